Source: an optimization exercise on an open RTL-to-GDS flow (aim: small area and a short achievable clock period). Production flows keep margins and buffers that such runs may drop.
RTL that was checked went through simulation tests only; none was proved equivalent to the original.
Order is by start time. A run may have started before the one above it ended, and the first run may already hold edits.
Not every run is shown, and edits may drop behaviour that the tests do not exercise.
No functional check of the RTL was part of runs 3 to 9.
Power figures rest on the tool's default switching activity, not on a simulated workload.

==> config.mk <==
export PLATFORM = sky130hd
export DESIGN_NAME = dual_mem_controller
export DESIGN_NICKNAME = dual_mem_controller
export VERILOG_FILES = /design/flow/design.v
export SDC_FILE = /design/flow/constraint.sdc
export NUM_CORES = 4
export LEC_CHECK = 0
export CAP_MARGIN = 20
export CORE_MARGIN = 2
export CORE_UTILIZATION = 40
export SLEW_MARGIN = 20
==> constraint.sdc <==
create_clock -name core_clock -period 5.8 [get_ports {CLK}]
set_input_delay 1.1600 -clock core_clock [delete_from_list [all_inputs] [get_ports {CLK}]]
set_output_delay 1.1600 -clock core_clock [all_outputs]
set_load 0.01 [all_outputs]
==> design.v <==
module dmem_read_queue #(
    parameter int BLOCK_ADDR_W = 13,
    parameter int DEPTH        = 4
) (
    input  logic                    CLK,
    input  logic                    nRST,
    input  logic                    req0_valid,
    input  logic [BLOCK_ADDR_W-1:0] req0_addr,
    input  logic                    req1_valid,
    input  logic [BLOCK_ADDR_W-1:0] req1_addr,
    input  logic                    rd_deq,
    output logic                    rd_head_valid,
    output logic [BLOCK_ADDR_W-1:0] rd_head_addr,
    output logic                    rd_head_port
);
    localparam int PTR_W = $clog2(DEPTH);
    localparam int ENT_W = BLOCK_ADDR_W + 1;
    logic [ENT_W-1:0] q [DEPTH];
    logic [PTR_W:0]   head;
    logic [PTR_W:0]   tail;
    logic [PTR_W:0]   count;
    logic [PTR_W-1:0] tail_idx;
    logic [PTR_W-1:0] tail_idx_1;
    logic [1:0]       enq_cnt;
    logic [ENT_W-1:0] first_entry;
    logic [ENT_W-1:0] second_entry;
    assign count      = tail - head;
    assign tail_idx   = tail[PTR_W-1:0];
    assign tail_idx_1 = tail_idx + 1'b1;
    assign rd_head_valid = (count != '0);
    assign {rd_head_addr, rd_head_port} = q[head[PTR_W-1:0]];
    assign enq_cnt = {1'b0, req0_valid} + {1'b0, req1_valid};
    always_comb begin
        first_entry  = {req0_addr, 1'b0};
        second_entry = {req1_addr, 1'b1};
        if (!req0_valid) begin
            first_entry = second_entry;
        end
    end
    always_ff @(posedge CLK) begin
        if (enq_cnt != 2'd0) begin
            q[tail_idx] <= first_entry;
        end
        if (enq_cnt == 2'd2) begin
            q[tail_idx_1] <= second_entry;
        end
    end
    always_ff @(posedge CLK or negedge nRST) begin
        if (!nRST) begin
            head <= '0;
            tail <= '0;
        end else begin
            tail <= tail + {{(PTR_W-1){1'b0}}, enq_cnt};
            if (rd_deq) begin
                head <= head + 1'b1;
            end
        end
    end
endmodule
module dmem_write_queue #(
    parameter int BLOCK_ADDR_W = 13,
    parameter int DATA_W       = 64,
    parameter int DEPTH        = 8
) (
    input  logic                    CLK,
    input  logic                    nRST,
    input  logic                    req0_valid,
    input  logic [BLOCK_ADDR_W-1:0] req0_addr,
    input  logic [DATA_W-1:0]       req0_data,
    input  logic                    req1_valid,
    input  logic [BLOCK_ADDR_W-1:0] req1_addr,
    input  logic [DATA_W-1:0]       req1_data,
    input  logic                    wr_deq,
    input  logic [BLOCK_ADDR_W-1:0] search_addr,
    output logic                    wr_head_valid,
    output logic [BLOCK_ADDR_W-1:0] wr_head_addr,
    output logic [DATA_W-1:0]       wr_head_data,
    output logic                    wr_empty,
    output logic                    slow_down,
    output logic                    fwd_hit,
    output logic [DATA_W-1:0]       fwd_data
);
    localparam int PTR_W = $clog2(DEPTH);
    localparam int SLOW_DOWN_LEVEL = DEPTH / 2;
    logic [BLOCK_ADDR_W-1:0] q_addr [DEPTH];
    logic [DATA_W-1:0]       q_data [DEPTH];
    logic [PTR_W:0]   head;
    logic [PTR_W:0]   tail;
    logic [PTR_W:0]   count;
    logic [PTR_W-1:0] head_idx;
    logic [PTR_W-1:0] tail_idx;
    logic [PTR_W-1:0] tail_idx_1;
    logic [PTR_W-1:0] slot;
    logic [1:0]              enq_cnt;
    logic [BLOCK_ADDR_W-1:0] first_addr;
    logic [DATA_W-1:0]       first_data;
    assign count      = tail - head;
    assign head_idx   = head[PTR_W-1:0];
    assign tail_idx   = tail[PTR_W-1:0];
    assign tail_idx_1 = tail_idx + 1'b1;
    assign wr_empty      = (head == tail);
    assign wr_head_valid = !wr_empty;
    assign wr_head_addr  = q_addr[head_idx];
    assign wr_head_data  = q_data[head_idx];
    assign slow_down = (count > (PTR_W+1)'(SLOW_DOWN_LEVEL));
    assign enq_cnt = {1'b0, req0_valid} + {1'b0, req1_valid};
    assign first_addr = req0_valid ? req0_addr : req1_addr;
    assign first_data = req0_valid ? req0_data : req1_data;
    always_ff @(posedge CLK) begin
        if (enq_cnt != 2'd0) begin
            q_addr[tail_idx] <= first_addr;
            q_data[tail_idx] <= first_data;
        end
        if (enq_cnt == 2'd2) begin
            q_addr[tail_idx_1] <= req1_addr;
            q_data[tail_idx_1] <= req1_data;
        end
    end
    always_ff @(posedge CLK or negedge nRST) begin
        if (!nRST) begin
            head <= '0;
            tail <= '0;
        end else begin
            tail <= tail + {{(PTR_W-1){1'b0}}, enq_cnt};
            if (wr_deq) begin
                head <= head + 1'b1;
            end
        end
    end
    always_comb begin
        fwd_hit  = 1'b0;
        fwd_data = '0;
        slot     = head_idx;
        for (int i = 0; i < DEPTH; i++) begin
            slot = head_idx + PTR_W'(i);
            if (((PTR_W+1)'(i) < count) && (q_addr[slot] == search_addr)) begin
                fwd_hit  = 1'b1;
                fwd_data = q_data[slot];
            end
        end
    end
endmodule
module mem_access_ctrl #(
    parameter int BLOCK_ADDR_W = 13,
    parameter int WORD_W       = 32
) (
    input  logic                    CLK,
    input  logic                    nRST,
    input  logic                    imem0_ren,
    input  logic [BLOCK_ADDR_W-1:0] imem0_addr,
    input  logic                    imem1_ren,
    input  logic [BLOCK_ADDR_W-1:0] imem1_addr,
    input  logic                    rd_head_valid,
    input  logic [BLOCK_ADDR_W-1:0] rd_head_addr,
    input  logic                    rd_head_port,
    input  logic                    wr_head_valid,
    input  logic [BLOCK_ADDR_W-1:0] wr_head_addr,
    input  logic [2*WORD_W-1:0]     wr_head_data,
    input  logic                    wr_empty,
    input  logic                    fwd_hit,
    input  logic [2*WORD_W-1:0]     fwd_data,
    input  logic [1:0]              ram_state,
    input  logic [WORD_W-1:0]       ram_load,
    input  logic                    dcache0_flushed,
    input  logic                    dcache1_flushed,
    output logic                    rd_deq,
    output logic                    wr_deq,
    output logic [BLOCK_ADDR_W-1:0] search_addr,
    output logic                    ram_ren,
    output logic                    ram_wen,
    output logic [BLOCK_ADDR_W:0]   ram_addr,
    output logic [WORD_W-1:0]       ram_store,
    output logic                    imem0_hit,
    output logic [2*WORD_W-1:0]     imem0_load,
    output logic                    imem1_hit,
    output logic [2*WORD_W-1:0]     imem1_load,
    output logic                    dmem0_valid,
    output logic [2*WORD_W-1:0]     dmem0_data,
    output logic                    dmem1_valid,
    output logic [2*WORD_W-1:0]     dmem1_data,
    output logic                    flushed
);
    localparam logic [1:0] RAM_ACCESS = 2'd2;
    localparam logic [1:0] ARBITRATE = 2'd0;
    localparam logic [1:0] ACCESS_0  = 2'd1;
    localparam logic [1:0] ACCESS_1  = 2'd2;
    localparam logic [1:0] HALT      = 2'd3;
    localparam logic [1:0] OP_IMEM0      = 2'd0;
    localparam logic [1:0] OP_IMEM1      = 2'd1;
    localparam logic [1:0] OP_DMEM_READ  = 2'd2;
    localparam logic [1:0] OP_DMEM_WRITE = 2'd3;
    logic [1:0] state;
    logic [1:0] next_state;
    logic [1:0]              work_op,         next_work_op;
    logic                    work_port,       next_work_port;
    logic [BLOCK_ADDR_W-1:0] work_addr,       next_work_addr;
    logic [2*WORD_W-1:0]     work_read_data,  next_work_read_data;
    logic [2*WORD_W-1:0]     work_write_data, next_work_write_data;
    logic       lru;
    logic       next_lru;
    logic [1:0] resp_valid;
    logic [1:0] next_resp_valid;
    logic       ram_done;
    logic       is_write;
    logic       first_access;
    assign ram_done    = (ram_state == RAM_ACCESS);
    assign is_write    = (work_op == OP_DMEM_WRITE);
    assign search_addr = work_addr;
    assign dmem0_valid = resp_valid[0];
    assign dmem0_data  = work_read_data;
    assign dmem1_valid = resp_valid[1];
    assign dmem1_data  = work_read_data;
    always_ff @(posedge CLK or negedge nRST) begin
        if (!nRST) begin
            state        <= ARBITRATE;
            lru          <= 1'b0;
            resp_valid   <= 2'b00;
            flushed      <= 1'b0;
            first_access <= 1'b0;
        end else begin
            state        <= next_state;
            lru          <= next_lru;
            resp_valid   <= next_resp_valid;
            flushed      <= (state == HALT);
            first_access <= (state == ARBITRATE);
        end
    end
    always_ff @(posedge CLK) begin
        work_op         <= next_work_op;
        work_port       <= next_work_port;
        work_addr       <= next_work_addr;
        work_read_data  <= next_work_read_data;
        work_write_data <= next_work_write_data;
    end
    always_comb begin
        next_state           = state;
        next_work_op         = work_op;
        next_work_port       = work_port;
        next_work_addr       = work_addr;
        next_work_read_data  = work_read_data;
        next_work_write_data = work_write_data;
        next_lru             = lru;
        next_resp_valid      = 2'b00;
        rd_deq               = 1'b0;
        wr_deq               = 1'b0;
        ram_ren   = 1'b0;
        ram_wen   = 1'b0;
        ram_addr  = {work_addr, 1'b0};
        ram_store = work_write_data[WORD_W-1:0];
        imem0_hit  = 1'b0;
        imem0_load = work_read_data;
        imem1_hit  = 1'b0;
        imem1_load = work_read_data;
        case (state)
            ARBITRATE: begin
                if (dcache0_flushed && dcache1_flushed && wr_empty) begin
                    next_state = HALT;
                end else if (rd_head_valid) begin
                    rd_deq         = 1'b1;
                    next_work_op   = OP_DMEM_READ;
                    next_work_port = rd_head_port;
                    next_work_addr = rd_head_addr;
                    next_state     = ACCESS_0;
                end else if (wr_head_valid) begin
                    wr_deq               = 1'b1;
                    next_work_op         = OP_DMEM_WRITE;
                    next_work_port       = 1'b0;
                    next_work_addr       = wr_head_addr;
                    next_work_write_data = wr_head_data;
                    next_state           = ACCESS_0;
                end else if (imem0_ren && imem1_ren) begin
                    next_work_op   = lru ? OP_IMEM1 : OP_IMEM0;
                    next_work_port = lru;
                    next_work_addr = lru ? imem1_addr : imem0_addr;
                    next_lru       = !lru;
                    next_state     = ACCESS_0;
                end else if (imem0_ren) begin
                    next_work_op   = OP_IMEM0;
                    next_work_port = 1'b0;
                    next_work_addr = imem0_addr;
                    next_lru       = 1'b1;
                    next_state     = ACCESS_0;
                end else if (imem1_ren) begin
                    next_work_op   = OP_IMEM1;
                    next_work_port = 1'b1;
                    next_work_addr = imem1_addr;
                    next_lru       = 1'b0;
                    next_state     = ACCESS_0;
                end
            end
            ACCESS_0: begin
                if ((work_op == OP_DMEM_READ) && first_access && fwd_hit) begin
                    next_work_read_data        = fwd_data;
                    next_resp_valid[work_port] = 1'b1;
                    next_state                 = ARBITRATE;
                end else begin
                    ram_ren = !is_write;
                    ram_wen = is_write;
                    if (ram_done) begin
                        next_work_read_data[WORD_W-1:0] = ram_load;
                        next_state                      = ACCESS_1;
                    end
                end
            end
            ACCESS_1: begin
                ram_ren   = !is_write;
                ram_wen   = is_write;
                ram_addr  = {work_addr, 1'b1};
                ram_store = work_write_data[2*WORD_W-1:WORD_W];
                if (ram_done) begin
                    next_work_read_data[2*WORD_W-1:WORD_W] = ram_load;
                    next_state                             = ARBITRATE;
                    if (work_op == OP_DMEM_READ) begin
                        next_resp_valid[work_port] = 1'b1;
                    end
                    if ((work_op == OP_IMEM0) && imem0_ren && (imem0_addr == work_addr)) begin
                        imem0_hit  = 1'b1;
                        imem0_load = {ram_load, work_read_data[WORD_W-1:0]};
                    end
                    if ((work_op == OP_IMEM1) && imem1_ren && (imem1_addr == work_addr)) begin
                        imem1_hit  = 1'b1;
                        imem1_load = {ram_load, work_read_data[WORD_W-1:0]};
                    end
                end
            end
            default: begin
                next_state = HALT;
            end
        endcase
    end
endmodule
module dual_mem_controller (
    input  logic        CLK,
    input  logic        nRST,
    input  logic        imem0_ren,
    input  logic [12:0] imem0_addr,
    input  logic        imem1_ren,
    input  logic [12:0] imem1_addr,
    input  logic        dmem0_rd_valid,
    input  logic [12:0] dmem0_rd_addr,
    input  logic        dmem1_rd_valid,
    input  logic [12:0] dmem1_rd_addr,
    input  logic        dmem0_wr_valid,
    input  logic [12:0] dmem0_wr_addr,
    input  logic [63:0] dmem0_wr_data,
    input  logic        dmem1_wr_valid,
    input  logic [12:0] dmem1_wr_addr,
    input  logic [63:0] dmem1_wr_data,
    input  logic        dcache0_flushed,
    input  logic        dcache1_flushed,
    input  logic [1:0]  ram_state,
    input  logic [31:0] ram_load,
    output logic        imem0_hit,
    output logic [63:0] imem0_load,
    output logic        imem1_hit,
    output logic [63:0] imem1_load,
    output logic        dmem0_rd_resp_valid,
    output logic [63:0] dmem0_rd_resp_data,
    output logic        dmem1_rd_resp_valid,
    output logic [63:0] dmem1_rd_resp_data,
    output logic        slow_down,
    output logic        flushed,
    output logic        ram_ren,
    output logic        ram_wen,
    output logic [13:0] ram_addr,
    output logic [31:0] ram_store
);
    logic        rd_head_valid;
    logic [12:0] rd_head_addr;
    logic        rd_head_port;
    logic        rd_deq;
    logic        wr_head_valid;
    logic [12:0] wr_head_addr;
    logic [63:0] wr_head_data;
    logic        wr_empty;
    logic        wr_deq;
    logic [12:0] search_addr;
    logic        fwd_hit;
    logic [63:0] fwd_data;
    dmem_read_queue #(.BLOCK_ADDR_W(13), .DEPTH(4)) read_q_i (
        .CLK           (CLK),
        .nRST          (nRST),
        .req0_valid    (dmem0_rd_valid),
        .req0_addr     (dmem0_rd_addr),
        .req1_valid    (dmem1_rd_valid),
        .req1_addr     (dmem1_rd_addr),
        .rd_deq        (rd_deq),
        .rd_head_valid (rd_head_valid),
        .rd_head_addr  (rd_head_addr),
        .rd_head_port  (rd_head_port)
    );
    dmem_write_queue #(.BLOCK_ADDR_W(13), .DATA_W(64), .DEPTH(8)) write_q_i (
        .CLK           (CLK),
        .nRST          (nRST),
        .req0_valid    (dmem0_wr_valid),
        .req0_addr     (dmem0_wr_addr),
        .req0_data     (dmem0_wr_data),
        .req1_valid    (dmem1_wr_valid),
        .req1_addr     (dmem1_wr_addr),
        .req1_data     (dmem1_wr_data),
        .wr_deq        (wr_deq),
        .search_addr   (search_addr),
        .wr_head_valid (wr_head_valid),
        .wr_head_addr  (wr_head_addr),
        .wr_head_data  (wr_head_data),
        .wr_empty      (wr_empty),
        .slow_down     (slow_down),
        .fwd_hit       (fwd_hit),
        .fwd_data      (fwd_data)
    );
    mem_access_ctrl #(.BLOCK_ADDR_W(13), .WORD_W(32)) access_ctrl_i (
        .CLK             (CLK),
        .nRST            (nRST),
        .imem0_ren       (imem0_ren),
        .imem0_addr      (imem0_addr),
        .imem1_ren       (imem1_ren),
        .imem1_addr      (imem1_addr),
        .rd_head_valid   (rd_head_valid),
        .rd_head_addr    (rd_head_addr),
        .rd_head_port    (rd_head_port),
        .wr_head_valid   (wr_head_valid),
        .wr_head_addr    (wr_head_addr),
        .wr_head_data    (wr_head_data),
        .wr_empty        (wr_empty),
        .fwd_hit         (fwd_hit),
        .fwd_data        (fwd_data),
        .ram_state       (ram_state),
        .ram_load        (ram_load),
        .dcache0_flushed (dcache0_flushed),
        .dcache1_flushed (dcache1_flushed),
        .rd_deq          (rd_deq),
        .wr_deq          (wr_deq),
        .search_addr     (search_addr),
        .ram_ren         (ram_ren),
        .ram_wen         (ram_wen),
        .ram_addr        (ram_addr),
        .ram_store       (ram_store),
        .imem0_hit       (imem0_hit),
        .imem0_load      (imem0_load),
        .imem1_hit       (imem1_hit),
        .imem1_load      (imem1_load),
        .dmem0_valid     (dmem0_rd_resp_valid),
        .dmem0_data      (dmem0_rd_resp_data),
        .dmem1_valid     (dmem1_rd_resp_valid),
        .dmem1_data      (dmem1_rd_resp_data),
        .flushed         (flushed)
    );
endmodule
==> run.sh <==
#!/bin/bash
# synth_recipe.tcl (not shown) runs the flow's synth.tcl, then flattens the netlist and writes it again
# the make line also repeats each setting of config.mk as NAME=value (left out here)
make -C /OpenROAD-flow-scripts/flow DESIGN_CONFIG=/design/flow/config.mk WORK_HOME=/design/flow/orfs CLKGATE_MAP_FILE= SYNTH_SCRIPT=/design/flow/synth_recipe.tcl finish
==> summary.md, run 1 <==
| Metric | Value |
|---|---|
| Clock Path Buffers | 3 |
| Worst EP arrival | ~4.5 ns |
| Total wire length after detailed routing | between 200000 and 300000 um |
| Setup TNS Final | 0 ns |
| Core area | 0.162 sq mm |
| Simple-Gate Fraction of Synth Area | 0.101 |
| Root Driver | clkbuf_16 |
| Worst slew pin tran | 1.20 ns |
| Initial Util | 0.402 |
| Final worst setup slack | 0.144 ns |
| P_leak | 25.9 nW |
| Worst VDD drop | 0.981 mV |
| Residual DRC count | 0 |
| Main synth FF type | edfxtp_1 |
| Adder-Cell Fraction of Synth Area | 0.00494 |
| Level count of the clock H-tree | 3 |
| Post-synthesis compound-gate area fraction | 0.120 |
| Setup-failing EPs final | 0 |
| Detail Route Antenna Nets | 0 |
| All-Layer GR Usage | 0.297 |
| CTS tree | done |
| Post-synth ARST share | 0.0251 |
| Area after detailed placement | approximately 0.072 sq mm |
| Hold path cells | 1 |
| Share of cells above drive strength 1 | 0.186 |
| Post-route design area | 0.0756 sq mm |
| Post-synth top area cell | edfxtp_1 |
| Final min period | 5.66 ns |
| Clock power share | 0.141 |
| Max cap viols | 0 |
| Drt wl/cell | 31.0 um |
| Rel. slew slack | 0.199 |
| Yosys top cell area share | 0.373 |
| Status | complete, no violations |
| Nets | 6265 |
| Main area contributors after synthesis | edfxtp_1 37%, mux4_2 23%, mux2i_1 7.4% |
| Multi-input gate area | 0.0371 sq mm |
| Die H | slightly above 400 um |
| Final period utilization | 0.975 |
| Worst Path Required | about 4.6 ns |
| Drt first pass iters | 7 |
| Vias/cell | ~6.7 |
| XOR/XNOR share of the synthesized area | 0.0185 |
| Switching power | 20.6 mW |
| Synth cell types | 77 |
| CP Capture Type | output pin |
| Skew final | approximately 0.025 ns |
| Synthesized instance count | 5924 |
| Combinational power share | 0.617 |
| Largest net degree at the start of global routing | 155 |
| Remaining global-route overflow | 0 |
| Clock Sinks | between 800 and 900 |
| Mux share of post-synthesis cell area | 0.316 |
| EDFF count, synth | 812 |
| R2R depth | 13 |
| Rows | about 150 |
| Yosys warnings | 3 |
| Crit Path Category | reg -> out |
| Die Width | approximately 410 um |
| Die area | 0.167 sq mm |
| Critical-path maximum fanout | 48 |
| Clk slew on worst S/H paths | 0.06 ns |
| Sequential share of power | 0.242 |
| Routability cong. | approximately 0.94 |
| Yosys reg bits | 837 |
| Clock buffer count from CTS | 97 |
| Number of global-route vias before repair | 52000 |
| DRT iter0 DRCs | 7709 |
| RSZ-0062 raised after global routing | no |
| Worst setup SP type | flop |
| Area delta synth->final | 15.8% |
| Largest family of logic cells by synthesized area | multiplexers |
| # hold bufs at CTS | 0 |
| Pwr Density | 612 mW/mm^2 |
| Synthesized area | approximately 0.065 sq mm |
| Avg Cell Area, Syn | 11.0 sq um |
| Switch share | 0.446 |
| Syn nets | 6198 |
| Pre-CTS setup slack | between 0.3 and 0.4 ns |
| Fill count | 14700 |
| Hpwl dp | 156000 um |
| P_int | between 20 and 30 mW |
| Initial antenna violation count | 19 |
| Sequential fraction of the synthesis area | 0.383 |
| Slew Limit Fails | 0 |
| FF+latch area | 0.0250 sq mm |
| Final Hold Fails | 0 |
| Boundary Pins | 560 |
| Global-route wire length before repair | 366000 um |
| PortBufs | 559 |
| Clk Latency, worst-skew pair | 0.74 ns |
| Vias post-DR | between 50000 and 60000 |
| FMAX | approximately 180 MHz |
| Worst hold path class | reg -> reg |
## cell usage after synthesis (all sizes together) (42+ instances only)
library cell  count
edfxtp          812
nand2           808
a21oi           737
mux4            659
nor2            646
mux2i           482
clkbuf          401
buf             345
xnor2            93
o21ai            91
mux2             88
a22o             55
o22ai            55
xor2             44
nor3             42
## per-stage QoR
step | total power [mW] | hold WS (ns) | util | cells
6_report | 46.2 | 0.494 | 0.466 | 8253
5_1_grt | 48.2 | 0.515 | 0.465 | 8248
4_1_cts | 45.7 | 0.491 | 0.465 | 8242
3_5_place_dp | 39.0 | 0.477 | 0.443 | 8051
3_3_place_gp | 38.5 | 0.479 | 0.443 | 8049
2_1_floorplan | 30.5 | 0.458 | - | 5924
## worst max-delay path, cell delays in order, from the launching register on
cell and delay (ns):
dfrtp_4 0.54, buf_6 0.26, ha_1 0.36, xnor2_2 0.67
mux2i_1 0.16, a32oi_1 0.18, o21ai_1 0.09, a2111o_1 0.43
nor3_2 0.23, nor3_2 0.09, a311oi_2 0.21, buf_4 0.18
nor2_1 0.07, dlygate4sd2_1 0.29
## final cells by class
| class | instances | area share |
|---|---|---|
| timing repair buffer | 714 | 0.0977 |
| sequential | 837 | 0.331 |
| multi-input combinational | 4313 | 0.490 |
| tap | 2175 | 0.0360 |
| clock inverter | 67 | 0.0101 |
| clock buffer | 113 | 0.0335 |
| inverter | 28 | 0.00141 |
| antenna | 6 | 0.000199 |
## registers in the layout, indices dropped and copies added (netlist names)
| name | count |
|---|---|
| write_q_i.q_data | 512 |
| write_q_i.q_addr | 104 |
| access_ctrl_i.work_read_data | 64 |
| access_ctrl_i.work_write_data | 64 |
| read_q_i.q | 56 |
| access_ctrl_i.work_addr | 13 |
| write_q_i.head | 4 |
| write_q_i.tail | 4 |
| read_q_i.head | 3 |
| read_q_i.tail | 3 |
| access_ctrl_i.resp_valid | 2 |
| access_ctrl_i.state | 2 |
| access_ctrl_i.work_op | 2 |
| access_ctrl_i.first_access | 1 |
| access_ctrl_i.flushed | 1 |
| access_ctrl_i.lru | 1 |
| access_ctrl_i.work_port | 1 |
## final timing paths
path	endpoint	slack, ns	from
min reg2reg	read_q_i.tail[2]	0.49	read_q_i.tail[2]
max	ram_ren	0.14	write_q_i.head[1]
min in group asynchronous	access_ctrl_i.resp_valid[1]	0.80	nRST
max in group asynchronous	write_q_i.head[1]	4.71	nRST
max reg2reg	access_ctrl_i.work_read_data[37]	0.73	write_q_i.head[1]
min	read_q_i.tail[2]	0.49	read_q_i.tail[2]
## layer usage
metal / share of wire / global-route usage / vias up / wire length, um
met1: 0.36 / 0.374 / 27100 / 91000
met3: 0.13 / 0.0885 / 840 / 34400
met4: 0.060 / 0.166 / 32 / 15400
met5: 0.00076 / 0 / - / 194
li1: - / - / 22800 / -
met2: 0.45 / 0.457 / 4200 / 115000
## cell usage in the layout, fill, tap and decap left out, types with 18 or more instances in the layout
master / synthesis / layout
nor3_1: 42 / 40
a31oi_1: 34 / 34
and3_1: 33 / 32
xnor2_1: 92 / 89
dfrtp_1: 21 / 18
mux4_2: 659 / 659
clkbuf_16: 0 / 99
xor2_1: 44 / 42
a21oi_1: 737 / 733
clkdlybuf4s50_1: 0 / 557
inv_1: 22 / 21
nor2_1: 646 / 642
o21ai_0: 89 / 82
a22o_1: 55 / 55
ha_1: 21 / 18
a311o_1: 31 / 31
buf_12: 0 / 36
a221oi_1: 34 / 34
nand2_1: 808 / 804
buf_4: 147 / 106
mux2_2: 88 / 88
o211ai_1: 36 / 36
a311oi_1: 33 / 32
edfxtp_1: 812 / 812
a22oi_1: 36 / 36
nand4_1: 22 / 22
o31ai_1: 35 / 33
o311a_1: 33 / 33
o22ai_1: 55 / 55
a32o_1: 32 / 32
nand3_1: 34 / 29
mux2i_1: 482 / 481
## cell families after synthesis
| logic type | count (synthesis) |
|---|---|
| compound gates | 1275 |
| xor+xnor | 137 |
| fa+ha+maj | 24 |
| buf+inv | 774 |
| flops | 837 |
| mux | 1229 |
| simple gates | 1648 |
## power groups by stage
stage | sequential [mW] | combinational [mW] | clock [mW]
after floorplan | 10.5 | 20.1 | 0
after global routing | 11.3 | 30.1 | 6.77
final | 11.2 | 28.5 | 6.53
after CTS | 11.1 | 28.1 | 6.55
after detailed placement | 11.2 | 27.8 | 0
after global placement | 11.0 | 27.4 | 0
## what timing repair did
item	CTS	global route
setup endpoints to repair	1	1
gates cloned	2	0
setup buffers	9	3
pin swaps	3	2
hold endpoints to repair	0	0
resized for setup	11	5
==> run 2: changes to the inputs <==
==> design.v (replaced) <==
module dmem_read_queue #(
    parameter int BLOCK_ADDR_W = 13,
    parameter int DEPTH        = 4
) (
    input  logic                    CLK,
    input  logic                    nRST,
    input  logic                    req0_valid,
    input  logic [BLOCK_ADDR_W-1:0] req0_addr,
    input  logic                    req1_valid,
    input  logic [BLOCK_ADDR_W-1:0] req1_addr,
    input  logic                    rd_deq,
    output logic                    rd_head_valid,
    output logic [BLOCK_ADDR_W-1:0] rd_head_addr,
    output logic                    rd_head_port
);
    localparam int PTR_W = $clog2(DEPTH);
    logic [BLOCK_ADDR_W-1:0] q_addr [DEPTH];
    logic                    q_port [DEPTH];
    logic [PTR_W:0]   head;
    logic [PTR_W:0]   tail;
    logic [PTR_W-1:0] tail_idx;
    logic [PTR_W-1:0] tail_idx_1;
    assign tail_idx   = tail[PTR_W-1:0];
    assign tail_idx_1 = tail_idx + 1'b1;
    assign rd_head_valid = (head != tail);
    assign rd_head_addr  = q_addr[head[PTR_W-1:0]];
    assign rd_head_port  = q_port[head[PTR_W-1:0]];
    logic [DEPTH-1:0] take0, take1, keep;
    always_comb begin
        for (int i = 0; i < DEPTH; i++) begin
            take0[i] = (PTR_W'(i) == tail_idx) && req0_valid;
            take1[i] = ((PTR_W'(i) == tail_idx) && !req0_valid && req1_valid) ||
                       ((PTR_W'(i) == tail_idx_1) && req0_valid && req1_valid);
            keep[i]  = !(take0[i] || take1[i]);
        end
    end
    always_ff @(posedge CLK) begin
        for (int i = 0; i < DEPTH; i++) begin
            q_addr[i] <= ({BLOCK_ADDR_W{keep[i]}}  & q_addr[i]) |
                         ({BLOCK_ADDR_W{take0[i]}} & req0_addr) |
                         ({BLOCK_ADDR_W{take1[i]}} & req1_addr);
            q_port[i] <= (keep[i] & q_port[i]) | take1[i];
        end
    end
    always_ff @(posedge CLK or negedge nRST) begin
        if (!nRST) begin
            head <= '0;
            tail <= '0;
        end else begin
            tail <= tail + {{(PTR_W-1){1'b0}}, req0_valid & req1_valid, req0_valid ^ req1_valid};
            if (rd_deq) begin
                head <= head + 1'b1;
            end
        end
    end
endmodule
module dmem_write_queue #(
    parameter int BLOCK_ADDR_W = 13,
    parameter int DATA_W       = 64,
    parameter int DEPTH        = 6
) (
    input  logic                    CLK,
    input  logic                    nRST,
    input  logic                    req0_valid,
    input  logic [BLOCK_ADDR_W-1:0] req0_addr,
    input  logic [DATA_W-1:0]       req0_data,
    input  logic                    req1_valid,
    input  logic [BLOCK_ADDR_W-1:0] req1_addr,
    input  logic [DATA_W-1:0]       req1_data,
    input  logic                    wr_deq,
    input  logic [BLOCK_ADDR_W-1:0] search_addr,
    input  logic                    sel_search,
    output logic [BLOCK_ADDR_W-1:0] wr_head_addr,
    output logic                    wr_empty,
    output logic                    slow_down,
    output logic                    fwd_hit,
    output logic [DATA_W-1:0]       data_out
);
    logic [BLOCK_ADDR_W-1:0] q_addr [DEPTH];
    logic [DATA_W-1:0]       q_data [DEPTH];
    logic [DEPTH-1:0] head;
    logic [DEPTH-1:0] tail;
    logic [DEPTH-1:0] valid;
    logic [DEPTH-1:0] tail_r1;
    logic [DEPTH-1:0] tail_r2;
    logic [DEPTH-1:0] head_r1;
    logic [DEPTH-1:0] wen;
    logic [DEPTH-1:0] match;
    logic [DEPTH-1:0] youngest;
    logic [DEPTH-1:0] sel;
    logic [2:0]       n_free;
    assign tail_r1 = {tail[DEPTH-2:0], tail[DEPTH-1]};
    assign tail_r2 = {tail_r1[DEPTH-2:0], tail_r1[DEPTH-1]};
    assign head_r1 = {head[DEPTH-2:0], head[DEPTH-1]};
    assign wr_empty = ~|valid;
    always_comb begin
        n_free = '0;
        for (int i = 0; i < DEPTH; i++) begin
            n_free = n_free + {2'b00, ~valid[i]};
        end
    end
    assign slow_down = (n_free < 3'd2);
    assign wen = ((req0_valid | req1_valid) ? tail : '0) |
                 ((req0_valid & req1_valid) ? tail_r1 : '0);
    logic [DEPTH-1:0] take0, take1, keep;
    assign take0 = wen & tail & {DEPTH{req0_valid}};
    assign take1 = wen & ~take0;
    assign keep  = ~wen;
    always_ff @(posedge CLK) begin
        for (int i = 0; i < DEPTH; i++) begin
            q_addr[i] <= ({BLOCK_ADDR_W{keep[i]}}  & q_addr[i]) |
                         ({BLOCK_ADDR_W{take0[i]}} & req0_addr) |
                         ({BLOCK_ADDR_W{take1[i]}} & req1_addr);
            q_data[i] <= ({DATA_W{keep[i]}}  & q_data[i]) |
                         ({DATA_W{take0[i]}} & req0_data) |
                         ({DATA_W{take1[i]}} & req1_data);
        end
    end
    always_ff @(posedge CLK or negedge nRST) begin
        if (!nRST) begin
            head  <= DEPTH'(1);
            tail  <= DEPTH'(1);
            valid <= '0;
        end else begin
            if (req0_valid & req1_valid) begin
                tail <= tail_r2;
            end else if (req0_valid | req1_valid) begin
                tail <= tail_r1;
            end
            if (wr_deq) begin
                head <= head_r1;
            end
            valid <= (valid & ~(wr_deq ? head : '0)) | wen;
        end
    end
    always_comb begin
        for (int i = 0; i < DEPTH; i++) begin
            match[i] = valid[i] && (q_addr[i] == search_addr);
        end
    end
    always_comb begin
        logic stop;
        logic blk;
        for (int i = 0; i < DEPTH; i++) begin
            stop = 1'b0;
            blk  = 1'b0;
            for (int k = 1; k < DEPTH; k++) begin
                stop = stop | tail[(i+k)%DEPTH];
                blk  = blk | (match[(i+k)%DEPTH] & ~stop);
            end
            youngest[i] = match[i] & ~blk;
        end
    end
    assign fwd_hit = |match;
    assign sel = sel_search ? youngest : head;
    always_comb begin
        data_out     = '0;
        wr_head_addr = '0;
        for (int i = 0; i < DEPTH; i++) begin
            data_out     = data_out | (sel[i] ? q_data[i] : '0);
            wr_head_addr = wr_head_addr | (head[i] ? q_addr[i] : '0);
        end
    end
endmodule
module mem_access_ctrl #(
    parameter int BLOCK_ADDR_W = 13,
    parameter int WORD_W       = 32
) (
    input  logic                    CLK,
    input  logic                    nRST,
    input  logic                    imem0_ren,
    input  logic [BLOCK_ADDR_W-1:0] imem0_addr,
    input  logic                    imem1_ren,
    input  logic [BLOCK_ADDR_W-1:0] imem1_addr,
    input  logic                    rd_head_valid,
    input  logic [BLOCK_ADDR_W-1:0] rd_head_addr,
    input  logic                    rd_head_port,
    input  logic [BLOCK_ADDR_W-1:0] wr_head_addr,
    input  logic                    wr_empty,
    input  logic                    fwd_hit,
    input  logic [2*WORD_W-1:0]     q_data,
    input  logic [1:0]              ram_state,
    input  logic [WORD_W-1:0]       ram_load,
    input  logic                    dcache0_flushed,
    input  logic                    dcache1_flushed,
    output logic                    rd_deq,
    output logic                    wr_deq,
    output logic [BLOCK_ADDR_W-1:0] search_addr,
    output logic                    sel_search,
    output logic                    ram_ren,
    output logic                    ram_wen,
    output logic [BLOCK_ADDR_W:0]   ram_addr,
    output logic [WORD_W-1:0]       ram_store,
    output logic                    imem0_hit,
    output logic [2*WORD_W-1:0]     imem0_load,
    output logic                    imem1_hit,
    output logic [2*WORD_W-1:0]     imem1_load,
    output logic                    dmem0_valid,
    output logic [2*WORD_W-1:0]     dmem0_data,
    output logic                    dmem1_valid,
    output logic [2*WORD_W-1:0]     dmem1_data,
    output logic                    flushed
);
    logic acc0, acc1, halt, arb;
    logic srch;
    logic                    w_read;
    logic                    w_write;
    logic                    w_port;
    logic [BLOCK_ADDR_W-1:0] w_addr;
    logic [2*WORD_W-1:0]     w_data;
    logic       lru;
    logic [1:0] resp_valid;
    logic ram_done;
    logic halt_req;
    logic pick_rd, pick_wr, pick_f, pick_any;
    logic f_port;
    logic fwd_take;
    logic acc0_done, acc1_done;
    logic lo_en, hi_en;
    assign arb      = ~(acc0 | acc1 | halt);
    assign ram_done = (ram_state == 2'd2);
    assign halt_req = dcache0_flushed & dcache1_flushed & wr_empty;
    assign pick_rd  = ~halt_req & rd_head_valid;
    assign pick_wr  = ~rd_head_valid & ~wr_empty;
    assign pick_f   = ~halt_req & ~rd_head_valid & wr_empty & (imem0_ren | imem1_ren);
    assign pick_any = ~halt_req & (rd_head_valid | ~wr_empty | imem0_ren | imem1_ren);
    assign f_port   = imem1_ren & (~imem0_ren | lru);
    assign rd_deq = arb & pick_rd;
    assign wr_deq = arb & pick_wr;
    assign search_addr = w_addr;
    assign sel_search  = srch;
    assign fwd_take    = srch & fwd_hit;
    assign acc0_done   = acc0 & ~fwd_take & ram_done;
    assign acc1_done   = acc1 & ram_done;
    always_ff @(posedge CLK or negedge nRST) begin
        if (!nRST) begin
            acc0       <= 1'b0;
            acc1       <= 1'b0;
            halt       <= 1'b0;
            srch       <= 1'b0;
            lru        <= 1'b0;
            resp_valid <= 2'b00;
            flushed    <= 1'b0;
        end else begin
            acc0       <= arb ? pick_any : (acc0 & ~fwd_take & ~ram_done);
            acc1       <= acc0_done | (acc1 & ~ram_done);
            halt       <= halt | (arb & halt_req);
            srch       <= arb & pick_rd;
            if (arb & pick_f) begin
                lru <= ~f_port;
            end
            resp_valid <= (w_read & (fwd_take | acc1_done)) ? {w_port, ~w_port} : 2'b00;
            flushed    <= halt;
        end
    end
    always_ff @(posedge CLK) begin
        if (arb) begin
            w_read  <= rd_head_valid;
            w_write <= ~rd_head_valid & ~wr_empty;
            w_port  <= rd_head_valid ? rd_head_port : f_port;
            w_addr  <= rd_head_valid ? rd_head_addr :
                       (~wr_empty    ? wr_head_addr :
                       (f_port       ? imem1_addr : imem0_addr));
        end
    end
    assign lo_en = arb | srch | acc0_done;
    assign hi_en = arb | srch | acc1_done;
    always_ff @(posedge CLK) begin
        w_data[WORD_W-1:0] <=
            ({WORD_W{~lo_en}} & w_data[WORD_W-1:0]) |
            ({WORD_W{acc0_done}} & ram_load) |
            ({WORD_W{lo_en & ~acc0_done}} & q_data[WORD_W-1:0]);
        w_data[2*WORD_W-1:WORD_W] <=
            ({WORD_W{~hi_en}} & w_data[2*WORD_W-1:WORD_W]) |
            ({WORD_W{acc1_done}} & ram_load) |
            ({WORD_W{hi_en & ~acc1}} & q_data[2*WORD_W-1:WORD_W]);
    end
    assign ram_ren   = ((acc0 & ~fwd_take) | acc1) & ~w_write;
    assign ram_wen   = (acc0 | acc1) & w_write;
    assign ram_addr  = {w_addr, acc1};
    assign ram_store = acc1 ? w_data[2*WORD_W-1:WORD_W] : w_data[WORD_W-1:0];
    assign dmem0_valid = resp_valid[0];
    assign dmem1_valid = resp_valid[1];
    assign dmem0_data  = w_data;
    assign dmem1_data  = w_data;
    assign imem0_hit  = acc1_done & ~w_read & ~w_write & ~w_port & imem0_ren & (imem0_addr == w_addr);
    assign imem1_hit  = acc1_done & ~w_read & ~w_write &  w_port & imem1_ren & (imem1_addr == w_addr);
    assign imem0_load = {ram_load, w_data[WORD_W-1:0]};
    assign imem1_load = {ram_load, w_data[WORD_W-1:0]};
endmodule
module dual_mem_controller (
    input  logic        CLK,
    input  logic        nRST,
    input  logic        imem0_ren,
    input  logic [12:0] imem0_addr,
    input  logic        imem1_ren,
    input  logic [12:0] imem1_addr,
    input  logic        dmem0_rd_valid,
    input  logic [12:0] dmem0_rd_addr,
    input  logic        dmem1_rd_valid,
    input  logic [12:0] dmem1_rd_addr,
    input  logic        dmem0_wr_valid,
    input  logic [12:0] dmem0_wr_addr,
    input  logic [63:0] dmem0_wr_data,
    input  logic        dmem1_wr_valid,
    input  logic [12:0] dmem1_wr_addr,
    input  logic [63:0] dmem1_wr_data,
    input  logic        dcache0_flushed,
    input  logic        dcache1_flushed,
    input  logic [1:0]  ram_state,
    input  logic [31:0] ram_load,
    output logic        imem0_hit,
    output logic [63:0] imem0_load,
    output logic        imem1_hit,
    output logic [63:0] imem1_load,
    output logic        dmem0_rd_resp_valid,
    output logic [63:0] dmem0_rd_resp_data,
    output logic        dmem1_rd_resp_valid,
    output logic [63:0] dmem1_rd_resp_data,
    output logic        slow_down,
    output logic        flushed,
    output logic        ram_ren,
    output logic        ram_wen,
    output logic [13:0] ram_addr,
    output logic [31:0] ram_store
);
    logic        rd_head_valid;
    logic [12:0] rd_head_addr;
    logic        rd_head_port;
    logic        rd_deq;
    logic [12:0] wr_head_addr;
    logic        wr_empty;
    logic        wr_deq;
    logic [12:0] search_addr;
    logic        sel_search;
    logic        fwd_hit;
    logic [63:0] q_data;
    dmem_read_queue #(.BLOCK_ADDR_W(13), .DEPTH(4)) read_q_i (
        .CLK           (CLK),
        .nRST          (nRST),
        .req0_valid    (dmem0_rd_valid),
        .req0_addr     (dmem0_rd_addr),
        .req1_valid    (dmem1_rd_valid),
        .req1_addr     (dmem1_rd_addr),
        .rd_deq        (rd_deq),
        .rd_head_valid (rd_head_valid),
        .rd_head_addr  (rd_head_addr),
        .rd_head_port  (rd_head_port)
    );
    dmem_write_queue #(.BLOCK_ADDR_W(13), .DATA_W(64), .DEPTH(6)) write_q_i (
        .CLK           (CLK),
        .nRST          (nRST),
        .req0_valid    (dmem0_wr_valid),
        .req0_addr     (dmem0_wr_addr),
        .req0_data     (dmem0_wr_data),
        .req1_valid    (dmem1_wr_valid),
        .req1_addr     (dmem1_wr_addr),
        .req1_data     (dmem1_wr_data),
        .wr_deq        (wr_deq),
        .search_addr   (search_addr),
        .sel_search    (sel_search),
        .wr_head_addr  (wr_head_addr),
        .wr_empty      (wr_empty),
        .slow_down     (slow_down),
        .fwd_hit       (fwd_hit),
        .data_out      (q_data)
    );
    mem_access_ctrl #(.BLOCK_ADDR_W(13), .WORD_W(32)) access_ctrl_i (
        .CLK             (CLK),
        .nRST            (nRST),
        .imem0_ren       (imem0_ren),
        .imem0_addr      (imem0_addr),
        .imem1_ren       (imem1_ren),
        .imem1_addr      (imem1_addr),
        .rd_head_valid   (rd_head_valid),
        .rd_head_addr    (rd_head_addr),
        .rd_head_port    (rd_head_port),
        .wr_head_addr    (wr_head_addr),
        .wr_empty        (wr_empty),
        .fwd_hit         (fwd_hit),
        .q_data          (q_data),
        .ram_state       (ram_state),
        .ram_load        (ram_load),
        .dcache0_flushed (dcache0_flushed),
        .dcache1_flushed (dcache1_flushed),
        .rd_deq          (rd_deq),
        .wr_deq          (wr_deq),
        .search_addr     (search_addr),
        .sel_search      (sel_search),
        .ram_ren         (ram_ren),
        .ram_wen         (ram_wen),
        .ram_addr        (ram_addr),
        .ram_store       (ram_store),
        .imem0_hit       (imem0_hit),
        .imem0_load      (imem0_load),
        .imem1_hit       (imem1_hit),
        .imem1_load      (imem1_load),
        .dmem0_valid     (dmem0_rd_resp_valid),
        .dmem0_data      (dmem0_rd_resp_data),
        .dmem1_valid     (dmem1_rd_resp_valid),
        .dmem1_data      (dmem1_rd_resp_data),
        .flushed         (flushed)
    );
endmodule
==> summary.md, run 2 <==
| Metric | Value |
|---|---|
| Status | complete, no violations |
| Largest register FFs | 384 |
| Number of global-route vias before repair | 29200 |
| XOR/XNOR share of the synthesized area | 0.0282 |
| Worst Path Required | approximately 4.6 ns |
| All-Layer GR Usage | 0.337 |
| Pwr Density | ~400 mW/mm^2 |
| Routability cong. | 0.905 |
| FMAX | 198 MHz |
| Fill count | 7409 |
| Synth cell types | 78 |
| Simple-Gate Fraction of Synth Area | 0.193 |
| P_leak | around 15 nW |
| Remaining global-route overflow | 0 |
| Post-synth top area cell | dfxtp_1 |
| Rel. slew slack | 0.193 |
| Placed cell count | 4932 |
| Clock Path Buffers | 3 |
| Die Width | 284 um |
| Root Driver | clkbuf_16 |
| Critical-path maximum fanout | 9 |
| RSZ-0062 raised after global routing | no |
| # hold bufs at CTS | 0 |
| Setup TNS Final | 0 ns |
| Area delta synth->final | 23.1% |
| Boundary Pins | 560 |
| Level count of the clock H-tree | 3 |
| Final Hold Fails | 0 |
| DRT iter0 DRCs | ~3800 |
| Clock buffer count from CTS | 71 |
| Top flop regs | write_q_i.q_data x384, write_q_i.q_addr x78, access_ctrl_i.w_data x64 |
| Post-CTS Setup Inserts | 0 |
| Synth top cells by count | 1135 x nand2_1, 640 x a22oi_1, 582 x dfxtp_1 |
| Die area | ~0.081 sq mm |
| Crit Path Category | reg -> out |
| Synthesized area | roughly 0.031 sq mm |
| CP Capture Type | output pin |
| Syn nets | 4021 |
| Clk Latency, worst-skew pair | 0.65 ns |
| Final hold slack | around 0.43 ns |
| Worst setup SP type | flop |
| Share of cells above drive strength 1 | 0.0692 |
| Vias post-DR | 30800 |
| Initial antenna violation count | 31 |
| Pwr Total | about 15 mW |
| Cts repair resizes | 0 |
| PortBufs | 559 |
| Total wire length after detailed routing | 141000 um |
| Worst EP arrival | 3.89 ns |
| Mux share of post-synthesis cell area | 0.0118 |
| Yosys reg bits | 630 |
| Yosys warnings | 7 |
| Hpwl dp | 89200 um |
| Rows | about 100 |
| Initial Util | 0.404 |
| Drt first pass iters | 7 |
| EDFF count, synth | 16 |
| Final min period | 5.05 ns |
| Largest family of logic cells by synthesized area | compound AO/OA/AOI/OAI gates |
| Vias/cell | 6.07 |
| Worst hold path class | reg -> reg |
| Clk slew on worst S/H paths | 0.06 ns |
| Main area contributors after synthesis | dfxtp_1 37%, a22oi_1 15%, nand2_1 14% |
| Synthesized instance count | about 3800 |
| Commonest cells after routing, fill and taps aside | 1135 x nand2_1, 634 x a22oi_1, 582 x dfxtp_1 |
| Global-route wire length before repair | 204000 um |
| Largest net degree at the start of global routing | 79 |
| Core area | 0.0775 sq mm |
| Final period utilization | 0.871 |
| Commonest non-fill, non-tap cell in the layout | nand2_1 |
| Avg Cell Area, Syn | ~8.3 sq um |
| Skew final | roughly 0.026 ns |
| Nets | between 4000 and 5000 |
| Drt wl/cell | 27.9 um |
| Largest Register | write_q_i.q_data |
| Residual DRC count | 0 |
| Setup-failing EPs final | 0 |
| Yosys top cell area share | 0.372 |
| Detail Route Antenna Nets | 0 |
| Max cap viols | 0 |
| Sequential fraction of the synthesis area | 0.413 |
| Adder-Cell Fraction of Synth Area | 0.00511 |
| Post-synth ARST share | 0.0508 |
| Worst slew pin tran | 1.21 ns |
| Slew Limit Fails | 0 |
| CTS tree | done |
| Most frequent cell after synthesis | nand2_1 |
| Worst VDD drop | 0.283 mV |
| Main synth FF type | dfxtp_1 |
| Util after Layout | 0.498 |
| Post-synthesis compound-gate area fraction | 0.257 |
| Finished Layout Cells | 5068 |
| Die H | 284 um |
| Clock Sinks | 630 |
## run 2: changes by cell type after synthesis, sizes merged, moves of 481 or more
| cell | before | now |
|---|---|---|
| a21oi | 737 | 23 |
| a22oi | 36 | 640 |
| dfxtp | 4 | 582 |
| edfxtp | 812 | 16 |
| mux2i | 482 | 1 |
| mux4 | 659 | 0 |
| nor2 | 646 | 102 |
## run 2: cells by family after synthesis
family                   count (synthesis)
AND/OR/NAND/NOR                       1441
AO/OA/AOI/OAI                         1007
flip-flops                             630
buffers and inverters                  537
XOR/XNOR                               101
multiplexers                            33
adder cells (fa/ha/maj)                 11
## run 2: per-stage QoR
stage | setup slack [ns] | instance area [sq um]
after floorplan | 1.84 | 31300
after global placement | 0.850 | 36200
after detailed placement | 0.839 | 36200
after CTS | 0.839 | 38500
after global routing | 0.647 | 38500
final | 0.751 | 38500
## run 2: worst paths after layout
| check | cells after the start | slack [ns] | endpoint | from |
|---|---|---|---|---|
| max | 8 | 0.75 | ram_ren | access_ctrl_i.w_addr[5] |
| min | 0 | 0.43 | access_ctrl_i.flushed | access_ctrl_i.halt |
| max reg2reg | 9 | 1.49 | access_ctrl_i.w_data[30] | access_ctrl_i.w_addr[5] |
| min reg2reg | 0 | 0.43 | access_ctrl_i.flushed | access_ctrl_i.halt |
| max in group asynchronous | 1 | 4.66 | asynchronous set/reset pin | nRST |
| min in group asynchronous | 1 | 0.60 | read_q_i.tail[0] | nRST |
## run 2: critical path, cell delays in order, from the launching register on
cell,delay (ns)
edfxtp_1,0.80
xnor2_1,0.19
nand4_1,0.19
nor4_2,0.67
nor2_1,0.15
a31oi_1,0.40
nand2b_1,0.19
a21oi_1,0.08
clkdlybuf4s50_1,0.56
## run 2: routing by layer
layer,up-vias,part of all wire,global-route usage
met1,14800,0.40,0.434
met5,-,0.0013,0
met3,364,0.11,0.0792
met4,26,0.049,0.157
met2,1921,0.45,0.531
li1,13700,-,-
## run 2: cell type report
class / instances / area, sq um / share of cell area
inverters: 51 / 191 / 0.00497
flip-flops and latches: 630 / 12900 / 0.336
clock buffers: 106 / 2030 / 0.0526
well taps: 1040 / 1300 / 0.0338
repair buffers: 618 / 6110 / 0.158
multi-input cells: 2593 / 15700 / 0.407
diodes: 12 / 30.0 / 0.000779
clock inverters: 18 / 272 / 0.00704
## run 2: where the power goes
group / leakage [nW] / total [mW] / internal [mW] / switching [mW]
Sequential: 5.39 / 6.63 / 5.63 / 1.01
Clock: 1.11 / 4.52 / 2.58 / 1.93
Combinational: 8.83 / 4.15 / 1.61 / 2.54
Total: 15.3 / 15.3 / 9.82 / 5.48
==> run 3: changes to the inputs <==
--- a/design.v
+++ b/design.v
@@ -68,12 +68,12 @@
     input  logic [BLOCK_ADDR_W-1:0] req1_addr,
     input  logic [DATA_W-1:0]       req1_data,
     input  logic                    wr_deq,
-    input  logic [BLOCK_ADDR_W-1:0] search_addr,
-    input  logic                    sel_search,
+    input  logic                    rd_deq,
+    input  logic [BLOCK_ADDR_W-1:0] rd_addr,
     output logic [BLOCK_ADDR_W-1:0] wr_head_addr,
     output logic                    wr_empty,
     output logic                    slow_down,
-    output logic                    fwd_hit,
+    output logic                    fwd_take,
     output logic [DATA_W-1:0]       data_out
 );
     logic [BLOCK_ADDR_W-1:0] q_addr [DEPTH];
@@ -81,29 +81,20 @@
     logic [DEPTH-1:0] head;
     logic [DEPTH-1:0] tail;
     logic [DEPTH-1:0] valid;
-    logic [DEPTH-1:0] tail_r1;
-    logic [DEPTH-1:0] tail_r2;
-    logic [DEPTH-1:0] head_r1;
-    logic [DEPTH-1:0] wen;
-    logic [DEPTH-1:0] match;
-    logic [DEPTH-1:0] youngest;
     logic [DEPTH-1:0] sel;
+    logic [DEPTH-1:0] head_n;
+    logic [DEPTH-1:0] tail_n;
+    logic [DEPTH-1:0] valid_n;
+    logic [DEPTH-1:0] wen;
+    logic [DEPTH-1:0] take0, take1, keep;
+    logic [DEPTH-1:0] match_n;
+    logic [DEPTH-1:0] youngest_n;
+    logic             eq0, eq1;
     logic [2:0]       n_free;
-    assign tail_r1 = {tail[DEPTH-2:0], tail[DEPTH-1]};
-    assign tail_r2 = {tail_r1[DEPTH-2:0], tail_r1[DEPTH-1]};
-    assign head_r1 = {head[DEPTH-2:0], head[DEPTH-1]};
     assign wr_empty = ~|valid;
-    always_comb begin
-        n_free = '0;
-        for (int i = 0; i < DEPTH; i++) begin
-            n_free = n_free + {2'b00, ~valid[i]};
-        end
-    end
-    assign slow_down = (n_free < 3'd2);
-    assign wen = ((req0_valid | req1_valid) ? tail : '0) |
-                 ((req0_valid & req1_valid) ? tail_r1 : '0);
-    logic [DEPTH-1:0] take0, take1, keep;
-    assign take0 = wen & tail & {DEPTH{req0_valid}};
+    assign wen   = ((req0_valid | req1_valid) ? tail : '0) |
+                   ((req0_valid & req1_valid) ? {tail[DEPTH-2:0], tail[DEPTH-1]} : '0);
+    assign take0 = (req0_valid ? tail : '0);
     assign take1 = wen & ~take0;
     assign keep  = ~wen;
     always_ff @(posedge CLK) begin
@@ -116,26 +107,26 @@
                          ({DATA_W{take1[i]}} & req1_data);
         end
     end
-    always_ff @(posedge CLK or negedge nRST) begin
-        if (!nRST) begin
-            head  <= DEPTH'(1);
-            tail  <= DEPTH'(1);
-            valid <= '0;
-        end else begin
-            if (req0_valid & req1_valid) begin
-                tail <= tail_r2;
-            end else if (req0_valid | req1_valid) begin
-                tail <= tail_r1;
-            end
-            if (wr_deq) begin
-                head <= head_r1;
-            end
-            valid <= (valid & ~(wr_deq ? head : '0)) | wen;
+    always_comb begin
+        tail_n = tail;
+        if (req0_valid & req1_valid) begin
+            tail_n = {tail[DEPTH-3:0], tail[DEPTH-1:DEPTH-2]};
+        end else if (req0_valid | req1_valid) begin
+            tail_n = {tail[DEPTH-2:0], tail[DEPTH-1]};
+        end
+        head_n  = wr_deq ? {head[DEPTH-2:0], head[DEPTH-1]} : head;
+        valid_n = (valid & ~(wr_deq ? head : '0)) | wen;
+        n_free  = '0;
+        for (int i = 0; i < DEPTH; i++) begin
+            n_free = n_free + {2'b00, ~valid_n[i]};
         end
     end
+    assign eq0 = (req0_addr == rd_addr);
+    assign eq1 = (req1_addr == rd_addr);
     always_comb begin
         for (int i = 0; i < DEPTH; i++) begin
-            match[i] = valid[i] && (q_addr[i] == search_addr);
+            match_n[i] = (take0[i] & eq0) | (take1[i] & eq1) |
+                         (keep[i] & valid[i] & (q_addr[i] == rd_addr));
         end
     end
     always_comb begin
@@ -145,14 +136,29 @@
             stop = 1'b0;
             blk  = 1'b0;
             for (int k = 1; k < DEPTH; k++) begin
-                stop = stop | tail[(i+k)%DEPTH];
-                blk  = blk | (match[(i+k)%DEPTH] & ~stop);
+                stop = stop | tail_n[(i+k)%DEPTH];
+                blk  = blk | (match_n[(i+k)%DEPTH] & ~stop);
             end
-            youngest[i] = match[i] & ~blk;
+            youngest_n[i] = match_n[i] & ~blk;
+        end
+    end
+    always_ff @(posedge CLK or negedge nRST) begin
+        if (!nRST) begin
+            head      <= DEPTH'(1);
+            tail      <= DEPTH'(1);
+            sel       <= DEPTH'(1);
+            valid     <= '0;
+            slow_down <= 1'b0;
+            fwd_take  <= 1'b0;
+        end else begin
+            head      <= head_n;
+            tail      <= tail_n;
+            sel       <= rd_deq ? youngest_n : head_n;
+            valid     <= valid_n;
+            slow_down <= (n_free < 3'd2);
+            fwd_take  <= rd_deq & (|match_n);
         end
     end
-    assign fwd_hit = |match;
-    assign sel = sel_search ? youngest : head;
     always_comb begin
         data_out     = '0;
         wr_head_addr = '0;
@@ -177,7 +183,7 @@
     input  logic                    rd_head_port,
     input  logic [BLOCK_ADDR_W-1:0] wr_head_addr,
     input  logic                    wr_empty,
-    input  logic                    fwd_hit,
+    input  logic                    fwd_take,
     input  logic [2*WORD_W-1:0]     q_data,
     input  logic [1:0]              ram_state,
     input  logic [WORD_W-1:0]       ram_load,
@@ -185,8 +191,6 @@
     input  logic                    dcache1_flushed,
     output logic                    rd_deq,
     output logic                    wr_deq,
-    output logic [BLOCK_ADDR_W-1:0] search_addr,
-    output logic                    sel_search,
     output logic                    ram_ren,
     output logic                    ram_wen,
     output logic [BLOCK_ADDR_W:0]   ram_addr,
@@ -202,7 +206,6 @@
     output logic                    flushed
 );
     logic acc0, acc1, halt, arb;
-    logic srch;
     logic                    w_read;
     logic                    w_write;
     logic                    w_port;
@@ -212,32 +215,27 @@
     logic [1:0] resp_valid;
     logic ram_done;
     logic halt_req;
-    logic pick_rd, pick_wr, pick_f, pick_any;
+    logic pick_f, pick_any;
     logic f_port;
-    logic fwd_take;
     logic acc0_done, acc1_done;
-    logic lo_en, hi_en;
+    logic s_rd, s_wr, s_f0, s_f1;
+    logic lo_keep, lo_ram, lo_hi, lo_q;
+    logic hi_keep, hi_ram, hi_q;
     assign arb      = ~(acc0 | acc1 | halt);
     assign ram_done = (ram_state == 2'd2);
     assign halt_req = dcache0_flushed & dcache1_flushed & wr_empty;
-    assign pick_rd  = ~halt_req & rd_head_valid;
-    assign pick_wr  = ~rd_head_valid & ~wr_empty;
     assign pick_f   = ~halt_req & ~rd_head_valid & wr_empty & (imem0_ren | imem1_ren);
     assign pick_any = ~halt_req & (rd_head_valid | ~wr_empty | imem0_ren | imem1_ren);
     assign f_port   = imem1_ren & (~imem0_ren | lru);
-    assign rd_deq = arb & pick_rd;
-    assign wr_deq = arb & pick_wr;
-    assign search_addr = w_addr;
-    assign sel_search  = srch;
-    assign fwd_take    = srch & fwd_hit;
-    assign acc0_done   = acc0 & ~fwd_take & ram_done;
-    assign acc1_done   = acc1 & ram_done;
+    assign rd_deq = arb & ~halt_req & rd_head_valid;
+    assign wr_deq = arb & ~rd_head_valid & ~wr_empty;
+    assign acc0_done = acc0 & ~fwd_take & ram_done;
+    assign acc1_done = acc1 & ram_done;
     always_ff @(posedge CLK or negedge nRST) begin
         if (!nRST) begin
             acc0       <= 1'b0;
             acc1       <= 1'b0;
             halt       <= 1'b0;
-            srch       <= 1'b0;
             lru        <= 1'b0;
             resp_valid <= 2'b00;
             flushed    <= 1'b0;
@@ -245,7 +243,6 @@
             acc0       <= arb ? pick_any : (acc0 & ~fwd_take & ~ram_done);
             acc1       <= acc0_done | (acc1 & ~ram_done);
             halt       <= halt | (arb & halt_req);
-            srch       <= arb & pick_rd;
             if (arb & pick_f) begin
                 lru <= ~f_port;
             end
@@ -253,32 +250,44 @@
             flushed    <= halt;
         end
     end
+    assign s_rd = arb & rd_head_valid;
+    assign s_wr = arb & ~rd_head_valid & ~wr_empty;
+    assign s_f1 = arb & ~rd_head_valid & wr_empty & f_port;
+    assign s_f0 = arb & ~rd_head_valid & wr_empty & ~f_port;
     always_ff @(posedge CLK) begin
         if (arb) begin
             w_read  <= rd_head_valid;
             w_write <= ~rd_head_valid & ~wr_empty;
             w_port  <= rd_head_valid ? rd_head_port : f_port;
-            w_addr  <= rd_head_valid ? rd_head_addr :
-                       (~wr_empty    ? wr_head_addr :
-                       (f_port       ? imem1_addr : imem0_addr));
         end
+        w_addr <= ({BLOCK_ADDR_W{~arb}} & w_addr) |
+                  ({BLOCK_ADDR_W{s_rd}} & rd_head_addr) |
+                  ({BLOCK_ADDR_W{s_wr}} & wr_head_addr) |
+                  ({BLOCK_ADDR_W{s_f0}} & imem0_addr) |
+                  ({BLOCK_ADDR_W{s_f1}} & imem1_addr);
     end
-    assign lo_en = arb | srch | acc0_done;
-    assign hi_en = arb | srch | acc1_done;
+    assign lo_q    = arb | fwd_take;
+    assign lo_ram  = acc0_done & ~w_write;
+    assign lo_hi   = acc0_done & w_write;
+    assign lo_keep = ~(lo_q | acc0_done);
+    assign hi_q    = arb | fwd_take;
+    assign hi_ram  = acc1_done;
+    assign hi_keep = ~(hi_q | acc1_done);
     always_ff @(posedge CLK) begin
         w_data[WORD_W-1:0] <=
-            ({WORD_W{~lo_en}} & w_data[WORD_W-1:0]) |
-            ({WORD_W{acc0_done}} & ram_load) |
-            ({WORD_W{lo_en & ~acc0_done}} & q_data[WORD_W-1:0]);
+            ({WORD_W{lo_keep}} & w_data[WORD_W-1:0]) |
+            ({WORD_W{lo_ram}}  & ram_load) |
+            ({WORD_W{lo_hi}}   & w_data[2*WORD_W-1:WORD_W]) |
+            ({WORD_W{lo_q}}    & q_data[WORD_W-1:0]);
         w_data[2*WORD_W-1:WORD_W] <=
-            ({WORD_W{~hi_en}} & w_data[2*WORD_W-1:WORD_W]) |
-            ({WORD_W{acc1_done}} & ram_load) |
-            ({WORD_W{hi_en & ~acc1}} & q_data[2*WORD_W-1:WORD_W]);
+            ({WORD_W{hi_keep}} & w_data[2*WORD_W-1:WORD_W]) |
+            ({WORD_W{hi_ram}}  & ram_load) |
+            ({WORD_W{hi_q}}    & q_data[2*WORD_W-1:WORD_W]);
     end
     assign ram_ren   = ((acc0 & ~fwd_take) | acc1) & ~w_write;
     assign ram_wen   = (acc0 | acc1) & w_write;
     assign ram_addr  = {w_addr, acc1};
-    assign ram_store = acc1 ? w_data[2*WORD_W-1:WORD_W] : w_data[WORD_W-1:0];
+    assign ram_store = w_data[WORD_W-1:0];
     assign dmem0_valid = resp_valid[0];
     assign dmem1_valid = resp_valid[1];
     assign dmem0_data  = w_data;
@@ -331,9 +340,7 @@
     logic [12:0] wr_head_addr;
     logic        wr_empty;
     logic        wr_deq;
-    logic [12:0] search_addr;
-    logic        sel_search;
-    logic        fwd_hit;
+    logic        fwd_take;
     logic [63:0] q_data;
     dmem_read_queue #(.BLOCK_ADDR_W(13), .DEPTH(4)) read_q_i (
         .CLK           (CLK),
@@ -357,12 +364,12 @@
         .req1_addr     (dmem1_wr_addr),
         .req1_data     (dmem1_wr_data),
         .wr_deq        (wr_deq),
-        .search_addr   (search_addr),
-        .sel_search    (sel_search),
+        .rd_deq        (rd_deq),
+        .rd_addr       (rd_head_addr),
         .wr_head_addr  (wr_head_addr),
         .wr_empty      (wr_empty),
         .slow_down     (slow_down),
-        .fwd_hit       (fwd_hit),
+        .fwd_take      (fwd_take),
         .data_out      (q_data)
     );
     mem_access_ctrl #(.BLOCK_ADDR_W(13), .WORD_W(32)) access_ctrl_i (
@@ -377,7 +384,7 @@
         .rd_head_port    (rd_head_port),
         .wr_head_addr    (wr_head_addr),
         .wr_empty        (wr_empty),
-        .fwd_hit         (fwd_hit),
+        .fwd_take        (fwd_take),
         .q_data          (q_data),
         .ram_state       (ram_state),
         .ram_load        (ram_load),
@@ -385,8 +392,6 @@
         .dcache1_flushed (dcache1_flushed),
         .rd_deq          (rd_deq),
         .wr_deq          (wr_deq),
-        .search_addr     (search_addr),
-        .sel_search      (sel_search),
         .ram_ren         (ram_ren),
         .ram_wen         (ram_wen),
         .ram_addr        (ram_addr),
==> flow/run.sh (new file) <==
#!/bin/bash
set -euo pipefail
export BUFFER_PORTS_ARGS="-buffer_cell sky130_fd_sc_hd__buf_1"
bash standard.sh finish > make_finish.log 2>&1
==> standard.sh (new file) <==
#!/bin/bash
# synth_recipe.tcl (not shown) runs the flow's synth.tcl, then flattens the netlist and writes it again
# the make line also repeats each setting of config.mk as NAME=value (left out here)
make -C /OpenROAD-flow-scripts/flow DESIGN_CONFIG=/design/flow/config.mk WORK_HOME=/design/flow/orfs CLKGATE_MAP_FILE= SYNTH_SCRIPT=/design/flow/synth_recipe.tcl "${@:-finish}"
removed: run.sh
==> summary.md, run 3 <==
| Metric | Value |
|---|---|
| Post-synth top area cell | dfxtp_1 |
| Met1 WL | 54500 um |
| Worst path slowest cell | or4_1 |
| Worst EP arrival | 5.09 ns |
| XOR/XNOR share of the synthesized area | 0.0180 |
| R2r endpoint | write_q_i.sel[5] |
| DR WL met3 | 15200 um |
| Commonest cells after routing, fill and taps aside | 1105 x nand2_1, 779 x a22oi_1, 595 x dfxtp_1 |
| Util after Layout | 0.450 |
| Root Driver | clkbuf_16 |
| Boundary Pins | 560 |
| DR top layer | met5 |
| Skew final | 0.0284 ns |
| Vias post-DR | between 30000 and 40000 |
| Synth top cells by count | 1105 x nand2_1, 779 x a22oi_1, 595 x dfxtp_1 |
| Die Width | 283 um |
| Post-route design area | around 0.035 sq mm |
| Detail Route Antenna Nets | 0 |
| Initial antenna violation count | 31 |
| Largest family of logic cells by synthesized area | compound AO/OA/AOI/OAI gates |
| Drt first pass iters | 9 |
| Crit-path cells | inv_1, ha_1, buf_4, nor2b_1, a21o_1, o22ai_1, or4_1, nand3b_4, nor2_1, a221oi_1, or3_1, a41oi_1, o31ai_1 |
| Die H | 283 um |
| Critical-path maximum fanout | 13 |
| Main area contributors after synthesis | dfxtp_1 38%, a22oi_1 19%, nand2_1 13% |
| FMAX | 216 MHz |
| Level count of the clock H-tree | 3 |
| Area delta synth->final | 11.8% |
| Cts repair resizes | 0 |
| Status | complete, no violations |
| Largest register FFs | 384 |
| Slew Limit Fails | 0 |
| Sequential fraction of the synthesis area | 0.418 |
| Rows | 102 |
| Final min period | 4.63 ns |
| Most frequent cell after synthesis | nand2_1 |
| Clock Sinks | 637 |
| All-Layer GR Usage | 0.342 |
| Drt wl/cell | approximately 28 um |
| Setup-failing EPs final | 0 |
| Residual DRC count | 0 |
| Total wire length after detailed routing | 142000 um |
| Crit Path Category | reg -> reg |
| Synthesized area | between 0.03 and 0.04 sq mm |
| Adder-Cell Fraction of Synth Area | 0.00515 |
| Largest Register | write_q_i.q_data |
| Worst VDD drop | 0.265 mV |
| Core area | 0.0772 sq mm |
| Vias/cell | 6.17 |
| Yosys top cell area share | 0.383 |
| Avg Cell Area, Syn | 8.22 sq um |
| Simple-Gate Fraction of Synth Area | 0.171 |
| P_leak | ~14 nW |
| Yosys reg bits | 637 |
| Clock Path Buffers | 3 |
| Met2 routed WL | about 63000 um |
| Initial Util | 0.403 |
| Global-route wire length before repair | 203000 um |
| CP Capture Type | flop |
| RSZ-0062 raised after global routing | no |
| Max incr delay on CP | approximately 0.64 ns |
| Worst slew pin tran | ~1.3 ns |
| Pwr Density | 558 mW/mm^2 |
| Top flop regs | write_q_i.q_data x384, write_q_i.q_addr x78, access_ctrl_i.w_data x64 |
| Nets | ~4200 |
| Clock buffer count from CTS | 73 |
| Mux share of post-synthesis cell area | 0.0129 |
| Hold path cells | 0 |
| Final Hold Fails | 0 |
| Worst Path Required | ~6.3 ns |
| Number of global-route vias before repair | 29100 |
| EDFF count, synth | 3 |
| Hold_sp | access_ctrl_i.halt |
| Clk slew on worst S/H paths | 0.06 ns |
| Share of cells above drive strength 1 | 0.0639 |
| Post-CTS Setup Inserts | 0 |
| Worst hold path class | reg -> reg |
| Worst setup SP type | flop |
| Hpwl dp | 91100 um |
| Reg2reg start | read_q_i.head[0] |
| Synth cell types | 76 |
| Syn nets | 4044 |
| Final period utilization | 0.798 |
| Reg-to-reg slack, setup | 1.17 ns |
| Largest net degree at the start of global routing | 74 |
| Clk Latency, worst-skew pair | approximately 0.63 ns |
| Max cap viols | 0 |
| Post-synth ARST share | 0.0612 |
| Synthesized instance count | between 3000 and 4000 |
| Commonest non-fill, non-tap cell in the layout | nand2_1 |
| Main synth FF type | dfxtp_1 |
| Setup TNS Final | 0 ns |
| Rel. slew slack | 0.163 |
| R2R depth | 13 |
| # hold bufs at CTS | 0 |
| Post-synthesis compound-gate area fraction | 0.278 |
| DRT iter0 DRCs | 3915 |
| Routability cong. | 1.05 |
| WHS Endpoint | access_ctrl_i.flushed |
| Area after detailed placement | between 0.03 and 0.04 sq mm |
| Die area | 0.0799 sq mm |
| PortBufs | 559 |
| Yosys warnings | 7 |
| Remaining global-route overflow | 0 |
| CTS tree | done |
==> run 3: changes by cell type in the layout (fill, tap and decap cells not counted), moves of 43 or more <==
cell	change
buf_1	+558
xnor2_1	-43
a22oi_1	+145
clkdlybuf4s50_1	-558
a221o_1	+81
nor3b_1	-47
nor2_1	-53
==> run 3: per-layer routing <==
layer | global-route usage | up-vias
met4 | 0.211 | 14
met2 | 0.525 | 2039
li1 | - | 13900
met5 | 0 | -
met3 | 0.0888 | 436
met1 | 0.430 | 14900
==> run 3: kinds of logic after synthesis <==
logic type	after synthesis
simple gates	1310
flops	637
compound gates	1153
fa+ha+maj	11
buf+inv	572
xor+xnor	64
mux	36
==> run 3: worst max path at each step <==
| stage | endpoint | cells after the start | startpoint | slack (ns) |
|---|---|---|---|---|
| 2_1_floorplan | write_q_i.slow_down | 13 | dmem0_wr_valid | 1.50 |
| 5_1_grt | write_q_i.sel[5] | 13 | read_q_i.head[0] | 0.94 |
| 3_3_place_gp | write_q_i.sel[2] | 12 | dmem0_wr_valid | 1.24 |
| 6_report | write_q_i.sel[5] | 13 | read_q_i.head[0] | 1.17 |
| 4_1_cts | write_q_i.slow_down | 13 | write_q_i.valid[5] | 1.30 |
| 3_5_place_dp | write_q_i.sel[2] | 12 | dmem0_wr_valid | 1.23 |
==> run 3: power breakdown <==
group	internal, mW	total (mW)	switching [mW]
combinational	2.48	7.38	4.90
sequential	5.86	7.30	1.44
clock	2.73	4.70	1.97
total	11.1	19.4	8.30
==> run 3: final cells by class <==
type	count	area, sq um
multi-input cells	2574	15200
diodes	24	60.1
well taps	1040	1300
repair buffers	622	2580
inverters	44	165
fillers	7802	42500
clock buffers	109	2170
clock inverters	21	241
flip-flops and latches	637	13000
==> run 3: per-stage QoR <==
stage	hold WS, ns	std cells	worst slack (ns)	power [mW]
floorplan	0.368	3783	1.50	12.0
global placement	0.438	4917	1.24	14.4
detailed placement	0.436	4917	1.23	14.5
CTS	0.443	5047	1.30	19.1
global route	0.443	5065	0.936	20.3
finish	0.444	5071	1.17	19.4
==> run 3: worst max-delay path: cells and delay by family (launching register included) <==
family,cells,cell delay (ns)
simple gates,5,2.02
compound gates,5,1.12
fa+ha+maj,1,0.46
flops,1,0.43
buf+inv,2,0.41
==> run 4: changes to the inputs <==
==> run.sh (new file) <==
#!/bin/bash
# synth_recipe.tcl (not shown) runs the flow's synth.tcl, then flattens the netlist and writes it again
# the make line also repeats each setting of config.mk as NAME=value (left out here)
make -C /OpenROAD-flow-scripts/flow DESIGN_CONFIG=/design/flow/config.mk WORK_HOME=/design/flow/orfs CLKGATE_MAP_FILE= SYNTH_SCRIPT=/design/flow/synth_recipe.tcl finish
--- a/config.mk
+++ b/config.mk
@@ -8,4 +8,5 @@
 export CAP_MARGIN = 20
 export CORE_MARGIN = 2
 export CORE_UTILIZATION = 40
+export SETUP_SLACK_MARGIN = 2.5
 export SLEW_MARGIN = 20
removed: flow/run.sh
removed: standard.sh
==> summary.md, run 4 <==
| Metric | Value |
|---|---|
| Reg-to-reg slack, setup | ~1.9 ns |
| Crit-path cells | inv_4, ha_4, buf_6, buf_4, a22oi_2, a22o_2, o22ai_1, or4_4, nand2b_4, nor4_4, nor3_4, o21a_1, or4_1, a31o_1 |
| Clk Latency, worst-skew pair | 0.64 ns |
| Drt first pass iters | 8 |
| Post-synth ARST share | 0.0612 |
| Sequential fraction of the synthesis area | 0.418 |
| Clk slew on worst S/H paths | 0.06 ns |
| Die area | around 0.080 sq mm |
| Main synth FF type | dfxtp_1 |
| RSZ-0062 raised after global routing | yes |
| Crit Path Category | reg -> reg |
| Yosys top cell area share | 0.383 |
| Hold_sp | access_ctrl_i.halt |
| DRT iter0 DRCs | 4562 |
| Routability cong. | 1.06 |
| Pwr Density | between 500 and 600 mW/mm^2 |
| Max incr delay on CP | roughly 0.56 ns |
| PortBufs | approximately 560 |
| Area delta synth->final | 28.0% |
| Vias post-DR | 31900 |
| Final period utilization | 0.670 |
| Clock Sinks | 637 |
| Remaining global-route overflow | 0 |
| Worst Path Required | roughly 6.3 ns |
| CP Capture Type | flop |
| Core area | 0.0772 sq mm |
| Util after Layout | 0.515 |
| Critical-path maximum fanout | 8 |
| Commonest cells after routing, fill and taps aside | 1098 x nand2_1, 774 x a22oi_1, 595 x dfxtp_1 |
| Final hold slack | 0.405 ns |
| Status | complete, no violations |
| Die Width | around 280 um |
| Post-route design area | 0.0398 sq mm |
| Residual DRC count | 0 |
| R2r endpoint | write_q_i.sel[2] |
| Vias/cell | 6.19 |
| Initial Util | 0.403 |
| Global-route wire length before repair | 208000 um |
| Worst EP arrival | around 4.4 ns |
| Final Hold Fails | 0 |
| Worst path slowest cell | or4_4 |
| Synth cell types | 76 |
| Nets | ~4300 |
| Yosys reg bits | around 640 |
| Root Driver | clkbuf_16 |
| Slew Limit Fails | 0 |
| Synth top cells by count | 1105 x nand2_1, 779 x a22oi_1, 595 x dfxtp_1 |
| All-Layer GR Usage | 0.351 |
| Share of cells above drive strength 1 | 0.113 |
| Most frequent cell after synthesis | nand2_1 |
| Final min period | 3.89 ns |
| Yosys warnings | 7 |
| Avg Cell Area, Syn | 8.22 sq um |
| Worst VDD drop | 0.325 mV |
| Drt wl/cell | 28.5 um |
| Die H | 283 um |
| WHS Endpoint | access_ctrl_i.flushed |
| Max cap viols | 0 |
| CTS tree | done |
| Final worst setup slack | 1.91 ns |
| Commonest non-fill, non-tap cell in the layout | nand2_1 |
| Largest register FFs | around 380 |
| Synthesized area | 0.0311 sq mm |
| Boundary Pins | 560 |
| Clock Path Buffers | 3 |
| Clock buffer count from CTS | 74 |
| Largest net degree at the start of global routing | 80 |
| Crit path buf inv count | 3 |
| Pwr Total | 21.4 mW |
| EDFF count, synth | 3 |
| Fill count | 7407 |
| Syn nets | 4044 |
| Placed cell count | 4915 |
| Pre-CTS setup slack | 1.10 ns |
| Hpwl dp | 92300 um |
| Worst setup SP type | flop |
| Post-synth top area cell | dfxtp_1 |
| Level count of the clock H-tree | 3 |
| Total wire length after detailed routing | 147000 um |
| Finished Layout Cells | 5161 |
| # hold bufs at CTS | 0 |
| Largest Register | write_q_i.q_data |
| Worst hold path class | reg -> reg |
| Synthesized instance count | between 3000 and 4000 |
| CP delay by family, top | simple AND/OR/NAND/NOR gates |
| Initial antenna violation count | 27 |
| R2R depth | 14 |
| P_leak | 16.4 nW |
| Worst slew pin tran | 1.16 ns |
| Area after detailed placement | 0.0359 sq mm |
| Main area contributors after synthesis | dfxtp_1 38%, a22oi_1 19%, nand2_1 13% |
| FMAX | 257 MHz |
| Rows | 102 |
| Top flop regs | write_q_i.q_data x384, write_q_i.q_addr x78, access_ctrl_i.w_data x64 |
| Reg2reg start | read_q_i.head[1] |
| Setup-failing EPs final | 0 |
| Hold path cells | 0 |
| Rel. slew slack | 0.226 |
| Detail Route Antenna Nets | 0 |
| Number of global-route vias before repair | 29600 |
| Skew final | 0.0272 ns |
| Setup TNS Final | 0 ns |
[run 4: cell counts after synthesis]
No cell type changed its count.
[run 4: cell type report]
class / count / area [sq um] / area share
Antenna cell: 22 / 55.1 / 0.00138
Clock buffer: 112 / 2270 / 0.0570
Clock inverter: 23 / 251 / 0.00632
Inverter: 44 / 170 / 0.00428
Multi-Input combinational cell: 2574 / 15800 / 0.398
Sequential cell: 637 / 13000 / 0.327
Tap cell: 1040 / 1300 / 0.0327
Timing Repair Buffer: 709 / 6880 / 0.173
[run 4: cells by family after synthesis]
logic type / after synthesis / share of synthesized area
flip-flops: 637 / 0.418
XOR/XNOR: 64 / 0.0180
AO/OA/AOI/OAI: 1153 / 0.278
AND/OR/NAND/NOR: 1310 / 0.171
multiplexers: 36 / 0.0129
buffers and inverters: 572 / 0.0974
adder cells (fa/ha/maj): 11 / 0.00515
[run 4: timing repair]
item / in CTS / in global routing
endpoints found under the setup margin: 523 / 62
endpoints found under the hold margin: 0 / 0
resized for setup: 250 / 60
setup buffers: 68 / 17
pin swaps: 66 / 45
gates cloned: 3 / 1
[run 4: metal layers]
layer,GRT usage,routed length (um)
met1,0.450,56300
met2,0.553,66300
met3,0.0689,15300
met4,0.199,9010
met5,0,82
[run 4: how the worst max path moves through the flow]
stage / from / endpoint / slack [ns] / depth (start not counted)
2_1_floorplan: dmem0_wr_valid / write_q_i.slow_down / 2.03 / 13
3_3_place_gp: dmem0_wr_valid / write_q_i.slow_down / 1.11 / 12
3_5_place_dp: dmem0_wr_valid / write_q_i.slow_down / 1.10 / 12
4_1_cts: read_q_i.head[0] / write_q_i.sel[2] / 2.01 / 13
5_1_grt: read_q_i.head[1] / write_q_i.sel[2] / 1.83 / 13
6_report: read_q_i.head[1] / write_q_i.sel[2] / 1.91 / 14
[run 4: report_power, final]
group | internal, mW | switching (mW) | total, mW
combinational | 3.98 | 5.24 | 9.22
clock | 2.85 | 1.99 | 4.83
sequential | 5.86 | 1.44 | 7.30
total | 12.7 | 8.67 | 21.4
==> run 5: changes to the inputs <==
--- a/design.v
+++ b/design.v
@@ -13,27 +13,26 @@
     output logic [BLOCK_ADDR_W-1:0] rd_head_addr,
     output logic                    rd_head_port
 );
-    localparam int PTR_W = $clog2(DEPTH);
     logic [BLOCK_ADDR_W-1:0] q_addr [DEPTH];
     logic                    q_port [DEPTH];
-    logic [PTR_W:0]   head;
-    logic [PTR_W:0]   tail;
-    logic [PTR_W-1:0] tail_idx;
-    logic [PTR_W-1:0] tail_idx_1;
-    assign tail_idx   = tail[PTR_W-1:0];
-    assign tail_idx_1 = tail_idx + 1'b1;
-    assign rd_head_valid = (head != tail);
-    assign rd_head_addr  = q_addr[head[PTR_W-1:0]];
-    assign rd_head_port  = q_port[head[PTR_W-1:0]];
+    logic [DEPTH-1:0] head;
+    logic [DEPTH-1:0] tail;
+    logic [DEPTH-1:0] valid;
     logic [DEPTH-1:0] take0, take1, keep;
-    always_comb begin
-        for (int i = 0; i < DEPTH; i++) begin
-            take0[i] = (PTR_W'(i) == tail_idx) && req0_valid;
-            take1[i] = ((PTR_W'(i) == tail_idx) && !req0_valid && req1_valid) ||
-                       ((PTR_W'(i) == tail_idx_1) && req0_valid && req1_valid);
-            keep[i]  = !(take0[i] || take1[i]);
-        end
-    end
+    assign rd_head_valid = |valid;
+    logic [BLOCK_ADDR_W-1:0] addr_acc [DEPTH+1];
+    logic [DEPTH:0]          port_acc;
+    assign addr_acc[0] = '0;
+    assign port_acc[0] = 1'b0;
+    for (genvar i = 0; i < DEPTH; i++) begin : g_out
+        assign addr_acc[i+1] = addr_acc[i] | ({BLOCK_ADDR_W{head[i]}} & q_addr[i]);
+        assign port_acc[i+1] = port_acc[i] | (head[i] & q_port[i]);
+    end
+    assign rd_head_addr = addr_acc[DEPTH];
+    assign rd_head_port = port_acc[DEPTH];
+    assign take0 = req0_valid ? tail : '0;
+    assign take1 = (req1_valid ? (req0_valid ? {tail[DEPTH-2:0], tail[DEPTH-1]} : tail) : '0);
+    assign keep  = ~(take0 | take1);
     always_ff @(posedge CLK) begin
         for (int i = 0; i < DEPTH; i++) begin
             q_addr[i] <= ({BLOCK_ADDR_W{keep[i]}}  & q_addr[i]) |
@@ -44,13 +43,19 @@
     end
     always_ff @(posedge CLK or negedge nRST) begin
         if (!nRST) begin
-            head <= '0;
-            tail <= '0;
+            head  <= DEPTH'(1);
+            tail  <= DEPTH'(1);
+            valid <= '0;
         end else begin
-            tail <= tail + {{(PTR_W-1){1'b0}}, req0_valid & req1_valid, req0_valid ^ req1_valid};
+            if (req0_valid & req1_valid) begin
+                tail <= {tail[DEPTH-3:0], tail[DEPTH-1:DEPTH-2]};
+            end else if (req0_valid | req1_valid) begin
+                tail <= {tail[DEPTH-2:0], tail[DEPTH-1]};
+            end
             if (rd_deq) begin
-                head <= head + 1'b1;
+                head <= {head[DEPTH-2:0], head[DEPTH-1]};
             end
+            valid <= (valid & ~(rd_deq ? head : '0)) | take0 | take1;
         end
     end
 endmodule
@@ -90,7 +95,7 @@
     logic [DEPTH-1:0] match_n;
     logic [DEPTH-1:0] youngest_n;
     logic             eq0, eq1;
-    logic [2:0]       n_free;
+    logic             slow_down_n;
     assign wr_empty = ~|valid;
     assign wen   = ((req0_valid | req1_valid) ? tail : '0) |
                    ((req0_valid & req1_valid) ? {tail[DEPTH-2:0], tail[DEPTH-1]} : '0);
@@ -116,11 +121,18 @@
         end
         head_n  = wr_deq ? {head[DEPTH-2:0], head[DEPTH-1]} : head;
         valid_n = (valid & ~(wr_deq ? head : '0)) | wen;
-        n_free  = '0;
-        for (int i = 0; i < DEPTH; i++) begin
-            n_free = n_free + {2'b00, ~valid_n[i]};
-        end
     end
+    function automatic logic two_free(input logic [DEPTH-1:0] v);
+        logic one, two;
+        one = 1'b0;
+        two = 1'b0;
+        for (int i = 0; i < DEPTH; i++) begin
+            two = two | (one & ~v[i]);
+            one = one | ~v[i];
+        end
+        two_free = two;
+    endfunction
+    assign slow_down_n = ~two_free(valid_n);
     assign eq0 = (req0_addr == rd_addr);
     assign eq1 = (req1_addr == rd_addr);
     always_comb begin
@@ -129,18 +141,16 @@
                          (keep[i] & valid[i] & (q_addr[i] == rd_addr));
         end
     end
-    always_comb begin
-        logic stop;
-        logic blk;
-        for (int i = 0; i < DEPTH; i++) begin
-            stop = 1'b0;
-            blk  = 1'b0;
-            for (int k = 1; k < DEPTH; k++) begin
-                stop = stop | tail_n[(i+k)%DEPTH];
-                blk  = blk | (match_n[(i+k)%DEPTH] & ~stop);
-            end
-            youngest_n[i] = match_n[i] & ~blk;
+    for (genvar i = 0; i < DEPTH; i++) begin : g_young
+        logic [DEPTH-1:0] stop_c;
+        logic [DEPTH-1:0] blk_c;
+        assign stop_c[0] = 1'b0;
+        assign blk_c[0]  = 1'b0;
+        for (genvar k = 1; k < DEPTH; k++) begin : g_k
+            assign stop_c[k] = stop_c[k-1] | tail_n[(i+k)%DEPTH];
+            assign blk_c[k]  = blk_c[k-1] | (match_n[(i+k)%DEPTH] & ~stop_c[k]);
         end
+        assign youngest_n[i] = match_n[i] & ~blk_c[DEPTH-1];
     end
     always_ff @(posedge CLK or negedge nRST) begin
         if (!nRST) begin
@@ -155,18 +165,20 @@
             tail      <= tail_n;
             sel       <= rd_deq ? youngest_n : head_n;
             valid     <= valid_n;
-            slow_down <= (n_free < 3'd2);
+            slow_down <= slow_down_n;
             fwd_take  <= rd_deq & (|match_n);
         end
     end
-    always_comb begin
-        data_out     = '0;
-        wr_head_addr = '0;
-        for (int i = 0; i < DEPTH; i++) begin
-            data_out     = data_out | (sel[i] ? q_data[i] : '0);
-            wr_head_addr = wr_head_addr | (head[i] ? q_addr[i] : '0);
-        end
+    logic [DATA_W-1:0]       data_acc [DEPTH+1];
+    logic [BLOCK_ADDR_W-1:0] addr_acc [DEPTH+1];
+    assign data_acc[0] = '0;
+    assign addr_acc[0] = '0;
+    for (genvar i = 0; i < DEPTH; i++) begin : g_out
+        assign data_acc[i+1] = data_acc[i] | ({DATA_W{sel[i]}} & q_data[i]);
+        assign addr_acc[i+1] = addr_acc[i] | ({BLOCK_ADDR_W{head[i]}} & q_addr[i]);
     end
+    assign data_out     = data_acc[DEPTH];
+    assign wr_head_addr = addr_acc[DEPTH];
 endmodule
 module mem_access_ctrl #(
     parameter int BLOCK_ADDR_W = 13,
==> flow/run.sh (new file) <==
#!/bin/bash
set -euo pipefail
export BUFFER_PORTS_ARGS="-buffer_cell sky130_fd_sc_hd__buf_1"
bash standard.sh finish > make_finish.log 2>&1
==> standard.sh (new file) <==
#!/bin/bash
# synth_recipe.tcl (not shown) runs the flow's synth.tcl, then flattens the netlist and writes it again
# the make line also repeats each setting of config.mk as NAME=value (left out here)
make -C /OpenROAD-flow-scripts/flow DESIGN_CONFIG=/design/flow/config.mk WORK_HOME=/design/flow/orfs CLKGATE_MAP_FILE= SYNTH_SCRIPT=/design/flow/synth_recipe.tcl "${@:-finish}"
removed: run.sh
==> summary.md, run 5 <==
| Metric | Value |
|---|---|
| Most frequent cell after synthesis | nand2_1 |
| Top flop regs | write_q_i.q_data x384, write_q_i.q_addr x78, access_ctrl_i.w_data x64 |
| PortBufs | 559 |
| R2R depth | 12 |
| Placed cell count | 4874 |
| Hpwl dp | 82500 um |
| Util after Layout | 0.461 |
| Share of cells above drive strength 1 | 0.0943 |
| Sequential fraction of the synthesis area | 0.422 |
| Area delta synth->final | 14.5% |
| Drt first pass iters | 6 |
| Global-route wire length before repair | 194000 um |
| Setup-failing EPs final | 0 |
| Final period utilization | 0.603 |
| Largest Register | write_q_i.q_data |
| FMAX | 286 MHz |
| Detail Route Antenna Nets | 0 |
| Worst slew pin tran | 1.19 ns |
| Clock Path Buffers | 3 |
| Commonest cells after routing, fill and taps aside | 1099 x nand2_1, 746 x a22oi_1, 595 x dfxtp_1 |
| Clk slew on worst S/H paths | ~0.06 ns |
| Die area | 0.0801 sq mm |
| Fill count | 7755 |
| Core area | roughly 0.077 sq mm |
| Area after detailed placement | 0.0324 sq mm |
| Largest net degree at the start of global routing | 68 |
| Number of global-route vias before repair | 28000 |
| P_leak | 14.8 nW |
| Synthesized area | 0.0312 sq mm |
| RSZ-0062 raised after global routing | yes |
| Worst hold path class | reg -> reg |
| Initial Util | 0.403 |
| Hold path cells | 0 |
| Residual DRC count | 0 |
| Commonest non-fill, non-tap cell in the layout | nand2_1 |
| Boundary Pins | 560 |
| Crit Path Category | in -> reg |
| Post-synth top area cell | dfxtp_1 |
| Yosys top cell area share | 0.382 |
| Finished Layout Cells | slightly above 5000 |
| Main area contributors after synthesis | dfxtp_1 38%, a22oi_1 18%, nand2_1 13% |
| Critical-path maximum fanout | 8 |
| Vias/cell | 6.06 |
| EDFF count, synth | 3 |
| Post-synth ARST share | 0.0700 |
| CP Capture Type | flop |
| Pwr Density | 423 mW/mm^2 |
| Max cap viols | 0 |
| Worst EP arrival | 4.02 ns |
| Clock buffer count from CTS | 75 |
| Hold_sp | access_ctrl_i.halt |
| Status | complete, no violations |
| Synth cell types | 71 |
| Die Width | 283 um |
| All-Layer GR Usage | 0.317 |
| Setup TNS Final | 0 ns |
| Level count of the clock H-tree | 3 |
| Rows | slightly above 100 |
| Skew final | 0.0336 ns |
| Post-route design area | between 0.03 and 0.04 sq mm |
| Reg-to-reg slack, setup | between 2 and 2.5 ns |
| Worst VDD drop | 0.234 mV |
| Worst setup SP type | input pin |
| WHS Endpoint | access_ctrl_i.flushed |
| Final Hold Fails | 0 |
| Yosys reg bits | between 600 and 700 |
| Synthesized instance count | between 3000 and 4000 |
| Final min period | 3.50 ns |
| Root Driver | clkbuf_16 |
| Slew Limit Fails | 0 |
| Largest register FFs | 384 |
| Initial antenna violation count | 28 |
| # hold bufs at CTS | 0 |
| Drt wl/cell | ~26 um |
| Total wire length after detailed routing | 134000 um |
| Worst Path Required | 6.32 ns |
| Rel. slew slack | 0.204 |
| Avg Cell Area, Syn | ~8.4 sq um |
| CTS tree | done |
| DRT iter0 DRCs | 3965 |
| Nets | about 4200 |
| Yosys warnings | 10 |
| Main synth FF type | dfxtp_1 |
| Vias post-DR | 30700 |
| Routability cong. | 0.956 |
| Clock Sinks | 643 |
| Reg2reg start | read_q_i.head[0] |
| Syn nets | 3978 |
| Remaining global-route overflow | 0 |
| Clk Latency, worst-skew pair | ~0.64 ns |
| R2r endpoint | write_q_i.sel[3] |
| Die H | 283 um |
| Synth top cells by count | 1105 x nand2_1, 751 x a22oi_1, 595 x dfxtp_1 |
-- run 5: changes by cell type after synthesis, sizes merged, moves of 14 or more --
cell    before  now
xor2        16   69
o21ai       45   18
nand3       20   42
nor4        15   35
a221o       82   64
inv         43   25
mux2i        4   21
clkbuf     262  246
nand4       18   34
nor3        19    3
a222oi      15    0
a31oi       82   68
-- run 5: worst max-delay path by stage --
| stage | end | slack [ns] | cells past startpoint | start |
|---|---|---|---|---|
| 6_report | write_q_i.sel[3] | 2.30 | 11 | dmem1_wr_addr[1] |
| 5_1_grt | write_q_i.sel[3] | 2.34 | 12 | read_q_i.head[0] |
| 4_1_cts | imem1_hit | 2.39 | 6 | ram_state[0] |
| 3_5_place_dp | write_q_i.sel[3] | 1.60 | 8 | dmem1_wr_valid |
| 3_3_place_gp | write_q_i.sel[2] | 1.65 | 9 | dmem0_wr_valid |
| 2_1_floorplan | write_q_i.sel[3] | 2.27 | 9 | dmem1_wr_addr[10] |
-- run 5: logic make-up (layout without fill, tap and decap cells) --
| logic type | after synthesis | after routing | synth area share |
|---|---|---|---|
| xor+xnor | 108 | 108 | 0.0304 |
| other cells | 0 | 9 | 0 |
| compound gates | 1046 | 1046 | 0.256 |
| mux | 56 | 56 | 0.0194 |
| simple gates | 1338 | 1342 | 0.178 |
| flops | 643 | 643 | 0.422 |
| buf+inv | 536 | 823 | 0.0945 |
| fa+ha+maj | 1 | 1 | 0.000321 |
-- run 5: worst max-delay path, cell delays in order --
cell and delay (ns):
buf_1 0.61, a21oi_2 0.08, nor4b_2 0.40, nand4_2 0.19, buf_6 0.16, buf_6 0.11
or4b_4 0.55, a31oi_4 0.21, o311ai_4 0.11, o311a_1 0.16, mux2_4 0.26
-- run 5: report_power, final --
part           internal [mW]  total [mW]  switching (mW)
Clock                   2.82        4.84            2.02
Sequential              5.77        6.79            1.02
Combinational           1.27        3.47            2.20
-- run 5: metal layers --
layer / vias up / share of wire / GRT usage
li1: 13700 / - / -
met2: 1826 / 0.44 / 0.481
met4: 26 / 0.028 / 0.0935
met1: 14900 / 0.43 / 0.444
met3: 271 / 0.11 / 0.0776
met5: - / 0.0012 / 0
-- run 5: what timing repair did --
item	4_1_cts	5_1_grt
gates cloned	3	2
pin swaps	31	23
gates resized for setup	44	40
endpoints found under the setup margin	158	56
setup buffers	32	14
-- run 5: cell type report --
cell class | count | area (sq um) | area share
multi-input cells | 2553 | 15500 | 0.435
flip-flops and latches | 643 | 13200 | 0.369
clock buffers | 109 | 2160 | 0.0604
clock inverters | 24 | 334 | 0.00936
inverters | 26 | 98.8 | 0.00277
repair buffers | 664 | 3080 | 0.0862
diodes | 9 | 22.5 | 0.000631
well taps | 1040 | 1300 | 0.0365
-- run 5: stage by stage --
step / total power [mW] / setup WS (ns) / hold slack, ns
2_1_floorplan: 9.08 / 2.27 / 0.366
3_3_place_gp: 10.1 / 1.65 / 0.385
3_5_place_dp: 10.2 / 1.60 / 0.385
4_1_cts: 15.0 / 2.39 / 0.397
5_1_grt: 15.8 / 2.34 / 0.438
6_report: 15.1 / 2.30 / 0.416
==> run 6: changes to the inputs <==
--- a/config.mk
+++ b/config.mk
@@ -7,6 +7,8 @@
 export LEC_CHECK = 0
 export CAP_MARGIN = 20
 export CORE_MARGIN = 2
-export CORE_UTILIZATION = 40
+export CORE_UTILIZATION = 60
+export CTS_BUF_LIST = sky130_fd_sc_hd__clkbuf_4 sky130_fd_sc_hd__clkbuf_8
+export PLACE_DENSITY = 0.72
 export SETUP_SLACK_MARGIN = 2.5
 export SLEW_MARGIN = 20
==> summary.md, run 6 <==
| Metric | Value |
|---|---|
| CP Capture Type | flop |
| Vias post-DR | 32200 |
| Die Width | 232 um |
| Pwr Density | 422 mW/mm^2 |
| Drt wl/cell | 27.5 um |
| Largest net degree at the start of global routing | 70 |
| Routability cong. | between 1 and 1.5 |
| Worst VDD drop | approximately 0.27 mV |
| Largest Register | write_q_i.q_data |
| Rel. slew slack | 0.214 |
| Clk Latency, worst-skew pair | 0.74 ns |
| Worst path slowest cell | dfrtp_4 |
| RSZ-0062 raised after global routing | yes |
| Setup-failing EPs final | 0 |
| Setup TNS Final | 0 ns |
| Number of global-route vias before repair | 30300 |
| Yosys warnings | 10 |
| Placed cell count | ~4500 |
| All-Layer GR Usage | 0.468 |
| Drt first pass iters | 7 |
| Worst Path Required | 6.39 ns |
| Residual DRC count | 0 |
| Top flop regs | write_q_i.q_data x384, write_q_i.q_addr x78, access_ctrl_i.w_data x64 |
| Status | complete, no violations |
| Synthesized area | 0.0312 sq mm |
| Boundary Pins | 560 |
| EDFF count, synth | 3 |
| Final period utilization | 0.590 |
| Slew Limit Fails | 0 |
| Level count of the clock H-tree | 3 |
| Total wire length after detailed routing | 131000 um |
| Initial antenna violation count | 18 |
| Sequential fraction of the synthesis area | 0.422 |
| Final Hold Fails | 0 |
| P_leak | between 10 and 15 nW |
| # hold bufs at CTS | 0 |
| DRT iter0 DRCs | 4629 |
| Initial Util | 0.607 |
| Worst EP arrival | 4.02 ns |
| Avg Cell Area, Syn | 8.36 sq um |
| Synth cell types | 71 |
| Post-synthesis compound-gate area fraction | 0.256 |
| Crit Path Category | reg -> reg |
| Clock buffer count from CTS | 105 |
| Largest register FFs | 384 |
| Adder-Cell Fraction of Synth Area | 0.000321 |
| Area delta synth->final | 12.1% |
| Post-synth top area cell | dfxtp_1 |
| Critical-path maximum fanout | 8 |
| Commonest non-fill, non-tap cell in the layout | nand2_1 |
| Max cap viols | 0 |
| Yosys reg bits | between 600 and 700 |
| Syn nets | 3978 |
| Remaining global-route overflow | 0 |
| Worst slew pin tran | 1.18 ns |
| Max incr delay on CP | 0.57 ns |
| Simple-Gate Fraction of Synth Area | 0.178 |
| Post-synth ARST share | 0.0700 |
| Clk slew on worst S/H paths | 0.07 ns |
| Clock Sinks | 643 |
| Synthesized instance count | 3728 |
| XOR/XNOR share of the synthesized area | 0.0304 |
| Reg-to-reg slack, setup | 2.38 ns |
| Hpwl dp | 83100 um |
| Crit-path cells | buf_8, a22oi_2, a21oi_1, nand2b_1, or4_4, or4_4, o311ai_4, a21oi_1, o311a_1, mux2_2 |
| FMAX | 292 MHz |
| Worst hold path class | reg -> reg |
| Mux share of post-synthesis cell area | 0.0194 |
| Finished Layout Cells | 4774 |
| Share of cells above drive strength 1 | 0.111 |
| Final min period | 3.42 ns |
| Most frequent cell after synthesis | nand2_1 |
| Rows | 83 |
| CTS tree | done |
| Largest family of logic cells by synthesized area | compound AO/OA/AOI/OAI gates |
| Root Driver | clkbuf_8 |
| Die H | 232 um |
| Main area contributors after synthesis | dfxtp_1 38%, a22oi_1 18%, nand2_1 13% |
| Yosys top cell area share | 0.382 |
| Global-route wire length before repair | ~190000 um |
| Worst setup SP type | flop |
| Die area | between 0.05 and 0.06 sq mm |
| Main synth FF type | dfxtp_1 |
| Clock Path Buffers | 3 |
| Commonest cells after routing, fill and taps aside | 1099 x nand2_1, 747 x a22oi_1, 595 x dfxtp_1 |
| PortBufs | 559 |
| Skew final | 0.0430 ns |
| Nets | about 4200 |
| Core area | about 0.05 sq mm |
| Vias/cell | 6.75 |
| Synth top cells by count | 1105 x nand2_1, 751 x a22oi_1, 595 x dfxtp_1 |
| Detail Route Antenna Nets | 0 |
==> run 6: cell counts after synthesis <==
Identical to the previous run, type by type.
==> run 6: path summary, 6_finish.rpt <==
path                                     from  depth (start not counted)               endpoint
setup / recovery             read_q_i.head[1]                         10       write_q_i.sel[3]
hold / removal             access_ctrl_i.halt                          0  access_ctrl_i.flushed
setup reg to reg             read_q_i.head[1]                         10       write_q_i.sel[3]
hold reg to reg            access_ctrl_i.halt                          0  access_ctrl_i.flushed
max in group asynchronous                nRST                          2       write_q_i.sel[3]
min in group asynchronous                nRST                          2      write_q_i.tail[3]
==> run 6: where the power goes <==
part | internal, mW | switching (mW)
Combinational | 1.25 | 2.36
Clock | 2.42 | 1.89
Sequential | 5.77 | 1.04
==> run 6: per-layer routing <==
| metal | global-route usage | part of all wire | vias to the layer above |
|---|---|---|---|
| met5 | 0 | 0.00040 | - |
| met4 | 0.288 | 0.064 | 8 |
| met3 | 0.157 | 0.14 | 524 |
| met2 | 0.702 | 0.43 | 2558 |
| met1 | 0.581 | 0.37 | 15400 |
| li1 | - | - | 13800 |
==> run 6: cell families (layout without fill, tap and decap cells) <==
group / after synthesis / in the layout
AOI/OAI and AO/OA: 1046 / 1046
xor gates and xnor gates: 108 / 108
adders and majority gates: 1 / 1
buffers and inverters: 536 / 886
DFF: 643 / 643
muxes: 56 / 56
other: 0 / 13
and+or+nand+nor: 1338 / 1341
==> run 6: per-stage QoR <==
stage	area (sq um)	hold WS, ns	setup WS, ns	utilization	total power, mW
detailed placement	31900	0.413	1.59	0.622	10.3
CTS	34800	0.407	2.44	0.678	14.5
global placement	31900	0.411	1.70	0.621	10.1
floorplan	31200	0.366	2.27	-	9.08
finish	34900	0.399	2.38	0.681	14.7
global route	34900	0.430	2.33	0.681	15.3
==> run 6: final cells by class <==
type                    count  area (sq um)
fillers                  4320         16400
multi-input cells        2552         15500
flip-flops and latches    643         13200
repair buffers            666          3010
clock buffers             186          2250
well taps                 680           851
inverters                  26          98.8
clock inverters             8          60.1
diodes                     13          32.5
==> run 6: timing repair <==
item / 4_1_cts / 5_1_grt
setup buffers: 45 / 2
gates resized for setup: 52 / 17
setup endpoints to repair: 171 / 108
pin swaps: 27 / 10
cloned: 2 / 1
endpoints found under the hold margin: 0 / 0
==> run 6: critical path, delay by kind of cell (launching register included) <==
kind | cells | cell delay (ns)
compound gates | 5 | 1.12
buf+inv | 1 | 0.18
flops | 1 | 0.57
mux | 1 | 0.27
simple gates | 3 | 1.15
==> run 7: changes to the inputs <==
--- a/design.v
+++ b/design.v
@@ -20,16 +20,6 @@
     logic [DEPTH-1:0] valid;
     logic [DEPTH-1:0] take0, take1, keep;
     assign rd_head_valid = |valid;
-    logic [BLOCK_ADDR_W-1:0] addr_acc [DEPTH+1];
-    logic [DEPTH:0]          port_acc;
-    assign addr_acc[0] = '0;
-    assign port_acc[0] = 1'b0;
-    for (genvar i = 0; i < DEPTH; i++) begin : g_out
-        assign addr_acc[i+1] = addr_acc[i] | ({BLOCK_ADDR_W{head[i]}} & q_addr[i]);
-        assign port_acc[i+1] = port_acc[i] | (head[i] & q_port[i]);
-    end
-    assign rd_head_addr = addr_acc[DEPTH];
-    assign rd_head_port = port_acc[DEPTH];
     assign take0 = req0_valid ? tail : '0;
     assign take1 = (req1_valid ? (req0_valid ? {tail[DEPTH-2:0], tail[DEPTH-1]} : tail) : '0);
     assign keep  = ~(take0 | take1);
@@ -41,6 +31,22 @@
             q_port[i] <= (keep[i] & q_port[i]) | take1[i];
         end
     end
+    logic [DEPTH-1:0]        head_n;
+    logic [BLOCK_ADDR_W-1:0] hd_acc [DEPTH+1];
+    logic [DEPTH:0]          hp_acc;
+    assign head_n    = rd_deq ? {head[DEPTH-2:0], head[DEPTH-1]} : head;
+    assign hd_acc[0] = '0;
+    assign hp_acc[0] = 1'b0;
+    for (genvar i = 0; i < DEPTH; i++) begin : g_hd
+        assign hd_acc[i+1] = hd_acc[i] | ({BLOCK_ADDR_W{head_n[i] & keep[i]}}  & q_addr[i]) |
+                                         ({BLOCK_ADDR_W{head_n[i] & take0[i]}} & req0_addr) |
+                                         ({BLOCK_ADDR_W{head_n[i] & take1[i]}} & req1_addr);
+        assign hp_acc[i+1] = hp_acc[i] | (head_n[i] & keep[i] & q_port[i]) | (head_n[i] & take1[i]);
+    end
+    always_ff @(posedge CLK) begin
+        rd_head_addr <= hd_acc[DEPTH];
+        rd_head_port <= hp_acc[DEPTH];
+    end
     always_ff @(posedge CLK or negedge nRST) begin
         if (!nRST) begin
             head  <= DEPTH'(1);
@@ -52,9 +58,7 @@
             end else if (req0_valid | req1_valid) begin
                 tail <= {tail[DEPTH-2:0], tail[DEPTH-1]};
             end
-            if (rd_deq) begin
-                head <= {head[DEPTH-2:0], head[DEPTH-1]};
-            end
+            head  <= head_n;
             valid <= (valid & ~(rd_deq ? head : '0)) | take0 | take1;
         end
     end
@@ -92,7 +96,9 @@
     logic [DEPTH-1:0] valid_n;
     logic [DEPTH-1:0] wen;
     logic [DEPTH-1:0] take0, take1, keep;
-    logic [DEPTH-1:0] match_n;
+    logic [DEPTH-1:0] match_s;
+    logic [DEPTH-1:0] youngest_s;
+    logic             hit0, hit1;
     logic [DEPTH-1:0] youngest_n;
     logic             eq0, eq1;
     logic             slow_down_n;
@@ -102,14 +108,25 @@
     assign take0 = (req0_valid ? tail : '0);
     assign take1 = wen & ~take0;
     assign keep  = ~wen;
+    logic                    tail_even;
+    logic [BLOCK_ADDR_W-1:0] in_addr [2];
+    logic [DATA_W-1:0]       in_data [2];
+    always_comb begin
+        tail_even = 1'b0;
+        for (int i = 0; i < DEPTH; i += 2) begin
+            tail_even = tail_even | tail[i];
+        end
+    end
+    assign in_addr[0] = (tail_even & req0_valid)  ? req0_addr : req1_addr;
+    assign in_data[0] = (tail_even & req0_valid)  ? req0_data : req1_data;
+    assign in_addr[1] = (~tail_even & req0_valid) ? req0_addr : req1_addr;
+    assign in_data[1] = (~tail_even & req0_valid) ? req0_data : req1_data;
     always_ff @(posedge CLK) begin
         for (int i = 0; i < DEPTH; i++) begin
-            q_addr[i] <= ({BLOCK_ADDR_W{keep[i]}}  & q_addr[i]) |
-                         ({BLOCK_ADDR_W{take0[i]}} & req0_addr) |
-                         ({BLOCK_ADDR_W{take1[i]}} & req1_addr);
-            q_data[i] <= ({DATA_W{keep[i]}}  & q_data[i]) |
-                         ({DATA_W{take0[i]}} & req0_data) |
-                         ({DATA_W{take1[i]}} & req1_data);
+            q_addr[i] <= ({BLOCK_ADDR_W{keep[i]}} & q_addr[i]) |
+                         ({BLOCK_ADDR_W{wen[i]}}  & in_addr[i%2]);
+            q_data[i] <= ({DATA_W{keep[i]}} & q_data[i]) |
+                         ({DATA_W{wen[i]}}  & in_data[i%2]);
         end
     end
     always_comb begin
@@ -137,8 +154,7 @@
     assign eq1 = (req1_addr == rd_addr);
     always_comb begin
         for (int i = 0; i < DEPTH; i++) begin
-            match_n[i] = (take0[i] & eq0) | (take1[i] & eq1) |
-                         (keep[i] & valid[i] & (q_addr[i] == rd_addr));
+            match_s[i] = valid[i] & (q_addr[i] == rd_addr);
         end
     end
     for (genvar i = 0; i < DEPTH; i++) begin : g_young
@@ -147,11 +163,14 @@
         assign stop_c[0] = 1'b0;
         assign blk_c[0]  = 1'b0;
         for (genvar k = 1; k < DEPTH; k++) begin : g_k
-            assign stop_c[k] = stop_c[k-1] | tail_n[(i+k)%DEPTH];
-            assign blk_c[k]  = blk_c[k-1] | (match_n[(i+k)%DEPTH] & ~stop_c[k]);
+            assign stop_c[k] = stop_c[k-1] | tail[(i+k)%DEPTH];
+            assign blk_c[k]  = blk_c[k-1] | (match_s[(i+k)%DEPTH] & ~stop_c[k]);
         end
-        assign youngest_n[i] = match_n[i] & ~blk_c[DEPTH-1];
+        assign youngest_s[i] = match_s[i] & ~blk_c[DEPTH-1];
     end
+    assign hit1 = req1_valid & eq1;
+    assign hit0 = req0_valid & eq0;
+    assign youngest_n = hit1 ? take1 : (hit0 ? take0 : youngest_s);
     always_ff @(posedge CLK or negedge nRST) begin
         if (!nRST) begin
             head      <= DEPTH'(1);
@@ -166,7 +185,7 @@
             sel       <= rd_deq ? youngest_n : head_n;
             valid     <= valid_n;
             slow_down <= slow_down_n;
-            fwd_take  <= rd_deq & (|match_n);
+            fwd_take  <= rd_deq & (hit0 | hit1 | (|match_s));
         end
     end
     logic [DATA_W-1:0]       data_acc [DEPTH+1];
==> summary.md, run 7 <==
| Metric | Value |
|---|---|
| Status | complete, no violations |
| Adder-Cell Fraction of Synth Area | 0.000378 |
| Drt first pass iters | 6 |
| Post-synth top area cell | edfxtp_1 |
| Slew Limit Fails | 0 |
| Die H | 227 um |
| Yosys reg bits | ~660 |
| Remaining global-route overflow | 0 |
| Boundary Pins | 560 |
| Crit Path Category | in -> out |
| Setup-failing EPs final | 0 |
| P_leak | 11.3 nW |
| Root Driver | clkbuf_8 |
| Final worst setup slack | 2.56 ns |
| P_int | 9.65 mW |
| Worst setup SP type | input pin |
| Synthesized instance count | 2345 |
| Switching power | about 5 mW |
| Clk Latency, worst-skew pair | between 0.7 and 0.8 ns |
| CTS tree | done |
| Avg Cell Area, Syn | 12.7 sq um |
| Die area | 0.0515 sq mm |
| Switch share | 0.340 |
| Worst hold path class | reg -> reg |
| Max cap viols | 0 |
| Clock buffer count from CTS | 104 |
| Largest net degree at the start of global routing | 65 |
| Skew final | 0.0330 ns |
| Vias/cell | approximately 6.5 |
| Nets | about 2900 |
| Vias post-DR | 22200 |
| Commonest non-fill, non-tap cell in the layout | buf_1 |
| # hold bufs at CTS | 0 |
| Hold_sp | access_ctrl_i.halt |
| Drt wl/cell | around 28 um |
| All-Layer GR Usage | 0.362 |
| Setup TNS Final | 0 ns |
| PortBufs | about 560 |
| Mux share of post-synthesis cell area | 0.0750 |
| Residual DRC count | 0 |
| Clock power share | 0.283 |
| Level count of the clock H-tree | 3 |
| Worst EP arrival | 2.08 ns |
| Syn nets | 2595 |
| Die Width | 227 um |
| Synthesized area | 0.0298 sq mm |
| Util after Layout | 0.678 |
| Final hold slack | about 0.41 ns |
| Pre-CTS setup slack | 1.85 ns |
| Simple-Gate Fraction of Synth Area | 0.0606 |
| Share of cells above drive strength 1 | 0.170 |
| Combinational power share | 0.237 |
| Initial antenna violation count | 6 |
| DRT iter0 DRCs | about 2500 |
| Rel. slew slack | 0.224 |
| Crit path launch | imem0_addr[10] |
| Main synth FF type | edfxtp_1 |
| Clk slew on worst S/H paths | approximately 0.060 ns |
| RSZ-0062 raised after global routing | yes |
| Worst Path Required | about 4.6 ns |
| Post-synth ARST share | 0.0685 |
| EDFF count, synth | roughly 470 |
| Main area contributors after synthesis | edfxtp_1 47%, dfxtp_1 9.9%, mux2_2 7.2% |
| Synth cell types | between 60 and 70 |
| Largest family of logic cells by synthesized area | compound AO/OA/AOI/OAI gates |
| Global-route wire length before repair | 136000 um |
| Commonest cells after routing, fill and taps aside | 555 x buf_1, 465 x edfxtp_1, 284 x a22oi_1 |
| Yosys top cell area share | 0.468 |
| Number of global-route vias before repair | 21200 |
| Clock Sinks | 657 |
| Routability cong. | 0.956 |
| Sequential share of power | 0.479 |
| Area delta synth->final | 11.5% |
| FMAX | 308 MHz |
| Final min period | 3.24 ns |
| Total wire length after detailed routing | 95500 um |
| Core area | 0.0491 sq mm |
| Yosys warnings | 12 |
| Detail Route Antenna Nets | 0 |
| Critical-path maximum fanout | 2 |
| Final period utilization | 0.559 |
| Most frequent cell after synthesis | edfxtp_1 |
| Initial Util | 0.608 |
| CP Capture Type | output pin |
| Clock Path Buffers | 3 |
| XOR/XNOR share of the synthesized area | 0.0385 |
| Hpwl dp | 62700 um |
| Sequential fraction of the synthesis area | 0.605 |
| Pwr Density | ~440 mW/mm^2 |
| Worst VDD drop | 0.248 mV |
| Rows | 81 |
| Worst slew pin tran | 1.16 ns |
| Final Hold Fails | 0 |
| Synth top cells by count | 465 x edfxtp_1, 284 x a22oi_1, 225 x buf_4 |
| Post-synthesis compound-gate area fraction | 0.143 |
-- run 7: cell types whose count changed after synthesis, moves of 22 or more --
cell      before  now
nand2_1     1105  185
xor2_1        69   40
clkbuf_1     244  132
xnor2_1       39   91
mux2_2        35  192
a22oi_1      751  284
o21ai_0       17   39
dfxtp_1      595  147
a21oi_1       32   56
edfxtp_1       3  465
-- run 7: worst paths after layout --
check	slack, ns	cells after the start	to
min in group asynchronous	0.52	2	read_q_i.tail[1]
max in group asynchronous	4.77	2	write_q_i.sel[3]
worst max-delay path	2.56	5	imem0_hit
worst min register to register	0.41	0	access_ctrl_i.flushed
worst min-delay path	0.41	0	access_ctrl_i.flushed
worst max register to register	2.56	7	read_q_i.rd_head_addr[5]
-- run 7: critical path, stage by stage --
cell and delay [ns]:
buf_1 0.18, xnor2_1 0.15, nand4_1 0.17, nor4_2 0.25, buf_2 0.17
-- run 7: timing repair --
action                                  in CTS  in global routing
gates resized for setup                      7                  4
endpoints found under the setup margin       3                 16
pin swaps                                    5                  2
setup buffers                                1                  0
-- run 7: cell families (layout without fill, tap and decap cells) --
| family | Yosys count | after routing |
|---|---|---|
| other | 0 | 1 |
| buffers and inverters | 391 | 814 |
| AO/OA/AOI/OAI | 583 | 583 |
| multiplexers | 199 | 199 |
| flip-flops | 657 | 657 |
| XOR/XNOR | 131 | 131 |
| adder cells (fa/ha/maj) | 1 | 1 |
| AND/OR/NAND/NOR | 383 | 383 |
-- run 7: stage by stage --
stage          power (mW)  cell area [sq um]  instances
2_1_floorplan        9.39              29900       2345
3_3_place_gp         10.4              30900       3233
3_5_place_dp         10.5              30900       3233
4_1_cts              14.6              33200       3431
5_1_grt              15.2              33200       3433
6_report             14.6              33200       3433
-- run 7: metal layers --
| metal | share of wire | global-route usage | routed length (um) |
|---|---|---|---|
| met1 | 0.35 | 0.430 | 33000 |
| met2 | 0.50 | 0.618 | 47400 |
| met3 | 0.098 | 0.0758 | 9400 |
| met4 | 0.059 | 0.202 | 5620 |
| met5 | 0.00067 | 0 | 64 |
-- run 7: area by class of cell --
type,count,area [sq um]
Fill cell,3536,15800
Tap cell,664,831
Inverter,19,75.1
Timing Repair Buffer,598,2420
Multi-Input combinational cell,1297,9630
Clock inverter,15,120
Sequential cell,657,18000
Clock buffer,182,2120
Antenna cell,1,2.50
-- run 7: power groups by stage --
stage / Combinational (mW) / Sequential (mW) / Clock, mW
CTS: 3.44 / 6.98 / 4.17
finish: 3.47 / 7.01 / 4.14
floorplan: 2.70 / 6.69 / 0
global placement: 3.39 / 7.04 / 0
global route: 3.74 / 7.08 / 4.38
detailed placement: 3.43 / 7.07 / 0
==> run 8: changes to the inputs <==
--- a/config.mk
+++ b/config.mk
@@ -7,8 +7,8 @@
 export LEC_CHECK = 0
 export CAP_MARGIN = 20
 export CORE_MARGIN = 2
-export CORE_UTILIZATION = 60
+export CORE_UTILIZATION = 70
 export CTS_BUF_LIST = sky130_fd_sc_hd__clkbuf_4 sky130_fd_sc_hd__clkbuf_8
-export PLACE_DENSITY = 0.72
-export SETUP_SLACK_MARGIN = 2.5
+export PLACE_DENSITY = 0.8
+export SETUP_SLACK_MARGIN = 3.0
 export SLEW_MARGIN = 20
==> summary.md, run 8 <==
| Metric | Value |
|---|---|
| PortBufs | 559 |
| Drt first pass iters | 7 |
| Util after Layout | 0.799 |
| Remaining global-route overflow | 0 |
| Die area | 0.0443 sq mm |
| Switching power | 5.15 mW |
| Synth top cells by count | 465 x edfxtp_1, 284 x a22oi_1, 225 x buf_4 |
| Post-synth top area cell | edfxtp_1 |
| Area delta synth->final | 12.6% |
| Worst slew pin tran | 1.17 ns |
| Worst hold path class | reg -> reg |
| Yosys top cell area share | 0.468 |
| Sequential share of power | 0.468 |
| Critical-path maximum fanout | 2 |
| Most frequent cell after synthesis | edfxtp_1 |
| Share of cells above drive strength 1 | 0.192 |
| Status | complete, no violations |
| Vias/cell | 6.86 |
| Boundary Pins | 560 |
| Main area contributors after synthesis | edfxtp_1 47%, dfxtp_1 9.9%, mux2_2 7.2% |
| Yosys warnings | 12 |
| Die Width | 210 um |
| Clock Sinks | around 660 |
| Final Hold Fails | 0 |
| Fill count | 2507 |
| Rel. slew slack | 0.221 |
| Yosys reg bits | 657 |
| Clk Latency, worst-skew pair | 0.69 ns |
| Initial Util | 0.709 |
| Root Driver | clkbuf_8 |
| Routability cong. | 0.952 |
| Switch share | 0.343 |
| Hpwl dp | between 60000 and 70000 um |
| Worst EP arrival | 2.17 ns |
| Final hold slack | ~0.44 ns |
| Commonest cells after routing, fill and taps aside | 536 x buf_1, 465 x edfxtp_1, 283 x a22oi_1 |
| Synthesized instance count | between 2000 and 2500 |
| Initial antenna violation count | 7 |
| DRT iter0 DRCs | 3022 |
| CTS tree | done |
| Total wire length after detailed routing | 97500 um |
| Clock Path Buffers | 3 |
| Worst Path Required | approximately 4.6 ns |
| RSZ-0062 raised after global routing | yes |
| Largest net degree at the start of global routing | 65 |
| Max cap viols | 0 |
| Nets | approximately 3000 |
| CP Capture Type | output pin |
| Main synth FF type | edfxtp_1 |
| Level count of the clock H-tree | 3 |
| Detail Route Antenna Nets | 0 |
| Final period utilization | 0.573 |
| Clk slew on worst S/H paths | 0.06 ns |
| Number of global-route vias before repair | around 22000 |
| Syn nets | 2595 |
| Skew final | 0.0356 ns |
| Clock buffer count from CTS | 103 |
| Setup TNS Final | 0 ns |
| Worst VDD drop | 0.350 mV |
| Drt wl/cell | between 20 and 30 um |
| Combinational power share | 0.242 |
| Synthesized area | 0.0298 sq mm |
| Avg Cell Area, Syn | 12.7 sq um |
| Slew Limit Fails | 0 |
| FMAX | 301 MHz |
| Rows | 75 |
| EDFF count, synth | 465 |
| Post-synth ARST share | 0.0685 |
| Core area | 0.0420 sq mm |
| Clock power share | 0.290 |
| Global-route wire length before repair | 138000 um |
| P_leak | 11.6 nW |
| Worst setup SP type | input pin |
| Commonest non-fill, non-tap cell in the layout | buf_1 |
| Sequential fraction of the synthesis area | 0.605 |
| Residual DRC count | 0 |
| Vias post-DR | ~23000 |
| Pwr Density | roughly 450 mW/mm^2 |
| Setup-failing EPs final | 0 |
| Synth cell types | 61 |
| # hold bufs at CTS | 0 |
| Crit Path Category | in -> out |
| Final min period | 3.33 ns |
| Die H | 210 um |
| Post-route design area | 0.0336 sq mm |
| All-Layer GR Usage | 0.428 |
| P_int | 9.85 mW |
| Area after detailed placement | just over 0.03 sq mm |
[run 8: final timing paths]
check / start / endpoint / slack, ns / cells past startpoint
max: ram_state[0] / imem1_hit / 2.47 / 6
min: read_q_i.q_addr[3][4] / read_q_i.q_addr[3][4] / 0.44 / 2
max reg2reg: access_ctrl_i.acc0 / read_q_i.rd_head_addr[6] / 3.01 / 9
min reg2reg: read_q_i.q_addr[3][4] / read_q_i.q_addr[3][4] / 0.44 / 2
max in group asynchronous: nRST / write_q_i.sel[5] / 4.73 / 2
min in group asynchronous: nRST / read_q_i.tail[3] / 0.58 / 2
[run 8: what timing repair did]
action,4_1_cts,5_1_grt
cloned,3,2
pin swaps,7,9
setup endpoints to repair,460,316
gates resized for setup,40,27
endpoints found under the hold margin,0,0
setup buffers,8,15
[run 8: layout make-up]
class                   count  area (sq um)  area share
clock inverters            47           449      0.0134
diodes                      4          10.0    0.000298
inverters                  19          75.1     0.00224
flip-flops and latches    657         18100       0.538
repair buffers            619          2680      0.0797
multi-input cells        1301          9740       0.290
well taps                 539           674      0.0201
clock buffers             149          1880      0.0561
[run 8: cell families (layout without fill, tap and decap cells)]
group,Yosys count,after routing,share of synthesized area
adder cells (fa/ha/maj),1,1,0.000378
flip-flops,657,657,0.605
buffers and inverters,391,834,0.0781
AO/OA/AOI/OAI,583,584,0.143
AND/OR/NAND/NOR,383,386,0.0606
XOR/XNOR,131,131,0.0385
other,0,4,0
multiplexers,199,199,0.0750
[run 8: layer usage]
layer,vias up,global-route usage,share of wire
met2,1878,0.680,0.47
met5,-,0,0.00038
met1,11100,0.523,0.34
li1,9524,-,-
met4,6,0.293,0.077
met3,370,0.102,0.12
[run 8: worst max-delay path, stage by stage]
cell      delay [ns]
buf_8           0.11
nand2b_4        0.14
nor4_4          0.17
nand4_1         0.18
nor4_2          0.21
buf_2           0.20
[run 8: power by group through the flow]
stage | Clock (mW) | Sequential [mW] | Combinational [mW]
CTS | 4.33 | 6.96 | 3.53
global route | 4.52 | 7.07 | 3.84
global placement | 0 | 7.01 | 3.37
finish | 4.34 | 7.03 | 3.63
detailed placement | 0 | 7.05 | 3.43
floorplan | 0 | 6.69 | 2.71
[run 8: stage by stage]
step                      setup slack [ns]  power, mW  instances
final                                 2.47       15.0       3335
after global routing                  2.41       15.4       3333
after CTS                             2.34       14.8       3314
after detailed placement              1.95       10.5       3107
after global placement                2.00       10.4       3106
after floorplan                       2.54       9.40       2345
==> run 9: changes to the inputs <==
--- a/design.v
+++ b/design.v
@@ -83,6 +83,7 @@
     output logic                    wr_empty,
     output logic                    slow_down,
     output logic                    fwd_take,
+    output logic                    fwd_take_n,
     output logic [DATA_W-1:0]       data_out
 );
     logic [BLOCK_ADDR_W-1:0] q_addr [DEPTH];
@@ -171,6 +172,7 @@
     assign hit1 = req1_valid & eq1;
     assign hit0 = req0_valid & eq0;
     assign youngest_n = hit1 ? take1 : (hit0 ? take0 : youngest_s);
+    assign fwd_take_n = rd_deq & (hit0 | hit1 | (|match_s));
     always_ff @(posedge CLK or negedge nRST) begin
         if (!nRST) begin
             head      <= DEPTH'(1);
@@ -185,7 +187,7 @@
             sel       <= rd_deq ? youngest_n : head_n;
             valid     <= valid_n;
             slow_down <= slow_down_n;
-            fwd_take  <= rd_deq & (hit0 | hit1 | (|match_s));
+            fwd_take  <= fwd_take_n;
         end
     end
     logic [DATA_W-1:0]       data_acc [DEPTH+1];
@@ -215,6 +217,7 @@
     input  logic [BLOCK_ADDR_W-1:0] wr_head_addr,
     input  logic                    wr_empty,
     input  logic                    fwd_take,
+    input  logic                    fwd_take_n,
     input  logic [2*WORD_W-1:0]     q_data,
     input  logic [1:0]              ram_state,
     input  logic [WORD_W-1:0]       ram_load,
@@ -249,6 +252,8 @@
     logic pick_f, pick_any;
     logic f_port;
     logic acc0_done, acc1_done;
+    logic acc0_n, acc1_n, w_write_n;
+    logic f0_acc1, f1_acc1;
     logic s_rd, s_wr, s_f0, s_f1;
     logic lo_keep, lo_ram, lo_hi, lo_q;
     logic hi_keep, hi_ram, hi_q;
@@ -262,6 +267,9 @@
     assign wr_deq = arb & ~rd_head_valid & ~wr_empty;
     assign acc0_done = acc0 & ~fwd_take & ram_done;
     assign acc1_done = acc1 & ram_done;
+    assign acc0_n    = arb ? pick_any : (acc0 & ~fwd_take & ~ram_done);
+    assign acc1_n    = acc0_done | (acc1 & ~ram_done);
+    assign w_write_n = arb ? (~rd_head_valid & ~wr_empty) : w_write;
     always_ff @(posedge CLK or negedge nRST) begin
         if (!nRST) begin
             acc0       <= 1'b0;
@@ -270,9 +278,17 @@
             lru        <= 1'b0;
             resp_valid <= 2'b00;
             flushed    <= 1'b0;
+            ram_ren    <= 1'b0;
+            ram_wen    <= 1'b0;
+            f0_acc1    <= 1'b0;
+            f1_acc1    <= 1'b0;
         end else begin
-            acc0       <= arb ? pick_any : (acc0 & ~fwd_take & ~ram_done);
-            acc1       <= acc0_done | (acc1 & ~ram_done);
+            acc0       <= acc0_n;
+            acc1       <= acc1_n;
+            ram_ren    <= ((acc0_n & ~fwd_take_n) | acc1_n) & ~w_write_n;
+            ram_wen    <= (acc0_n | acc1_n) & w_write_n;
+            f0_acc1    <= acc1_n & ~w_read & ~w_write & ~w_port;
+            f1_acc1    <= acc1_n & ~w_read & ~w_write &  w_port;
             halt       <= halt | (arb & halt_req);
             if (arb & pick_f) begin
                 lru <= ~f_port;
@@ -315,16 +331,14 @@
             ({WORD_W{hi_ram}}  & ram_load) |
             ({WORD_W{hi_q}}    & q_data[2*WORD_W-1:WORD_W]);
     end
-    assign ram_ren   = ((acc0 & ~fwd_take) | acc1) & ~w_write;
-    assign ram_wen   = (acc0 | acc1) & w_write;
     assign ram_addr  = {w_addr, acc1};
     assign ram_store = w_data[WORD_W-1:0];
     assign dmem0_valid = resp_valid[0];
     assign dmem1_valid = resp_valid[1];
     assign dmem0_data  = w_data;
     assign dmem1_data  = w_data;
-    assign imem0_hit  = acc1_done & ~w_read & ~w_write & ~w_port & imem0_ren & (imem0_addr == w_addr);
-    assign imem1_hit  = acc1_done & ~w_read & ~w_write &  w_port & imem1_ren & (imem1_addr == w_addr);
+    assign imem0_hit  = f0_acc1 & ram_done & imem0_ren & (imem0_addr == w_addr);
+    assign imem1_hit  = f1_acc1 & ram_done & imem1_ren & (imem1_addr == w_addr);
     assign imem0_load = {ram_load, w_data[WORD_W-1:0]};
     assign imem1_load = {ram_load, w_data[WORD_W-1:0]};
 endmodule
@@ -372,6 +386,7 @@
     logic        wr_empty;
     logic        wr_deq;
     logic        fwd_take;
+    logic        fwd_take_n;
     logic [63:0] q_data;
     dmem_read_queue #(.BLOCK_ADDR_W(13), .DEPTH(4)) read_q_i (
         .CLK           (CLK),
@@ -401,6 +416,7 @@
         .wr_empty      (wr_empty),
         .slow_down     (slow_down),
         .fwd_take      (fwd_take),
+        .fwd_take_n    (fwd_take_n),
         .data_out      (q_data)
     );
     mem_access_ctrl #(.BLOCK_ADDR_W(13), .WORD_W(32)) access_ctrl_i (
@@ -416,6 +432,7 @@
         .wr_head_addr    (wr_head_addr),
         .wr_empty        (wr_empty),
         .fwd_take        (fwd_take),
+        .fwd_take_n      (fwd_take_n),
         .q_data          (q_data),
         .ram_state       (ram_state),
         .ram_load        (ram_load),
--- a/config.mk
+++ b/config.mk
@@ -7,8 +7,8 @@
 export LEC_CHECK = 0
 export CAP_MARGIN = 20
 export CORE_MARGIN = 2
-export CORE_UTILIZATION = 70
+export CORE_UTILIZATION = 60
 export CTS_BUF_LIST = sky130_fd_sc_hd__clkbuf_4 sky130_fd_sc_hd__clkbuf_8
-export PLACE_DENSITY = 0.8
-export SETUP_SLACK_MARGIN = 3.0
+export PLACE_DENSITY = 0.72
+export SETUP_SLACK_MARGIN = 2.5
 export SLEW_MARGIN = 20
==> summary.md, run 9 <==
| Metric | Value |
|---|---|
| Most used cell, CP | buf_1 |
| Area delta synth->final | 11.1% |
| Switching power | ~5.7 mW |
| Nets | 2970 |
| P_leak | 11.4 nW |
| Remaining global-route overflow | 0 |
| Detail Route Antenna Nets | 0 |
| Residual DRC count | 0 |
| P_int | 10.1 mW |
| Placed cell count | 3286 |
| Reg-to-reg slack, setup | 2.59 ns |
| Hold path cells | 0 |
| Die area | 0.0520 sq mm |
| Sequential share of power | 0.466 |
| Clock Sinks | between 600 and 700 |
| WHS Endpoint | access_ctrl_i.flushed |
| Combinational power share | 0.279 |
| R2r endpoint | read_q_i.rd_head_addr[11] |
| Switch share | 0.363 |
| Finished Layout Cells | between 3000 and 4000 |
| Die Width | 228 um |
| Worst path slowest cell | nor4_2 |
| Final hold slack | 0.428 ns |
| Synth cell types | 62 |
| Crit-path cells | buf_1, xnor2_2, nand4_1, nor4_2, buf_1 |
| R2R depth | 7 |
| Status | complete, no violations |
| Vias/cell | 6.42 |
| Max incr delay on CP | between 0.2 and 0.3 ns |
| Avg Cell Area, Syn | 12.6 sq um |
| Post-synth top area cell | edfxtp_1 |
| Commonest non-fill, non-tap cell in the layout | buf_1 |
| Clock Path Buffers | 3 |
| Sequential fraction of the synthesis area | 0.602 |
| PortBufs | 559 |
| Post-route design area | 0.0335 sq mm |
| Clock buffer count from CTS | roughly 100 |
| Global-route wire length before repair | between 100000 and 150000 um |
| DRT iter0 DRCs | 2550 |
| EDFF count, synth | roughly 460 |
| FMAX | about 300 MHz |
| Root Driver | clkbuf_8 |
| Yosys top cell area share | 0.462 |
| Rel. slew slack | 0.232 |
| Die H | 228 um |
| Post-synth ARST share | 0.0741 |
| Clk slew on worst S/H paths | 0.06 ns |
| Main synth FF type | edfxtp_1 |
| Util after Layout | 0.672 |
| Pwr Total | 15.8 mW |
| Level count of the clock H-tree | 3 |
| Share of cells above drive strength 1 | 0.166 |
| Worst VDD drop | 0.308 mV |
| Worst Path Required | about 4.6 ns |
| FF+latch area | between 0.015 and 0.02 sq mm |
| Hpwl dp | approximately 64000 um |
| Skew final | 0.0470 ns |
| Most frequent cell after synthesis | edfxtp_1 |
| Crit path buf inv count | 2 |
| Synthesized area | 0.0301 sq mm |
| Main area contributors after synthesis | edfxtp_1 46%, dfxtp_1 9.8%, mux2_2 7.1% |
| Critical-path maximum fanout | 2 |
| Crit Path Category | in -> out |
| Clk Latency, worst-skew pair | 0.70 ns |
| # hold bufs at CTS | 0 |
| CP Capture Type | output pin |
| Final Hold Fails | 0 |
| Area after detailed placement | 0.0313 sq mm |
| Worst EP arrival | 2.13 ns |
| Clock power share | 0.255 |
| Drt wl/cell | 27.4 um |
| Routability cong. | 0.991 |
| Yosys reg bits | 661 |
| Pre-CTS setup slack | 2.04 ns |
| Total wire length after detailed routing | 95500 um |
| Rows | 82 |
| Final worst setup slack | approximately 2.5 ns |
| Setup TNS Final | 0 ns |
| Multi-input gate area | 0.00983 sq mm |
| Worst setup SP type | input pin |
| Syn nets | 2639 |
| Hold_sp | access_ctrl_i.halt |
| Slew Limit Fails | 0 |
| RSZ-0062 raised after global routing | yes |
| Final min period | 3.29 ns |
| Pwr Density | 471 mW/mm^2 |
| Boundary Pins | 560 |
| Initial antenna violation count | 5 |
| Core area | 0.0499 sq mm |
| CTS tree | done |
| Final period utilization | 0.568 |
| Yosys warnings | 12 |
| Worst slew pin tran | 1.15 ns |
| Synth top cells by count | 464 x edfxtp_1, 283 x a22oi_1, 225 x buf_4 |
| All-Layer GR Usage | 0.357 |
| Fill count | ~3700 |
| Number of global-route vias before repair | 21300 |
| Worst hold path class | reg -> reg |
| Reg2reg start | write_q_i.valid[3] |
| Setup-failing EPs final | 0 |
| Max cap viols | 0 |
| Synthesized instance count | 2389 |
| Initial Util | 0.604 |
| Largest net degree at the start of global routing | 65 |
| Commonest cells after routing, fill and taps aside | 558 x buf_1, 464 x edfxtp_1, 283 x a22oi_1 |
| CP delay by family, top | simple AND/OR/NAND/NOR gates |
| Vias post-DR | 22300 |
| Drt first pass iters | 6 |
## run 9: area by class of cell
cell class	count	share of cell area
flip-flops and latches	661	0.542
multi-input cells	1335	0.294
repair buffers	603	0.0732
clock buffers	170	0.0596
well taps	672	0.0251
clock inverters	21	0.00437
inverters	17	0.00243
diodes	2	0.000149
## run 9: power by group through the flow
stage / combinational, mW / sequential [mW] / clock [mW]
2_1_floorplan: 3.57 / 6.88 / 0
3_3_place_gp: 4.27 / 7.35 / 0
3_5_place_dp: 4.33 / 7.40 / 0
4_1_cts: 4.34 / 7.31 / 4.05
5_1_grt: 4.69 / 7.42 / 4.26
6_report: 4.40 / 7.35 / 4.03
## run 9: per-layer routing
metal  share of wire  wire, um  vias up  track usage
met2            0.50     47700     1412        0.610
met4           0.055      5270        6        0.179
met5         0.00038        36        -            0
li1                -         -     9648            -
met1            0.36     34200    11000        0.440
met3           0.087      8280      244       0.0601
## run 9: timing repair
action	4_1_cts	5_1_grt
gates resized for setup	5	7
endpoints found under the setup margin	15	15
setup buffers	2	0
## run 9: kinds of logic after synthesis
family	share of synthesized area
DFF	0.602
AOI/OAI and AO/OA	0.143
and+or+nand+nor	0.0657
buffers and inverters	0.0776
muxes	0.0735
xor gates and xnor gates	0.0381
adders and majority gates	0.000332
## run 9: how the worst max path moves through the flow
stage / endpoint / startpoint / cells after the start
after detailed placement: read_q_i.rd_head_addr[7] / access_ctrl_i.acc1 / 8
after global placement: write_q_i.sel[4] / dmem0_wr_valid / 8
after floorplan: write_q_i.sel[1] / dmem1_wr_valid / 8
after CTS: imem0_hit / ram_state[1] / 5
after global routing: imem1_hit / imem1_addr[11] / 5
final: imem1_hit / imem1_addr[11] / 5
## run 9: worst reg2reg max path, delay by kind of cell (launching register included)
kind,cells,cell delay (ns)
AOI/OAI and AO/OA,4,1.42
and+or+nand+nor,2,0.75
DFF,1,0.47
muxes,1,0.45
==> run 10: changes to the inputs <==
--- a/design.v
+++ b/design.v
@@ -23,29 +23,37 @@
     assign take0 = req0_valid ? tail : '0;
     assign take1 = (req1_valid ? (req0_valid ? {tail[DEPTH-2:0], tail[DEPTH-1]} : tail) : '0);
     assign keep  = ~(take0 | take1);
-    always_ff @(posedge CLK) begin
-        for (int i = 0; i < DEPTH; i++) begin
-            q_addr[i] <= ({BLOCK_ADDR_W{keep[i]}}  & q_addr[i]) |
-                         ({BLOCK_ADDR_W{take0[i]}} & req0_addr) |
-                         ({BLOCK_ADDR_W{take1[i]}} & req1_addr);
-            q_port[i] <= (keep[i] & q_port[i]) | take1[i];
-        end
-    end
     logic [DEPTH-1:0]        head_n;
-    logic [BLOCK_ADDR_W-1:0] hd_acc [DEPTH+1];
-    logic [DEPTH:0]          hp_acc;
-    assign head_n    = rd_deq ? {head[DEPTH-2:0], head[DEPTH-1]} : head;
-    assign hd_acc[0] = '0;
-    assign hp_acc[0] = 1'b0;
+    logic [DEPTH-1:0]        head_r1;
+    logic [BLOCK_ADDR_W-1:0] qn_addr [DEPTH];
+    logic [DEPTH-1:0]        qn_port;
+    logic [BLOCK_ADDR_W-1:0] hs_acc [DEPTH+1];
+    logic [BLOCK_ADDR_W-1:0] ha_acc [DEPTH+1];
+    logic [DEPTH:0]          ps_acc;
+    logic [DEPTH:0]          pa_acc;
+    assign head_r1   = {head[DEPTH-2:0], head[DEPTH-1]};
+    assign head_n    = rd_deq ? head_r1 : head;
+    assign hs_acc[0] = '0;
+    assign ha_acc[0] = '0;
+    assign ps_acc[0] = 1'b0;
+    assign pa_acc[0] = 1'b0;
     for (genvar i = 0; i < DEPTH; i++) begin : g_hd
-        assign hd_acc[i+1] = hd_acc[i] | ({BLOCK_ADDR_W{head_n[i] & keep[i]}}  & q_addr[i]) |
-                                         ({BLOCK_ADDR_W{head_n[i] & take0[i]}} & req0_addr) |
-                                         ({BLOCK_ADDR_W{head_n[i] & take1[i]}} & req1_addr);
-        assign hp_acc[i+1] = hp_acc[i] | (head_n[i] & keep[i] & q_port[i]) | (head_n[i] & take1[i]);
+        assign qn_addr[i]  = ({BLOCK_ADDR_W{keep[i]}}  & q_addr[i]) |
+                             ({BLOCK_ADDR_W{take0[i]}} & req0_addr) |
+                             ({BLOCK_ADDR_W{take1[i]}} & req1_addr);
+        assign qn_port[i]  = (keep[i] & q_port[i]) | take1[i];
+        assign hs_acc[i+1] = hs_acc[i] | ({BLOCK_ADDR_W{head[i]}}    & qn_addr[i]);
+        assign ha_acc[i+1] = ha_acc[i] | ({BLOCK_ADDR_W{head_r1[i]}} & qn_addr[i]);
+        assign ps_acc[i+1] = ps_acc[i] | (head[i]    & qn_port[i]);
+        assign pa_acc[i+1] = pa_acc[i] | (head_r1[i] & qn_port[i]);
     end
     always_ff @(posedge CLK) begin
-        rd_head_addr <= hd_acc[DEPTH];
-        rd_head_port <= hp_acc[DEPTH];
+        for (int i = 0; i < DEPTH; i++) begin
+            q_addr[i] <= qn_addr[i];
+            q_port[i] <= qn_port[i];
+        end
+        rd_head_addr <= rd_deq ? ha_acc[DEPTH] : hs_acc[DEPTH];
+        rd_head_port <= rd_deq ? pa_acc[DEPTH] : ps_acc[DEPTH];
     end
     always_ff @(posedge CLK or negedge nRST) begin
         if (!nRST) begin
--- a/config.mk
+++ b/config.mk
@@ -8,7 +8,9 @@
 export CAP_MARGIN = 20
 export CORE_MARGIN = 2
 export CORE_UTILIZATION = 60
-export CTS_BUF_LIST = sky130_fd_sc_hd__clkbuf_4 sky130_fd_sc_hd__clkbuf_8
+export CTS_BUF_LIST = sky130_fd_sc_hd__clkbuf_8 sky130_fd_sc_hd__clkbuf_16
+export CTS_CLUSTER_DIAMETER = 50
+export CTS_CLUSTER_SIZE = 16
 export PLACE_DENSITY = 0.72
 export SETUP_SLACK_MARGIN = 2.5
 export SLEW_MARGIN = 20
==> summary.md, run 10 <==
| Metric | Value |
|---|---|
| Synthesized area | between 0.03 and 0.04 sq mm |
| Setup TNS Final | 0 ns |
| Final min period | 3.20 ns |
| Vias post-DR | 22300 |
| Clock Sinks | 661 |
| Initial Util | 0.606 |
| Worst path slowest cell | nor4_2 |
| Core area | 0.0501 sq mm |
| Sequential fraction of the synthesis area | 0.597 |
| Slew Limit Fails | 0 |
| Simple-Gate Fraction of Synth Area | 0.0555 |
| Area delta synth->final | 10.1% |
| Yosys reg bits | 661 |
| Worst slew pin tran | between 1 and 1.5 ns |
| Clk slew on worst S/H paths | around 0.07 ns |
| RSZ-0062 raised after global routing | no |
| Routability cong. | 0.995 |
| Pre-CTS setup slack | around 1.8 ns |
| Die area | 0.0524 sq mm |
| Die H | 229 um |
| Max incr delay on CP | between 0.2 and 0.3 ns |
| Post-synth top area cell | edfxtp_1 |
| XOR/XNOR share of the synthesized area | 0.0378 |
| Crit-path cells | buf_1, xnor2_2, nand4_1, nor4_2, buf_2 |
| Commonest non-fill, non-tap cell in the layout | buf_1 |
| Critical-path maximum fanout | 2 |
| Reg-to-reg slack, setup | ~2.7 ns |
| Boundary Pins | 560 |
| Clock Path Buffers | 3 |
| Residual DRC count | 0 |
| Fill count | between 3000 and 4000 |
| Adder-Cell Fraction of Synth Area | 0 |
| Most frequent cell after synthesis | edfxtp_1 |
| Hpwl dp | 64800 um |
| Global-route wire length before repair | 141000 um |
| Worst Path Required | 4.64 ns |
| Worst VDD drop | approximately 0.33 mV |
| Placed cell count | 3206 |
| EDFF count, synth | 464 |
| PortBufs | approximately 560 |
| Rel. slew slack | 0.307 |
| Post-synthesis compound-gate area fraction | 0.151 |
| CP Capture Type | output pin |
| Commonest cells after routing, fill and taps aside | 554 x buf_1, 464 x edfxtp_1, 259 x a22oi_1 |
| Final worst setup slack | 2.60 ns |
| Share of cells above drive strength 1 | 0.141 |
| Yosys top cell area share | 0.459 |
| Final Hold Fails | 0 |
| Synth top cells by count | 464 x edfxtp_1, 259 x a22oi_1, 226 x buf_4 |
| Synthesized instance count | roughly 2300 |
| Synth cell types | 65 |
| Post-synth ARST share | 0.0741 |
| Pwr Density | 449 mW/mm^2 |
| Rows | 82 |
| Clock buffer count from CTS | 56 |
| Worst hold path class | reg -> reg |
| All-Layer GR Usage | 0.362 |
| Vias/cell | ~6.7 |
| Final hold slack | ~0.43 ns |
| Worst EP arrival | 2.04 ns |
| Main area contributors after synthesis | edfxtp_1 46%, dfxtp_1 9.8%, mux2_2 7.2% |
| Total wire length after detailed routing | 97900 um |
| Pwr Total | between 15 and 20 mW |
| Mux share of post-synthesis cell area | 0.0788 |
| Initial antenna violation count | 12 |
| FMAX | 313 MHz |
| Largest family of logic cells by synthesized area | compound AO/OA/AOI/OAI gates |
| Status | complete, no violations |
| Util after Layout | 0.667 |
| Detail Route Antenna Nets | 0 |
| Drt wl/cell | 29.5 um |
| Syn nets | about 2600 |
| Post-route design area | 0.0334 sq mm |
| Max cap viols | 0 |
| Root Driver | clkbuf_16 |
| CP delay by family, top | simple AND/OR/NAND/NOR gates |
| Final period utilization | 0.551 |
| Level count of the clock H-tree | 2 |
| DRT iter0 DRCs | 2791 |
| Setup-failing EPs final | 0 |
| Avg Cell Area, Syn | approximately 13 sq um |
| Area after detailed placement | between 0.03 and 0.04 sq mm |
| Post-CTS Setup Inserts | 0 |
| Largest net degree at the start of global routing | slightly below 70 |
| Crit Path Category | in -> out |
| Finished Layout Cells | 3320 |
| Main synth FF type | edfxtp_1 |
| Clk Latency, worst-skew pair | approximately 0.63 ns |
| CTS tree | done |
| Die Width | ~230 um |
| Remaining global-route overflow | 0 |
| Worst setup SP type | input pin |
| Drt first pass iters | 6 |
| Crit path buf inv count | 2 |
| P_leak | 11.3 nW |
| Number of global-route vias before repair | 21100 |
| Skew final | 0.0314 ns |
| Yosys warnings | 14 |
| Nets | 2843 |
run 10: changes by cell type in the layout (fill, tap and decap cells not counted), sizes merged, moves of 32 or more:
cell,delta
and3,+53
clkbuf,-102
nand2,-116
a21oi,-32
a221o,+35
nand3,-34
run 10: metal layers:
| layer | global-route usage | vias to the layer above | wire, um |
|---|---|---|---|
| li1 | - | 9476 | - |
| met2 | 0.594 | 1416 | 48100 |
| met1 | 0.469 | 11200 | 36300 |
| met3 | 0.0625 | 204 | 8660 |
| met5 | 0 | - | 27 |
| met4 | 0.179 | 4 | 4870 |
run 10: final cells by class:
class,count,area (sq um),area share
Timing Repair Buffer,600,2480,0.0741
Inverter,17,72.6,0.00217
Antenna cell,8,20.0,0.000599
Clock buffer,66,1580,0.0474
Sequential cell,661,18100,0.543
Tap cell,672,841,0.0252
Clock inverter,39,294,0.00880
Multi-Input combinational cell,1257,9980,0.299
run 10: kinds of logic after synthesis:
logic type	Yosys count
xor gates and xnor gates	131
and+or+nand+nor	319
AOI/OAI and AO/OA	592
DFF	661
muxes	215
buffers and inverters	404
run 10: timing repair:
action | CTS | global route
gates resized for setup | 3 | 7
setup endpoints to repair | 17 | 3
hold buffers | 0 | 0
pin swaps | 0 | 4
endpoints found under the hold margin | 0 | 0
run 10: final timing paths:
path / start / endpoint / cells past startpoint
max: imem1_addr[4] / imem1_hit / 5
min: access_ctrl_i.halt / access_ctrl_i.flushed / 0
min in group asynchronous: nRST / read_q_i.tail[3] / 2
max in group asynchronous: nRST / write_q_i.sel[1] / 2
max reg2reg: read_q_i.valid[2] / access_ctrl_i.w_addr[12] / 4
min reg2reg: access_ctrl_i.halt / access_ctrl_i.flushed / 0
run 10: power breakdown:
part           leakage, nW  switching [mW]  internal, mW
sequential            6.36            1.03          6.13
clock                0.984            1.77          2.06
combinational         3.91            2.51          1.49
==> run 11: changes to the inputs <==
--- a/config.mk
+++ b/config.mk
@@ -8,9 +8,7 @@
 export CAP_MARGIN = 20
 export CORE_MARGIN = 2
 export CORE_UTILIZATION = 60
-export CTS_BUF_LIST = sky130_fd_sc_hd__clkbuf_8 sky130_fd_sc_hd__clkbuf_16
-export CTS_CLUSTER_DIAMETER = 50
-export CTS_CLUSTER_SIZE = 16
+export CTS_BUF_LIST = sky130_fd_sc_hd__clkbuf_4 sky130_fd_sc_hd__clkbuf_8
 export PLACE_DENSITY = 0.72
-export SETUP_SLACK_MARGIN = 2.5
+export SETUP_SLACK_MARGIN = 2.8
 export SLEW_MARGIN = 20
==> summary.md, run 11 <==
| Metric | Value |
|---|---|
| Status | complete, no violations |
| Combinational power share | 0.268 |
| Setup TNS Final | 0 ns |
| Post-synth top area cell | edfxtp_1 |
| XOR/XNOR share of the synthesized area | 0.0378 |
| Vias post-DR | 22600 |
| Main synth FF type | edfxtp_1 |
| Synth top cells by count | 464 x edfxtp_1, 259 x a22oi_1, 226 x buf_4 |
| Worst hold path class | reg -> reg |
| Die Width | 229 um |
| Global-route wire length before repair | 141000 um |
| Number of global-route vias before repair | 21500 |
| Worst EP arrival | 2.01 ns |
| Worst VDD drop | 0.243 mV |
| Most frequent cell after synthesis | edfxtp_1 |
| Worst setup SP type | input pin |
| Root Driver | clkbuf_8 |
| Sequential fraction of the synthesis area | 0.597 |
| Synth cell types | 65 |
| Synthesized area | 0.0304 sq mm |
| Sequential share of power | 0.470 |
| Level count of the clock H-tree | 3 |
| Rel. slew slack | 0.213 |
| Critical-path maximum fanout | 2 |
| Placed cell count | 3206 |
| Syn nets | 2572 |
| All-Layer GR Usage | 0.360 |
| Largest family of logic cells by synthesized area | compound AO/OA/AOI/OAI gates |
| Largest net degree at the start of global routing | 69 |
| Hpwl dp | 63600 um |
| Setup-failing EPs final | 0 |
| Skew final | 0.0276 ns |
| FMAX | ~320 MHz |
| Initial Util | 0.606 |
| Final worst setup slack | 2.63 ns |
| Worst path slowest cell | nor4_2 |
| Worst Path Required | roughly 4.6 ns |
| Core area | 0.0501 sq mm |
| Boundary Pins | 560 |
| P_leak | 11.6 nW |
| Clock buffer count from CTS | 105 |
| Avg Cell Area, Syn | 13.1 sq um |
| Worst slew pin tran | about 1.2 ns |
| CP Capture Type | output pin |
| Final min period | ~3.2 ns |
| Finished Layout Cells | approximately 3400 |
| CP delay by family, top | simple AND/OR/NAND/NOR gates |
| Rows | 82 |
| Crit-path cells | clkbuf_2, xnor2_1, nand4_1, nor4_2, buf_2 |
| Post-route design area | around 0.034 sq mm |
| DRT iter0 DRCs | 2767 |
| Vias/cell | 6.61 |
| # hold bufs at CTS | 0 |
| Area delta synth->final | 11.5% |
| EDFF count, synth | 464 |
| CTS tree | done |
| Yosys top cell area share | 0.459 |
| Post-synth ARST share | 0.0741 |
| Routability cong. | 0.965 |
| Final hold slack | 0.399 ns |
| Die H | roughly 230 um |
| Adder-Cell Fraction of Synth Area | 0 |
| Main area contributors after synthesis | edfxtp_1 46%, dfxtp_1 9.8%, mux2_2 7.2% |
| Crit Path Category | in -> out |
| Nets | 2895 |
| Commonest non-fill, non-tap cell in the layout | buf_1 |
| Pwr Density | roughly 450 mW/mm^2 |
| Clock power share | 0.263 |
| Commonest cells after routing, fill and taps aside | 543 x buf_1, 464 x edfxtp_1, 259 x a22oi_1 |
| Clk Latency, worst-skew pair | 0.72 ns |
| Switch share | 0.355 |
| Clk slew on worst S/H paths | 0.06 ns |
| Simple-Gate Fraction of Synth Area | 0.0555 |
| Yosys warnings | 14 |
| Synthesized instance count | ~2300 |
| Detail Route Antenna Nets | 0 |
| Final Hold Fails | 0 |
| Total wire length after detailed routing | about 97000 um |
| Remaining global-route overflow | 0 |
| Mux share of post-synthesis cell area | 0.0788 |
| Die area | 0.0524 sq mm |
| Yosys reg bits | about 660 |
| Switching power | 5.41 mW |
| P_int | 9.84 mW |
| PortBufs | about 560 |
| Post-synthesis compound-gate area fraction | 0.151 |
| Share of cells above drive strength 1 | 0.178 |
| Crit path buf inv count | 2 |
| RSZ-0062 raised after global routing | yes |
| Drt wl/cell | 28.4 um |
| Drt first pass iters | 6 |
| Area after detailed placement | ~0.031 sq mm |
| Final period utilization | 0.547 |
| Max incr delay on CP | 0.28 ns |
| Max cap viols | 0 |
| Pre-CTS setup slack | 1.67 ns |
| Initial antenna violation count | 8 |
| Clock Path Buffers | 3 |
| Slew Limit Fails | 0 |
| Clock Sinks | 661 |
| Residual DRC count | 0 |
[run 11: cell types whose count changed in the layout (fill, tap and decap cells not counted), moves of 4 or more]
cell and delta:
xnor2_2 +6, buf_6 +4, clkbuf_8 +117, inv_6 -6, clkbuf_4 +35, inv_1 -15
clkinv_1 +14, clkbuf_16 -60, xnor2_1 -6, buf_1 -11, clkinv_2 +13
[run 11: layout make-up]
type	instances	area (sq um)
inverter	17	71.3
multi-input combinational	1257	10100
clock buffer	159	1960
tap	672	841
timing repair buffer	603	2560
clock inverter	37	195
fill	3755	16200
sequential	661	18100
antenna	8	20.0
[run 11: final timing paths]
check | start | end | slack (ns) | depth (start not counted)
setup / recovery | imem0_addr[3] | imem0_hit | 2.63 | 5
min in group asynchronous | nRST | read_q_i.tail[3] | 0.53 | 2
hold reg to reg | access_ctrl_i.halt | access_ctrl_i.flushed | 0.40 | 0
setup reg to reg | read_q_i.rd_head_addr[3] | write_q_i.sel[0] | 2.96 | 5
max in group asynchronous | nRST | write_q_i.sel[4] | 4.73 | 2
hold / removal | access_ctrl_i.halt | access_ctrl_i.flushed | 0.40 | 0
[run 11: repair_timing]
item	4_1_cts	5_1_grt
hold endpoints to repair	0	0
resized for setup	12	32
pin swaps	9	19
setup buffers	1	2
setup endpoints to repair	15	12
[run 11: per-layer routing]
metal / wire length [um] / GRT usage / vias to the layer above
li1: - / - / 9604
met1: 36700 / 0.473 / 11300
met2: 47000 / 0.586 / 1484
met3: 8790 / 0.0647 / 200
met4: 4370 / 0.168 / 2
met5: 16 / 0 / -
[run 11: cell families after synthesis]
group	Yosys count
mux	215
compound gates	592
xor+xnor	131
simple gates	319
buf+inv	404
flops	661
[run 11: through the flow]
step / util / power, mW
finish: 0.676 / 15.2
global route: 0.676 / 15.8
CTS: 0.673 / 15.2
detailed placement: 0.629 / 11.2
global placement: 0.629 / 11.1
floorplan: - / 10.0
[run 11: power groups by stage]
stage	logic (mW)	clock network, mW	registers [mW]
after global routing	4.34	4.23	7.23
after detailed placement	4.00	0	7.20
after global placement	3.95	0	7.16
after CTS	4.01	4.04	7.12
final	4.08	4.00	7.17
after floorplan	3.22	0	6.79
[run 11: worst register-to-register path, stage by stage, from the launching register on]
cell and delay (ns):
dfxtp_1 0.85, xnor2_1 0.21, nand4_1 0.23, nor4_1 0.85, o21ai_0 0.20, o31ai_1 0.38
==> run 12: changes to the inputs <==
--- a/config.mk
+++ b/config.mk
@@ -8,7 +8,9 @@
 export CAP_MARGIN = 20
 export CORE_MARGIN = 2
 export CORE_UTILIZATION = 60
-export CTS_BUF_LIST = sky130_fd_sc_hd__clkbuf_4 sky130_fd_sc_hd__clkbuf_8
+export CTS_BUF_LIST = sky130_fd_sc_hd__clkbuf_8
+export CTS_CLUSTER_DIAMETER = 50
+export CTS_CLUSTER_SIZE = 16
 export PLACE_DENSITY = 0.72
 export SETUP_SLACK_MARGIN = 2.8
 export SLEW_MARGIN = 20
==> summary.md, run 12 <==
| Metric | Value |
|---|---|
| Status | complete, no violations |
| Sequential fraction of the synthesis area | 0.597 |
| Pwr Density | 429 mW/mm^2 |
| Worst slew pin tran | 1.17 ns |
| Clock power share | 0.206 |
| Crit-path cells | buf_1, nor2b_4, nand4_1, nor4_2, buf_2 |
| Clk Latency, worst-skew pair | 0.73 ns |
| Final min period | 3.21 ns |
| # hold bufs at CTS | 0 |
| Number of global-route vias before repair | 21200 |
| Clock buffer count from CTS | 59 |
| Pwr Total | 14.1 mW |
| Max incr delay on CP | 0.29 ns |
| P_leak | 11.1 nW |
| Yosys warnings | 14 |
| Reg2reg start | read_q_i.valid[2] |
| All-Layer GR Usage | 0.357 |
| Critical-path maximum fanout | 3 |
| Worst Path Required | 4.64 ns |
| Reg-to-reg slack, setup | 2.97 ns |
| Hpwl dp | 63600 um |
| RSZ-0062 raised after global routing | yes |
| Residual DRC count | 0 |
| Root Driver | clkbuf_8 |
| EDFF count, synth | between 400 and 500 |
| Final hold slack | between 0.4 and 0.5 ns |
| Clock Sinks | 661 |
| Commonest non-fill, non-tap cell in the layout | buf_1 |
| Global-route wire length before repair | 140000 um |
| Yosys top cell area share | 0.459 |
| Die H | 229 um |
| Remaining global-route overflow | 0 |
| Synthesized area | around 0.03 sq mm |
| Post-synth ARST share | 0.0741 |
| FMAX | between 300 and 400 MHz |
| Worst path slowest cell | nor4_2 |
| Post-route design area | 0.0330 sq mm |
| Sequential share of power | 0.505 |
| Setup-failing EPs final | 0 |
| Main area contributors after synthesis | edfxtp_1 46%, dfxtp_1 9.8%, mux2_2 7.2% |
| Most frequent cell after synthesis | edfxtp_1 |
| Post-synth top area cell | edfxtp_1 |
| DRT iter0 DRCs | 2672 |
| Level count of the clock H-tree | 2 |
| Final Hold Fails | 0 |
| Rows | 82 |
| Slew Limit Fails | 0 |
| Initial antenna violation count | 7 |
| Global-route track usage on met3 | 0.0549 |
| Total wire length after detailed routing | between 90000 and 100000 um |
| Share of cells above drive strength 1 | 0.149 |
| Combinational power share | 0.289 |
| Drt first pass iters | 6 |
| Main synth FF type | edfxtp_1 |
| CTS tree | done |
| Avg Cell Area, Syn | around 13 sq um |
| Nets | around 2800 |
| Hold_sp | access_ctrl_i.halt |
| Vias/cell | 6.68 |
| Core area | 0.0501 sq mm |
| Vias post-DR | 22200 |
| Synth cell types | 65 |
| Switch share | 0.372 |
| Area after detailed placement | 0.0315 sq mm |
| Routability cong. | a little under 1 |
| Skew final | about 0.062 ns |
| PortBufs | 559 |
| Area delta synth->final | 8.58% |
| Rel. slew slack | 0.222 |
| Commonest cells after routing, fill and taps aside | 542 x buf_1, 464 x edfxtp_1, 259 x a22oi_1 |
| CP Capture Type | output pin |
| Detail Route Antenna Nets | 0 |
| Drt wl/cell | 29.0 um |
| GR peak layer | met2 |
| Yosys reg bits | 661 |
| Initial Util | 0.606 |
| Switching power | around 5.3 mW |
| Worst EP arrival | 2.05 ns |
| Crit path launch | ram_state[0] |
| Clock Path Buffers | 3 |
| Syn nets | 2572 |
| P_int | roughly 9 mW |
| Worst setup SP type | input pin |
| Clk slew on worst S/H paths | 0.10 ns |
| Setup TNS Final | 0 ns |
| Largest net degree at the start of global routing | 69 |
| Synth top cells by count | 464 x edfxtp_1, 259 x a22oi_1, 226 x buf_4 |
| Die Width | around 230 um |
| Worst hold path class | reg -> reg |
| Final period utilization | 0.554 |
| Met2 Track Usage GR | 0.586 |
| Worst VDD drop | 0.288 mV |
| Met1 Use GR | 0.473 |
| Max cap viols | 0 |
| Boundary Pins | 560 |
| Die area | 0.0524 sq mm |
| Crit Path Category | in -> out |
| Synthesized instance count | around 2300 |
-- run 12: path summary, 6_finish.rpt --
path	to	depth (start not counted)
worst max-delay path	imem0_hit	5
worst min-delay path	access_ctrl_i.flushed	0
worst max register to register	access_ctrl_i.w_addr[12]	5
worst min register to register	access_ctrl_i.flushed	0
max in group asynchronous	access_ctrl_i.f0_acc1	2
min in group asynchronous	read_q_i.tail[3]	2
-- run 12: final cells by class --
| cell class | count | area (sq um) |
|---|---|---|
| tap | 672 | 841 |
| timing repair buffer | 603 | 2560 |
| antenna | 6 | 15.0 |
| clock inverter | 50 | 444 |
| fill | 3810 | 17100 |
| multi-input combinational | 1257 | 10100 |
| clock buffer | 61 | 840 |
| sequential | 661 | 18100 |
| inverter | 17 | 71.3 |
-- run 12: metal layers --
layer / wire length [um] / vias to the layer above
li1: - / 9469
met5: 30 / -
met3: 8940 / 211
met4: 4380 / 4
met1: 36100 / 11000
met2: 46900 / 1500
-- run 12: what timing repair did --
action	in CTS	in global routing
endpoints found under the setup margin	15	11
pin swaps	9	19
gates resized for setup	14	30
setup buffers	1	2
-- run 12: logic make-up after synthesis --
kind of cell | after synthesis | synth area share
flip-flops | 661 | 0.597
AO/OA/AOI/OAI | 592 | 0.151
buffers and inverters | 404 | 0.0796
AND/OR/NAND/NOR | 319 | 0.0555
multiplexers | 215 | 0.0788
XOR/XNOR | 131 | 0.0378
-- run 12: power groups by stage --
stage | registers [mW] | clock network, mW | logic, mW
final | 7.14 | 2.91 | 4.08
after CTS | 7.10 | 2.94 | 4.02
after detailed placement | 7.20 | 0 | 4.00
after floorplan | 6.79 | 0 | 3.22
after global placement | 7.16 | 0 | 3.95
after global routing | 7.22 | 3.11 | 4.34
-- run 12: critical path, delay by kind of cell --
| kind | cells | cell delay, ns |
|---|---|---|
| buffers and inverters | 2 | 0.28 |
| and+or+nand+nor | 3 | 0.60 |
-- run 12: per-stage QoR --
stage / utilization / worst slack [ns] / std cells
after detailed placement: 0.629 / 1.67 / 3206
after global routing: 0.658 / 2.56 / 3326
after CTS: 0.655 / 2.59 / 3318
after floorplan: - / 2.32 / 2322
after global placement: 0.629 / 1.85 / 3206
final: 0.658 / 2.59 / 3327
==> run 13: changes to the inputs <==
--- a/config.mk
+++ b/config.mk
@@ -12,5 +12,5 @@
 export CTS_CLUSTER_DIAMETER = 50
 export CTS_CLUSTER_SIZE = 16
 export PLACE_DENSITY = 0.72
-export SETUP_SLACK_MARGIN = 2.8
+export SETUP_SLACK_MARGIN = 2.6
 export SLEW_MARGIN = 20
==> summary.md, run 13 <==
| Metric | Value |
|---|---|
| Status | complete, no violations |
| P_int | between 9 and 10 mW |
| Initial antenna violation count | 3 |
| Synthesized area | 0.0304 sq mm |
| PortBufs | between 500 and 600 |
| CTS tree | done |
| Area delta synth->final | 8.89% |
| Post-synth ARST share | 0.0741 |
| Worst hold path class | reg -> reg |
| Finished Layout Cells | 3316 |
| Crit path buf inv count | 2 |
| Reg-to-reg slack, setup | between 2 and 3 ns |
| Placed cell count | 3200 |
| Crit Path Category | in -> out |
| P_leak | 11.1 nW |
| Worst setup SP type | input pin |
| Multi-input gate area | 0.0101 sq mm |
| Clock power share | 0.219 |
| Yosys reg bits | approximately 660 |
| R2r endpoint | access_ctrl_i.w_data[41] |
| FF+latch area | 0.0181 sq mm |
| Die Width | 229 um |
| R2R depth | 6 |
| Adder-Cell Fraction of Synth Area | 0 |
| Drt wl/cell | 29.5 um |
| Die area | 0.0524 sq mm |
| Hold_sp | access_ctrl_i.halt |
| Sequential fraction of the synthesis area | 0.597 |
| Core area | 0.0501 sq mm |
| Clk Latency, worst-skew pair | 0.73 ns |
| Simple-Gate Fraction of Synth Area | 0.0555 |
| Combinational power share | 0.284 |
| Switch share | 0.368 |
| WHS Endpoint | access_ctrl_i.flushed |
| Die H | 229 um |
| Switching power | 5.30 mW |
| Worst VDD drop | 0.253 mV |
| Yosys warnings | 14 |
| Synth top cells by count | 464 x edfxtp_1, 259 x a22oi_1, 226 x buf_4 |
| Routability cong. | between 0.9 and 1 |
| Critical-path maximum fanout | 2 |
| CP Capture Type | output pin |
| Fill count | approximately 3700 |
| Sequential share of power | 0.497 |
| Root Driver | clkbuf_8 |
| Mux share of post-synthesis cell area | 0.0788 |
| Skew final | around 0.037 ns |
| Clock Path Buffers | 3 |
| Util after Layout | 0.660 |
| Final min period | 3.20 ns |
| Synth cell types | 65 |
| Avg Cell Area, Syn | 13.1 sq um |
| Level count of the clock H-tree | 2 |
| Number of global-route vias before repair | 21300 |
| Commonest non-fill, non-tap cell in the layout | buf_1 |
| Largest family of logic cells by synthesized area | compound AO/OA/AOI/OAI gates |
| Most frequent cell after synthesis | edfxtp_1 |
| Nets | 2843 |
| Final worst setup slack | roughly 2.6 ns |
| Hpwl dp | between 60000 and 70000 um |
| Syn nets | around 2600 |
| Clk slew on worst S/H paths | 0.08 ns |
| Setup-failing EPs final | 0 |
| Worst path slowest cell | nor4_2 |
| Max cap viols | 0 |
| Initial Util | 0.606 |
| Slew Limit Fails | 0 |
| Main area contributors after synthesis | edfxtp_1 46%, dfxtp_1 9.8%, mux2_2 7.2% |
| Final Hold Fails | 0 |
| Global-route track usage on met3 | 0.0642 |
| RSZ-0062 raised after global routing | yes |
| Final period utilization | 0.551 |
| FMAX | 313 MHz |
| All-Layer GR Usage | 0.363 |
| Total wire length after detailed routing | 97900 um |
| Post-synth top area cell | edfxtp_1 |
| Detail Route Antenna Nets | 0 |
| CP delay by family, top | simple AND/OR/NAND/NOR gates |
| Residual DRC count | 0 |
| Largest net degree at the start of global routing | 78 |
| Commonest cells after routing, fill and taps aside | 538 x buf_1, 464 x edfxtp_1, 259 x a22oi_1 |
| Vias/cell | 6.72 |
| Remaining global-route overflow | 0 |
| Setup TNS Final | 0 ns |
| Hold path cells | 0 |
| Max incr delay on CP | approximately 0.30 ns |
| EDFF count, synth | 464 |
| Drt first pass iters | 6 |
| Global-route wire length before repair | 141000 um |
| Clock Sinks | 661 |
| Yosys top cell area share | 0.459 |
| # hold bufs at CTS | 0 |
| Clock buffer count from CTS | 59 |
| DRT iter0 DRCs | 2835 |
| GR peak layer | met2 |
| Post-synthesis compound-gate area fraction | 0.151 |
| Worst EP arrival | 2.04 ns |
| Pre-CTS setup slack | 1.90 ns |
| Rel. slew slack | 0.224 |
| Met1 Use GR | 0.471 |
| Pwr Density | 436 mW/mm^2 |
| Rows | 82 |
| Boundary Pins | 560 |
| Met2 Track Usage GR | 0.597 |
| Synthesized instance count | between 2000 and 2500 |
| Share of cells above drive strength 1 | 0.151 |
| Crit-path cells | buf_8, xnor2_4, nand4_1, nor4_2, buf_2 |
| Vias post-DR | 22300 |
| Reg2reg start | access_ctrl_i.acc1 |
| XOR/XNOR share of the synthesized area | 0.0378 |
| Worst Path Required | between 4 and 5 ns |
| Worst slew pin tran | 1.16 ns |
| Main synth FF type | edfxtp_1 |
-- run 13: cell count changes in the layout (fill, tap and decap cells not counted), moves of 3 or more --
cell | previous run | this run
clkinv_2 | 2 | 5
bufinv_16 | 4 | 9
clkbuf_2 | 5 | 12
a21boi_2 | 3 | 0
diode_2 | 6 | 1
buf_4 | 41 | 29
buf_1 | 542 | 538
a21boi_1 | 1 | 4
inv_1 | 34 | 28
-- run 13: what timing repair did --
item	in CTS	in global routing
setup endpoints to repair	63	187
setup buffers	0	2
resized for setup	12	37
cloned	1	0
pin swaps	11	22
-- run 13: logic make-up after synthesis --
family	count (synthesis)
flip-flops	661
AO/OA/AOI/OAI	592
buffers and inverters	404
AND/OR/NAND/NOR	319
multiplexers	215
XOR/XNOR	131
-- run 13: power by group through the flow --
| stage | clock (mW) | combinational, mW | sequential (mW) |
|---|---|---|---|
| 2_1_floorplan | 0 | 3.22 | 6.79 |
| 3_3_place_gp | 0 | 3.94 | 7.17 |
| 4_1_cts | 3.18 | 4.02 | 7.11 |
| 6_report | 3.16 | 4.08 | 7.16 |
| 5_1_grt | 3.36 | 4.34 | 7.23 |
| 3_5_place_dp | 0 | 3.99 | 7.21 |
-- run 13: routing by layer --
layer / share of wire / wire length (um)
met5: 0.00015 / 15
met4: 0.054 / 5290
met3: 0.087 / 8490
met2: 0.48 / 47200
met1: 0.38 / 36900
-- run 13: final cells by class --
| type | instances | area share |
|---|---|---|
| flip-flops and latches | 661 | 0.549 |
| multi-input cells | 1258 | 0.305 |
| repair buffers | 596 | 0.0764 |
| clock buffers | 62 | 0.0258 |
| well taps | 672 | 0.0254 |
| clock inverters | 49 | 0.0166 |
| inverters | 17 | 0.00227 |
| diodes | 1 | 0.0000757 |
-- run 13: worst max path at each step --
stage | from | endpoint | slack (ns) | cells past startpoint
after detailed placement | dmem0_wr_valid | flop | 1.90 | 4
after floorplan | dmem1_wr_valid | write_q_i.slow_down | 2.32 | 8
after global placement | dmem0_wr_valid | flop | 1.95 | 4
final | imem0_addr[9] | imem0_hit | 2.60 | 5
after CTS | imem0_addr[10] | imem0_hit | 2.60 | 5
after global routing | imem0_addr[4] | imem0_hit | 2.52 | 5
-- run 13: worst reg2reg max path, stage by stage, from the launching register on --
cell,delay (ns)
dfrtp_1,0.45
or3_1,0.74
inv_4,0.36
nor2_4,0.63
buf_12,0.35
a31oi_1,0.20
a221o_1,0.31
-- run 13: through the flow --
step | cell area, sq um | power [mW] | hold WS [ns]
final | 33100 | 14.4 | 0.419
after global routing | 33100 | 14.9 | 0.435
after CTS | 32900 | 14.3 | 0.423
after detailed placement | 31500 | 11.2 | 0.404
after global placement | 31500 | 11.1 | 0.395
after floorplan | 30500 | 10.0 | 0.368
==> run 14: changes to the inputs <==
--- a/config.mk
+++ b/config.mk
@@ -12,5 +12,5 @@
 export CTS_CLUSTER_DIAMETER = 50
 export CTS_CLUSTER_SIZE = 16
 export PLACE_DENSITY = 0.72
-export SETUP_SLACK_MARGIN = 2.6
+export SETUP_SLACK_MARGIN = 2.7
 export SLEW_MARGIN = 20
==> summary.md, run 14 <==
| Metric | Value |
|---|---|
| Status | complete, no violations |
| Crit path launch | imem0_addr[10] |
| Vias post-DR | 22300 |
| Worst VDD drop | 0.245 mV |
| Skew final | 0.0514 ns |
| Reg2reg start | read_q_i.rd_head_addr[10] |
| Pwr Density | ~430 mW/mm^2 |
| Hold_sp | access_ctrl_i.halt |
| Yosys warnings | 14 |
| Initial antenna violation count | 13 |
| Slew Limit Fails | 0 |
| Share of cells above drive strength 1 | 0.144 |
| Clock buffer count from CTS | between 50 and 60 |
| Final Hold Fails | 0 |
| Post-synth ARST share | 0.0741 |
| Fill count | 3813 |
| CTS tree | done |
| Setup TNS Final | 0 ns |
| Setup-failing EPs final | 0 |
| Critical-path maximum fanout | 2 |
| Die area | ~0.052 sq mm |
| Commonest cells after routing, fill and taps aside | 547 x buf_1, 464 x edfxtp_1, 259 x a22oi_1 |
| Global-route wire length before repair | 141000 um |
| RSZ-0062 raised after global routing | yes |
| Boundary Pins | 560 |
| Clock Sinks | 661 |
| Yosys reg bits | 661 |
| Root Driver | clkbuf_8 |
| Syn nets | 2572 |
| Worst EP arrival | 2.00 ns |
| FMAX | 316 MHz |
| Worst slew pin tran | 1.14 ns |
| Remaining global-route overflow | 0 |
| Number of global-route vias before repair | ~21000 |
| Post-route design area | 0.0328 sq mm |
| Clock Path Buffers | 3 |
| Synthesized instance count | ~2300 |
| Area delta synth->final | 8.11% |
| Main synth FF type | edfxtp_1 |
| CP Capture Type | output pin |
| Detail Route Antenna Nets | 0 |
| Synthesized area | 0.0304 sq mm |
| Commonest non-fill, non-tap cell in the layout | buf_1 |
| Synth top cells by count | 464 x edfxtp_1, 259 x a22oi_1, 226 x buf_4 |
| Drt first pass iters | 6 |
| Max cap viols | 0 |
| Final min period | 3.16 ns |
| Clk Latency, worst-skew pair | a little over 0.7 ns |
| Level count of the clock H-tree | 2 |
| Avg Cell Area, Syn | between 10 and 15 sq um |
| Largest net degree at the start of global routing | 64 |
| Final period utilization | 0.545 |
| Core area | 0.0501 sq mm |
| Yosys top cell area share | 0.459 |
| Main area contributors after synthesis | edfxtp_1 46%, dfxtp_1 9.8%, mux2_2 7.2% |
| Crit Path Category | in -> out |
| Residual DRC count | 0 |
| Pwr Total | roughly 14 mW |
| Worst hold path class | reg -> reg |
| DRT iter0 DRCs | 2661 |
| Routability cong. | 0.966 |
| Rows | 82 |
| Initial Util | 0.606 |
| Synth cell types | 65 |
| Clk slew on worst S/H paths | approximately 0.09 ns |
| Post-synth top area cell | edfxtp_1 |
| EDFF count, synth | roughly 460 |
| Area after detailed placement | 0.0315 sq mm |
| Hpwl dp | ~66000 um |
| Vias/cell | 6.68 |
| Most frequent cell after synthesis | edfxtp_1 |
| PortBufs | between 500 and 600 |
| Drt wl/cell | 29.3 um |
| Nets | 2854 |
| Rel. slew slack | 0.243 |
| Worst setup SP type | input pin |
| Total wire length after detailed routing | about 98000 um |
| Die Width | 229 um |
| P_leak | 11.0 nW |
| Sequential fraction of the synthesis area | 0.597 |
| Die H | 229 um |
| Worst Path Required | ~4.6 ns |
| All-Layer GR Usage | 0.363 |
## run 14: cell families (layout without fill, tap and decap cells)
group	after synthesis	count (layout)	share of synthesized area
AOI/OAI and AO/OA	592	592	0.151
and+or+nand+nor	319	319	0.0555
buffers and inverters	404	733	0.0796
muxes	215	215	0.0788
xor gates and xnor gates	131	131	0.0378
DFF	661	661	0.597
other	0	9	0
## run 14: path summary, 6_finish.rpt
path,endpoint,slack (ns),cells past startpoint
max,imem0_hit,2.64,5
min,access_ctrl_i.flushed,0.41,0
max reg2reg,write_q_i.sel[1],2.87,6
min reg2reg,access_ctrl_i.flushed,0.41,0
max in group asynchronous,write_q_i.sel[1],4.74,2
min in group asynchronous,write_q_i.sel[3],0.56,2
## run 14: per-stage QoR
step | worst slack, ns | utilization | cells | hold slack, ns
floorplan | 2.32 | - | 2322 | 0.368
global placement | 2.24 | 0.629 | 3215 | 0.385
detailed placement | 2.29 | 0.630 | 3216 | 0.390
CTS | 2.65 | 0.654 | 3322 | 0.411
global route | 2.58 | 0.655 | 3329 | 0.437
finish | 2.64 | 0.655 | 3332 | 0.410
## run 14: what timing repair did
action / 4_1_cts / 5_1_grt
gates cloned: 0 / 0
hold endpoints to repair: 0 / 0
hold buffers: 0 / 0
pin swaps: 8 / 12
resized for setup: 10 / 14
setup buffers: 1 / 1
setup endpoints to repair: 2 / 2
## run 14: area by class of cell
class	count	area [sq um]	share of cell area
inverters	17	71.3	0.00217
clock inverters	47	355	0.0108
diodes	9	22.5	0.000686
multi-input cells	1257	10000	0.305
flip-flops and latches	661	18100	0.553
clock buffers	58	798	0.0243
well taps	672	841	0.0256
repair buffers	611	2580	0.0787
## run 14: power breakdown
group | switching (mW) | internal [mW]
Combinational | 2.53 | 1.51
Clock | 1.63 | 1.11
Sequential | 1.06 | 6.13
Total | 5.22 | 8.75
## run 14: routing by layer
metal  track usage  part of all wire  up-vias
li1              -                 -     9480
met1         0.460              0.36    11100
met2         0.600              0.49     1475
met3        0.0644             0.095      253
met4         0.190             0.058        6
met5             0           0.00038        -
## run 14: worst max-delay path: stages
cell     delay, ns
buf_1         0.11
xnor2_2       0.23
nand4_1       0.14
nor4_1        0.19
buf_2         0.18
==> run 15: changes to the inputs <==
--- a/config.mk
+++ b/config.mk
@@ -5,7 +5,7 @@
 export SDC_FILE = /design/flow/constraint.sdc
 export NUM_CORES = 4
 export LEC_CHECK = 0
-export CAP_MARGIN = 20
+export CAP_MARGIN = 5
 export CORE_MARGIN = 2
 export CORE_UTILIZATION = 60
 export CTS_BUF_LIST = sky130_fd_sc_hd__clkbuf_8
@@ -13,4 +13,4 @@
 export CTS_CLUSTER_SIZE = 16
 export PLACE_DENSITY = 0.72
 export SETUP_SLACK_MARGIN = 2.7
-export SLEW_MARGIN = 20
+export SLEW_MARGIN = 5
==> summary.md, run 15 <==
| Metric | Value |
|---|---|
| FMAX | 316 MHz |
| Clk slew on worst S/H paths | roughly 0.09 ns |
| Initial antenna violation count | 10 |
| Most frequent cell after synthesis | edfxtp_1 |
| Pwr Density | 430 mW/mm^2 |
| Worst setup SP type | input pin |
| EDFF count, synth | 464 |
| Die area | around 0.052 sq mm |
| Syn nets | 2572 |
| Post-synth top area cell | edfxtp_1 |
| Largest net degree at the start of global routing | between 60 and 70 |
| Worst slew pin tran | 1.28 ns |
| Skew final | 0.0387 ns |
| Reg2reg start | read_q_i.rd_head_addr[1] |
| Met2 routed WL | 48000 um |
| Commonest non-fill, non-tap cell in the layout | buf_1 |
| CTS tree | done |
| Rel. slew slack | 0.143 |
| Worst hold path class | reg -> reg |
| Clock Path Buffers | 3 |
| Clk Latency, worst-skew pair | 0.72 ns |
| DR top layer | met5 |
| Status | complete, no violations |
| WHS Endpoint | access_ctrl_i.flushed |
| Final period utilization | 0.545 |
| Pre-CTS setup slack | 2.18 ns |
| Synthesized instance count | 2322 |
| Commonest cells after routing, fill and taps aside | 540 x buf_1, 464 x edfxtp_1, 259 x a22oi_1 |
| Max incr delay on CP | between 0.2 and 0.3 ns |
| Share of cells above drive strength 1 | 0.150 |
| Clock Sinks | 661 |
| Sequential fraction of the synthesis area | 0.597 |
| Rows | 82 |
| Total wire length after detailed routing | 97700 um |
| Final min period | 3.16 ns |
| Worst VDD drop | 0.231 mV |
| Avg Cell Area, Syn | 13.1 sq um |
| PortBufs | between 500 and 600 |
| Slew Limit Fails | 0 |
| Setup-failing EPs final | 0 |
| Die H | 229 um |
| Number of global-route vias before repair | between 20000 and 25000 |
| Yosys reg bits | ~660 |
| Setup TNS Final | 0 ns |
| Synthesized area | between 0.03 and 0.04 sq mm |
| Nets | about 2900 |
| Hold path cells | 0 |
| Worst path slowest cell | nor4_1 |
| Drt wl/cell | 29.3 um |
| Main synth FF type | edfxtp_1 |
| Main area contributors after synthesis | edfxtp_1 46%, dfxtp_1 9.8%, mux2_2 7.2% |
| Worst Path Required | 4.64 ns |
| Max cap viols | 0 |
| R2R depth | 6 |
| Worst EP arrival | 2.00 ns |
| R2r endpoint | write_q_i.sel[4] |
| Boundary Pins | 560 |
| Synth top cells by count | 464 x edfxtp_1, 259 x a22oi_1, 226 x buf_4 |
| Die Width | between 200 and 250 um |
| Area after detailed placement | roughly 0.032 sq mm |
| Post-route design area | 0.0329 sq mm |
| Routability cong. | 0.966 |
| Reg-to-reg slack, setup | 2.86 ns |
| Detail Route Antenna Nets | 0 |
| Vias/cell | 6.67 |
| Core area | 0.0501 sq mm |
| Vias post-DR | 22200 |
| RSZ-0062 raised after global routing | yes |
| Area delta synth->final | 8.54% |
| Pwr Total | 14.2 mW |
| All-Layer GR Usage | 0.362 |
| Root Driver | clkbuf_8 |
| Yosys top cell area share | 0.459 |
| Final Hold Fails | 0 |
| Global-route wire length before repair | 140000 um |
| Crit-path cells | buf_8, xnor2_4, nand4_1, nor4_1, buf_2 |
| # hold bufs at CTS | 0 |
| Hold_sp | access_ctrl_i.halt |
| Residual DRC count | 0 |
| Hpwl dp | 65500 um |
| Util after Layout | 0.658 |
| Post-synth ARST share | 0.0741 |
| Remaining global-route overflow | 0 |
| Clock buffer count from CTS | 57 |
| P_leak | 11.1 nW |
| Yosys warnings | 14 |
| Critical-path maximum fanout | 2 |
| Final worst setup slack | between 2 and 3 ns |
| Initial Util | 0.606 |
| CP Capture Type | output pin |
| Synth cell types | 65 |
| Drt first pass iters | 8 |
| DRT iter0 DRCs | 2652 |
| Met1 WL | between 30000 and 40000 um |
| DR WL met3 | 8760 um |
| Crit Path Category | in -> out |
| Level count of the clock H-tree | 2 |
==> run 15: changes by cell type in the layout (fill, tap and decap cells not counted), moves of 3 or more <==
| cell | previous run | this run |
|---|---|---|
| clkbuf_2 | 5 | 10 |
| xnor2_1 | 125 | 122 |
| inv_6 | 3 | 9 |
| buf_1 | 547 | 540 |
| clkinv_4 | 5 | 2 |
| diode_2 | 9 | 6 |
| inv_1 | 37 | 31 |
| clkbuf_8 | 58 | 65 |
==> run 15: power by group <==
group | internal, mW | total, mW | switching [mW]
sequential | 6.13 | 7.21 | 1.08
clock | 1.26 | 2.92 | 1.66
combinational | 1.52 | 4.04 | 2.52
total | 8.91 | 14.2 | 5.27
==> run 15: layer usage <==
metal,track usage,up-vias
li1,-,9487
met1,0.458,11100
met2,0.605,1383
met3,0.0603,232
met4,0.179,8
met5,0,-
==> run 15: cells by family (layout without fill, tap and decap cells) <==
kind of cell | count (synthesis) | after routing | synth area share
AOI/OAI and AO/OA | 592 | 592 | 0.151
xor gates and xnor gates | 131 | 131 | 0.0378
buffers and inverters | 404 | 733 | 0.0796
DFF | 661 | 661 | 0.597
muxes | 215 | 215 | 0.0788
other | 0 | 6 | 0
and+or+nand+nor | 319 | 319 | 0.0555
==> run 15: repair_timing <==
action                                  CTS  global route
pin swaps                                 8            24
setup buffers                             1             1
resized for setup                        10            35
endpoints found under the setup margin    2             2
==> run 15: cell type report <==
class | count | area (sq um)
Tap cell | 672 | 841
Inverter | 17 | 71.3
Antenna cell | 6 | 15.0
Sequential cell | 661 | 18100
Fill cell | 3796 | 17100
Clock buffer | 65 | 895
Clock inverter | 41 | 364
Timing Repair Buffer | 610 | 2590
Multi-Input combinational cell | 1257 | 10000
==> run 15: worst max path at each step <==
stage / from / end
CTS: imem0_addr[4] / imem0_hit
detailed placement: dmem1_wr_valid / flop
global route: imem0_addr[10] / imem0_hit
finish: imem0_addr[10] / imem0_hit
floorplan: dmem1_wr_valid / write_q_i.slow_down
global placement: dmem1_wr_valid / flop
==> run 15: critical path, delay by kind of cell <==
| kind | cells | cell delay, ns |
|---|---|---|
| buffers and inverters | 2 | 0.28 |
| and+or+nand+nor | 2 | 0.39 |
| xor gates and xnor gates | 1 | 0.17 |
==> run 15: metrics by stage <==
step	hold slack (ns)	cells
6_report	0.409	3329
5_1_grt	0.427	3326
4_1_cts	0.410	3322
3_5_place_dp	0.387	3215
3_3_place_gp	0.385	3215
2_1_floorplan	0.368	2322
==> run 16: changes to the inputs <==
==> config.mk (replaced) <==
export PLATFORM = sky130hd
export DESIGN_NAME = dual_mem_controller
export DESIGN_NICKNAME = dual_mem_controller
export VERILOG_FILES = /design/flow/design.v
export SDC_FILE = /design/flow/constraint.sdc
export NUM_CORES = 4
export LEC_CHECK = 0
export CAP_MARGIN = 20
export CORE_MARGIN = 2
export CORE_UTILIZATION = 70
export CTS_BUF_LIST = sky130_fd_sc_hd__clkbuf_8
export CTS_CLUSTER_DIAMETER = 50
export CTS_CLUSTER_SIZE = 16
export PLACE_DENSITY = 0.8
export SETUP_SLACK_MARGIN = 2.7
export SLEW_MARGIN = 20
==> summary.md, run 16 <==
| Metric | Value |
|---|---|
| Status | complete, no violations |
| Commonest cells after routing, fill and taps aside | 538 x buf_1, 464 x edfxtp_1, 259 x a22oi_1 |
| Residual DRC count | 0 |
| Synth top cells by count | 464 x edfxtp_1, 259 x a22oi_1, 226 x buf_4 |
| Reg-to-reg slack, setup | 2.71 ns |
| Drt wl/cell | ~30 um |
| FMAX | slightly above 300 MHz |
| Final period utilization | 0.561 |
| Final hold slack | 0.461 ns |
| Finished Layout Cells | 3239 |
| Crit path buf inv count | 2 |
| Fill count | roughly 2800 |
| Max incr delay on CP | 0.29 ns |
| Die Width | 212 um |
| Sequential fraction of the synthesis area | 0.597 |
| Clock Path Buffers | 3 |
| Clock power share | 0.191 |
| Synth cell types | 65 |
| Worst setup SP type | input pin |
| DR WL met3 | 10500 um |
| PortBufs | 559 |
| Yosys reg bits | 661 |
| Worst hold path class | reg -> reg |
| Drt first pass iters | 6 |
| Level count of the clock H-tree | 2 |
| Syn nets | between 2000 and 3000 |
| RSZ-0062 raised after global routing | yes |
| Met1 WL | 34200 um |
| Synthesized instance count | 2322 |
| Final Hold Fails | 0 |
| Yosys warnings | 14 |
| Setup-failing EPs final | 0 |
| Main synth FF type | edfxtp_1 |
| CP Capture Type | output pin |
| Final min period | 3.25 ns |
| Global-route wire length before repair | 137000 um |
| Remaining global-route overflow | 0 |
| Rows | 76 |
| # hold bufs at CTS | 0 |
| Post-synth top area cell | edfxtp_1 |
| Die H | 212 um |
| Avg Cell Area, Syn | 13.1 sq um |
| Sequential share of power | 0.509 |
| Initial Util | 0.706 |
| Placed cell count | between 3000 and 4000 |
| Area delta synth->final | 7.82% |
| Post-route design area | roughly 0.033 sq mm |
| Clk Latency, worst-skew pair | 0.71 ns |
| Area after detailed placement | 0.0313 sq mm |
| Most frequent cell after synthesis | edfxtp_1 |
| Final worst setup slack | 2.55 ns |
| Worst VDD drop | between 0.2 and 0.25 mV |
| Pre-CTS setup slack | 1.78 ns |
| Clk slew on worst S/H paths | about 0.09 ns |
| Die area | 0.0451 sq mm |
| Crit-path cells | clkbuf_2, xnor2_2, nand4_1, nor4_2, buf_2 |
| Vias post-DR | 22600 |
| Clock Sinks | 661 |
| Pwr Density | 426 mW/mm^2 |
| Vias/cell | 6.98 |
| Detail Route Antenna Nets | 0 |
| Worst path slowest cell | nor4_2 |
| Util after Layout | 0.762 |
| Hpwl dp | 64400 um |
| Largest net degree at the start of global routing | 78 |
| Root Driver | clkbuf_8 |
| DR top layer | met5 |
| Clock buffer count from CTS | 54 |
| Share of cells above drive strength 1 | 0.149 |
| Met2 routed WL | 44900 um |
| Switching power | about 5.2 mW |
| CTS tree | done |
| Setup TNS Final | 0 ns |
| CP delay by family, top | simple AND/OR/NAND/NOR gates |
| Worst Path Required | about 4.6 ns |
| Crit Path Category | in -> out |
| Yosys top cell area share | 0.459 |
| P_leak | approximately 11 nW |
| Max cap viols | 0 |
| Synthesized area | 0.0304 sq mm |
| Initial antenna violation count | 10 |
| Number of global-route vias before repair | 21300 |
| Main area contributors after synthesis | edfxtp_1 46%, dfxtp_1 9.8%, mux2_2 7.2% |
| Combinational power share | 0.300 |
| Post-synth ARST share | 0.0741 |
| Rel. slew slack | 0.243 |
| All-Layer GR Usage | 0.417 |
| Slew Limit Fails | 0 |
| Worst slew pin tran | 1.14 ns |
| EDFF count, synth | 464 |
| Commonest non-fill, non-tap cell in the layout | buf_1 |
| DRT iter0 DRCs | ~3400 |
| Core area | approximately 0.043 sq mm |
| Critical-path maximum fanout | 2 |
| Nets | 2850 |
| Switch share | 0.375 |
| Pwr Total | 13.9 mW |
| Skew final | 0.0389 ns |
| Total wire length after detailed routing | approximately 96000 um |
| P_int | a little under 9 mW |
| Routability cong. | around 1.0 |
| Boundary Pins | 560 |
| Worst EP arrival | 2.09 ns |
[run 16: cell counts after synthesis]
Identical to the previous run, type by type.
[run 16: per-layer routing]
metal  GRT usage  vias to the layer above
li1            -                     9498
met1       0.540                    11100
met2       0.652                     1717
met3      0.0854                      291
met4       0.261                        6
met5           0                        -
[run 16: cell type report]
class	count	area [sq um]	share of cell area
Antenna cell	8	20.0	0.000612
Clock buffer	57	785	0.0240
Sequential cell	661	18100	0.554
Timing Repair Buffer	608	2600	0.0795
Clock inverter	45	313	0.00956
Multi-Input combinational cell	1258	10100	0.308
Inverter	17	73.8	0.00226
Tap cell	585	732	0.0224
[run 16: power by group through the flow]
| stage | logic, mW | registers [mW] | clock network [mW] |
|---|---|---|---|
| 2_1_floorplan | 3.22 | 6.79 | 0 |
| 3_3_place_gp | 3.94 | 7.11 | 0 |
| 3_5_place_dp | 4.01 | 7.14 | 0 |
| 4_1_cts | 4.08 | 7.05 | 2.65 |
| 5_1_grt | 4.44 | 7.16 | 2.82 |
| 6_report | 4.18 | 7.10 | 2.66 |
[run 16: path summary, 6_finish.rpt]
kind | endpoint | startpoint | depth (start not counted)
setup reg to reg | write_q_i.sel[3] | access_ctrl_i.acc1 | 7
hold / removal | access_ctrl_i.flushed | access_ctrl_i.halt | 0
min in group asynchronous | read_q_i.tail[1] | nRST | 2
max in group asynchronous | write_q_i.sel[5] | nRST | 2
hold reg to reg | access_ctrl_i.flushed | access_ctrl_i.halt | 0
setup / recovery | imem0_hit | imem0_addr[0] | 5
[run 16: what timing repair did]
action | 4_1_cts | 5_1_grt
endpoints found under the setup margin | 61 | 40
cloned | 1 | 0
resized for setup | 25 | 31
setup buffers | 5 | 0
endpoints found under the hold margin | 0 | 0
pin swaps | 22 | 13
[run 16: cell families after synthesis]
logic type,after synthesis,synth area share
simple gates,319,0.0555
xor+xnor,131,0.0378
buf+inv,404,0.0796
compound gates,592,0.151
flops,661,0.597
mux,215,0.0788
==> run 17: changes to the inputs <==
--- a/design.v
+++ b/design.v
@@ -13,61 +13,47 @@
     output logic [BLOCK_ADDR_W-1:0] rd_head_addr,
     output logic                    rd_head_port
 );
-    logic [BLOCK_ADDR_W-1:0] q_addr [DEPTH];
-    logic                    q_port [DEPTH];
-    logic [DEPTH-1:0] head;
-    logic [DEPTH-1:0] tail;
-    logic [DEPTH-1:0] valid;
-    logic [DEPTH-1:0] take0, take1, keep;
-    assign rd_head_valid = |valid;
-    assign take0 = req0_valid ? tail : '0;
-    assign take1 = (req1_valid ? (req0_valid ? {tail[DEPTH-2:0], tail[DEPTH-1]} : tail) : '0);
-    assign keep  = ~(take0 | take1);
-    logic [DEPTH-1:0]        head_n;
-    logic [DEPTH-1:0]        head_r1;
-    logic [BLOCK_ADDR_W-1:0] qn_addr [DEPTH];
-    logic [DEPTH-1:0]        qn_port;
-    logic [BLOCK_ADDR_W-1:0] hs_acc [DEPTH+1];
-    logic [BLOCK_ADDR_W-1:0] ha_acc [DEPTH+1];
-    logic [DEPTH:0]          ps_acc;
-    logic [DEPTH:0]          pa_acc;
-    assign head_r1   = {head[DEPTH-2:0], head[DEPTH-1]};
-    assign head_n    = rd_deq ? head_r1 : head;
-    assign hs_acc[0] = '0;
-    assign ha_acc[0] = '0;
-    assign ps_acc[0] = 1'b0;
-    assign pa_acc[0] = 1'b0;
-    for (genvar i = 0; i < DEPTH; i++) begin : g_hd
-        assign qn_addr[i]  = ({BLOCK_ADDR_W{keep[i]}}  & q_addr[i]) |
-                             ({BLOCK_ADDR_W{take0[i]}} & req0_addr) |
-                             ({BLOCK_ADDR_W{take1[i]}} & req1_addr);
-        assign qn_port[i]  = (keep[i] & q_port[i]) | take1[i];
-        assign hs_acc[i+1] = hs_acc[i] | ({BLOCK_ADDR_W{head[i]}}    & qn_addr[i]);
-        assign ha_acc[i+1] = ha_acc[i] | ({BLOCK_ADDR_W{head_r1[i]}} & qn_addr[i]);
-        assign ps_acc[i+1] = ps_acc[i] | (head[i]    & qn_port[i]);
-        assign pa_acc[i+1] = pa_acc[i] | (head_r1[i] & qn_port[i]);
-    end
+    logic [DEPTH-1:0][BLOCK_ADDR_W-1:0] q_addr;
+    logic [DEPTH-1:0]        q_port;
+    logic [DEPTH-1:0]        valid;
+    logic [DEPTH-1:0]        valid_s;
+    logic [DEPTH-1:0]        free1, free2;
+    logic [DEPTH-1:0]        take0, take1, hold, shift;
+    assign rd_head_valid = valid[0];
+    assign rd_head_addr  = q_addr[0];
+    assign rd_head_port  = q_port[0];
+    for (genvar i = 0; i < DEPTH; i++) begin : g_free
+        if (i + 1 < DEPTH) begin : g_mid
+            assign valid_s[i] = rd_deq ? valid[i+1] : valid[i];
+        end else begin : g_last
+            assign valid_s[i] = rd_deq ? 1'b0 : valid[i];
+        end
+        if (i == 0) begin : g_first
+            assign free1[i] = ~valid_s[i];
+            assign free2[i] = 1'b0;
+        end else begin : g_rest
+            assign free1[i] = ~valid_s[i] & valid_s[i-1];
+            assign free2[i] = ~valid_s[i] & free1[i-1];
+        end
+    end
+    assign take0 = req0_valid ? free1 : '0;
+    assign take1 = req1_valid ? (req0_valid ? free2 : free1) : '0;
+    assign shift = rd_deq ? ~(take0 | take1) : '0;
+    assign hold  = rd_deq ? '0 : ~(take0 | take1);
     always_ff @(posedge CLK) begin
         for (int i = 0; i < DEPTH; i++) begin
-            q_addr[i] <= qn_addr[i];
-            q_port[i] <= qn_port[i];
+            q_addr[i] <= ({BLOCK_ADDR_W{hold[i]}}  & q_addr[i]) |
+                         ({BLOCK_ADDR_W{shift[i]}} & q_addr[(i+1)%DEPTH]) |
+                         ({BLOCK_ADDR_W{take0[i]}} & req0_addr) |
+                         ({BLOCK_ADDR_W{take1[i]}} & req1_addr);
+            q_port[i] <= (hold[i] & q_port[i]) | (shift[i] & q_port[(i+1)%DEPTH]) | take1[i];
         end
-        rd_head_addr <= rd_deq ? ha_acc[DEPTH] : hs_acc[DEPTH];
-        rd_head_port <= rd_deq ? pa_acc[DEPTH] : ps_acc[DEPTH];
     end
     always_ff @(posedge CLK or negedge nRST) begin
         if (!nRST) begin
-            head  <= DEPTH'(1);
-            tail  <= DEPTH'(1);
             valid <= '0;
         end else begin
-            if (req0_valid & req1_valid) begin
-                tail <= {tail[DEPTH-3:0], tail[DEPTH-1:DEPTH-2]};
-            end else if (req0_valid | req1_valid) begin
-                tail <= {tail[DEPTH-2:0], tail[DEPTH-1]};
-            end
-            head  <= head_n;
-            valid <= (valid & ~(rd_deq ? head : '0)) | take0 | take1;
+            valid <= valid_s | take0 | take1;
         end
     end
 endmodule
@@ -94,8 +80,8 @@
     output logic                    fwd_take_n,
     output logic [DATA_W-1:0]       data_out
 );
-    logic [BLOCK_ADDR_W-1:0] q_addr [DEPTH];
-    logic [DATA_W-1:0]       q_data [DEPTH];
+    logic [DEPTH-1:0][BLOCK_ADDR_W-1:0] q_addr;
+    logic [DEPTH-1:0][DATA_W-1:0]       q_data;
     logic [DEPTH-1:0] head;
     logic [DEPTH-1:0] tail;
     logic [DEPTH-1:0] valid;
@@ -118,8 +104,8 @@
     assign take1 = wen & ~take0;
     assign keep  = ~wen;
     logic                    tail_even;
-    logic [BLOCK_ADDR_W-1:0] in_addr [2];
-    logic [DATA_W-1:0]       in_data [2];
+    logic [1:0][BLOCK_ADDR_W-1:0] in_addr;
+    logic [1:0][DATA_W-1:0]       in_data;
     always_comb begin
         tail_even = 1'b0;
         for (int i = 0; i < DEPTH; i += 2) begin
@@ -198,8 +184,8 @@
             fwd_take  <= fwd_take_n;
         end
     end
-    logic [DATA_W-1:0]       data_acc [DEPTH+1];
-    logic [BLOCK_ADDR_W-1:0] addr_acc [DEPTH+1];
+    logic [DEPTH:0][DATA_W-1:0]       data_acc;
+    logic [DEPTH:0][BLOCK_ADDR_W-1:0] addr_acc;
     assign data_acc[0] = '0;
     assign addr_acc[0] = '0;
     for (genvar i = 0; i < DEPTH; i++) begin : g_out
--- a/config.mk
+++ b/config.mk
@@ -7,10 +7,10 @@
 export LEC_CHECK = 0
 export CAP_MARGIN = 20
 export CORE_MARGIN = 2
-export CORE_UTILIZATION = 70
+export CORE_UTILIZATION = 60
 export CTS_BUF_LIST = sky130_fd_sc_hd__clkbuf_8
 export CTS_CLUSTER_DIAMETER = 50
 export CTS_CLUSTER_SIZE = 16
-export PLACE_DENSITY = 0.8
+export PLACE_DENSITY = 0.72
 export SETUP_SLACK_MARGIN = 2.7
 export SLEW_MARGIN = 20
==> summary.md, run 17 <==
| Metric | Value |
|---|---|
| CTS tree | done |
| Rows | 81 |
| Clock Path Buffers | 3 |
| Util after Layout | 0.661 |
| P_leak | 10.4 nW |
| Total wire length after detailed routing | 98900 um |
| Final Hold Fails | 0 |
| Initial Util | 0.604 |
| DRT iter0 DRCs | 2807 |
| Vias post-DR | about 22000 |
| # hold bufs at CTS | 0 |
| Share of cells above drive strength 1 | 0.156 |
| Main area contributors after synthesis | edfxtp_1 47%, dfxtp_1 9.1%, mux2_2 7.2% |
| Synthesized instance count | 2224 |
| Level count of the clock H-tree | 2 |
| Setup-failing EPs final | 0 |
| RSZ-0062 raised after global routing | yes |
| FMAX | 294 MHz |
| Syn nets | 2474 |
| Most frequent cell after synthesis | edfxtp_1 |
| Yosys top cell area share | 0.473 |
| All-Layer GR Usage | 0.379 |
| Clock Sinks | 639 |
| Nets | ~2800 |
| Max cap viols | 0 |
| Final min period | 3.41 ns |
| Rel. slew slack | 0.202 |
| Worst path slowest cell | nor4_2 |
| Die area | 0.0509 sq mm |
| Avg Cell Area, Syn | 13.2 sq um |
| Main synth FF type | edfxtp_1 |
| PortBufs | around 560 |
| Setup TNS Final | 0 ns |
| Area delta synth->final | 9.45% |
| Slew Limit Fails | 0 |
| EDFF count, synth | 464 |
| Most used cell, CP | buf_2 |
| Remaining global-route overflow | 0 |
| Crit-path cells | buf_2, xnor2_4, nand4_1, nor4_2, buf_2 |
| Worst setup SP type | input pin |
| Detail Route Antenna Nets | 0 |
| Yosys reg bits | 639 |
| Synth cell types | 68 |
| Pwr Density | 335 mW/mm^2 |
| Worst Path Required | 4.64 ns |
| Commonest non-fill, non-tap cell in the layout | buf_1 |
| Crit Path Category | in -> out |
| Drt first pass iters | 8 |
| Post-synth top area cell | edfxtp_1 |
| Residual DRC count | 0 |
| CP Capture Type | output pin |
| Die H | 226 um |
| Largest net degree at the start of global routing | 81 |
| Root Driver | clkbuf_8 |
| Worst slew pin tran | 1.19 ns |
| Die Width | around 230 um |
| Synth top cells by count | 464 x edfxtp_1, 246 x a22oi_1, 225 x buf_4 |
| Max incr delay on CP | between 0.3 and 0.4 ns |
| Clk slew on worst S/H paths | around 0.1 ns |
| Initial antenna violation count | 11 |
| Commonest cells after routing, fill and taps aside | 542 x buf_1, 464 x edfxtp_1, 246 x a22oi_1 |
| Clock buffer count from CTS | 55 |
| Worst hold path class | reg -> reg |
| Skew final | 0.0292 ns |
| Number of global-route vias before repair | between 20000 and 25000 |
| Yosys warnings | 3 |
| Clk Latency, worst-skew pair | 0.71 ns |
| Final period utilization | 0.587 |
| Vias/cell | 6.69 |
| CP delay by family, top | simple AND/OR/NAND/NOR gates |
| Routability cong. | between 0.9 and 1 |
| Drt wl/cell | 30.6 um |
| Global-route wire length before repair | 139000 um |
| Critical-path maximum fanout | 2 |
| Synthesized area | 0.0295 sq mm |
| Hpwl dp | 66400 um |
| Status | complete, no violations |
| Post-synth ARST share | 0.0642 |
| Core area | between 0.04 and 0.05 sq mm |
| Crit path buf inv count | 2 |
| Sequential fraction of the synthesis area | 0.599 |
| Boundary Pins | between 500 and 600 |
| Worst VDD drop | approximately 0.24 mV |
| Worst EP arrival | 2.25 ns |
[run 17: cell types whose count changed after synthesis, sizes merged, moves of 11 or more]
cell,delta
a22o,+17
o221ai,+11
buf,-13
mux2i,+23
and3,-54
nand2,-26
inv,+16
a221o,-22
o21ai,+15
dfxtp,-14
a22oi,-13
[run 17: cells by family after synthesis]
group | share of synthesized area
adder cells (fa/ha/maj) | 0.000340
flip-flops | 0.599
AND/OR/NAND/NOR | 0.0418
AO/OA/AOI/OAI | 0.152
multiplexers | 0.0875
buffers and inverters | 0.0809
XOR/XNOR | 0.0387
[run 17: path summary, 6_finish.rpt]
| check | start | end | slack (ns) | cells past startpoint |
|---|---|---|---|---|
| setup / recovery | imem1_addr[0] | imem1_hit | 2.39 | 5 |
| hold / removal | read_q_i.q_addr[17] | read_q_i.q_addr[4] | 0.48 | 1 |
| setup reg to reg | read_q_i.q_addr[4] | write_q_i.sel[1] | 2.78 | 6 |
| hold reg to reg | read_q_i.q_addr[17] | read_q_i.q_addr[4] | 0.48 | 1 |
| max in group asynchronous | nRST | write_q_i.sel[4] | 4.77 | 2 |
| min in group asynchronous | nRST | read_q_i.valid[3] | 0.56 | 2 |
[run 17: what timing repair did]
action                                  in CTS  in global routing
resized for setup                           45                 32
setup buffers                                2                  8
endpoints found under the setup margin     173                 82
pin swaps                                   21                 19
endpoints found under the hold margin        0                  0
[run 17: stage by stage]
| stage | cells | power (mW) | worst slack (ns) | cell area, sq um | hold WS [ns] |
|---|---|---|---|---|---|
| after global placement | 3114 | 8.01 | 1.64 | 30600 | 0.462 |
| after CTS | 3220 | 10.7 | 2.42 | 32000 | 0.490 |
| after global routing | 3236 | 11.1 | 2.37 | 32200 | 0.512 |
| after floorplan | 2224 | 7.50 | 2.55 | 29600 | 0.388 |
| after detailed placement | 3114 | 8.07 | 1.52 | 30600 | 0.467 |
| final | 3236 | 10.8 | 2.39 | 32200 | 0.482 |
[run 17: area by class of cell]
| cell class | count | area, sq um |
|---|---|---|
| Multi-Input combinational cell | 1185 | 9870 |
| Clock inverter | 46 | 358 |
| Antenna cell | 8 | 20.0 |
| Tap cell | 664 | 831 |
| Inverter | 32 | 125 |
| Timing Repair Buffer | 604 | 2580 |
| Fill cell | 3674 | 16500 |
| Sequential cell | 639 | 17700 |
| Clock buffer | 58 | 798 |
[run 17: metal layers]
metal / up-vias / track usage / wire length, um
li1: 9114 / - / -
met1: 10800 / 0.489 / 35700
met2: 1514 / 0.594 / 46700
met3: 247 / 0.0849 / 10600
met4: 4 / 0.215 / 5860
met5: - / 0 / 29
[run 17: power by group]
group | switching (mW) | internal, mW
Clock | 1.62 | 1.11
Combinational | 1.13 | 0.692
Sequential | 0.543 | 5.70
==> run 18: changes to the inputs <==
--- a/config.mk
+++ b/config.mk
@@ -7,10 +7,10 @@
 export LEC_CHECK = 0
 export CAP_MARGIN = 20
 export CORE_MARGIN = 2
-export CORE_UTILIZATION = 60
+export CORE_UTILIZATION = 65
 export CTS_BUF_LIST = sky130_fd_sc_hd__clkbuf_8
 export CTS_CLUSTER_DIAMETER = 50
 export CTS_CLUSTER_SIZE = 16
-export PLACE_DENSITY = 0.72
+export PLACE_DENSITY = 0.75
 export SETUP_SLACK_MARGIN = 2.7
 export SLEW_MARGIN = 20
==> summary.md, run 18 <==
| Metric | Value |
|---|---|
| Status | complete, no violations |
| Synth top cells by count | 464 x edfxtp_1, 246 x a22oi_1, 225 x buf_4 |
| Yosys warnings | 3 |
| All-Layer GR Usage | 0.401 |
| CP Capture Type | output pin |
| Setup-failing EPs final | 0 |
| Main area contributors after synthesis | edfxtp_1 47%, dfxtp_1 9.1%, mux2_2 7.2% |
| Nets | about 2800 |
| Largest net degree at the start of global routing | 78 |
| Vias/cell | 6.92 |
| Post-synthesis compound-gate area fraction | 0.152 |
| Clk slew on worst S/H paths | 0.09 ns |
| Yosys top cell area share | 0.473 |
| Commonest cells after routing, fill and taps aside | 546 x buf_1, 464 x edfxtp_1, 246 x a22oi_1 |
| Total wire length after detailed routing | just under 100000 um |
| Level count of the clock H-tree | 2 |
| Rel. slew slack | 0.259 |
| Boundary Pins | 560 |
| Die area | about 0.047 sq mm |
| EDFF count, synth | ~460 |
| Critical-path maximum fanout | 2 |
| Pwr Total | 10.8 mW |
| FMAX | between 200 and 300 MHz |
| Yosys reg bits | 639 |
| Final period utilization | 0.596 |
| Max cap viols | 0 |
| Clk Latency, worst-skew pair | ~0.69 ns |
| Simple-Gate Fraction of Synth Area | 0.0418 |
| Final Hold Fails | 0 |
| Largest family of logic cells by synthesized area | compound AO/OA/AOI/OAI gates |
| Skew final | 0.0291 ns |
| Sequential fraction of the synthesis area | 0.599 |
| Residual DRC count | 0 |
| P_leak | approximately 10 nW |
| Detail Route Antenna Nets | 0 |
| Post-synth ARST share | 0.0642 |
| Routability cong. | around 1 |
| Initial antenna violation count | 3 |
| Drt wl/cell | 30.7 um |
| Syn nets | 2474 |
| Die Width | 217 um |
| Commonest non-fill, non-tap cell in the layout | buf_1 |
| Worst slew pin tran | 1.10 ns |
| Area delta synth->final | 8.88% |
| Share of cells above drive strength 1 | 0.154 |
| Final min period | 3.46 ns |
| Worst VDD drop | 0.218 mV |
| Most frequent cell after synthesis | edfxtp_1 |
| Hpwl dp | 64400 um |
| Pwr Density | 336 mW/mm^2 |
| Fill count | 3100 |
| Post-synth top area cell | edfxtp_1 |
| Die H | ~220 um |
| Synthesized instance count | 2224 |
| Setup TNS Final | 0 ns |
| XOR/XNOR share of the synthesized area | 0.0387 |
| Final hold slack | 0.432 ns |
| Remaining global-route overflow | 0 |
| Util after Layout | 0.720 |
| Adder-Cell Fraction of Synth Area | 0.000340 |
| Worst EP arrival | 2.30 ns |
| CTS tree | done |
| Number of global-route vias before repair | 20500 |
| Clock Sinks | 639 |
| Mux share of post-synthesis cell area | 0.0875 |
| Slew Limit Fails | 0 |
| Clock buffer count from CTS | 54 |
| Avg Cell Area, Syn | 13.2 sq um |
| Global-route wire length before repair | around 140000 um |
| Root Driver | clkbuf_8 |
| Worst setup SP type | input pin |
| Worst Path Required | ~4.6 ns |
| Clock Path Buffers | 3 |
| Area after detailed placement | 0.0305 sq mm |
| Crit Path Category | in -> out |
| Core area | 0.0445 sq mm |
| Post-route design area | between 0.03 and 0.04 sq mm |
| Drt first pass iters | 5 |
| RSZ-0062 raised after global routing | yes |
| Synthesized area | 0.0295 sq mm |
| PortBufs | roughly 560 |
| Worst hold path class | reg -> reg |
| Synth cell types | 68 |
| Rows | 77 |
| DRT iter0 DRCs | 3264 |
| Initial Util | 0.662 |
| Vias post-DR | 21800 |
| Main synth FF type | edfxtp_1 |
==> run 18: cell types whose count changed in the layout (fill, tap and decap cells not counted), moves of 3 or more <==
cell,delta
buf_4,-6
clkinv_2,-6
buf_1,+4
inv_6,-4
xnor2_2,+4
xnor2_4,-4
buf_6,-3
diode_2,-3
==> run 18: final cells by class <==
| cell class | count | area (sq um) | area share |
|---|---|---|---|
| flip-flops and latches | 639 | 17700 | 0.551 |
| clock buffers | 60 | 826 | 0.0258 |
| multi-input cells | 1186 | 9860 | 0.307 |
| clock inverters | 41 | 327 | 0.0102 |
| inverters | 32 | 131 | 0.00410 |
| well taps | 592 | 741 | 0.0231 |
| diodes | 5 | 12.5 | 0.000390 |
| repair buffers | 597 | 2520 | 0.0785 |
==> run 18: timing repair <==
action / CTS / global route
hold buffers: 0 / 0
setup buffers: 3 / 0
gates resized for setup: 50 / 19
cloned: 1 / 0
pin swaps: 21 / 4
setup endpoints to repair: 95 / 122
==> run 18: kinds of logic (layout without fill, tap and decap cells) <==
| group | count (synthesis) | after routing |
|---|---|---|
| compound gates | 585 | 585 |
| xor+xnor | 130 | 130 |
| fa+ha+maj | 1 | 1 |
| buf+inv | 400 | 730 |
| flops | 639 | 639 |
| mux | 234 | 234 |
| other cells | 0 | 5 |
| simple gates | 235 | 236 |
==> run 18: critical path, stage by stage <==
cell,delay (ns)
buf_6,0.11
xnor2_4,0.17
nand4_1,0.17
nor4_4,0.47
buf_2,0.22
==> run 18: per-layer routing <==
| layer | global-route usage | part of all wire | vias to the layer above |
|---|---|---|---|
| li1 | - | - | 9103 |
| met1 | 0.524 | 0.36 | 10900 |
| met2 | 0.639 | 0.47 | 1576 |
| met3 | 0.0822 | 0.11 | 243 |
| met4 | 0.207 | 0.058 | 0 |
| met5 | 0 | 0 | - |
==> run 18: final timing paths <==
check	startpoint	to	slack, ns	cells past startpoint
min in group asynchronous	nRST	write_q_i.slow_down	0.65	1
max in group asynchronous	nRST	write_q_i.sel[1]	4.48	1
worst max-delay path	imem0_addr[4]	imem0_hit	2.34	5
worst min-delay path	access_ctrl_i.halt	access_ctrl_i.flushed	0.43	0
worst max register to register	write_q_i.valid[5]	read_q_i.q_addr[21]	2.72	6
worst min register to register	access_ctrl_i.halt	access_ctrl_i.flushed	0.43	0
==> run 18: where the power goes <==
| part | switching (mW) | internal, mW |
|---|---|---|
| clock | 1.59 | 1.13 |
| combinational | 1.12 | 0.689 |
| sequential | 0.540 | 5.70 |
==> run 18: per-stage QoR <==
step,setup WS (ns),std cells
after floorplan,2.55,2224
after detailed placement,1.73,3042
final,2.34,3152
after global placement,1.68,3042
after CTS,2.34,3147
after global routing,2.29,3150
==> run 19: changes to the inputs <==
--- a/config.mk
+++ b/config.mk
@@ -7,10 +7,10 @@
 export LEC_CHECK = 0
 export CAP_MARGIN = 20
 export CORE_MARGIN = 2
-export CORE_UTILIZATION = 65
+export CORE_UTILIZATION = 60
 export CTS_BUF_LIST = sky130_fd_sc_hd__clkbuf_8
 export CTS_CLUSTER_DIAMETER = 50
 export CTS_CLUSTER_SIZE = 16
-export PLACE_DENSITY = 0.75
-export SETUP_SLACK_MARGIN = 2.7
+export PLACE_DENSITY = 0.72
+export SETUP_SLACK_MARGIN = 2.8
 export SLEW_MARGIN = 20
==> summary.md, run 19 <==
| Metric | Value |
|---|---|
| Global-route wire length before repair | 134000 um |
| Nets | 2774 |
| Commonest non-fill, non-tap cell in the layout | buf_1 |
| Skew final | 0.0518 ns |
| CP delay by family, top | simple AND/OR/NAND/NOR gates |
| Critical-path maximum fanout | 3 |
| Simple-Gate Fraction of Synth Area | 0.0418 |
| Routability cong. | 0.960 |
| Max cap viols | 0 |
| CP Capture Type | output pin |
| Vias/cell | 6.61 |
| P_leak | 10.4 nW |
| Main synth FF type | edfxtp_1 |
| Avg Cell Area, Syn | 13.2 sq um |
| Final Hold Fails | 0 |
| Number of global-route vias before repair | 20300 |
| All-Layer GR Usage | 0.363 |
| Sequential fraction of the synthesis area | 0.599 |
| Yosys top cell area share | 0.473 |
| Crit Path Category | in -> out |
| Met1 Use GR | 0.445 |
| Area after detailed placement | 0.0307 sq mm |
| Adder-Cell Fraction of Synth Area | 0.000340 |
| Worst VDD drop | about 0.26 mV |
| Vias post-DR | 21400 |
| Die Width | between 200 and 250 um |
| PortBufs | 559 |
| DRT iter0 DRCs | 2856 |
| Mux share of post-synthesis cell area | 0.0875 |
| Max incr delay on CP | 0.28 ns |
| Detail Route Antenna Nets | 0 |
| Post-synth top area cell | edfxtp_1 |
| Setup-failing EPs final | 0 |
| Die H | 226 um |
| Syn nets | 2474 |
| Core area | just under 0.05 sq mm |
| Global-route track usage on met3 | 0.0580 |
| Root Driver | clkbuf_8 |
| Clk Latency, worst-skew pair | 0.72 ns |
| Final period utilization | 0.545 |
| Crit-path cells | buf_1, nor2b_4, nand4_1, nor4_2, buf_2 |
| Pwr Density | 335 mW/mm^2 |
| GR peak layer | met2 |
| Die area | between 0.05 and 0.06 sq mm |
| EDFF count, synth | 464 |
| Synthesized instance count | between 2000 and 2500 |
| RSZ-0062 raised after global routing | yes |
| Reg2reg start | read_q_i.q_addr[2] |
| Post-synth ARST share | 0.0642 |
| Final min period | 3.16 ns |
| Remaining global-route overflow | 0 |
| Total wire length after detailed routing | 94800 um |
| Slew Limit Fails | 0 |
| Crit path buf inv count | 2 |
| Initial antenna violation count | 5 |
| Met2 Track Usage GR | 0.600 |
| Worst setup SP type | input pin |
| R2r endpoint | write_q_i.fwd_take |
| Clock buffer count from CTS | 57 |
| Largest family of logic cells by synthesized area | compound AO/OA/AOI/OAI gates |
| Synth top cells by count | 464 x edfxtp_1, 246 x a22oi_1, 225 x buf_4 |
| Worst slew pin tran | 1.16 ns |
| Hpwl dp | 64700 um |
| Initial Util | 0.604 |
| Clock Sinks | 639 |
| Reg-to-reg slack, setup | 2.87 ns |
| R2R depth | 5 |
| FMAX | between 300 and 400 MHz |
| Status | complete, no violations |
| Most frequent cell after synthesis | edfxtp_1 |
| Stages on the worst setup path | 5 |
| Worst Path Required | approximately 4.6 ns |
| Main area contributors after synthesis | edfxtp_1 47%, dfxtp_1 9.1%, mux2_2 7.2% |
| XOR/XNOR share of the synthesized area | 0.0387 |
| Synth cell types | 68 |
| Yosys warnings | 3 |
| Synthesized area | 0.0295 sq mm |
| Area delta synth->final | 9.23% |
| CTS tree | done |
| Boundary Pins | 560 |
| Post-route design area | 0.0322 sq mm |
| Worst hold path class | reg -> reg |
| Final hold slack | 0.459 ns |
| Rel. slew slack | 0.227 |
| Clk slew on worst S/H paths | 0.10 ns |
| Share of cells above drive strength 1 | 0.157 |
| Worst EP arrival | 2.00 ns |
| Drt first pass iters | 5 |
| Post-synthesis compound-gate area fraction | 0.152 |
| Clock Path Buffers | 3 |
| Hold path cells | 1 |
| Yosys reg bits | 639 |
| Hold_sp | access_ctrl_i.w_port |
| Residual DRC count | 0 |
| Drt wl/cell | just under 30 um |
| Level count of the clock H-tree | 2 |
| Rows | roughly 80 |
| Commonest cells after routing, fill and taps aside | 545 x buf_1, 464 x edfxtp_1, 246 x a22oi_1 |
| Worst path slowest cell | nor4_2 |
| Setup TNS Final | 0 ns |
| WHS Endpoint | access_ctrl_i.resp_valid[0] |
| Largest net degree at the start of global routing | 65 |
==> run 19: cell families after synthesis <==
| family | Yosys count |
|---|---|
| DFF | 639 |
| adders and majority gates | 1 |
| muxes | 234 |
| AOI/OAI and AO/OA | 585 |
| buffers and inverters | 400 |
| xor gates and xnor gates | 130 |
| and+or+nand+nor | 235 |
==> run 19: how the worst max path moves through the flow <==
stage | to | startpoint | slack [ns]
after global routing | imem1_hit | imem1_addr[11] | 2.59
after global placement | read_q_i.q_addr[34] | dcache0_flushed | 1.72
after detailed placement | read_q_i.q_addr[34] | dcache0_flushed | 1.62
final | imem0_hit | ram_state[1] | 2.64
after CTS | imem0_hit | ram_state[1] | 2.64
after floorplan | write_q_i.slow_down | dmem1_wr_valid | 2.55
==> run 19: worst reg2reg max path: stages (launching register included) <==
cell,delay (ns)
dfxtp_1,0.94
xnor2_1,0.20
nand4_1,0.26
nor4_1,0.86
nor4_1,0.15
a21oi_1,0.40
==> run 19: timing repair <==
action | CTS | global route
hold endpoints to repair | 0 | 0
hold buffers | 0 | 0
pin swaps | 24 | 3
setup endpoints to repair | 257 | 43
setup buffers | 5 | 1
resized for setup | 44 | 9
==> run 19: cell type report <==
class	count	area, sq um
Antenna cell	4	10.0
Timing Repair Buffer	609	2560
Sequential cell	639	17700
Multi-Input combinational cell	1185	9770
Clock buffer	62	853
Inverter	32	129
Tap cell	664	831
Clock inverter	46	362
Fill cell	3673	16600
==> run 19: metal layers <==
layer / up-vias / routed length (um) / part of all wire
li1: 9141 / - / -
met1: 10700 / 34300 / 0.36
met3: 256 / 7750 / 0.082
met5: - / 13 / 0.00014
met4: 2 / 6450 / 0.068
met2: 1352 / 46200 / 0.49
==> run 19: through the flow <==
step	power, mW	instances	setup slack, ns	utilization
floorplan	7.50	2224	2.55	-
CTS	10.8	3236	2.64	0.658
finish	10.8	3241	2.64	0.660
detailed placement	8.07	3123	1.62	0.629
global route	11.1	3241	2.59	0.660
global placement	8.01	3123	1.72	0.629
==> run 19: where the power goes <==
group	switching, mW	internal (mW)
Sequential	0.544	5.70
Combinational	1.09	0.688
Clock	1.66	1.10
==> run 20: changes to the inputs <==
--- a/config.mk
+++ b/config.mk
@@ -12,5 +12,5 @@
 export CTS_CLUSTER_DIAMETER = 50
 export CTS_CLUSTER_SIZE = 16
 export PLACE_DENSITY = 0.72
-export SETUP_SLACK_MARGIN = 2.8
+export SETUP_SLACK_MARGIN = 2.9
 export SLEW_MARGIN = 20
==> summary.md, run 20 <==
| Metric | Value |
|---|---|
| Status | complete, no violations |
| Routability cong. | 0.936 |
| Final min period | ~3.2 ns |
| Worst VDD drop | between 0.2 and 0.3 mV |
| Main area contributors after synthesis | edfxtp_1 47%, dfxtp_1 9.1%, mux2_2 7.2% |
| Slew Limit Fails | 0 |
| Synth cell types | 68 |
| Hpwl dp | 63100 um |
| Post-synth ARST share | 0.0642 |
| Worst EP arrival | about 2.0 ns |
| Global-route wire length before repair | around 130000 um |
| All-Layer GR Usage | 0.360 |
| RSZ-0062 raised after global routing | yes |
| Synth top cells by count | 464 x edfxtp_1, 246 x a22oi_1, 225 x buf_4 |
| Die H | about 230 um |
| Rows | 81 |
| Sequential share of power | 0.571 |
| Yosys reg bits | 639 |
| EDFF count, synth | 464 |
| Syn nets | 2474 |
| Sequential fraction of the synthesis area | 0.599 |
| Yosys top cell area share | 0.473 |
| Commonest non-fill, non-tap cell in the layout | buf_1 |
| Drt wl/cell | 28.9 um |
| Yosys warnings | 3 |
| Clock Path Buffers | 3 |
| Setup TNS Final | 0 ns |
| Most frequent cell after synthesis | edfxtp_1 |
| Root Driver | clkbuf_8 |
| Worst setup SP type | input pin |
| Vias post-DR | 21300 |
| DRT iter0 DRCs | 2427 |
| Crit path launch | ram_state[1] |
| Commonest cells after routing, fill and taps aside | 538 x buf_1, 464 x edfxtp_1, 246 x a22oi_1 |
| Skew final | 0.0330 ns |
| FMAX | 314 MHz |
| Setup-failing EPs final | 0 |
| Number of global-route vias before repair | 20100 |
| Switching power | approximately 3.2 mW |
| Finished Layout Cells | between 3000 and 4000 |
| Clock Sinks | 639 |
| Rel. slew slack | 0.245 |
| Final Hold Fails | 0 |
| Crit Path Category | in -> out |
| Initial antenna violation count | 7 |
| Worst Path Required | 4.64 ns |
| Hold_sp | read_q_i.q_addr[13] |
| Critical-path maximum fanout | 3 |
| P_int | 7.64 mW |
| Clock power share | 0.262 |
| Combinational power share | 0.167 |
| Total wire length after detailed routing | about 94000 um |
| R2R depth | 6 |
| Pwr Density | 336 mW/mm^2 |
| Boundary Pins | between 500 and 600 |
| Nets | 2778 |
| Residual DRC count | 0 |
| Vias/cell | ~6.5 |
| Clock buffer count from CTS | between 50 and 60 |
| Max cap viols | 0 |
| Clk Latency, worst-skew pair | approximately 0.7 ns |
| Detail Route Antenna Nets | 0 |
| Die area | 0.0509 sq mm |
| Main synth FF type | edfxtp_1 |
| Final period utilization | 0.548 |
| Post-synth top area cell | edfxtp_1 |
| Placed cell count | between 3000 and 4000 |
| CTS tree | done |
| Global-route track usage on met3 | 0.0430 |
| Area delta synth->final | 9.84% |
| Met2 Track Usage GR | 0.605 |
| Reg2reg start | read_q_i.q_addr[8] |
| Synthesized area | ~0.03 sq mm |
| Hold path cells | 1 |
| Initial Util | 0.604 |
| Worst path slowest cell | nor4_2 |
| Worst slew pin tran | around 1.1 ns |
| Remaining global-route overflow | 0 |
| Met1 Use GR | 0.450 |
| Worst hold path class | reg -> reg |
| CP Capture Type | output pin |
| Crit-path cells | buf_1, nor2b_4, nand4_1, nor4_2, buf_2 |
| Largest net degree at the start of global routing | 79 |
| Core area | 0.0487 sq mm |
| Avg Cell Area, Syn | 13.2 sq um |
| GR peak layer | met2 |
| Die Width | 226 um |
| Max incr delay on CP | 0.28 ns |
| PortBufs | 559 |
| Synthesized instance count | 2224 |
| Switch share | 0.298 |
| Level count of the clock H-tree | 2 |
| Clk slew on worst S/H paths | 0.11 ns |
| Share of cells above drive strength 1 | 0.166 |
| Drt first pass iters | 7 |
| P_leak | between 10 and 15 nW |
==> run 20: cell types whose count changed in the layout (fill, tap and decap cells not counted), sizes merged <==
cell	previous run	this run
o211a	2	3
o21ai	34	35
buf	608	607
bufinv	1	5
diode	4	7
inv	57	59
clkbuf	63	66
clkinv	16	8
==> run 20: layout make-up <==
cell class              instances  area (sq um)
diodes                          7          17.5
clock buffers                  61           840
clock inverters                43           402
fillers                      3639         16400
inverters                      32           131
multi-input cells            1187          9860
flip-flops and latches        639         17700
well taps                     664           831
repair buffers                612          2610
repair inverters                1          7.51
==> run 20: timing repair <==
item / CTS / global route
pin swaps: 5 / 9
hold buffers: 0 / 0
setup buffers: 3 / 10
endpoints found under the setup margin: 116 / 55
cloned: 2 / 1
gates resized for setup: 35 / 17
==> run 20: critical path: cells and delay by family <==
| family | cells | cell delay (ns) |
|---|---|---|
| buf+inv | 2 | 0.27 |
| simple gates | 3 | 0.60 |
==> run 20: path summary, 6_finish.rpt <==
kind	endpoint	slack (ns)
setup / recovery	imem0_hit	2.62
hold / removal	read_q_i.q_addr[0]	0.48
setup reg to reg	write_q_i.sel[3]	2.98
hold reg to reg	read_q_i.q_addr[0]	0.48
max in group asynchronous	write_q_i.sel[5]	4.81
min in group asynchronous	access_ctrl_i.f1_acc1	0.53
==> run 20: logic make-up after synthesis <==
family,after synthesis,share of synthesized area
XOR/XNOR,130,0.0387
AND/OR/NAND/NOR,235,0.0418
multiplexers,234,0.0875
AO/OA/AOI/OAI,585,0.152
buffers and inverters,400,0.0809
adder cells (fa/ha/maj),1,0.000340
flip-flops,639,0.599
==> run 20: per-stage QoR <==
step / total power [mW] / utilization / setup slack, ns / instance area (sq um) / hold slack (ns)
2_1_floorplan: 7.51 / - / 2.55 / 29700 / 0.388
3_3_place_gp: 8.00 / 0.631 / 1.87 / 30700 / 0.405
3_5_place_dp: 8.05 / 0.631 / 1.77 / 30700 / 0.421
4_1_cts: 10.8 / 0.659 / 2.64 / 32100 / 0.469
5_1_grt: 11.2 / 0.664 / 2.58 / 32400 / 0.497
6_report: 10.9 / 0.664 / 2.62 / 32400 / 0.480
==> run 20: per-layer routing <==
| layer | share of wire | wire [um] |
|---|---|---|
| met5 | 0 | 0 |
| met3 | 0.074 | 6980 |
| met2 | 0.50 | 46800 |
| met4 | 0.063 | 5870 |
| met1 | 0.37 | 34300 |
==> run 20: power by group through the flow <==
stage               registers (mW)  logic, mW  clock network [mW]
floorplan                     6.12       1.39                   0
global placement              6.26       1.74                   0
detailed placement            6.29       1.76                   0
CTS                           6.19       1.78                2.86
global route                  6.26       1.95                3.03
finish                        6.21       1.81                2.85
==> run 21: changes to the inputs <==
--- a/config.mk
+++ b/config.mk
@@ -12,5 +12,5 @@
 export CTS_CLUSTER_DIAMETER = 50
 export CTS_CLUSTER_SIZE = 16
 export PLACE_DENSITY = 0.72
-export SETUP_SLACK_MARGIN = 2.9
+export SETUP_SLACK_MARGIN = 3.1
 export SLEW_MARGIN = 20
==> summary.md, run 21 <==
| Metric | Value |
|---|---|
| Worst path slowest cell | xnor2_2 |
| Total wire length after detailed routing | 95700 um |
| All-Layer GR Usage | 0.369 |
| Sequential fraction of the synthesis area | 0.599 |
| Placed cell count | between 3000 and 4000 |
| Setup TNS Final | 0 ns |
| Worst Path Required | 4.64 ns |
| Most frequent cell after synthesis | edfxtp_1 |
| Final period utilization | 0.562 |
| Initial Util | 0.604 |
| Remaining global-route overflow | 0 |
| Synth top cells by count | 464 x edfxtp_1, 246 x a22oi_1, 225 x buf_4 |
| Drt wl/cell | between 20 and 30 um |
| R2R depth | 4 |
| Yosys warnings | 3 |
| Share of cells above drive strength 1 | 0.188 |
| Boundary Pins | 560 |
| Clock buffer count from CTS | 54 |
| Level count of the clock H-tree | 2 |
| Largest net degree at the start of global routing | 65 |
| Detail Route Antenna Nets | 0 |
| Status | complete, no violations |
| Yosys top cell area share | 0.473 |
| Clk slew on worst S/H paths | 0.10 ns |
| Worst hold path class | reg -> reg |
| Clk Latency, worst-skew pair | 0.72 ns |
| Max incr delay on CP | roughly 0.23 ns |
| Number of global-route vias before repair | slightly above 20000 |
| Initial antenna violation count | 7 |
| Hold path cells | 0 |
| Root Driver | clkbuf_8 |
| Final min period | 3.26 ns |
| # hold bufs at CTS | 0 |
| Rows | 81 |
| EDFF count, synth | 464 |
| Setup-failing EPs final | 0 |
| Max cap viols | 0 |
| P_leak | around 11 nW |
| Worst VDD drop | slightly below 0.2 mV |
| Commonest non-fill, non-tap cell in the layout | buf_1 |
| CP delay by family, top | simple AND/OR/NAND/NOR gates |
| Post-synth ARST share | 0.0642 |
| Die Width | roughly 230 um |
| Skew final | around 0.055 ns |
| Drt first pass iters | 8 |
| Commonest cells after routing, fill and taps aside | 524 x buf_1, 464 x edfxtp_1, 246 x a22oi_1 |
| Clock Sinks | 639 |
| Residual DRC count | 0 |
| Die H | between 200 and 250 um |
| Slew Limit Fails | 0 |
| PortBufs | 559 |
| Global-route wire length before repair | 136000 um |
| Hpwl dp | 64500 um |
| Vias/cell | 6.64 |
| FMAX | 307 MHz |
| Vias post-DR | 21600 |
| Stages on the worst setup path | 5 |
| Crit Path Category | in -> out |
| Synth cell types | 68 |
| Main synth FF type | edfxtp_1 |
| Final hold slack | 0.451 ns |
| Main area contributors after synthesis | edfxtp_1 47%, dfxtp_1 9.1%, mux2_2 7.2% |
| DRT iter0 DRCs | ~2400 |
| Crit path buf inv count | 2 |
| RSZ-0062 raised after global routing | yes |
| Yosys reg bits | about 640 |
| CTS tree | done |
| Finished Layout Cells | 3252 |
| Final Hold Fails | 0 |
| Worst setup SP type | input pin |
| Clock Path Buffers | 3 |
| CP Capture Type | output pin |
| Die area | 0.0509 sq mm |
| Pwr Density | between 300 and 400 mW/mm^2 |
| Nets | 2785 |
| Routability cong. | around 0.96 |
| Syn nets | 2474 |
| Critical-path maximum fanout | 2 |
| Core area | 0.0487 sq mm |
| Area delta synth->final | 11.1% |
| Synthesized instance count | 2224 |
| Rel. slew slack | 0.297 |
| Post-synth top area cell | edfxtp_1 |
| Worst EP arrival | 2.10 ns |
| Worst slew pin tran | 1.05 ns |
| Avg Cell Area, Syn | ~13 sq um |
| Synthesized area | 0.0295 sq mm |
| Crit-path cells | buf_1, xnor2_2, nand4_1, nor4_2, buf_2 |
-- run 21: worst paths after layout --
path                               startpoint                           to  slack, ns
max                            imem0_addr[12]                    imem0_hit       2.54
min                        access_ctrl_i.halt        access_ctrl_i.flushed       0.45
max reg2reg                  write_q_i.sel[5]     access_ctrl_i.w_data[28]       3.14
min reg2reg                access_ctrl_i.halt        access_ctrl_i.flushed       0.45
max in group asynchronous                nRST             write_q_i.sel[2]       4.72
min in group asynchronous                nRST  access_ctrl_i.resp_valid[1]       0.53
-- run 21: timing repair --
item,CTS,global route
setup buffers,12,14
setup endpoints to repair,373,180
gates cloned,1,1
pin swaps,14,18
gates resized for setup,61,64
-- run 21: power by group --
group	total, mW	internal, mW	switching (mW)
combinational	1.82	0.714	1.10
sequential	6.22	5.70	0.526
clock	2.87	1.28	1.59
total	10.9	7.69	3.22
-- run 21: per-layer routing --
| layer | routed length, um | GRT usage | vias up |
|---|---|---|---|
| met5 | 0 | 0 | - |
| met4 | 5230 | 0.203 | 0 |
| met3 | 8660 | 0.0630 | 227 |
| met2 | 46300 | 0.594 | 1430 |
| met1 | 35500 | 0.478 | 10800 |
| li1 | - | - | 9161 |
-- run 21: area by class of cell --
class | count | area (sq um)
sequential | 639 | 17700
fill | 3605 | 16000
multi-input combinational | 1187 | 10000
timing repair buffer | 621 | 2790
tap | 664 | 831
clock buffer | 58 | 798
clock inverter | 44 | 440
inverter | 32 | 131
antenna | 7 | 17.5
-- run 21: per-stage QoR --
| step | total power [mW] | area [sq um] | setup slack [ns] | utilization |
|---|---|---|---|---|
| 2_1_floorplan | 7.51 | 29800 | 2.55 | - |
| 3_3_place_gp | 8.01 | 30800 | 2.05 | 0.632 |
| 3_5_place_dp | 8.05 | 30800 | 1.93 | 0.632 |
| 4_1_cts | 10.9 | 32300 | 2.52 | 0.663 |
| 5_1_grt | 11.3 | 32700 | 2.50 | 0.671 |
| 6_report | 10.9 | 32700 | 2.54 | 0.671 |
-- run 21: cell families (layout without fill, tap and decap cells) --
logic type / after synthesis / count (layout) / synth area share
AOI/OAI and AO/OA: 585 / 585 / 0.152
DFF: 639 / 639 / 0.599
xor gates and xnor gates: 130 / 130 / 0.0387
other: 0 / 7 / 0
buffers and inverters: 400 / 755 / 0.0809
adders and majority gates: 1 / 1 / 0.000340
muxes: 234 / 234 / 0.0875
and+or+nand+nor: 235 / 237 / 0.0418

static timing again, ports no longer ideal:
Ports are ideal in the flow. The routed layouts listed here were re-timed in OpenROAD.
Step 1, drivers: a clkbuf_16 drives CLK and a buf_2 each remaining input, both assumed.
Step 2 also shifts input and output timing later by t, the mid clock arrival at the registers, as if the neighbouring blocks saw the same clock.
Slacks: no drivers / after step 1 / after step 2; pairs: no drivers / after step 1.
| run | t, ns | setup WS [ns] | worst setup path at the end | worst slew at a driven data input, ns |
|---|---|---|---|---|
| run 1 | 0.812 | 0.144 / 0.059 / 0.394 | input to output | 0.18 |
| run 2 | 0.708 | 0.751 / 0.680 / 0.857 | input to output | 0.18 |
| run 3 | 0.684 | 1.170 / 1.170 / 1.082 | input to register | 0.22 |
| run 4 | 0.692 | 1.914 / 1.914 / 1.330 | input to register | 0.29 |
| run 5 | 0.688 | 2.301 / 2.332 / 1.645 | input to register | 0.16 |
| run 6 | 0.780 | 2.376 / 2.376 / 1.650 | input to register | 0.16 |
| run 7 | 0.754 | 2.555 / 2.532 / 1.837 | input to register | 0.14 |
| run 8 | 0.733 | 2.474 / 2.430 / 2.320 | input to register | 0.13 |
| run 9 | 0.734 | 2.507 / 2.482 / 1.934 | input to register | 0.13 |
| run 10 | 0.680 | 2.605 / 2.554 / 1.987 | input to register | 0.15 |
| run 11 | 0.758 | 2.626 / 2.584 / 2.185 | input to register | 0.11 |
| run 12 | 0.757 | 2.589 / 2.564 / 2.141 | input to register | 0.11 |
| run 13 | 0.765 | 2.602 / 2.535 / 2.186 | input to register | 0.14 |
| run 14 | 0.748 | 2.637 / 2.605 / 2.215 | input to register | 0.11 |
| run 15 | 0.758 | 2.638 / 2.597 / 2.133 | input to register | 0.12 |
| run 16 | 0.745 | 2.548 / 2.510 / 2.100 | input to register | 0.13 |
| run 17 | 0.752 | 2.394 / 2.354 / 2.024 | input to register | 0.14 |
| run 18 | 0.730 | 2.341 / 2.258 / 2.060 | input to register | 0.14 |
| run 19 | 0.744 | 2.638 / 2.610 / 2.252 | input to register | 0.14 |
| run 20 | 0.742 | 2.619 / 2.590 / 2.296 | input to register | 0.16 |
| run 21 | 0.752 | 2.538 / 2.507 / 2.430 | input to register | 0.13 |
After both steps setup and hold are still met in every run listed. The setup slack of run 6, which loses most, moves by 0.000 ns with the drivers and by -0.726 ns with both steps.
